From an optimization exercise on the open Yosys and OpenROAD flow, aimed at small area, a short achievable clock period and few clock cycles; shortcuts taken in it are not production practice. Where RTL was checked, it was by simulation tests only, not by an equivalence proof against the original. The runs stand in the order in which they began. Some may have run side by side, so a run need not build on the results above it, and the first need not be the original design. Some runs may be left out. An edit can pass the tests and still lose a function that they never use. Function not checked in runs 2 and 3: the RTL went through the layout flow alone. No activity file was given, so power comes from the tool's default toggle rates.

==> flow/design.v <==
`timescale 1ns/1ps
package cpu_pkg;
	localparam int WORD_W = 16;
	localparam int REG_ADDR_W = 3;
	localparam int NUM_REGS = 8;
	localparam int OPC_W = 5;
	localparam int SHAMT_W = 4;
	localparam int APB_ADDR_W = 8;
	localparam logic [APB_ADDR_W-1:0] CTRL_ADDR = 8'hff;  
	localparam int OPC_HI = 15;
	localparam int OPC_LO = 11;
	localparam int RS_HI = 10;
	localparam int RS_LO = 8;
	localparam int RD_HI = 7;
	localparam int RD_LO = 5;
	localparam int SH_HI = 4;
	localparam int SH_LO = 1;
	localparam logic [OPC_W-1:0] NOP = 5'd0;
	localparam logic [OPC_W-1:0] MOV = 5'd1;
	localparam logic [OPC_W-1:0] ADD = 5'd2;
	localparam logic [OPC_W-1:0] SUB = 5'd3;
	localparam logic [OPC_W-1:0] AND = 5'd4;
	localparam logic [OPC_W-1:0] OR  = 5'd5;
	localparam logic [OPC_W-1:0] NOT = 5'd6;
	localparam logic [OPC_W-1:0] INC = 5'd7;
	localparam logic [OPC_W-1:0] SHL = 5'd8;
	localparam logic [OPC_W-1:0] SHR = 5'd9;
	localparam logic [OPC_W-1:0] LDM = 5'd10;  
	localparam logic [OPC_W-1:0] IN  = 5'd11;
	localparam logic [OPC_W-1:0] OUT = 5'd12;
	localparam logic [OPC_W-1:0] HLT = 5'd13;
	localparam int DEC_W = OPC_W + 2 * REG_ADDR_W + SHAMT_W + 3 * WORD_W;
	localparam int EXEC_W = 1 + REG_ADDR_W + WORD_W + 1;
endpackage
`timescale 1ns/1ps
import cpu_pkg::*;
module register_file (
	input logic clk,
	input logic reset,
	input logic wb_we,
	input logic [cpu_pkg::REG_ADDR_W-1:0] wb_waddr,
	input logic [cpu_pkg::WORD_W-1:0] wb_wdata,
	input logic [cpu_pkg::REG_ADDR_W-1:0] rs_addr,
	input logic [cpu_pkg::REG_ADDR_W-1:0] rd_addr,
	output logic [cpu_pkg::WORD_W-1:0] rs_data,
	output logic [cpu_pkg::WORD_W-1:0] rd_data
);
	logic [WORD_W-1:0] regs [NUM_REGS];
	always_ff @(posedge clk) begin
		if (reset) begin
			for (int i = 0; i < NUM_REGS; i++) begin
				regs[i] <= '0;
			end
		end else if (wb_we) begin
			regs[wb_waddr] <= wb_wdata;
		end
	end
	always_comb begin
		if (wb_we && wb_waddr == rs_addr) begin
			rs_data = wb_wdata;
		end else begin
			rs_data = regs[rs_addr];
		end
		if (wb_we && wb_waddr == rd_addr) begin
			rd_data = wb_wdata;
		end else begin
			rd_data = regs[rd_addr];
		end
	end
endmodule
`timescale 1ns/1ps
import cpu_pkg::*;
module fetch_decode #(
	parameter int IMEM_DEPTH = 64  
) (
	input logic clk,
	input logic reset,
	input logic psel,
	input logic penable,
	input logic pwrite,
	input logic [cpu_pkg::APB_ADDR_W-1:0] paddr,
	input logic [cpu_pkg::WORD_W-1:0] pwdata,
	output logic [cpu_pkg::WORD_W-1:0] prdata,
	output logic pready,
	output logic pslverr,
	input logic wb_we,
	input logic [cpu_pkg::REG_ADDR_W-1:0] wb_waddr,
	input logic [cpu_pkg::WORD_W-1:0] wb_wdata,
	output logic [cpu_pkg::DEC_W-1:0] dec,
	output logic dec_valid
);
	localparam int IDX_W = (IMEM_DEPTH > 1) ? $clog2(IMEM_DEPTH) : 1;
	logic [WORD_W-1:0] imem [IMEM_DEPTH];
	logic [APB_ADDR_W-1:0] pc;
	logic [APB_ADDR_W-1:0] pc_plus1;
	logic [APB_ADDR_W-1:0] pc_step;
	logic running;
	logic halted;
	logic access;
	logic ctrl_sel;
	logic imem_sel;
	logic start;
	logic imem_we;
	logic [WORD_W-1:0] instr;
	logic [WORD_W-1:0] next_word;
	logic [OPC_W-1:0] opcode;
	logic [REG_ADDR_W-1:0] rs;
	logic [REG_ADDR_W-1:0] rd;
	logic [WORD_W-1:0] rs_val;
	logic [WORD_W-1:0] rd_val;
	assign access = psel & penable;
	assign ctrl_sel = (paddr == CTRL_ADDR);
	assign imem_sel = (paddr < IMEM_DEPTH);
	assign start = access & pwrite & ctrl_sel & pwdata[0];
	assign imem_we = access & pwrite & imem_sel & ~running;  
	assign pready = access;
	assign pslverr = access & ((~ctrl_sel & ~imem_sel) | (imem_sel & pwrite & running));
	always_comb begin
		if (ctrl_sel) begin
			prdata = {{(WORD_W-2){1'b0}}, halted, running};
		end else if (imem_sel) begin
			prdata = imem[paddr[IDX_W-1:0]];
		end else begin
			prdata = '0;
		end
	end
	always_ff @(posedge clk) begin
		if (imem_we) begin
			imem[paddr[IDX_W-1:0]] <= pwdata;
		end
	end
	assign pc_plus1 = pc + 1'b1;
	assign instr = (pc < IMEM_DEPTH) ? imem[pc[IDX_W-1:0]] : '0;
	assign next_word = (pc_plus1 < IMEM_DEPTH) ? imem[pc_plus1[IDX_W-1:0]] : '0;
	assign opcode = instr[OPC_HI:OPC_LO];
	assign rs = instr[RS_HI:RS_LO];
	assign rd = instr[RD_HI:RD_LO];
	assign pc_step = (opcode == LDM) ? APB_ADDR_W'(2) : APB_ADDR_W'(1);
	always_ff @(posedge clk) begin
		if (reset) begin
			pc <= '0;
			running <= 1'b0;
			halted <= 1'b0;
		end else if (start) begin
			pc <= '0;
			running <= 1'b1;
			halted <= 1'b0;
		end else if (running) begin
			if (opcode == HLT) begin
				running <= 1'b0;
				halted <= 1'b1;
			end else begin
				pc <= pc + pc_step;
			end
		end
	end
	register_file u_regs (
		.clk(clk),
		.reset(reset),
		.wb_we(wb_we),
		.wb_waddr(wb_waddr),
		.wb_wdata(wb_wdata),
		.rs_addr(rs),
		.rd_addr(rd),
		.rs_data(rs_val),
		.rd_data(rd_val)
	);
	assign dec = {opcode, rs, rd, instr[SH_HI:SH_LO], rs_val, rd_val, next_word};
	assign dec_valid = running & (opcode != HLT);  
endmodule
`timescale 1ns/1ps
module stage_reg #(
	parameter int WIDTH = 1
) (
	input logic clk,
	input logic reset,
	input logic [WIDTH-1:0] in_data,
	input logic in_valid,
	output logic [WIDTH-1:0] out_data,
	output logic out_valid
);
	always_ff @(posedge clk) begin
		if (reset) begin
			out_data <= '0;
			out_valid <= 1'b0;
		end else begin
			out_data <= in_data;
			out_valid <= in_valid;  
		end
	end
endmodule
`timescale 1ns/1ps
import cpu_pkg::*;
module execute_unit (
	input logic clk,
	input logic reset,
	input logic [cpu_pkg::DEC_W-1:0] dec,
	input logic dec_valid,
	output logic [cpu_pkg::EXEC_W-1:0] ex,
	output logic ex_valid,
	input logic [cpu_pkg::EXEC_W-1:0] wbs,
	input logic wbs_valid,
	output logic wb_we,
	output logic [cpu_pkg::REG_ADDR_W-1:0] wb_waddr,
	output logic [cpu_pkg::WORD_W-1:0] wb_wdata,
	input logic [cpu_pkg::WORD_W-1:0] in_value,
	output logic [cpu_pkg::WORD_W-1:0] out_value,
	output logic out_valid,
	output logic [2:0] flags  
);
	logic [OPC_W-1:0] d_opcode;
	logic [REG_ADDR_W-1:0] d_rs;
	logic [REG_ADDR_W-1:0] d_rd;
	logic [SHAMT_W-1:0] d_shamt;
	logic [WORD_W-1:0] d_rs_val;
	logic [WORD_W-1:0] d_rd_val;
	logic [WORD_W-1:0] d_imm;
	logic w_we;
	logic [REG_ADDR_W-1:0] w_rd;
	logic [WORD_W-1:0] w_result;
	logic w_is_out;
	logic [WORD_W-1:0] op_s;  
	logic [WORD_W-1:0] op_d;  
	logic [WORD_W-1:0] result;
	logic [WORD_W:0] wide;
	logic carry;
	logic alu_op;
	logic we;
	logic is_out;
	assign {d_opcode, d_rs, d_rd, d_shamt, d_rs_val, d_rd_val, d_imm} = dec;
	assign {w_we, w_rd, w_result, w_is_out} = wbs;
	assign op_s = (wbs_valid && w_we && w_rd == d_rs) ? w_result : d_rs_val;
	assign op_d = (wbs_valid && w_we && w_rd == d_rd) ? w_result : d_rd_val;
	always_comb begin
		wide = '0;
		result = '0;
		carry = flags[0];  
		alu_op = 1'b0;
		we = 1'b0;
		is_out = 1'b0;
		case (d_opcode)
			MOV: begin
				result = op_s;
				we = 1'b1;
			end
			ADD, SUB, INC: begin
				if (d_opcode == ADD) begin
					wide = {1'b0, op_d} + {1'b0, op_s};
				end else if (d_opcode == SUB) begin
					wide = {1'b0, op_d} - {1'b0, op_s};  
				end else begin
					wide = {1'b0, op_s} + 1'b1;
				end
				result = wide[WORD_W-1:0];
				carry = wide[WORD_W];
				alu_op = 1'b1;
				we = 1'b1;
			end
			AND, OR, NOT: begin
				if (d_opcode == AND) begin
					result = op_d & op_s;
				end else if (d_opcode == OR) begin
					result = op_d | op_s;
				end else begin
					result = ~op_s;
				end
				alu_op = 1'b1;
				we = 1'b1;
			end
			SHL: begin
				wide = {1'b0, op_s} << d_shamt;  
				result = wide[WORD_W-1:0];
				carry = wide[WORD_W];
				alu_op = 1'b1;
				we = 1'b1;
			end
			SHR: begin
				wide = {op_s, 1'b0} >> d_shamt;  
				result = wide[WORD_W:1];
				carry = wide[0];
				alu_op = 1'b1;
				we = 1'b1;
			end
			LDM: begin
				result = d_imm;
				we = 1'b1;
			end
			IN: begin
				result = in_value;
				we = 1'b1;
			end
			OUT: begin
				result = op_s;
				is_out = 1'b1;
			end
			default: begin
			end
		endcase
	end
	assign ex = {we, d_rd, result, is_out};
	assign ex_valid = dec_valid;
	always_ff @(posedge clk) begin
		if (reset) begin
			flags <= '0;
		end else if (dec_valid && alu_op) begin
			flags[2] <= (result == '0);
			flags[1] <= result[WORD_W-1];
			flags[0] <= carry;
		end
	end
	assign wb_we = wbs_valid & w_we;
	assign wb_waddr = w_rd;
	assign wb_wdata = w_result;
	always_ff @(posedge clk) begin
		if (reset) begin
			out_valid <= 1'b0;
			out_value <= '0;
		end else begin
			out_valid <= ex_valid & is_out;
			if (ex_valid && is_out) begin
				out_value <= result;
			end
		end
	end
endmodule
`timescale 1ns/1ps
import cpu_pkg::*;
module cpu_top #(
	parameter int IMEM_DEPTH = 64
) (
	input logic clk,
	input logic reset,
	input logic psel,
	input logic penable,
	input logic pwrite,
	input logic [7:0] paddr,
	input logic [15:0] pwdata,
	output logic [15:0] prdata,
	output logic pready,
	output logic pslverr,
	input logic [15:0] in_value,
	output logic [15:0] out_value,
	output logic out_valid,
	output logic [2:0] flags  
);
	logic wb_we;
	logic [REG_ADDR_W-1:0] wb_waddr;
	logic [WORD_W-1:0] wb_wdata;
	logic [DEC_W-1:0] dec_d;
	logic [DEC_W-1:0] dec_q;
	logic dec_d_valid;
	logic dec_q_valid;
	logic [EXEC_W-1:0] ex_d;
	logic [EXEC_W-1:0] ex_q;
	logic ex_d_valid;
	logic ex_q_valid;
	fetch_decode #(
		.IMEM_DEPTH(IMEM_DEPTH)
	) u_fetch (
		.clk(clk),
		.reset(reset),
		.psel(psel),
		.penable(penable),
		.pwrite(pwrite),
		.paddr(paddr),
		.pwdata(pwdata),
		.prdata(prdata),
		.pready(pready),
		.pslverr(pslverr),
		.wb_we(wb_we),
		.wb_waddr(wb_waddr),
		.wb_wdata(wb_wdata),
		.dec(dec_d),
		.dec_valid(dec_d_valid)
	);
	stage_reg #(.WIDTH(DEC_W)) u_de_reg (
		.clk(clk),
		.reset(reset),
		.in_data(dec_d),
		.in_valid(dec_d_valid),
		.out_data(dec_q),
		.out_valid(dec_q_valid)
	);
	stage_reg #(.WIDTH(EXEC_W)) u_ew_reg (
		.clk(clk),
		.reset(reset),
		.in_data(ex_d),
		.in_valid(ex_d_valid),
		.out_data(ex_q),
		.out_valid(ex_q_valid)
	);
	execute_unit u_exec (
		.clk(clk),
		.reset(reset),
		.dec(dec_q),
		.dec_valid(dec_q_valid),
		.ex(ex_d),
		.ex_valid(ex_d_valid),
		.wbs(ex_q),
		.wbs_valid(ex_q_valid),
		.wb_we(wb_we),
		.wb_waddr(wb_waddr),
		.wb_wdata(wb_wdata),
		.in_value(in_value),
		.out_value(out_value),
		.out_valid(out_valid),
		.flags(flags)
	);
endmodule
==> flow/run.sh <==
#!/bin/bash
# synth_recipe.tcl (not shown) runs the flow's synth.tcl, then flattens the netlist and writes it again
# the make line also repeats each setting of config.mk as NAME=value (left out here)
make -C /OpenROAD-flow-scripts/flow DESIGN_CONFIG=/design/flow/config.mk WORK_HOME=/design/flow/orfs CLKGATE_MAP_FILE= SYNTH_SCRIPT=/design/flow/synth_recipe.tcl finish
==> flow/config.mk <==
export PLATFORM = sky130hd
export DESIGN_NAME = cpu_top
export DESIGN_NICKNAME = cpu_top
export VERILOG_FILES = /design/flow/design.v
export SDC_FILE = /design/flow/constraint.sdc
export NUM_CORES = 4
export LEC_CHECK = 0
export CAP_MARGIN = 20
export CORE_MARGIN = 2
export CORE_UTILIZATION = 40
export SLEW_MARGIN = 20
==> flow/constraint.sdc <==
create_clock -name core_clock -period 8.0 [get_ports {clk}]
set_input_delay 1.6000 -clock core_clock [delete_from_list [all_inputs] [get_ports {clk}]]
set_output_delay 1.6000 -clock core_clock [all_outputs]
set_load 0.01 [all_outputs]
==> results by group, run 1 <==
GRT
  – Largest net degree at the start of global routing: 79
  – GRT overflow: 0
  – First-pass GRT wire length: 385000 um
  – Vias in the first global route: 49359
  – Tot GR Track Use: 30.2%
  – Initial antenna violation count: 17

Pwr
  – Maximum vdd ir drop: 0.207 mV
  – Lkg Pwr: 24.2 nW
  – Power Dens Cells: between 150 and 200 mW/mm2

Timing
  – Peak Freq: 130 MHz
  – Setup TNS: 0 ns
  – Final max-slew violation count: 0
  – Clock skew: slightly below 0.04 ns
  – Tmin final: between 7 and 8 ns
  – Final hold violations: 0
  – Final period utilization: 95.9%
  – Slew margin rel.: 18.2%
  – # setup viols final: 0
  – RSZ-0062 raised after global routing: no
  – Setup ws final: 0.330 ns
  – Worst-Margin Slew: 1.22 ns

Clocking
  – Clk latency of the worst-skew pair: 0.81 ns
  – Clk slew on worst S/H paths: 0.05 ns
  – TritonCTS clock tree: built
  – PostCTS Resize Cnt: 0
  – Root buffer cell: clkbuf_16
  – Post-CTS Setup Bufs: 0
  – Num CTS Buffers: 135
  – Clk buf depth: 3
  – CTS Hold Bufs: 0
  – Clk sinks: 1273
  – H-Tree Level Count: 4

Floorplanning
  – Chip Width: roughly 420 um
  – Initial Utilization: 40.3%
  – Num rows: roughly 150
  – Boundary pin count: 83
  – Die area: between 0.15 and 0.2 mm2
  – Die height: approximately 420 um
  – Core Region: about 0.17 mm2

Place
  – Hpwl dp: 179000 um
  – Placer Congestion: a little under 1
  – Port bufs: 82
  – Placed cells: 6955
  – Placement Setup Slack: slightly above 0.5 ns

Final layout
  – Most frequent cells in the layout: edfxtp_1 (1152), mux4_2 (636), a22oi_1 (346)
  – FILL cells: 15125
  – Post-layout util: 45.3%
  – Area growth from synthesis to layout: 12.3%
  – Non-Filler Instances: 7208
  – Most common cell after layout, fill and taps aside: edfxtp_1
  – Nets: 4868
  – Layout cell share with drive strength beyond 1: 26.1%

Route
  – Final wirelength: 277000 um
  – 1st-pass router iterations: 9
  – Drc violations: 0
  – Vias: 52044
  – Initial DRC count: about 8700
  – Antenna Violating Nets Remaining: 0
  – Via/cell ratio: 7.22
  – WL per Instance: 38.4 um

Yosys
  – Synth warn: 5
  – Asr flop ratio synth: 0%
  – Prevailing post-synth register cell: edfxtp_1
  – Number of synthesized flops with an enable pin: 1152
  – Sequential share of the synthesized area: 52.8%
  – #FFs+latches synth: 1273
  – Distinct cells, synth: 85
  – Cell Area, Synth: 0.0702 mm2
  – Synth Net Count: 4872
  – Yosys top cell area share: 49.3%
  – Synth top area cells: edfxtp_1 (49%), mux4_2 (20%), a22oi_1 (3.7%)
  – Synth area leader: edfxtp_1
  – Syn Inst Count: approximately 4800
  – Mapped Avg Cell Area: 14.7 um2

Run status
  – Status: timing/DRC/antenna clean

Critical path
  – Kind of critical path: primary input to primary output
  – Worst Setup End Kind: primary output
  – Worst Path Required: 6.40 ns
  – Slowest cell delay on critical path: slightly above 0.8 ns
  – Crit path top cell by count: buf_4
  – Critical Path Start Type: primary input
  – Crit path max fanout: 11
  – CP max-delay cell: clkdlybuf4s50_1
  – Worst-path cell chain: clkdlybuf4s50_1, nand2_1, nor2_4, buf_4, buf_4, a22oi_1, a31oi_1, nor4_1, a21oi_1, buf_4, clkdlybuf4s50_1
  – Crit path DAT: a little over 6 ns

Worst hold path
  – Worst Hold Class: flop to flop

Run
  – Max-capacitance violation count: 0
## worst max-delay path: cells and delay by family
family          cells  cell delay, ns
buf+inv             5            2.13
compound gates      3            1.30
simple gates        3            1.02
## logic make-up after synthesis
family | after synthesis | share of synthesized area [%]
compound gates | 1129 | 12.0
fa+ha+maj | 55 | 1.01
xor+xnor | 39 | 0.487
mux | 883 | 24.1
buf+inv | 519 | 3.23
simple gates | 874 | 6.43
flops | 1273 | 52.8
## synth_stat cells, types with 18 or more instances
cell,instances
edfxtp_1,1152
mux4_2,636
a22oi_1,346
clkbuf_1,273
nor2_1,249
mux2i_1,172
and2_1,133
nand2_1,124
dfxtp_1,121
a21oi_1,119
a221oi_1,103
a22o_1,95
a31oi_1,94
a211oi_1,86
buf_1,82
nor3_1,65
inv_1,63
mux2_2,61
o21ai_0,58
buf_2,57
nand4_1,54
ha_1,52
nand3_1,49
nor2b_1,46
o221ai_1,39
nor4_1,37
a211o_1,31
buf_6,23
o21ai_1,21
xnor2_1,21
and3_1,18
xor2_1,18
## registers in the layout (all words and copies together) (netlist names), named ones only
signal               cells
u_exec.flags             3
u_exec.out_value        16
u_fetch.running          1
u_exec.out_valid         1
u_fetch.pc               8
u_ew_reg.out_data       20
u_de_reg.out_data       63
u_fetch.halted           1
u_fetch.u_regs.regs    128
u_de_reg.out_valid       1
u_fetch.imem          1024
u_ew_reg.out_valid       1
## area by class of cell
cell class                      count  area (um2)  area share, %
Clock inverter                     69         728          0.925
Multi-Input combinational cell   2980       31300           39.8
Inverter                           67         251          0.319
Antenna cell                        5        12.5         0.0159
Tap cell                         2325        2910           3.69
Timing Repair Buffer              311        2850           3.62
Sequential cell                  1273       37000           47.0
Clock buffer                      178        3640           4.63
## layer usage
metal / track usage [%] / share of wire (%) / routed length (um)
met5: 0 / 0.069 / 192
met1: 38.9 / 35 / 98000
met4: 15.7 / 6.0 / 16700
met3: 9.61 / 14 / 37500
met2: 45.8 / 45 / 124000
## per-stage QoR
step	total power, mW	instance area (um2)	hold WS (ns)
floorplan	7.79	70200	0.437
global placement	8.18	74300	0.457
detailed placement	8.19	74300	0.457
CTS	14.4	78700	0.467
global route	14.7	78700	0.487
finish	14.4	78800	0.464
## path summary, 6_finish.rpt
check                         from               to  slack [ns]  cells after the start
min                u_exec.flags[2]  u_exec.flags[2]        0.46                      2
min reg2reg        u_exec.flags[2]  u_exec.flags[2]        0.46                      2
max                       paddr[2]        prdata[8]        0.33                     11
max reg2reg  u_ew_reg.out_data[18]  u_exec.flags[2]        1.82                     16
## power by group
group	switching [mW]	total, mW	internal, mW	leakage (nW)
clock network	2.75	6.34	3.59	2.13
registers	0.0446	7.32	7.28	11.5
logic	0.538	0.759	0.221	10.5
total	3.33	14.4	11.1	24.2
Testbench counts, summed over its fixed seeds: cycles 10,514.
==> run 2, diff against run 1 <==
==> flow/design.v (replaced) <==
`timescale 1ns/1ps
package cpu_pkg;
	localparam int WORD_W = 16;
	localparam int REG_ADDR_W = 3;
	localparam int NUM_REGS = 8;
	localparam int OPC_W = 5;
	localparam int SHAMT_W = 4;
	localparam int APB_ADDR_W = 8;
	localparam logic [APB_ADDR_W-1:0] CTRL_ADDR = 8'hff;  
	localparam int OPC_HI = 15;
	localparam int OPC_LO = 11;
	localparam int RS_HI = 10;
	localparam int RS_LO = 8;
	localparam int RD_HI = 7;
	localparam int RD_LO = 5;
	localparam int SH_HI = 4;
	localparam int SH_LO = 1;
	localparam logic [OPC_W-1:0] NOP = 5'd0;
	localparam logic [OPC_W-1:0] MOV = 5'd1;
	localparam logic [OPC_W-1:0] ADD = 5'd2;
	localparam logic [OPC_W-1:0] SUB = 5'd3;
	localparam logic [OPC_W-1:0] AND = 5'd4;
	localparam logic [OPC_W-1:0] OR  = 5'd5;
	localparam logic [OPC_W-1:0] NOT = 5'd6;
	localparam logic [OPC_W-1:0] INC = 5'd7;
	localparam logic [OPC_W-1:0] SHL = 5'd8;
	localparam logic [OPC_W-1:0] SHR = 5'd9;
	localparam logic [OPC_W-1:0] LDM = 5'd10;  
	localparam logic [OPC_W-1:0] IN  = 5'd11;
	localparam logic [OPC_W-1:0] OUT = 5'd12;
	localparam logic [OPC_W-1:0] HLT = 5'd13;
	localparam int DEC_W = OPC_W + 2 * REG_ADDR_W + SHAMT_W + 3 * WORD_W;
	localparam int EXEC_W = 1 + REG_ADDR_W + WORD_W + 1;
	localparam int C_MOV = 0;
	localparam int C_SUB = 1;
	localparam int C_INC = 2;
	localparam int C_AND = 3;
	localparam int C_OR = 4;
	localparam int C_SHL = 5;
	localparam int C_SHR = 6;
	localparam int C_LDM = 7;
	localparam int C_IN = 8;
	localparam int C_OUT = 9;
	localparam int C_HLT = 10;
	localparam int C_ARITH = 11;  
	localparam int C_LOGIC = 12;  
	localparam int C_ALU = 13;  
	localparam int C_WE = 14;  
	localparam int NCTL = 15;
	localparam int C_SH = NCTL;  
	localparam int C_RD = NCTL + SHAMT_W;  
	localparam int C_RS = C_RD + NUM_REGS;  
	localparam int CTL_W = C_RS + NUM_REGS;
endpackage
`timescale 1ns/1ps
import cpu_pkg::*;
module register_file (
	input logic clk,
	input logic reset,
	input logic wb_we,
	input logic [cpu_pkg::NUM_REGS-1:0] wb_sel,
	input logic [cpu_pkg::WORD_W-1:0] wb_wdata,
	input logic [cpu_pkg::NUM_REGS-1:0] rs_sel,
	input logic [cpu_pkg::NUM_REGS-1:0] rd_sel,
	output logic [cpu_pkg::WORD_W-1:0] rs_data,
	output logic [cpu_pkg::WORD_W-1:0] rd_data
);
	logic [WORD_W-1:0] regs [NUM_REGS];
	always_ff @(posedge clk) begin
		for (int i = 0; i < NUM_REGS; i++) begin
			if (reset) begin
				regs[i] <= '0;
			end else if (wb_we && wb_sel[i]) begin
				regs[i] <= wb_wdata;
			end
		end
	end
	always_comb begin
		rs_data = '0;
		rd_data = '0;
		for (int i = 0; i < NUM_REGS; i++) begin
			rs_data = rs_data | ({WORD_W{rs_sel[i]}} & regs[i]);
			rd_data = rd_data | ({WORD_W{rd_sel[i]}} & regs[i]);
		end
	end
endmodule
`timescale 1ns/1ps
import cpu_pkg::*;
module fetch_decode (
	input logic clk,
	input logic adv,
	input logic [cpu_pkg::WORD_W-1:0] pwdata,
	input logic [5:0] apb_word,
	input logic apb_write,  
	output logic apb_at_tap,  
	output logic [cpu_pkg::WORD_W-1:0] tap_word,
	output logic [cpu_pkg::CTL_W-1:0] ctl,
	output logic [cpu_pkg::WORD_W-1:0] imm,
	output logic f_hlt
);
	localparam int NPOS = 32;
	logic [NPOS*WORD_W-1:0] ring_e;
	logic [NPOS*WORD_W-1:0] ring_o;
	logic [4:0] u;
	logic [4:0] u_dec;
	logic [4:0] apb_pos;
	logic [1:0] tap;
	logic [3:0] wr_e;
	logic [3:0] wr_o;
	always_ff @(posedge clk) begin
		apb_pos <= apb_word[5:1] + u_dec;
	end
	assign apb_at_tap = (apb_pos[2:0] == 3'd1);
	assign tap = apb_pos[4:3];
	always_comb begin
		case (tap)
			2'd0: tap_word = apb_word[0] ? ring_o[1*WORD_W +: WORD_W] : ring_e[1*WORD_W +: WORD_W];
			2'd1: tap_word = apb_word[0] ? ring_o[9*WORD_W +: WORD_W] : ring_e[9*WORD_W +: WORD_W];
			2'd2: tap_word = apb_word[0] ? ring_o[17*WORD_W +: WORD_W] : ring_e[17*WORD_W +: WORD_W];
			default: tap_word = apb_word[0] ? ring_o[25*WORD_W +: WORD_W] : ring_e[25*WORD_W +: WORD_W];
		endcase
	end
	for (genvar j = 0; j < 4; j++) begin : g_wr
		assign wr_e[j] = apb_write & apb_at_tap & (tap == j) & ~apb_word[0];
		assign wr_o[j] = apb_write & apb_at_tap & (tap == j) & apb_word[0];
	end
	always_ff @(posedge clk) begin
		u <= u_dec;
	end
	assign u_dec = u - 1'b1;
	for (genvar i = 0; i < NPOS; i++) begin : g_ring
		if (i % 8 == 0) begin : g_tap
			always_ff @(posedge clk) begin
				ring_e[i*WORD_W +: WORD_W] <= wr_e[i/8] ? pwdata : ring_e[((i+1)%NPOS)*WORD_W +: WORD_W];
				ring_o[i*WORD_W +: WORD_W] <= wr_o[i/8] ? pwdata : ring_o[((i+1)%NPOS)*WORD_W +: WORD_W];
			end
		end else begin : g_plain
			always_ff @(posedge clk) begin
				ring_e[i*WORD_W +: WORD_W] <= ring_e[((i+1)%NPOS)*WORD_W +: WORD_W];
				ring_o[i*WORD_W +: WORD_W] <= ring_o[((i+1)%NPOS)*WORD_W +: WORD_W];
			end
		end
	end
	logic [5:0] pc;
	logic [4:0] pos_e;
	logic [4:0] pos_o;
	logic [WORD_W-1:0] w_e;
	logic [WORD_W-1:0] w_o;
	logic [WORD_W-1:0] w;
	logic [WORD_W-1:0] w_next;
	logic f_ldm;
	assign w_e = ring_e[pos_e*WORD_W +: WORD_W];
	assign w_o = ring_o[pos_o*WORD_W +: WORD_W];
	assign w = pc[0] ? w_o : w_e;
	assign w_next = pc[0] ? w_e : w_o;
	assign f_ldm = (w[OPC_HI:OPC_LO] == LDM);
	assign f_hlt = (w[OPC_HI:OPC_LO] == HLT);
	logic [OPC_W-1:0] op;
	logic [NCTL-1:0] c;
	assign op = w[OPC_HI:OPC_LO];
	always_comb begin
		c = '0;
		c[C_MOV] = (op == MOV);
		c[C_SUB] = (op == SUB);
		c[C_INC] = (op == INC);
		c[C_AND] = (op == AND);
		c[C_OR] = (op == OR);
		c[C_SHL] = (op == SHL);
		c[C_SHR] = (op == SHR);
		c[C_LDM] = (op == LDM);
		c[C_IN] = (op == IN);
		c[C_OUT] = (op == OUT);
		c[C_HLT] = (op == HLT);
		c[C_ARITH] = (op == ADD) | (op == SUB) | (op == INC);
		c[C_LOGIC] = (op == AND) | (op == OR) | (op == NOT);
		c[C_ALU] = c[C_ARITH] | c[C_LOGIC] | c[C_SHL] | c[C_SHR];
		c[C_WE] = c[C_ALU] | c[C_MOV] | c[C_LDM] | c[C_IN];
	end
	always_ff @(posedge clk) begin
		ctl <= {NUM_REGS'(1) << w[RS_HI:RS_LO], NUM_REGS'(1) << w[RD_HI:RD_LO], w[SH_HI:SH_LO], c};
		imm <= (pc == 6'd63) ? '0 : w_next;  
		if (!adv) begin
			pc <= '0;
			pos_e <= u_dec;
			pos_o <= u_dec;
		end else if (f_ldm) begin
			pc <= pc + 6'd2;
		end else begin
			pc <= pc + 6'd1;
			if (pc[0]) begin
				pos_e <= pos_e - 1'b1;
			end else begin
				pos_o <= pos_o - 1'b1;
			end
		end
	end
endmodule
`timescale 1ns/1ps
module stage_reg #(
	parameter int WIDTH = 1
) (
	input logic clk,
	input logic reset,
	input logic [WIDTH-1:0] in_data,
	input logic in_valid,
	output logic [WIDTH-1:0] out_data,
	output logic out_valid
);
	always_ff @(posedge clk) begin
		if (reset) begin
			out_data <= '0;
			out_valid <= 1'b0;
		end else begin
			out_data <= in_data;
			out_valid <= in_valid;  
		end
	end
endmodule
`timescale 1ns/1ps
import cpu_pkg::*;
module execute_unit (
	input logic clk,
	input logic reset,
	input logic xv,
	input logic [cpu_pkg::CTL_W-1:0] ctl,
	input logic [cpu_pkg::WORD_W-1:0] imm,
	input logic [cpu_pkg::WORD_W-1:0] in_value,
	output logic [cpu_pkg::WORD_W-1:0] out_value,
	output logic out_valid,
	output logic [2:0] flags  
);
	logic [SHAMT_W-1:0] sh;
	logic [WORD_W-1:0] s;
	logic [WORD_W-1:0] d;
	logic is_mov, is_sub, is_and, is_or, is_inc, is_shl, is_shr;
	logic is_ldm, is_in, is_out;
	logic is_arith, is_logic, we, alu_op;
	assign sh = ctl[C_SH +: SHAMT_W];
	assign is_mov = ctl[C_MOV];
	assign is_sub = ctl[C_SUB];
	assign is_inc = ctl[C_INC];
	assign is_and = ctl[C_AND];
	assign is_or = ctl[C_OR];
	assign is_shl = ctl[C_SHL];
	assign is_shr = ctl[C_SHR];
	assign is_ldm = ctl[C_LDM];
	assign is_in = ctl[C_IN];
	assign is_out = ctl[C_OUT];
	assign is_arith = ctl[C_ARITH];
	assign is_logic = ctl[C_LOGIC];
	assign alu_op = ctl[C_ALU];
	assign we = ctl[C_WE];
	logic [WORD_W-1:0] result;
	register_file u_regs (
		.clk(clk),
		.reset(reset),
		.wb_we(xv & we),
		.wb_sel(ctl[C_RD +: NUM_REGS]),
		.wb_wdata(result),
		.rs_sel(ctl[C_RS +: NUM_REGS]),
		.rd_sel(ctl[C_RD +: NUM_REGS]),
		.rs_data(s),
		.rd_data(d)
	);
	logic [WORD_W-1:0] a_in;
	logic [WORD_W-1:0] b_in;
	logic cin;
	logic [WORD_W:0] sum;
	logic [WORD_W-1:0] kill;
	logic z_arith;
	logic c_arith;
	assign a_in = is_inc ? '0 : d;
	assign b_in = is_sub ? ~s : s;
	assign cin = is_sub | is_inc;
	assign sum = {1'b0, a_in} + {1'b0, b_in} + {{WORD_W{1'b0}}, cin};
	assign c_arith = sum[WORD_W] ^ is_sub;
	assign kill = {a_in[WORD_W-2:0] | b_in[WORD_W-2:0], cin};
	assign z_arith = ((a_in ^ b_in) == kill);
	logic [WORD_W-1:0] lg;
	assign lg = is_and ? (d & s) : is_or ? (d | s) : ~s;
	logic [WORD_W:0] shl_w;
	logic [WORD_W:0] shr_w;
	logic [WORD_W-1:0] lo_or;  
	logic [WORD_W-1:0] hi_or;  
	logic z_shl;
	logic z_shr;
	assign shl_w = {1'b0, s} << sh;
	assign shr_w = {s, 1'b0} >> sh;
	always_comb begin
		lo_or[0] = s[0];
		for (int k = 1; k < WORD_W; k++) begin
			lo_or[k] = lo_or[k-1] | s[k];
		end
		hi_or[WORD_W-1] = s[WORD_W-1];
		for (int k = WORD_W - 2; k >= 0; k--) begin
			hi_or[k] = hi_or[k+1] | s[k];
		end
	end
	assign z_shl = ~lo_or[4'(WORD_W - 1) - sh];
	assign z_shr = ~hi_or[sh];
	always_comb begin
		result = ({WORD_W{is_arith}} & sum[WORD_W-1:0])
			| ({WORD_W{is_logic}} & lg)
			| ({WORD_W{is_shl}} & shl_w[WORD_W-1:0])
			| ({WORD_W{is_shr}} & shr_w[WORD_W:1])
			| ({WORD_W{is_mov}} & s)
			| ({WORD_W{is_ldm}} & imm)
			| ({WORD_W{is_in}} & in_value);
	end
	logic z_new;
	logic c_new;
	always_comb begin
		if (is_arith) begin
			z_new = z_arith;
			c_new = c_arith;
		end else if (is_shl) begin
			z_new = z_shl;
			c_new = shl_w[WORD_W];
		end else if (is_shr) begin
			z_new = z_shr;
			c_new = shr_w[0];
		end else begin
			z_new = ~|lg;
			c_new = flags[0];
		end
	end
	always_ff @(posedge clk) begin
		if (reset) begin
			flags <= '0;
		end else if (xv && alu_op) begin
			flags <= {z_new, result[WORD_W-1], c_new};
		end
	end
	always_ff @(posedge clk) begin
		if (reset) begin
			out_valid <= 1'b0;
		end else begin
			out_valid <= xv & is_out;
		end
		out_value <= s;
	end
endmodule
`timescale 1ns/1ps
import cpu_pkg::*;
module cpu_top #(
	parameter int IMEM_DEPTH = 64
) (
	input logic clk,
	input logic reset,
	input logic psel,
	input logic penable,
	input logic pwrite,
	input logic [7:0] paddr,
	input logic [15:0] pwdata,
	output logic [15:0] prdata,
	output logic pready,
	output logic pslverr,
	input logic [15:0] in_value,
	output logic [15:0] out_value,
	output logic out_valid,
	output logic [2:0] flags  
);
	logic running;
	logic halted;
	logic start_q;  
	logic xv;  
	logic halt_now;
	logic adv;  
	logic [CTL_W-1:0] ctl;  
	logic [WORD_W-1:0] imm;  
	logic f_hlt;
	logic [WORD_W-1:0] tap_word;
	logic apb_at_tap;
	logic ctrl_sel;
	logic imem_sel;
	logic done_q;
	logic err_q;
	logic [WORD_W-1:0] rdata_q;
	logic capture;
	logic cap_err;
	logic start_d;
	logic running_d;
	logic halted_d;
	assign ctrl_sel = (paddr == CTRL_ADDR);
	assign imem_sel = (paddr[7:6] == 2'b00);
	assign cap_err = ~ctrl_sel & (~imem_sel | (pwrite & running));
	assign capture = psel & ~done_q & (ctrl_sel | cap_err | (penable & apb_at_tap));
	assign start_d = capture & ctrl_sel & pwrite & pwdata[0] & ~running & ~reset;
	always_ff @(posedge clk) begin
		if (reset) begin
			done_q <= 1'b0;
			err_q <= 1'b0;
			start_q <= 1'b0;
		end else begin
			done_q <= capture;
			err_q <= cap_err;
			start_q <= start_d;
		end
	end
	always_ff @(posedge clk) begin
		rdata_q <= ctrl_sel ? {{(WORD_W-2){1'b0}}, halted_d, running_d} : tap_word;
	end
	assign pready = done_q;
	assign pslverr = err_q;
	assign prdata = rdata_q;
	assign xv = start_q | running;
	assign halt_now = xv & (f_hlt | ctl[C_HLT]);
	assign adv = ~reset & (start_d | (xv & ~halt_now));
	always_comb begin
		running_d = running;
		halted_d = halted;
		if (reset) begin
			running_d = 1'b0;
			halted_d = 1'b0;
		end else if (xv) begin
			running_d = ~halt_now;
			halted_d = halt_now;
		end
	end
	always_ff @(posedge clk) begin
		running <= running_d;
		halted <= halted_d;
	end
	fetch_decode u_fetch (
		.clk(clk),
		.adv(adv),
		.pwdata(pwdata),
		.apb_word(paddr[5:0]),
		.apb_write(capture & imem_sel & pwrite & ~cap_err),
		.apb_at_tap(apb_at_tap),
		.tap_word(tap_word),
		.ctl(ctl),
		.imm(imm),
		.f_hlt(f_hlt)
	);
	execute_unit u_exec (
		.clk(clk),
		.reset(reset),
		.xv(xv),
		.ctl(ctl),
		.imm(imm),
		.in_value(in_value),
		.out_value(out_value),
		.out_valid(out_valid),
		.flags(flags)
	);
endmodule
--- a/flow/config.mk
+++ b/flow/config.mk
@@ -7,5 +7,7 @@
 export LEC_CHECK = 0
+export ABC_CLOCK_PERIOD_IN_PS = 3000
 export CAP_MARGIN = 20
 export CORE_MARGIN = 2
-export CORE_UTILIZATION = 40
+export CORE_UTILIZATION = 60
+export SETUP_SLACK_MARGIN = 5.0
 export SLEW_MARGIN = 20
==> run 2 against run 1 <==
Against the previous run:
- still clean
- worst hold slack got worse by 0.16 ns
- fmax rose by 97%
- synthesized area decreased by 36%
- synthesized cell count down 22%
- final cell count shrank 31%
- die area decreased by 57%
- count of clock-buffer cells in the layout fell by 22
==> results by group, run 2 <==
Timing
  – Peak Freq: 257 MHz
  – # setup viols final: 0
  – Clock skew: between 0.05 and 0.06 ns
  – Worst-Margin Slew: 1.16 ns
  – Setup TNS: 0 ns
  – Final hold violations: 0
  – Final max-slew violation count: 0
  – Final period utilization: 48.7%
  – Final hold slack: 0.305 ns
  – Tmin final: 3.90 ns
  – RSZ-0062 raised after global routing: yes
  – Slew margin rel.: 22.2%

Critical path
  – Worst Setup End Kind: flop
  – Worst Path Required: 8.62 ns
  – Crit path DAT: around 4.5 ns
  – Family with the most delay on the worst path: compound AO/OA/AOI/OAI gates
  – FF-to-FF path depth: 18
  – Critical Path Start Type: flop
  – CP max-delay cell: fa_2
  – Flop-to-flop setup slack: 4.10 ns
  – Slowest cell delay on critical path: 0.36 ns
  – Kind of critical path: flop to flop
  – Worst-path cell chain: buf_12, a22oi_2, and4_4, inv_6, xnor2_4, fa_2, inv_2, fa_2, a21o_1, a21o_1, a2111oi_4, o211ai_1, a41oi_2, buf_4, xnor2_4, a21oi_4, buf_12, a211oi_2
  – Crit path max fanout: 8
  – Reg2reg start: u_fetch.ctl[33]
  – CP Buf/Inv Count: 5
  – Worst flop-to-flop path endpoint: u_exec.u_regs.regs[7][14]

Yosys
  – Number of synthesized flops with an enable pin: 10
  – Syn Inst Count: 3700
  – Post-synthesis mux area share: 19.4%
  – Prevailing post-synth register cell: dfxtp_1
  – Simple-gate share of the synthesized area: 6.45%
  – #FFs+latches synth: around 1300
  – Adder-cell area share of the yosys netlist: 1.24%
  – Top-count cell post-synth: dfxtp_1
  – Synth warn: 5
  – Yosys top cell area share: 56.1%
  – Distinct cells, synth: 80
  – Synth top area cells: dfxtp_1 (56%), mux4_2 (7.8%), mux2i_1 (7.6%)
  – Mapped Avg Cell Area: 12.2 um2
  – Xor and xnor area share after synthesis: 1.17%
  – Asr flop ratio synth: 0%
  – Cell Area, Synth: 0.0450 mm2
  – Sequential share of the synthesized area: a little under three fifths
  – Synth area leader: dfxtp_1
  – Top cells by count, synth: dfxtp_1 (1260), mux2i_1 (340), nor2_1 (265)
  – Main combinational cell family by area after synthesis: multiplexers
  – Compound-gate portion of the synthesized area: 11.8%
  – Synth Net Count: 3787

Floorplanning
  – Die area: 0.0772 mm2
  – Chip Width: 278 um
  – Num rows: 100
  – Core Region: 0.0743 mm2
  – Boundary pin count: 83
  – Initial Utilization: 60.5%
  – Die height: 278 um

Run status
  – Status: timing/DRC/antenna clean

Run
  – Max-capacitance violation count: 0

GRT
  – Initial antenna violation count: 9
  – GRT overflow: 0
  – Tot GR Track Use: between 30% and 40%
  – Largest net degree at the start of global routing: 100
  – First-pass GRT wire length: 201000 um
  – Vias in the first global route: 32344

Clocking
  – TritonCTS clock tree: built
  – H-Tree Level Count: 3
  – CTS Hold Bufs: 0
  – Clk latency of the worst-skew pair: 0.71 ns
  – Num CTS Buffers: approximately 120
  – Root buffer cell: clkbuf_16
  – Clk buf depth: 3
  – Clk sinks: 1270
  – Clk slew on worst S/H paths: 0.07 ns

Route
  – WL per Instance: roughly 27 um
  – Initial DRC count: 3427
  – Final wirelength: 135000 um
  – Vias: 32237
  – Via/cell ratio: 6.50
  – Drc violations: 0
  – 1st-pass router iterations: 7
  – Antenna Violating Nets Remaining: 0

Final layout
  – Area growth from synthesis to layout: 22.1%
  – FILL cells: 4890
  – Most frequent cells in the layout: dfxtp_1 (1248), mux2i_1 (328), nor2_1 (254)
  – Most common cell after layout, fill and taps aside: dfxtp_1
  – Nets: 3975
  – Post-layout util: 73.9%
  – Layout cell share with drive strength beyond 1: 26.8%
  – Final Cell Area: 0.0549 mm2

Worst hold path
  – Worst Hold Class: flop to flop
  – Hold Path End: u_fetch.ring_o[193]
  – Hold_sp: u_fetch.ring_o[209]
  – Hold Crit Depth: 0

Place
  – Hpwl dp: about 83000 um
  – Placer Congestion: 0.987
  – Port bufs: 82
  – Placed cell areas: between 0.04 and 0.05 mm2
==> run 2: cell count changes in the layout (fill, tap and decap cells not counted), moves of 67 or more <==
cell / delta
a211oi_2: +67
a221oi_1: -94
a22o_1: -77
a22oi_1: -209
a31oi_1: -87
and2_1: -110
dfxtp_1: +1134
edfxtp_1: -1142
mux2_4: +70
mux2i_1: +156
mux4_2: -479
==> run 2: timing repair <==
item,in CTS,in global routing
endpoints found under the setup margin,378,247
setup buffers,131,46
pin swaps,88,62
resized for setup,377,141
gates cloned,7,4
==> run 2: worst max-delay path by stage <==
stage	start	to	slack, ns	cells after the start
2_1_floorplan	u_fetch.ctl[29]	u_exec.u_regs.regs[0][14]	4.42	18
3_3_place_gp	paddr[6]	u_fetch.ring_e[132]	3.13	9
3_5_place_dp	paddr[6]	u_fetch.ring_e[132]	3.14	9
4_1_cts	u_fetch.ctl[27]	u_exec.flags[0]	4.08	17
5_1_grt	u_fetch.ctl[33]	u_exec.u_regs.regs[4][12]	3.96	17
6_report	u_fetch.ctl[33]	u_exec.u_regs.regs[7][14]	4.10	18
==> run 2: area by class of cell <==
type | instances | area, um2 | share of cell area (%)
Clock inverter | 64 | 831 | 1.51
Multi-Input combinational cell | 2084 | 20000 | 36.4
Clock buffer | 156 | 3290 | 6.00
Sequential cell | 1270 | 25600 | 46.5
Timing Repair Buffer | 344 | 3740 | 6.80
Inverter | 72 | 283 | 0.515
Tap cell | 969 | 1210 | 2.21
Antenna cell | 4 | 10.0 | 0.0182
==> run 2: stage by stage <==
step                      worst slack (ns)  std cells
after floorplan                       4.42       3700
after global placement                3.13       4551
after detailed placement              3.14       4551
after CTS                             4.08       4909
after global routing                  3.96       4963
final                                 4.10       4963
==> run 2: metal layers <==
layer | vias up | part of all wire, % | global-route usage (%)
li1 | 14137 | - | -
met1 | 16220 | 41 | 45.9
met2 | 1478 | 46 | 53.1
met3 | 400 | 8.2 | 6.59
met4 | 2 | 4.5 | 15.6
met5 | - | 0.0096 | 0
==> run 2: kinds of logic (layout without fill, tap and decap cells) <==
family / after synthesis / after routing
AOI/OAI and AO/OA: 738 / 738
xor gates and xnor gates: 60 / 60
adders and majority gates: 43 / 43
buffers and inverters: 347 / 636
DFF: 1270 / 1270
muxes: 641 / 641
other: 0 / 4
and+or+nand+nor: 601 / 602
Power of run 2 is not shown: the default activity estimate is doubtful for this run.
==> run 3, diff against run 2 <==
--- a/flow/design.v
+++ b/flow/design.v
@@ -68,7 +68,6 @@
 	logic [WORD_W-1:0] regs [NUM_REGS];
+	logic [NUM_REGS-1:0] valid;
 	always_ff @(posedge clk) begin
 		for (int i = 0; i < NUM_REGS; i++) begin
-			if (reset) begin
-				regs[i] <= '0;
-			end else if (wb_we && wb_sel[i]) begin
+			if (wb_we && wb_sel[i]) begin
 				regs[i] <= wb_wdata;
@@ -77,2 +76,9 @@
 	end
+	always_ff @(posedge clk) begin
+		if (reset) begin
+			valid <= '0;
+		end else if (wb_we) begin
+			valid <= valid | wb_sel;
+		end
+	end
 	always_comb begin
@@ -81,4 +87,4 @@
 		for (int i = 0; i < NUM_REGS; i++) begin
-			rs_data = rs_data | ({WORD_W{rs_sel[i]}} & regs[i]);
-			rd_data = rd_data | ({WORD_W{rd_sel[i]}} & regs[i]);
+			rs_data = rs_data | ({WORD_W{rs_sel[i] & valid[i]}} & regs[i]);
+			rd_data = rd_data | ({WORD_W{rd_sel[i] & valid[i]}} & regs[i]);
 		end
@@ -274,3 +280,20 @@
 	assign cin = is_sub | is_inc;
-	assign sum = {1'b0, a_in} + {1'b0, b_in} + {{WORD_W{1'b0}}, cin};
+	logic [WORD_W:0] gk [6];
+	logic [WORD_W:0] pk [6];
+	always_comb begin
+		gk[0] = {a_in & b_in, cin};
+		pk[0] = {a_in ^ b_in, 1'b0};
+		for (int l = 0; l < 5; l++) begin
+			for (int i = 0; i <= WORD_W; i++) begin
+				if (i >= (1 << l)) begin
+					gk[l+1][i] = gk[l][i] | (pk[l][i] & gk[l][i-(1<<l)]);
+					pk[l+1][i] = pk[l][i] & pk[l][i-(1<<l)];
+				end else begin
+					gk[l+1][i] = gk[l][i];
+					pk[l+1][i] = pk[l][i];
+				end
+			end
+		end
+	end
+	assign sum = {gk[5][WORD_W], (a_in ^ b_in) ^ gk[5][WORD_W-1:0]};
 	assign c_arith = sum[WORD_W] ^ is_sub;
@@ -300,5 +323,5 @@
 	assign z_shr = ~hi_or[sh];
+	logic [WORD_W-1:0] other;
 	always_comb begin
-		result = ({WORD_W{is_arith}} & sum[WORD_W-1:0])
-			| ({WORD_W{is_logic}} & lg)
+		other = ({WORD_W{is_logic}} & lg)
 			| ({WORD_W{is_shl}} & shl_w[WORD_W-1:0])
@@ -309,2 +332,3 @@
 	end
+	assign result = is_arith ? sum[WORD_W-1:0] : other;
 	logic z_new;
--- a/flow/config.mk
+++ b/flow/config.mk
@@ -7,6 +7,5 @@
 export LEC_CHECK = 0
-export ABC_CLOCK_PERIOD_IN_PS = 3000
 export CAP_MARGIN = 20
 export CORE_MARGIN = 2
-export CORE_UTILIZATION = 60
+export CORE_UTILIZATION = 75
 export SETUP_SLACK_MARGIN = 5.0
==> run 3 against run 2 <==
Against the previous run:
- synthesized cell count is 9.2% lower
- the run now fails in 5_1_grt
- synthesized area rose by 0.95%
==> results by group, run 3 <==
Run status
  – Status: aborted with a tool error
  – Failed at: 5_1_grt
  – Log Error: [ERROR GRT-0232] Routing congestion too high. Check the congestion heatmap in the GUI.

Floorplanning
  – Boundary pin count: 83
  – Chip Width: 250 um
  – Num rows: 90
  – Initial Utilization: 75.5%
  – Die height: 250 um

Yosys
  – Synth Net Count: 3446
  – Top-count cell post-synth: dfxtp_1
  – Syn Inst Count: 3359
  – Prevailing post-synth register cell: dfxtp_1
  – Synth top area cells: dfxtp_1 (50%), mux4_2 (13%), edfxtp_1 (9.1%)
  – #FFs+latches synth: ~1300
  – Mapped Avg Cell Area: 13.5 um2
  – Distinct cells, synth: 81
  – Yosys top cell area share: 50.3%
  – Sequential share of the synthesized area: between 50 and 60%
  – Cell Area, Synth: 0.0454 mm2
  – Synth area leader: dfxtp_1
  – Number of synthesized flops with an enable pin: 138
  – Asr flop ratio synth: 0%
  – Top cells by count, synth: dfxtp_1 (1140), mux4_2 (257), mux2i_1 (220)
  – Synth warn: 7

Timing
  – Worst setup endpoint after the global-route repair_timing: u_fetch.pc[4]$_SDFF_PN0_/D
  – Worst EP Category: register data pin

Clocking
  – Root buffer cell: clkbuf_16
  – H-Tree Level Count: 3
  – Clk buf depth: 3
  – Num CTS Buffers: 112
  – Clk sinks: 1278
  – CTS Hold Bufs: 0

GRT
  – Tot GR Track Use: 91.2%
  – GRT overflow: 1853
  – Largest net degree at the start of global routing: 51

Place
  – Hpwl dp: 86300 um
  – Placer Congestion: 1.08
  – Placed cells: 4046
  – Port bufs: 82
## run 3: kinds of logic after synthesis
| kind of cell | count (synthesis) | share of synthesized area, % |
|---|---|---|
| AOI/OAI and AO/OA | 520 | 8.23 |
| DFF | 1278 | 59.4 |
| xor gates and xnor gates | 60 | 1.16 |
| buffers and inverters | 302 | 2.74 |
| muxes | 621 | 21.2 |
| adders and majority gates | 43 | 1.21 |
| and+or+nand+nor | 535 | 6.09 |
## run 3: power groups by stage
stage / sequential [mW] / combinational (mW) / clock, mW
after global placement: 6.62 / 0.0738 / 0
after floorplan: 6.61 / 0.0293 / 0
after CTS: 6.47 / 0.0814 / 5.60
after detailed placement: 6.62 / 0.0764 / 0
## run 3: routing by layer
metal	global-route usage, %	overflow
met1	88.9	16
met2	106	1200
met3	77.8	50
met5	42.6	4
met4	97.4	583
## run 3: through the flow
step                setup slack [ns]  instance area (um2)
floorplan                       4.52                46300
global placement                3.00                47100
detailed placement              2.84                47100
CTS                             4.41                54200
## run 3: repair_timing
item,in CTS
setup endpoints to repair,380
pin swaps,87
cloned,21
gates resized for setup,419
setup buffers,163
## run 3: worst max path at each step
stage	from	endpoint	slack [ns]	cells after the start
after floorplan	paddr[7]	u_fetch.ring_e[133]	4.52	7
after CTS	u_exec.u_regs.valid[0]	u_exec.flags[1]	4.41	17
after global placement	paddr[0]	u_fetch.ring_e[129]	3.00	8
after detailed placement	paddr[0]	u_fetch.ring_e[128]	2.84	8
==> run 4, diff against run 3 <==
--- a/flow/design.v
+++ b/flow/design.v
@@ -42,4 +42,4 @@
 	localparam int C_IN = 8;
-	localparam int C_OUT = 9;
-	localparam int C_HLT = 10;
+	localparam int C_OUT = 9;  
+	localparam int C_HLT = 10;  
 	localparam int C_ARITH = 11;  
@@ -48,3 +48,4 @@
 	localparam int C_WE = 14;  
-	localparam int NCTL = 15;
+	localparam int C_OFWD = 15;  
+	localparam int NCTL = 16;
 	localparam int C_SH = NCTL;  
@@ -52,3 +53,4 @@
 	localparam int C_RS = C_RD + NUM_REGS;  
-	localparam int CTL_W = C_RS + NUM_REGS;
+	localparam int C_ORS = C_RS + NUM_REGS;  
+	localparam int CTL_W = C_ORS + NUM_REGS;
 endpackage
@@ -64,4 +66,6 @@
 	input logic [cpu_pkg::NUM_REGS-1:0] rd_sel,
+	input logic [cpu_pkg::NUM_REGS-1:0] os_sel,
 	output logic [cpu_pkg::WORD_W-1:0] rs_data,
-	output logic [cpu_pkg::WORD_W-1:0] rd_data
+	output logic [cpu_pkg::WORD_W-1:0] rd_data,
+	output logic [cpu_pkg::WORD_W-1:0] os_data
 );
@@ -86,2 +90,3 @@
 		rd_data = '0;
+		os_data = '0;
 		for (int i = 0; i < NUM_REGS; i++) begin
@@ -89,2 +94,3 @@
 			rd_data = rd_data | ({WORD_W{rd_sel[i] & valid[i]}} & regs[i]);
+			os_data = os_data | ({WORD_W{os_sel[i] & valid[i]}} & regs[i]);
 		end
@@ -154,13 +160,67 @@
 	logic [WORD_W-1:0] w_o;
-	logic [WORD_W-1:0] w;
-	logic [WORD_W-1:0] w_next;
-	logic f_ldm;
 	assign w_e = ring_e[pos_e*WORD_W +: WORD_W];
 	assign w_o = ring_o[pos_o*WORD_W +: WORD_W];
-	assign w = pc[0] ? w_o : w_e;
-	assign w_next = pc[0] ? w_e : w_o;
-	assign f_ldm = (w[OPC_HI:OPC_LO] == LDM);
-	assign f_hlt = (w[OPC_HI:OPC_LO] == HLT);
+	localparam int DW = 5 + NCTL + SHAMT_W + 2 * NUM_REGS + 2 * REG_ADDR_W;
+	logic [DW-1:0] dv_e, dv_o, dv0, dv1;
+	word_decode u_dec_e (.w(w_e), .dv(dv_e));
+	word_decode u_dec_o (.w(w_o), .dv(dv_o));
+	assign dv0 = pc[0] ? dv_o : dv_e;
+	assign dv1 = pc[0] ? dv_e : dv_o;
+	logic d0_ldm, d0_nop, d0_out, d0_hlt, d0_oth;
+	logic d1_ldm, d1_nop, d1_out, d1_hlt, d1_oth;
+	logic [NCTL-1:0] d0_c, d1_c;
+	logic [SHAMT_W-1:0] d0_sh, d1_sh;
+	logic [NUM_REGS-1:0] d0_rd, d1_rd, d0_rs, d1_rs;
+	logic [REG_ADDR_W-1:0] d0_rd_a, d1_rd_a, d0_rs_a, d1_rs_a;
+	assign {d0_ldm, d0_nop, d0_out, d0_hlt, d0_oth, d0_c, d0_sh, d0_rd, d0_rs, d0_rd_a, d0_rs_a} = dv0;
+	assign {d1_ldm, d1_nop, d1_out, d1_hlt, d1_oth, d1_c, d1_sh, d1_rd, d1_rs, d1_rd_a, d1_rs_a} = dv1;
+	assign f_hlt = d0_hlt;
+	logic a_from0;  
+	logic a_from1;  
+	logic o_from0;
+	logic o_from1;
+	logic step2;
+	assign a_from0 = d0_oth | d0_ldm;
+	assign a_from1 = (d0_nop | d0_out) & d1_oth;
+	assign o_from0 = d0_out;
+	assign o_from1 = (d0_nop | d0_oth) & d1_out;
+	assign step2 = d0_ldm | (d0_nop & (d1_nop | d1_out | d1_oth))
+		| (d0_out & (d1_nop | d1_oth)) | (d0_oth & (d1_nop | d1_out));
+	logic [NCTL-1:0] c_b;
+	always_comb begin
+		c_b = a_from1 ? d1_c : (a_from0 ? d0_c : '0);
+		c_b[C_OUT] = o_from0 | o_from1;
+		c_b[C_HLT] = d0_hlt;
+		c_b[C_OFWD] = d0_oth & o_from1 & (d1_rs_a == d0_rd_a);
+	end
+	always_ff @(posedge clk) begin
+		ctl <= {o_from0 ? d0_rs : d1_rs,
+			a_from1 ? d1_rs : d0_rs,
+			a_from1 ? d1_rd : d0_rd,
+			a_from1 ? d1_sh : d0_sh,
+			c_b};
+		imm <= (pc == 6'd63) ? '0 : (pc[0] ? w_e : w_o);  
+		if (!adv) begin
+			pc <= '0;
+			pos_e <= u_dec;
+			pos_o <= u_dec;
+		end else if (step2) begin
+			pc <= pc + 6'd2;
+		end else begin
+			pc <= pc + 6'd1;
+			if (pc[0]) begin
+				pos_e <= pos_e - 1'b1;
+			end else begin
+				pos_o <= pos_o - 1'b1;
+			end
+		end
+	end
+endmodule
+module word_decode (
+	input logic [cpu_pkg::WORD_W-1:0] w,
+	output logic [5+cpu_pkg::NCTL+cpu_pkg::SHAMT_W+2*cpu_pkg::NUM_REGS+2*cpu_pkg::REG_ADDR_W-1:0] dv
+);
 	logic [OPC_W-1:0] op;
 	logic [NCTL-1:0] c;
+	logic ldm, nop, out, hlt, oth;
 	assign op = w[OPC_HI:OPC_LO];
@@ -177,4 +237,2 @@
 		c[C_IN] = (op == IN);
-		c[C_OUT] = (op == OUT);
-		c[C_HLT] = (op == HLT);
 		c[C_ARITH] = (op == ADD) | (op == SUB) | (op == INC);
@@ -184,20 +242,10 @@
 	end
-	always_ff @(posedge clk) begin
-		ctl <= {NUM_REGS'(1) << w[RS_HI:RS_LO], NUM_REGS'(1) << w[RD_HI:RD_LO], w[SH_HI:SH_LO], c};
-		imm <= (pc == 6'd63) ? '0 : w_next;  
-		if (!adv) begin
-			pc <= '0;
-			pos_e <= u_dec;
-			pos_o <= u_dec;
-		end else if (f_ldm) begin
-			pc <= pc + 6'd2;
-		end else begin
-			pc <= pc + 6'd1;
-			if (pc[0]) begin
-				pos_e <= pos_e - 1'b1;
-			end else begin
-				pos_o <= pos_o - 1'b1;
-			end
-		end
-	end
+	assign ldm = (op == LDM);
+	assign out = (op == OUT);
+	assign hlt = (op == HLT);
+	assign nop = (op == NOP) | (op >= 5'd14);
+	assign oth = c[C_WE] & ~ldm;
+	assign dv = {ldm, nop, out, hlt, oth, c, w[SH_HI:SH_LO],
+		NUM_REGS'(1) << w[RD_HI:RD_LO], NUM_REGS'(1) << w[RS_HI:RS_LO],
+		w[RD_HI:RD_LO], w[RS_HI:RS_LO]};
 endmodule
@@ -240,2 +288,3 @@
 	logic [WORD_W-1:0] d;
+	logic [WORD_W-1:0] o_s;  
 	logic is_mov, is_sub, is_and, is_or, is_inc, is_shl, is_shr;
@@ -267,4 +316,6 @@
 		.rd_sel(ctl[C_RD +: NUM_REGS]),
+		.os_sel(ctl[C_ORS +: NUM_REGS]),
 		.rs_data(s),
-		.rd_data(d)
+		.rd_data(d),
+		.os_data(o_s)
 	);
@@ -363,3 +414,3 @@
 		end
-		out_value <= s;
+		out_value <= ctl[C_OFWD] ? result : o_s;
 	end
==> run 4 against run 3 <==
Against the previous run:
- the flow again stops in 5_1_grt
- synthesized cell count up 9.6%
- synthesized area is 3.8% higher
==> results by group, run 4 <==
Run status
  – Status: aborted with a tool error
  – Failed at: 5_1_grt
  – Log Error: [ERROR GRT-0116] Global routing finished with congestion. Check the congestion regions in the DRC Viewer.

Yosys
  – Post-synthesis mux area share: 20.3%
  – Xor and xnor area share after synthesis: 1.13%
  – Mapped Avg Cell Area: 12.8 um2
  – Sequential share of the synthesized area: between 50% and 60%
  – Yosys top cell area share: 48.8%
  – Asr flop ratio synth: 0%
  – Distinct cells, synth: 82
  – Cell Area, Synth: 0.0471 mm2
  – #FFs+latches synth: 1287
  – Simple-gate share of the synthesized area: 8.08%
  – Syn Inst Count: 3682
  – Number of synthesized flops with an enable pin: about 140
  – Synth warn: 8
  – Synth area leader: dfxtp_1
  – Top cells by count, synth: dfxtp_1 (1149), mux4_2 (243), mux2i_1 (231)
  – Compound-gate portion of the synthesized area: 8.88%
  – Synth top area cells: dfxtp_1 (49%), mux4_2 (12%), edfxtp_1 (8.8%)
  – Prevailing post-synth register cell: dfxtp_1
  – Synth Net Count: between 3000 and 4000
  – Main combinational cell family by area after synthesis: multiplexers
  – Top-count cell post-synth: dfxtp_1
  – Adder-cell area share of the yosys netlist: around 1.2%

GRT
  – Vias in the first global route: ~47000
  – First-pass GRT wire length: 340000 um
  – Tot GR Track Use: 73.5%
  – Largest net degree at the start of global routing: between 60 and 70
  – GRT overflow: 90

Place
  – Hpwl dp: a little over 90000 um
  – Placer Congestion: 1.02
  – Placed cell areas: 0.0491 mm2
  – Port bufs: 82
  – Placement Setup Slack: 2.27 ns

Clocking
  – H-Tree Level Count: 3
  – CTS Hold Bufs: 0
  – Root buffer cell: clkbuf_16
  – Clk sinks: 1287
  – Clk buf depth: 3
  – Num CTS Buffers: 111

Floorplanning
  – Initial Utilization: 76.1%
  – Boundary pin count: 83
  – Num rows: between 90 and 100
  – Chip Width: 255 um
  – Die height: 255 um
-- run 4: changes by cell type after synthesis, sizes merged, moves of 14 or more --
cell    delta
a211oi    -14
a22o      -43
a22oi     +73
clkbuf    +40
mux2      +14
mux4      -14
nand2     +26
nand3    +132
nand4     +35
nor3      +24
o21ai     +16
-- run 4: routing by layer --
| metal | GRT overflow | GRT usage, % |
|---|---|---|
| met5 | 0 | 24.2 |
| met4 | 46 | 71.4 |
| met3 | 4 | 55.5 |
| met2 | 39 | 90.6 |
| met1 | 1 | 75.8 |
-- run 4: power groups by stage --
stage                     Sequential (mW)  Combinational, mW  Clock (mW)
after CTS                            6.51             0.0970        5.72
after detailed placement             6.66             0.0862           0
after global placement               6.66             0.0830           0
after floorplan                      6.65             0.0329           0
-- run 4: kinds of logic after synthesis --
group / count (synthesis)
AOI/OAI and AO/OA: 580
xor gates and xnor gates: 61
DFF: 1287
adders and majority gates: 43
muxes: 632
buffers and inverters: 329
and+or+nand+nor: 750
-- run 4: worst max-delay path by stage --
stage                                      endpoint  slack [ns]  depth (start not counted)
after CTS                 u_exec.u_regs.regs[0][15]        4.33                         16
after detailed placement        u_fetch.ring_e[133]        2.27                         10
after global placement          u_fetch.ring_e[396]        2.74                          9
after floorplan           u_exec.u_regs.regs[0][14]        4.53                         18
-- run 4: per-stage QoR --
step           hold slack [ns]  std cells
3_3_place_gp             0.328       4415
2_1_floorplan            0.324       3682
3_5_place_dp             0.331       4415
4_1_cts                  0.311       4835
-- run 4: repair_timing --
item | 4_1_cts
gates cloned | 31
pin swaps | 111
endpoints found under the setup margin | 418
gates resized for setup | 528
setup buffers | 180
Testbench counts for the RTL of run 4, summed over its fixed seeds: cycles 7,164.
==> run 5, diff against run 4 <==
--- a/flow/config.mk
+++ b/flow/config.mk
@@ -9,3 +9,3 @@
 export CORE_MARGIN = 2
-export CORE_UTILIZATION = 75
+export CORE_UTILIZATION = 62
 export SETUP_SLACK_MARGIN = 5.0
==> run 5 against run 4 <==
Against the previous run:
- the run now finishes clean
- synthesized cell count did not move
- synthesized area did not move
==> results by group, run 5 <==
Run status
  – Status: timing/DRC/antenna clean

Yosys
  – Synth top area cells: dfxtp_1 (49%), mux4_2 (12%), edfxtp_1 (8.8%)
  – Distinct cells, synth: just over 80
  – Sequential share of the synthesized area: 57.6%
  – Top-count cell post-synth: dfxtp_1
  – Mapped Avg Cell Area: 12.8 um2
  – Number of synthesized flops with an enable pin: 138
  – Cell Area, Synth: about 0.047 mm2
  – Syn Inst Count: 3682
  – Yosys top cell area share: about half
  – #FFs+latches synth: 1287
  – Synth Net Count: 3769
  – Prevailing post-synth register cell: dfxtp_1
  – Asr flop ratio synth: 0%
  – Synth warn: 8
  – Top cells by count, synth: dfxtp_1 (1149), mux4_2 (243), mux2i_1 (231)
  – Synth area leader: dfxtp_1

Critical path
  – Worst Setup End Kind: flop
  – Critical Path Start Type: flop
  – Kind of critical path: flop to flop
  – CP Buf/Inv Count: 6
  – CP max-delay cell: mux4_2
  – FF-to-FF path depth: 16
  – Worst-path cell chain: buf_6, buf_12, buf_8, buf_6, mux4_2, a22o_1, a221oi_4, buf_12, nand3_4, nor2_4, and3_1, o211ai_1, buf_4, o211ai_4, mux2i_2, mux2i_1
  – Worst flop-to-flop path endpoint: u_fetch.pc[4]
  – Reg2reg start: u_fetch.pos_e[1]
  – Crit path DAT: about 4.6 ns
  – Crit path max fanout: 6
  – Family with the most delay on the worst path: multiplexers
  – Slowest cell delay on critical path: around 0.45 ns
  – Worst Path Required: 8.60 ns
  – Flop-to-flop setup slack: 4.01 ns

Final layout
  – Most frequent cells in the layout: dfxtp_1 (1136), mux4_2 (243), buf_4 (241)
  – Area growth from synthesis to layout: 27.6%
  – Layout cell share with drive strength beyond 1: 34.4%
  – Most common cell after layout, fill and taps aside: dfxtp_1
  – FILL cells: 4133
  – Nets: 4169

GRT
  – Initial antenna violation count: 5
  – Tot GR Track Use: between 30% and 40%
  – GRT overflow: 0
  – Largest net degree at the start of global routing: a little over 50
  – Vias in the first global route: 35660
  – First-pass GRT wire length: 231000 um

Worst hold path
  – Worst Hold Class: flop to flop
  – Hold_sp: u_fetch.ring_e[425]
  – Hold Path End: u_fetch.ring_e[409]
  – Hold Crit Depth: 0

Clocking
  – Num CTS Buffers: 118
  – CTS Hold Bufs: 0
  – Clk slew on worst S/H paths: 0.07 ns
  – TritonCTS clock tree: built
  – Clk latency of the worst-skew pair: 0.73 ns
  – Clk buf depth: 3
  – Root buffer cell: clkbuf_16
  – H-Tree Level Count: 3
  – Clk sinks: between 1000 and 1500

Floorplanning
  – Initial Utilization: 62.4%
  – Chip Width: 280 um
  – Die height: 280 um
  – Boundary pin count: 83
  – Die area: just under 0.08 mm2
  – Core Region: 0.0756 mm2
  – Num rows: ~100

Place
  – Hpwl dp: 90300 um
  – Port bufs: 82
  – Placer Congestion: 0.950
  – Placement Setup Slack: 2.74 ns

Timing
  – Peak Freq: about 250 MHz
  – # setup viols final: 0
  – Clock skew: 0.0687 ns
  – Tmin final: 3.99 ns
  – Setup ws final: between 4 and 5 ns
  – Final max-slew violation count: 0
  – RSZ-0062 raised after global routing: yes
  – Final period utilization: 49.8%
  – Final hold violations: 0
  – Slew margin rel.: 15.4%
  – Setup TNS: 0 ns
  – Worst-Margin Slew: 1.27 ns

Run
  – Max-capacitance violation count: 0

Route
  – Vias: between 30000 and 40000
  – Via/cell ratio: 6.93
  – Final wirelength: 162000 um
  – WL per Instance: ~31 um
  – Initial DRC count: 4886
  – Antenna Violating Nets Remaining: 0
  – 1st-pass router iterations: 27
  – Drc violations: 0
-- run 5: cell counts after synthesis --
No cell type changed its count.
-- run 5: metrics by stage --
step,cells,utilization (%),area (um2),hold slack (ns)
2_1_floorplan,3682,-,48100,0.324
3_3_place_gp,4562,65.2,49300,0.327
4_1_cts,5050,77.2,58300,0.297
3_5_place_dp,4563,65.2,49300,0.332
5_1_grt,5160,79.6,60100,0.311
6_report,5162,79.6,60100,0.322
-- run 5: layer usage --
metal / GRT usage [%] / part of all wire [%]
met3: 9.92 / 11
met2: 61.0 / 45
met4: 24.0 / 7.7
met5: 0 / 0.0068
met1: 50.8 / 37
-- run 5: layout make-up --
type                            count  area (um2)  share of cell area (%)
Clock buffer                      172        3470                    5.77
Sequential cell                  1287       27200                    45.2
Timing Repair inverter              1        7.51                  0.0125
Inverter                           69         278                   0.462
Tap cell                          978        1220                    2.03
Multi-Input combinational cell   2083       21500                    35.7
Clock inverter                     47         608                    1.01
Antenna cell                        3        7.51                  0.0125
Timing Repair Buffer              522        5870                    9.75
-- run 5: repair_timing --
action                                  in CTS  in global routing
endpoints found under the hold margin        0                  0
pin swaps                                  126                121
gates resized for setup                    555                218
setup buffers                              226                104
endpoints found under the setup margin     404                323
gates cloned                                42                  5
-- run 5: cells by family (layout without fill, tap and decap cells) --
logic type	after synthesis	count (layout)	synth area share, %
AO/OA/AOI/OAI	580	593	8.88
other	0	3	0
flip-flops	1287	1287	57.6
adder cells (fa/ha/maj)	43	43	1.17
AND/OR/NAND/NOR	750	754	8.08
multiplexers	632	632	20.3
XOR/XNOR	61	61	1.13
buffers and inverters	329	811	2.86
-- run 5: how the worst max path moves through the flow --
stage / startpoint / endpoint / cells past startpoint
CTS: u_exec.u_regs.valid[1] / u_exec.u_regs.regs[3][15] / 17
floorplan: u_fetch.ctl[34] / u_exec.u_regs.regs[0][14] / 18
detailed placement: paddr[0] / u_fetch.ring_e[384] / 9
finish: u_fetch.pos_e[1] / u_fetch.pc[4] / 16
global route: u_fetch.pos_o[0] / u_fetch.pc[4] / 14
global placement: paddr[0] / u_fetch.ring_e[390] / 9
Power of run 5 is not shown: the default activity estimate is doubtful for this run.
==> run 6, diff against run 5 <==
--- a/flow/design.v
+++ b/flow/design.v
@@ -102,3 +102,4 @@
 	input logic clk,
-	input logic adv,
+	input logic go,  
+	input logic xv,  
 	input logic [cpu_pkg::WORD_W-1:0] pwdata,
@@ -108,5 +109,5 @@
 	output logic [cpu_pkg::WORD_W-1:0] tap_word,
-	output logic [cpu_pkg::CTL_W-1:0] ctl,
-	output logic [cpu_pkg::WORD_W-1:0] imm,
-	output logic f_hlt
+	output logic [cpu_pkg::CTL_W-1:0] bnd,
+	output logic [cpu_pkg::WORD_W-1:0] bnd_imm,
+	output logic d_hlt
 );
@@ -135,4 +136,4 @@
 	for (genvar j = 0; j < 4; j++) begin : g_wr
-		assign wr_e[j] = apb_write & apb_at_tap & (tap == j) & ~apb_word[0];
-		assign wr_o[j] = apb_write & apb_at_tap & (tap == j) & apb_word[0];
+		assign wr_e[j] = apb_write & (tap == j) & ~apb_word[0];
+		assign wr_o[j] = apb_write & (tap == j) & apb_word[0];
 	end
@@ -155,15 +156,27 @@
 	end
-	logic [5:0] pc;
-	logic [4:0] pos_e;
-	logic [4:0] pos_o;
-	logic [WORD_W-1:0] w_e;
-	logic [WORD_W-1:0] w_o;
-	assign w_e = ring_e[pos_e*WORD_W +: WORD_W];
-	assign w_o = ring_o[pos_o*WORD_W +: WORD_W];
+	logic [6:0] fk;
+	logic [4:0] pos;
+	logic [WORD_W-1:0] f_e;
+	logic [WORD_W-1:0] f_o;
+	logic [NPOS-1:0] pos_oh;
+	logic [WORD_W-1:0] r_e;
+	logic [WORD_W-1:0] r_o;
+	assign pos_oh = (fk[6:5] != 2'b00) ? '0 : (NPOS'(1) << pos);
+	always_comb begin
+		r_e = '0;
+		r_o = '0;
+		for (int i = 0; i < NPOS; i++) begin
+			r_e = r_e | ({WORD_W{pos_oh[i]}} & ring_e[i*WORD_W +: WORD_W]);
+			r_o = r_o | ({WORD_W{pos_oh[i]}} & ring_o[i*WORD_W +: WORD_W]);
+		end
+	end
+	assign f_e = r_e;
+	assign f_o = r_o;
+	logic [WORD_W-1:0] q [4];
+	logic [2:0] cnt;
+	logic tog;
 	localparam int DW = 5 + NCTL + SHAMT_W + 2 * NUM_REGS + 2 * REG_ADDR_W;
-	logic [DW-1:0] dv_e, dv_o, dv0, dv1;
-	word_decode u_dec_e (.w(w_e), .dv(dv_e));
-	word_decode u_dec_o (.w(w_o), .dv(dv_o));
-	assign dv0 = pc[0] ? dv_o : dv_e;
-	assign dv1 = pc[0] ? dv_e : dv_o;
+	logic [DW-1:0] dv0, dv1;
+	word_decode u_dec0 (.w(q[0]), .dv(dv0));
+	word_decode u_dec1 (.w(q[1]), .dv(dv1));
 	logic d0_ldm, d0_nop, d0_out, d0_hlt, d0_oth;
@@ -176,3 +189,3 @@
 	assign {d1_ldm, d1_nop, d1_out, d1_hlt, d1_oth, d1_c, d1_sh, d1_rd, d1_rs, d1_rd_a, d1_rs_a} = dv1;
-	assign f_hlt = d0_hlt;
+	assign d_hlt = d0_hlt;
 	logic a_from0;  
@@ -181,3 +194,3 @@
 	logic o_from1;
-	logic step2;
+	logic two;  
 	assign a_from0 = d0_oth | d0_ldm;
@@ -186,3 +199,3 @@
 	assign o_from1 = (d0_nop | d0_oth) & d1_out;
-	assign step2 = d0_ldm | (d0_nop & (d1_nop | d1_out | d1_oth))
+	assign two = d0_ldm | (d0_nop & (d1_nop | d1_out | d1_oth))
 		| (d0_out & (d1_nop | d1_oth)) | (d0_oth & (d1_nop | d1_out));
@@ -195,21 +208,60 @@
 	end
+	assign bnd = {o_from0 ? d0_rs : d1_rs,
+		a_from1 ? d1_rs : d0_rs,
+		a_from1 ? d1_rd : d0_rd,
+		a_from1 ? d1_sh : d0_sh,
+		c_b};
+	assign bnd_imm = q[1];
+	logic c3;  
+	logic c4;  
+	logic [WORD_W-1:0] n1 [4];  
+	logic [WORD_W-1:0] n2 [4];  
+	logic [WORD_W-1:0] q2s;
+	logic [WORD_W-1:0] q3s;
+	assign q2s = tog ? f_e : q[2];
+	assign q3s = tog ? f_o : q[3];
+	assign c3 = cnt[2] | (cnt[1] & cnt[0]);
+	assign c4 = cnt[2];
+	assign n1[0] = q[1];
+	assign n1[1] = c3 ? q2s : f_e;
+	assign n1[2] = c4 ? q3s : (c3 ? f_e : f_o);
+	assign n1[3] = f_o;
+	assign n2[0] = c3 ? q2s : f_e;
+	assign n2[1] = c4 ? q3s : (c3 ? f_e : f_o);
+	assign n2[2] = c4 ? f_e : f_o;
+	assign n2[3] = f_o;
 	always_ff @(posedge clk) begin
-		ctl <= {o_from0 ? d0_rs : d1_rs,
-			a_from1 ? d1_rs : d0_rs,
-			a_from1 ? d1_rd : d0_rd,
-			a_from1 ? d1_sh : d0_sh,
-			c_b};
-		imm <= (pc == 6'd63) ? '0 : (pc[0] ? w_e : w_o);  
-		if (!adv) begin
-			pc <= '0;
-			pos_e <= u_dec;
-			pos_o <= u_dec;
-		end else if (step2) begin
-			pc <= pc + 6'd2;
+		if (!go) begin
+			cnt <= 3'd4;
+			if (!tog) begin
+				q[0] <= f_e;
+				q[1] <= f_o;
+			end else begin
+				q[2] <= f_e;
+				q[3] <= f_o;
+			end
+			if (tog || apb_write) begin
+				tog <= 1'b0;
+				fk <= 7'd0;
+				pos <= u_dec;  
+			end else begin
+				tog <= 1'b1;
+				fk <= 7'd1;
+				pos <= u;  
+			end
 		end else begin
-			pc <= pc + 6'd1;
-			if (pc[0]) begin
-				pos_e <= pos_e - 1'b1;
+			for (int j = 0; j < 4; j++) begin
+				q[j] <= two ? n2[j] : n1[j];
+			end
+			tog <= 1'b0;
+			if (!xv) begin
+				cnt <= two ? 3'd2 : 3'd3;
+				fk <= 7'd2;
+				pos <= u + 1'b1;
+			end else if (two || !c4) begin
+				cnt <= two ? cnt : cnt + 1'b1;
+				fk <= fk + 1'b1;
 			end else begin
-				pos_o <= pos_o - 1'b1;
+				cnt <= 3'd3;
+				pos <= pos - 1'b1;
 			end
@@ -278,4 +330,5 @@
 	input logic xv,
-	input logic [cpu_pkg::CTL_W-1:0] ctl,
-	input logic [cpu_pkg::WORD_W-1:0] imm,
+	input logic [cpu_pkg::CTL_W-1:0] bnd,  
+	input logic [cpu_pkg::WORD_W-1:0] bnd_imm,
+	output logic x_hlt,  
 	input logic [cpu_pkg::WORD_W-1:0] in_value,
@@ -285,6 +338,35 @@
 );
-	logic [SHAMT_W-1:0] sh;
-	logic [WORD_W-1:0] s;
-	logic [WORD_W-1:0] d;
+	logic [CTL_W-1:0] ctl;  
+	logic [WORD_W-1:0] imm;
+	logic [WORD_W-1:0] s;  
+	logic [WORD_W-1:0] d;  
 	logic [WORD_W-1:0] o_s;  
+	logic [WORD_W-1:0] result;
+	logic x_we;
+	logic [WORD_W-1:0] rd_s, rd_d, rd_o;
+	register_file u_regs (
+		.clk(clk),
+		.reset(reset),
+		.wb_we(x_we),
+		.wb_sel(ctl[C_RD +: NUM_REGS]),
+		.wb_wdata(result),
+		.rs_sel(bnd[C_RS +: NUM_REGS]),
+		.rd_sel(bnd[C_RD +: NUM_REGS]),
+		.os_sel(bnd[C_ORS +: NUM_REGS]),
+		.rs_data(rd_s),
+		.rd_data(rd_d),
+		.os_data(rd_o)
+	);
+	logic hit_s, hit_d, hit_o;
+	assign hit_s = x_we & |(bnd[C_RS +: NUM_REGS] & ctl[C_RD +: NUM_REGS]);
+	assign hit_d = x_we & |(bnd[C_RD +: NUM_REGS] & ctl[C_RD +: NUM_REGS]);
+	assign hit_o = x_we & |(bnd[C_ORS +: NUM_REGS] & ctl[C_RD +: NUM_REGS]);
+	always_ff @(posedge clk) begin
+		ctl <= bnd;
+		imm <= bnd_imm;
+		s <= hit_s ? result : rd_s;
+		d <= hit_d ? result : rd_d;
+		o_s <= hit_o ? result : rd_o;
+	end
+	logic [SHAMT_W-1:0] sh;
 	logic is_mov, is_sub, is_and, is_or, is_inc, is_shl, is_shr;
@@ -307,16 +389,4 @@
 	assign we = ctl[C_WE];
-	logic [WORD_W-1:0] result;
-	register_file u_regs (
-		.clk(clk),
-		.reset(reset),
-		.wb_we(xv & we),
-		.wb_sel(ctl[C_RD +: NUM_REGS]),
-		.wb_wdata(result),
-		.rs_sel(ctl[C_RS +: NUM_REGS]),
-		.rd_sel(ctl[C_RD +: NUM_REGS]),
-		.os_sel(ctl[C_ORS +: NUM_REGS]),
-		.rs_data(s),
-		.rd_data(d),
-		.os_data(o_s)
-	);
+	assign x_we = xv & we;
+	assign x_hlt = ctl[C_HLT];
 	logic [WORD_W-1:0] a_in;
@@ -442,6 +512,6 @@
 	logic halt_now;
-	logic adv;  
-	logic [CTL_W-1:0] ctl;  
-	logic [WORD_W-1:0] imm;  
-	logic f_hlt;
+	logic go;  
+	logic [CTL_W-1:0] bnd;  
+	logic [WORD_W-1:0] bnd_imm;
+	logic d_hlt;  
 	logic [WORD_W-1:0] tap_word;
@@ -450,3 +520,3 @@
 	logic imem_sel;
-	logic done_q;
+	logic rdy;  
 	logic err_q;
@@ -455,2 +525,3 @@
 	logic cap_err;
+	logic mem_wr;
 	logic start_d;
@@ -461,3 +532,4 @@
 	assign cap_err = ~ctrl_sel & (~imem_sel | (pwrite & running));
-	assign capture = psel & ~done_q & (ctrl_sel | cap_err | (penable & apb_at_tap));
+	assign capture = psel & ~rdy & (ctrl_sel | cap_err | (penable & apb_at_tap));
+	assign mem_wr = capture & imem_sel & pwrite & ~cap_err;
 	assign start_d = capture & ctrl_sel & pwrite & pwdata[0] & ~running & ~reset;
@@ -465,3 +537,3 @@
 		if (reset) begin
-			done_q <= 1'b0;
+			rdy <= 1'b0;
 			err_q <= 1'b0;
@@ -469,3 +541,3 @@
 		end else begin
-			done_q <= capture;
+			rdy <= capture;
 			err_q <= cap_err;
@@ -477,8 +549,9 @@
 	end
-	assign pready = done_q;
+	assign pready = rdy;
 	assign pslverr = err_q;
 	assign prdata = rdata_q;
+	logic x_hlt;
 	assign xv = start_q | running;
-	assign halt_now = xv & (f_hlt | ctl[C_HLT]);
-	assign adv = ~reset & (start_d | (xv & ~halt_now));
+	assign halt_now = xv & (d_hlt | x_hlt);
+	assign go = ~reset & (start_d | (xv & ~halt_now));
 	always_comb begin
@@ -500,11 +573,12 @@
 		.clk(clk),
-		.adv(adv),
+		.go(go),
+		.xv(xv),
 		.pwdata(pwdata),
 		.apb_word(paddr[5:0]),
-		.apb_write(capture & imem_sel & pwrite & ~cap_err),
+		.apb_write(mem_wr),
 		.apb_at_tap(apb_at_tap),
 		.tap_word(tap_word),
-		.ctl(ctl),
-		.imm(imm),
-		.f_hlt(f_hlt)
+		.bnd(bnd),
+		.bnd_imm(bnd_imm),
+		.d_hlt(d_hlt)
 	);
@@ -514,4 +588,5 @@
 		.xv(xv),
-		.ctl(ctl),
-		.imm(imm),
+		.bnd(bnd),
+		.bnd_imm(bnd_imm),
+		.x_hlt(x_hlt),
 		.in_value(in_value),
--- a/flow/config.mk
+++ b/flow/config.mk
@@ -10,3 +10,3 @@
 export CORE_UTILIZATION = 62
-export SETUP_SLACK_MARGIN = 5.0
+export SETUP_SLACK_MARGIN = 4.7
 export SLEW_MARGIN = 20
==> run 6 against run 5 <==
Against the previous run:
- critical path depth shrank 5
- count of clock-buffer cells in the layout up 18
- still clean
- clock skew down 0.024 ns
- synthesized cell count increased by 27%
- synthesized area rose by 8.3%
- fmax is 9.7% higher
- die area is 8.2% higher
- design area is 0.83% higher
- sequential share of layout area rose by 3.3 points
- global-route usage rose by 2.4 points
==> results by group, run 6 <==
Pwr
  – Clock power share: about 40%
  – Sequential power share: 46.7%
  – Power Dens Cells: 266 mW/mm2
  – Switching share of power: 27.1%
  – Combinational power share: between 10% and 20%
  – Lkg Pwr: 23.4 nW
  – Cell Int Power: ~12 mW
  – Maximum vdd ir drop: 0.240 mV
  – Final Power: about 16 mW
  – Sw power: around 4.4 mW

Route
  – Initial DRC count: between 5000 and 6000
  – WL per Instance: about 32 um
  – Via/cell ratio: roughly 7.1
  – Antenna Violating Nets Remaining: 0
  – 1st-pass router iterations: 9
  – Vias: 42166
  – Final wirelength: ~190000 um
  – Drc violations: 0

Timing
  – Slew margin rel.: 10.4%
  – Peak Freq: about 280 MHz
  – Clock skew: 0.0444 ns
  – # setup viols final: 0
  – RSZ-0062 raised after global routing: yes
  – Final period utilization: between 40% and 50%
  – Final max-slew violation count: 0
  – Worst-Margin Slew: 1.34 ns
  – Tmin final: 3.63 ns
  – Final hold violations: 0
  – Setup TNS: 0 ns

Place
  – Placed cell areas: between 0.05 and 0.06 mm2
  – Hpwl dp: 99000 um
  – Placer Congestion: 0.972
  – Port bufs: 82

Clocking
  – Clk latency of the worst-skew pair: ~0.76 ns
  – Clk slew on worst S/H paths: approximately 0.060 ns
  – H-Tree Level Count: 4
  – TritonCTS clock tree: built
  – Clk buf depth: 3
  – Clk sinks: 1382
  – Num CTS Buffers: 134
  – Root buffer cell: clkbuf_16

Floorplanning
  – Initial Utilization: 62.4%
  – Die height: 291 um
  – Chip Width: ~290 um
  – Boundary pin count: 83
  – Die area: 0.0846 mm2
  – Core Region: approximately 0.082 mm2
  – Num rows: 105

Final layout
  – Layout cell share with drive strength beyond 1: 19.3%
  – Post-layout util: 74.1%
  – Area growth from synthesis to layout: 18.8%
  – Nets: 4876
  – Final Cell Area: 0.0606 mm2
  – Most frequent cells in the layout: dfxtp_1 (1196), nand3_1 (637), a22oi_1 (216)
  – Most common cell after layout, fill and taps aside: dfxtp_1

Yosys
  – Top-count cell post-synth: dfxtp_1
  – Mapped Avg Cell Area: 10.9 um2
  – Yosys top cell area share: 47.5%
  – Cell Area, Synth: between 0.05 and 0.06 mm2
  – Asr flop ratio synth: 0%
  – Top cells by count, synth: dfxtp_1 (1211), nand3_1 (669), a22oi_1 (232)
  – Syn Inst Count: 4680
  – Synth area leader: dfxtp_1
  – #FFs+latches synth: roughly 1400
  – Synth Net Count: 4772
  – Sequential share of the synthesized area: 57.6%
  – Prevailing post-synth register cell: dfxtp_1
  – Number of synthesized flops with an enable pin: 171
  – Distinct cells, synth: 93
  – Synth top area cells: dfxtp_1 (47%), edfxtp_1 (10%), nand3_1 (6.6%)
  – Synth warn: 14

Critical path
  – Crit path DAT: 4.21 ns
  – Worst Setup End Kind: flop
  – CP max-delay cell: nor4bb_4
  – Worst-path cell chain: buf_6, nor4bb_4, clkbuf_16, nand3_1, nand4_1, nor4_1, nand4_1, buf_4, a22oi_1, a21oi_1, o22a_1
  – Crit path top cell by count: nand4_1
  – Kind of critical path: flop to flop
  – Slowest cell delay on critical path: 1.12 ns
  – Crit path max fanout: 32
  – Critical Path Start Type: flop
  – Worst Path Required: roughly 8.6 ns

Run
  – Max-capacitance violation count: 0

GRT
  – GRT overflow: 0
  – First-pass GRT wire length: 264000 um
  – Initial antenna violation count: 5
  – Vias in the first global route: 40141
  – Tot GR Track Use: 42.1%
  – Largest net degree at the start of global routing: 65

Run status
  – Status: timing/DRC/antenna clean

Worst hold path
  – Worst Hold Class: flop to flop
run 6: changes by cell type after synthesis, sizes merged, moves of 35 or more:
cell / change
nor2: +46
buf: +83
nand4: +126
mux2i: -120
a22o: +82
a221oi: +37
mux4: -203
dfxtp: +62
nand3: +453
o221ai: -51
o21a: +35
clkbuf: +42
a22oi: +92
run 6: power by group through the flow:
stage                     registers [mW]  logic [mW]  clock network, mW
after global placement              7.69        1.62                  0
final                               7.54        2.12               6.50
after floorplan                     7.56        1.17                  0
after global routing                7.55        2.20               6.80
after detailed placement            7.69        1.63                  0
after CTS                           7.53        1.86               6.50
run 6: cells by family (layout without fill, tap and decap cells):
kind of cell	after synthesis	after routing	synth area share (%)
AOI/OAI and AO/OA	890	890	13.0
xor gates and xnor gates	66	66	1.13
adders and majority gates	47	47	1.18
buffers and inverters	478	671	3.83
DFF	1382	1382	57.6
muxes	335	335	8.00
other	0	5	0
and+or+nand+nor	1482	1494	15.3
run 6: final cells by class:
type / instances / area, um2
sequential: 1382 / 29400
fill: 5518 / 21200
multi-input combinational: 2832 / 21000
timing repair buffer: 340 / 3940
clock buffer: 190 / 3910
tap: 1070 / 1340
clock inverter: 47 / 682
inverter: 93 / 363
antenna: 5 / 12.5
timing repair inverter: 1 / 5.00
run 6: metrics by stage:
| stage | hold WS [ns] | setup slack, ns | instances |
|---|---|---|---|
| after CTS | 0.329 | 4.66 | 5865 |
| after detailed placement | 0.331 | 2.84 | 5519 |
| after floorplan | 0.323 | 4.57 | 4680 |
| after global placement | 0.326 | 2.86 | 5519 |
| final | 0.334 | 4.37 | 5960 |
| after global routing | 0.341 | 4.38 | 5955 |
run 6: worst paths after layout:
check / from / to / slack, ns / cells after the start
setup reg to reg: u_fetch.fk[6] / u_fetch.q[1][0] / 4.37 / 11
hold reg to reg: u_fetch.ring_e[62] / u_fetch.ring_e[46] / 0.33 / 0
hold / removal: u_fetch.ring_e[62] / u_fetch.ring_e[46] / 0.33 / 0
setup / recovery: u_fetch.fk[6] / u_fetch.q[1][0] / 4.37 / 11
run 6: worst max-delay path: cells and delay by family (launching register included):
| family | cells | cell delay (ns) |
|---|---|---|
| AND/OR/NAND/NOR | 5 | 1.64 |
| buffers and inverters | 3 | 0.86 |
| flip-flops | 1 | 0.52 |
| AO/OA/AOI/OAI | 3 | 0.43 |
run 6: per-layer routing:
| layer | routed length [um] | track usage, % | up-vias |
|---|---|---|---|
| met3 | 23100 | 9.50 | 932 |
| met1 | 66100 | 51.7 | 20100 |
| met4 | 16800 | 30.5 | 2 |
| li1 | - | - | 17757 |
| met5 | 13 | 0 | - |
| met2 | 82500 | 65.4 | 3375 |
run 6: what timing repair did:
item / CTS / global route
pin swaps: 31 / 61
gates cloned: 35 / 16
hold buffers: 0 / 0
setup buffers: 74 / 72
endpoints found under the setup margin: 413 / 235
gates resized for setup: 174 / 173
Testbench counts for the RTL of run 6, summed over its fixed seeds: cycles 7,164.
==> run 7, diff against run 6 <==
--- a/flow/design.v
+++ b/flow/design.v
@@ -424,22 +424,23 @@
 	assign lg = is_and ? (d & s) : is_or ? (d | s) : ~s;
-	logic [WORD_W:0] shl_w;
-	logic [WORD_W:0] shr_w;
+	logic [WORD_W-1:0] sx;  
+	logic [WORD_W:0] shw;  
+	logic [WORD_W-1:0] sh_res;
 	logic [WORD_W-1:0] lo_or;  
-	logic [WORD_W-1:0] hi_or;  
-	logic z_shl;
-	logic z_shr;
-	assign shl_w = {1'b0, s} << sh;
-	assign shr_w = {s, 1'b0} >> sh;
+	logic z_sh;
 	always_comb begin
-		lo_or[0] = s[0];
-		for (int k = 1; k < WORD_W; k++) begin
-			lo_or[k] = lo_or[k-1] | s[k];
+		for (int k = 0; k < WORD_W; k++) begin
+			sx[k] = is_shr ? s[WORD_W-1-k] : s[k];
 		end
-		hi_or[WORD_W-1] = s[WORD_W-1];
-		for (int k = WORD_W - 2; k >= 0; k--) begin
-			hi_or[k] = hi_or[k+1] | s[k];
+	end
+	assign shw = {1'b0, sx} << sh;
+	always_comb begin
+		for (int k = 0; k < WORD_W; k++) begin
+			sh_res[k] = is_shr ? shw[WORD_W-1-k] : shw[k];
+		end
+		lo_or[0] = sx[0];
+		for (int k = 1; k < WORD_W; k++) begin
+			lo_or[k] = lo_or[k-1] | sx[k];
 		end
 	end
-	assign z_shl = ~lo_or[4'(WORD_W - 1) - sh];
-	assign z_shr = ~hi_or[sh];
+	assign z_sh = ~lo_or[4'(WORD_W - 1) - sh];
 	logic [WORD_W-1:0] other;
@@ -447,4 +448,3 @@
 		other = ({WORD_W{is_logic}} & lg)
-			| ({WORD_W{is_shl}} & shl_w[WORD_W-1:0])
-			| ({WORD_W{is_shr}} & shr_w[WORD_W:1])
+			| ({WORD_W{is_shl | is_shr}} & sh_res)
 			| ({WORD_W{is_mov}} & s)
@@ -460,8 +460,5 @@
 			c_new = c_arith;
-		end else if (is_shl) begin
-			z_new = z_shl;
-			c_new = shl_w[WORD_W];
-		end else if (is_shr) begin
-			z_new = z_shr;
-			c_new = shr_w[0];
+		end else if (is_shl | is_shr) begin
+			z_new = z_sh;
+			c_new = shw[WORD_W];
 		end else begin
--- a/flow/config.mk
+++ b/flow/config.mk
@@ -10,2 +10,4 @@
 export CORE_UTILIZATION = 62
+export CTS_CLUSTER_DIAMETER = 80
+export CTS_CLUSTER_SIZE = 20
 export SETUP_SLACK_MARGIN = 4.7
==> run 7 against run 6 <==
Against the previous run:
- register-to-register slack better by 0.15 ns
- flip-flop and latch count stayed put
- synthesized cell count is 12% lower
- critical path type unchanged
- largest power group unchanged
- critical endpoint is now u_fetch.q[1][6]
==> results by group, run 7 <==
Run
  – Max-capacitance violation count: 0

Critical path
  – Worst Setup End Kind: flop
  – Slowest cell delay on critical path: 0.62 ns
  – Kind of critical path: flop to flop
  – Family with the most delay on the worst path: simple AND/OR/NAND/NOR gates
  – Worst-path cell chain: buf_6, ha_1, nor4b_4, and2_2, buf_8, a22oi_2, nand4_1, or4_4, mux2_4, a21oi_2, a221oi_1
  – Worst Path Required: 8.41 ns
  – Crit path max fanout: 32
  – Critical Path Start Type: flop
  – Crit path DAT: 3.88 ns
  – CP Buf/Inv Count: 2
  – Flop-to-flop setup slack: 4.52 ns
  – CP max-delay cell: or4_4

Route
  – WL per Instance: 35.3 um
  – Final wirelength: 189000 um
  – Drc violations: 0
  – Vias: 39504
  – Initial DRC count: 5838
  – Antenna Violating Nets Remaining: 0
  – 1st-pass router iterations: 8
  – Via/cell ratio: roughly 7.4

Yosys
  – Syn Inst Count: between 4000 and 5000
  – Synth warn: 14
  – #FFs+latches synth: 1382
  – Top cells by count, synth: dfxtp_1 (1211), a22oi_1 (535), clkbuf_1 (196)
  – Top-count cell post-synth: dfxtp_1
  – Number of synthesized flops with an enable pin: around 170
  – Asr flop ratio synth: 0%
  – Synth area leader: dfxtp_1
  – Sequential share of the synthesized area: 59.0%
  – Mapped Avg Cell Area: 12.0 um2
  – Yosys top cell area share: 48.7%
  – Synth top area cells: dfxtp_1 (49%), edfxtp_1 (10%), a22oi_1 (8.1%)
  – Cell Area, Synth: 0.0498 mm2
  – Distinct cells, synth: 97
  – Synth Net Count: ~4200
  – Prevailing post-synth register cell: dfxtp_1

Pwr
  – Maximum vdd ir drop: 0.196 mV
  – Lkg Pwr: around 23 nW
  – Power Dens Cells: 230 mW/mm2
  – Final Power: 13.5 mW

GRT
  – Tot GR Track Use: 42.8%
  – GRT overflow: 0
  – Initial antenna violation count: 8
  – Largest net degree at the start of global routing: 47
  – Vias in the first global route: approximately 38000
  – First-pass GRT wire length: 259000 um

Floorplanning
  – Die area: 0.0826 mm2
  – Die height: 287 um
  – Chip Width: roughly 290 um
  – Initial Utilization: 62.8%
  – Boundary pin count: 83
  – Num rows: 103
  – Core Region: 0.0793 mm2

Timing
  – Final period utilization: 43.5%
  – # setup viols final: 0
  – Clock skew: 0.0540 ns
  – Worst-Margin Slew: 1.17 ns
  – Final hold violations: 0
  – Final max-slew violation count: 0
  – Slew margin rel.: 22.0%
  – Peak Freq: 288 MHz
  – Setup TNS: 0 ns
  – RSZ-0062 raised after global routing: yes
  – Tmin final: 3.48 ns

Clocking
  – Root buffer cell: clkbuf_16
  – H-Tree Level Count: 3
  – Clk buf depth: 3
  – Clk latency of the worst-skew pair: about 0.7 ns
  – Num CTS Buffers: 80
  – CTS Hold Bufs: 0
  – Clk slew on worst S/H paths: around 0.090 ns
  – Clk sinks: approximately 1400
  – TritonCTS clock tree: built

Run status
  – Status: timing/DRC/antenna clean

Final layout
  – Nets: around 4400
  – Layout cell share with drive strength beyond 1: 23.1%
  – Area growth from synthesis to layout: 17.7%
  – FILL cells: around 5200
  – Most frequent cells in the layout: dfxtp_1 (1187), a22oi_1 (483), edfxtp_1 (171)
  – Most common cell after layout, fill and taps aside: dfxtp_1
  – Non-Filler Instances: approximately 5400

Place
  – Placer Congestion: around 0.92
  – Port bufs: 82
  – Hpwl dp: approximately 100000 um
  – Placed cells: 5019

Worst hold path
  – Worst Hold Class: flop to flop
-- run 7: worst paths after layout --
check                       from                  end  cells after the start
max reg2reg       u_fetch.pos[0]      u_fetch.q[1][6]                     11
min reg2reg  u_fetch.ring_e[171]  u_fetch.ring_e[155]                      0
max               u_fetch.pos[0]      u_fetch.q[1][6]                     11
min          u_fetch.ring_e[171]  u_fetch.ring_e[155]                      0
-- run 7: kinds of logic after synthesis --
kind of cell    Yosys count  share of synthesized area [%]
simple gates            795                           9.38
mux                     368                           9.07
compound gates         1070                           16.4
xor+xnor                 66                           1.16
flops                  1382                           59.0
fa+ha+maj                47                           1.21
buf+inv                 412                           3.78
-- run 7: timing repair --
action	4_1_cts	5_1_grt
gates resized for setup	317	249
pin swaps	50	109
setup buffers	110	90
setup endpoints to repair	422	276
cloned	20	17
-- run 7: power breakdown --
group	internal, mW	total, mW	switching (mW)	leakage, nW
Sequential	7.30	7.55	0.250	11.4
Clock	1.87	4.19	2.32	1.10
Combinational	0.656	1.75	1.09	10.1
Total	9.82	13.5	3.66	22.6
-- run 7: metal layers --
metal  GRT usage (%)  vias to the layer above  share of wire, %
met4            31.7                        4               9.6
met3            9.66                     1037                12
met5               0                        -             0.013
met1            51.2                    19189                34
li1                -                    15892                 -
met2            67.9                     3382                44
-- run 7: worst register-to-register path: stages, from the launching register on --
cell and delay, ns:
edfxtp_1 0.46, buf_6 0.17, ha_1 0.25, nor4b_4 0.18, and2_2 0.22, buf_8 0.20
a22oi_2 0.41, nand4_1 0.14, or4_4 0.62, mux2_4 0.32, a21oi_2 0.16, a221oi_1 0.11
-- run 7: layout make-up --
type	instances	area [um2]	share of cell area, %
sequential	1382	29400	50.2
multi-input combinational	2353	20600	35.2
timing repair buffer	383	4600	7.86
clock buffer	94	2060	3.52
tap	1050	1310	2.24
inverter	89	344	0.587
clock inverter	12	209	0.357
antenna	2	5.00	0.00854
-- run 7: stage by stage --
stage               cell area, um2  hold WS (ns)  util (%)  setup WS, ns
finish                       58600         0.336      73.9          4.52
global route                 58600         0.341      73.9          4.57
CTS                          56100         0.329      70.7          4.62
detailed placement           51100         0.329      64.5          3.38
global placement             51100         0.327      64.5          3.20
floorplan                    50000         0.323         -          4.57
Testbench counts for the RTL of run 7, summed over its fixed seeds: cycles 7,164.
==> run 8, diff against run 7 <==
--- a/flow/design.v
+++ b/flow/design.v
@@ -107,2 +107,3 @@
 	input logic apb_write,  
+	input logic refill,  
 	output logic apb_at_tap,  
@@ -119,2 +120,3 @@
 	logic [4:0] apb_pos;
+	logic apb_bank;  
 	logic [1:0] tap;
@@ -124,2 +126,3 @@
 		apb_pos <= apb_word[5:1] + u_dec;
+		apb_bank <= apb_word[0];
 	end
@@ -129,6 +132,6 @@
 		case (tap)
-			2'd0: tap_word = apb_word[0] ? ring_o[1*WORD_W +: WORD_W] : ring_e[1*WORD_W +: WORD_W];
-			2'd1: tap_word = apb_word[0] ? ring_o[9*WORD_W +: WORD_W] : ring_e[9*WORD_W +: WORD_W];
-			2'd2: tap_word = apb_word[0] ? ring_o[17*WORD_W +: WORD_W] : ring_e[17*WORD_W +: WORD_W];
-			default: tap_word = apb_word[0] ? ring_o[25*WORD_W +: WORD_W] : ring_e[25*WORD_W +: WORD_W];
+			2'd0: tap_word = apb_bank ? ring_o[1*WORD_W +: WORD_W] : ring_e[1*WORD_W +: WORD_W];
+			2'd1: tap_word = apb_bank ? ring_o[9*WORD_W +: WORD_W] : ring_e[9*WORD_W +: WORD_W];
+			2'd2: tap_word = apb_bank ? ring_o[17*WORD_W +: WORD_W] : ring_e[17*WORD_W +: WORD_W];
+			default: tap_word = apb_bank ? ring_o[25*WORD_W +: WORD_W] : ring_e[25*WORD_W +: WORD_W];
 		endcase
@@ -136,4 +139,4 @@
 	for (genvar j = 0; j < 4; j++) begin : g_wr
-		assign wr_e[j] = apb_write & (tap == j) & ~apb_word[0];
-		assign wr_o[j] = apb_write & (tap == j) & apb_word[0];
+		assign wr_e[j] = apb_write & (tap == j) & ~apb_bank;
+		assign wr_o[j] = apb_write & (tap == j) & apb_bank;
 	end
@@ -160,2 +163,4 @@
 	logic [WORD_W-1:0] f_o;
+	logic [6:0] fk_n;
+	logic [4:0] pos_n;
 	logic [NPOS-1:0] pos_oh;
@@ -163,3 +168,7 @@
 	logic [WORD_W-1:0] r_o;
-	assign pos_oh = (fk[6:5] != 2'b00) ? '0 : (NPOS'(1) << pos);
+	always_ff @(posedge clk) begin
+		fk <= fk_n;
+		pos <= pos_n;
+		pos_oh <= (fk_n[6:5] != 2'b00) ? '0 : (NPOS'(1) << pos_n);
+	end
 	always_comb begin
@@ -232,2 +241,22 @@
 	assign n2[3] = f_o;
+	always_comb begin
+		if (!go) begin
+			if (tog || refill) begin
+				fk_n = 7'd0;
+				pos_n = u_dec;  
+			end else begin
+				fk_n = 7'd1;
+				pos_n = u;  
+			end
+		end else if (!xv) begin
+			fk_n = 7'd2;  
+			pos_n = u + 1'b1;
+		end else if (two || !c4) begin
+			fk_n = fk + 1'b1;
+			pos_n = pos;
+		end else begin
+			fk_n = fk;
+			pos_n = pos - 1'b1;
+		end
+	end
 	always_ff @(posedge clk) begin
@@ -242,11 +271,3 @@
 			end
-			if (tog || apb_write) begin
-				tog <= 1'b0;
-				fk <= 7'd0;
-				pos <= u_dec;  
-			end else begin
-				tog <= 1'b1;
-				fk <= 7'd1;
-				pos <= u;  
-			end
+			tog <= ~tog & ~refill;
 		end else begin
@@ -258,10 +279,6 @@
 				cnt <= two ? 3'd2 : 3'd3;
-				fk <= 7'd2;
-				pos <= u + 1'b1;
 			end else if (two || !c4) begin
 				cnt <= two ? cnt : cnt + 1'b1;
-				fk <= fk + 1'b1;
 			end else begin
 				cnt <= 3'd3;
-				pos <= pos - 1'b1;
 			end
@@ -529,5 +546,14 @@
 	assign cap_err = ~ctrl_sel & (~imem_sel | (pwrite & running));
-	assign capture = psel & ~rdy & (ctrl_sel | cap_err | (penable & apb_at_tap));
-	assign mem_wr = capture & imem_sel & pwrite & ~cap_err;
+	logic acc_q;  
+	logic memw_q;  
+	logic memr_q;  
+	logic cap_mem;
+	assign cap_mem = acc_q & ~rdy & apb_at_tap & ((memw_q & ~running) | memr_q);
+	assign capture = (psel & ~rdy & (ctrl_sel | cap_err)) | cap_mem;
+	assign mem_wr = cap_mem & memw_q;
 	assign start_d = capture & ctrl_sel & pwrite & pwdata[0] & ~running & ~reset;
+	logic stale;  
+	logic late_q;  
+	logic start_now;
+	assign start_now = start_d & ~stale;
 	always_ff @(posedge clk) begin
@@ -537,6 +563,10 @@
 			start_q <= 1'b0;
+			late_q <= 1'b0;
+			acc_q <= 1'b0;
 		end else begin
+			acc_q <= psel & ~(penable & rdy);
 			rdy <= capture;
 			err_q <= cap_err;
-			start_q <= start_d;
+			start_q <= start_now;
+			late_q <= start_d & stale;
 		end
@@ -544,2 +574,6 @@
 	always_ff @(posedge clk) begin
+		memw_q <= pwrite & imem_sel;
+		memr_q <= ~pwrite & imem_sel;
+	end
+	always_ff @(posedge clk) begin
 		rdata_q <= ctrl_sel ? {{(WORD_W-2){1'b0}}, halted_d, running_d} : tap_word;
@@ -552,3 +586,3 @@
 	assign halt_now = xv & (d_hlt | x_hlt);
-	assign go = ~reset & (start_d | (xv & ~halt_now));
+	assign go = ~reset & (start_now | late_q | (xv & ~halt_now));
 	always_comb begin
@@ -562,2 +596,5 @@
 			halted_d = halt_now;
+		end else if (late_q) begin
+			running_d = 1'b1;
+			halted_d = 1'b0;
 		end
@@ -565,2 +602,3 @@
 	always_ff @(posedge clk) begin
+		stale <= reset;
 		running <= running_d;
@@ -575,2 +613,3 @@
 		.apb_write(mem_wr),
+		.refill(mem_wr | reset | halt_now),
 		.apb_at_tap(apb_at_tap),
--- a/flow/config.mk
+++ b/flow/config.mk
@@ -12,3 +12,3 @@
 export CTS_CLUSTER_SIZE = 20
-export SETUP_SLACK_MARGIN = 4.7
+export SETUP_SLACK_MARGIN = 4.9
 export SLEW_MARGIN = 20
==> run 8 against run 7 <==
Against the previous run:
- final cell count fell by 1.2%
- core utilization is 2.0 points lower
- non-clock buffer count decreased by 63
- global-route usage is 3.3 points lower
- design area is 2.7% lower
- clock skew hardly changed
- worst hold slack worse by 0.023 ns
- via count is 4.3% lower
- die area is essentially flat
- combinational power fell by 59%
- first-iteration DRC count shrank 9.8%
==> results by group, run 8 <==
Yosys
  – Sequential share of the synthesized area: 60.4%
  – Distinct cells, synth: 90
  – Synth top area cells: dfxtp_1 (51%), edfxtp_1 (9.9%), a22oi_1 (7.0%)
  – Synth Net Count: 4186
  – Xor and xnor area share after synthesis: 1.13%
  – Compound-gate portion of the synthesized area: 17.3%
  – Synth warn: 14
  – Yosys top cell area share: 50.5%
  – Post-synthesis mux area share: 9.78%
  – Asr flop ratio synth: 0%
  – Top cells by count, synth: dfxtp_1 (1256), a22oi_1 (463), clkbuf_1 (240)
  – Number of synthesized flops with an enable pin: ~160
  – Mapped Avg Cell Area: 12.1 um2
  – Cell Area, Synth: around 0.050 mm2
  – Syn Inst Count: roughly 4100
  – Adder-cell area share of the yosys netlist: 1.11%
  – Main combinational cell family by area after synthesis: compound AO/OA/AOI/OAI gates
  – Synth area leader: dfxtp_1
  – Prevailing post-synth register cell: dfxtp_1
  – #FFs+latches synth: 1420
  – Top-count cell post-synth: dfxtp_1
  – Simple-gate share of the synthesized area: 7.29%

Run
  – Max-capacitance violation count: 0

Timing
  – Final max-slew violation count: 0
  – # setup viols final: 0
  – Peak Freq: 285 MHz
  – Tmin final: ~3.5 ns
  – RSZ-0062 raised after global routing: yes
  – Slew margin rel.: approximately a fifth
  – Setup TNS: 0 ns
  – Worst-Margin Slew: around 1.2 ns
  – Clock skew: 0.0544 ns
  – Final hold violations: 0
  – Final period utilization: 43.8%

Pwr
  – Maximum vdd ir drop: 0.279 mV
  – Lkg Pwr: 21.8 nW
  – Power Dens Cells: 217 mW/mm2

Critical path
  – Slowest cell delay on critical path: 0.60 ns
  – Crit path max fanout: 5
  – Critical Path Start Type: primary input
  – Worst Setup End Kind: flop
  – Kind of critical path: primary input to flop
  – Crit path DAT: 4.11 ns
  – Family with the most delay on the worst path: compound AO/OA/AOI/OAI gates
  – Worst Path Required: 8.60 ns
  – CP max-delay cell: or4b_4
  – Worst setup startpoint: pwrite
  – Worst-path cell chain: buf_8, a211oi_4, or4b_4, a211oi_4, buf_4, o211ai_1, buf_4, o221a_4, o22ai_4, nand4_1, nor2_1
  – CP Buf/Inv Count: 3
  – Reg2reg start: u_fetch.q[0][14]

Final layout
  – Most frequent cells in the layout: dfxtp_1 (1200), a22oi_1 (463), mux2_2 (202)
  – Sequential Area: 0.0302 mm2
  – Multi-input logic area: 0.0195 mm2
  – Area growth from synthesis to layout: 14.5%
  – Nets: 4312
  – FILL cells: 5439
  – Most common cell after layout, fill and taps aside: dfxtp_1
  – Post-layout util: 71.9%
  – Layout cell share with drive strength beyond 1: about a fifth

Route
  – Drc violations: 0
  – WL per Instance: 31.7 um
  – Via/cell ratio: 7.13
  – Final wirelength: around 170000 um
  – 1st-pass router iterations: 12
  – Antenna Violating Nets Remaining: 0
  – Vias: 37801
  – Initial DRC count: 5266

Clocking
  – Clk slew on worst S/H paths: 0.08 ns
  – CTS Hold Bufs: 0
  – Clk latency of the worst-skew pair: just under 0.7 ns
  – Clk sinks: 1420
  – H-Tree Level Count: 3
  – Num CTS Buffers: between 80 and 90
  – TritonCTS clock tree: built
  – Root buffer cell: clkbuf_16
  – Clk buf depth: 3

Floorplanning
  – Die area: 0.0825 mm2
  – Core Region: 0.0793 mm2
  – Boundary pin count: 83
  – Die height: roughly 290 um
  – Initial Utilization: 62.8%
  – Num rows: 103
  – Chip Width: 287 um

Place
  – Hpwl dp: 93900 um
  – Port bufs: about 80
  – Placer Congestion: 0.947

GRT
  – First-pass GRT wire length: 242000 um
  – Tot GR Track Use: 39.5%
  – Vias in the first global route: roughly 37000
  – GRT overflow: 0
  – Initial antenna violation count: 2
  – Largest net degree at the start of global routing: 83

Worst hold path
  – Worst Hold Class: flop to flop
  – Hold_sp: u_fetch.ring_e[459]

Run status
  – Status: timing/DRC/antenna clean
==> run 8: cell count changes after synthesis, moves of 41 or more <==
cell      previous run  this run
mux2_2             186       227
dfxtp_1           1211      1256
a22o_1             108       177
and3_1             170        12
buf_2               73         9
clkbuf_1           196       240
a22oi_1            535       463
a221oi_1            31       117
==> run 8: report_power, final <==
part | switching, mW | leakage [nW] | internal [mW] | total (mW)
sequential | 0.0825 | 11.8 | 7.29 | 7.37
combinational | 0.442 | 8.93 | 0.271 | 0.713
clock | 2.34 | 1.15 | 1.95 | 4.29
==> run 8: final timing paths <==
path | cells after the start | slack [ns] | end
worst min-delay path | 0 | 0.31 | u_fetch.ring_e[443]
worst max-delay path | 11 | 4.49 | u_fetch.pos_oh[5]
worst max register to register | 13 | 4.74 | u_exec.d[4]
worst min register to register | 0 | 0.31 | u_fetch.ring_e[443]
==> run 8: kinds of logic (layout without fill, tap and decap cells) <==
logic type,Yosys count,count (layout)
other,0,2
xor gates and xnor gates,64,64
muxes,392,392
adders and majority gates,43,43
and+or+nand+nor,680,684
buffers and inverters,371,518
AOI/OAI and AO/OA,1128,1130
DFF,1420,1420
==> run 8: cell type report <==
class / count / share of cell area (%)
antenna: 2 / 0.00878
clock buffer: 102 / 3.82
tap: 1050 / 2.31
timing repair inverter: 2 / 0.0241
multi-input combinational: 2313 / 34.3
sequential: 1420 / 52.9
timing repair buffer: 320 / 5.69
clock inverter: 9 / 0.334
inverter: 85 / 0.597
==> run 8: repair_timing <==
action                     CTS  global route
pin swaps                   53            65
gates resized for setup    293           148
gates cloned                17             8
setup buffers              102            54
setup endpoints to repair  388           303
==> run 8: worst reg2reg max path, cell delays in order (launching register included) <==
cell,delay (ns)
edfxtp_1,0.50
and4bb_2,0.33
o41ai_4,0.32
nor3_2,0.11
buf_6,0.16
buf_6,0.11
mux2_4,0.32
a22o_1,0.25
o41ai_4,0.31
buf_6,0.20
buf_12,0.12
buf_16,0.14
nor2b_1,0.08
a31oi_4,0.22
==> run 8: metrics by stage <==
stage / power (mW) / worst slack, ns / hold WS, ns / cell area, um2 / instances
4_1_cts: 12.3 / 4.59 / 0.317 / 55700 / 5238
3_3_place_gp: 8.08 / 2.59 / 0.331 / 51400 / 5008
5_1_grt: 12.7 / 4.41 / 0.321 / 57000 / 5302
3_5_place_dp: 8.10 / 2.53 / 0.337 / 51400 / 5008
6_report: 12.4 / 4.49 / 0.313 / 57000 / 5303
2_1_floorplan: 7.88 / 4.27 / 0.323 / 49900 / 4098
==> run 8: metal layers <==
metal	part of all wire, %	up-vias	global-route usage, %
li1	-	15752	-
met1	38	18614	50.7
met2	46	2722	62.9
met3	10	713	8.07
met4	6.1	0	21.5
met5	0	-	0
Testbench counts for the RTL of run 8, summed over its fixed seeds: cycles 7,164.
==> run 9, diff against run 8 <==
--- a/flow/config.mk
+++ b/flow/config.mk
@@ -9,3 +9,3 @@
 export CORE_MARGIN = 2
-export CORE_UTILIZATION = 62
+export CORE_UTILIZATION = 67
 export CTS_CLUSTER_DIAMETER = 80
==> run 9 against run 8 <==
Against the previous run:
- still clean
- worst hold slack gained 0.014 ns
- final cell count shrank 1.2%
- combinational power grew 1%
- first-iteration DRC count grew 21%
- critical path depth shrank 1
- synthesized area is the same
- worst setup slack gained 0.039 ns
- fmax grew 1.1%
- power shrank 0.37%
- design area grew 0.76%
- highest routed layer unchanged
==> results by group, run 9 <==
Run status
  – Status: timing/DRC/antenna clean

Critical path
  – Kind of critical path: primary input to flop
  – Worst Path Required: 8.60 ns
  – Crit path max fanout: 6
  – Crit path DAT: 4.07 ns
  – Critical Path Start Type: primary input
  – Worst Setup End Kind: flop

Yosys
  – Sequential share of the synthesized area: 60.4%
  – Synth Net Count: 4186
  – #FFs+latches synth: about 1400
  – Mapped Avg Cell Area: approximately 12 um2
  – Cell Area, Synth: 0.0498 mm2
  – Top cells by count, synth: dfxtp_1 (1256), a22oi_1 (463), clkbuf_1 (240)
  – Asr flop ratio synth: 0%
  – Syn Inst Count: 4098
  – Top-count cell post-synth: dfxtp_1
  – Yosys top cell area share: 50.5%
  – Prevailing post-synth register cell: dfxtp_1
  – Distinct cells, synth: 90
  – Number of synthesized flops with an enable pin: 164
  – Synth area leader: dfxtp_1
  – Synth top area cells: dfxtp_1 (51%), edfxtp_1 (9.9%), a22oi_1 (7.0%)
  – Synth warn: 14

Clocking
  – Clk latency of the worst-skew pair: between 0.6 and 0.7 ns
  – CTS Hold Bufs: 0
  – Clk sinks: about 1400
  – Num CTS Buffers: 82
  – Clk slew on worst S/H paths: 0.08 ns
  – TritonCTS clock tree: built
  – Root buffer cell: clkbuf_16
  – H-Tree Level Count: 3
  – Clk buf depth: 3

Final layout
  – Layout cell share with drive strength beyond 1: a little over a fifth
  – Most frequent cells in the layout: dfxtp_1 (1204), a22oi_1 (463), mux2_2 (203)
  – Non-Filler Instances: 5242
  – Most common cell after layout, fill and taps aside: dfxtp_1
  – Area growth from synthesis to layout: 15.4%
  – Nets: around 4300

GRT
  – Tot GR Track Use: 41.6%
  – Largest net degree at the start of global routing: 83
  – GRT overflow: 0
  – First-pass GRT wire length: 240000 um
  – Initial antenna violation count: 3
  – Vias in the first global route: approximately 38000

Route
  – Met1 Routed Length: ~61000 um
  – Met2 Routed Length: 75700 um
  – Via/cell ratio: ~7.4
  – Drc violations: 0
  – 1st-pass router iterations: 9
  – Initial DRC count: between 6000 and 7000
  – WL per Instance: 32.3 um
  – Vias: 38715
  – Final wirelength: between 150000 and 200000 um
  – Antenna Violating Nets Remaining: 0
  – Uppermost routed layer: met4
  – Met3 routed WL: 20500 um

Timing
  – Final hold violations: 0
  – Tmin final: 3.47 ns
  – Setup TNS: 0 ns
  – Peak Freq: about 290 MHz
  – # setup viols final: 0
  – Final hold slack: 0.326 ns
  – Final max-slew violation count: 0
  – RSZ-0062 raised after global routing: yes
  – Clock skew: 0.0340 ns
  – Slew margin rel.: 21.2%
  – Final period utilization: 43.3%
  – Worst-Margin Slew: 1.18 ns

Pwr
  – Sw power: 2.86 mW
  – Clock power share: 34.4%
  – Maximum vdd ir drop: 0.250 mV
  – Sequential power share: 59.8%
  – Power Dens Cells: 215 mW/mm2
  – Combinational power share: 5.8%
  – Switching share of power: 23.2%
  – Lkg Pwr: 22.0 nW
  – Cell Int Power: roughly 9.5 mW

Place
  – Port bufs: a little over 80
  – Placed cells: 4920
  – Hpwl dp: between 90000 and 100000 um
  – Placer Congestion: roughly 0.96

Floorplanning
  – Die area: 0.0765 mm2
  – Boundary pin count: 83
  – Chip Width: 277 um
  – Core Region: 0.0732 mm2
  – Die height: 277 um
  – Initial Utilization: 68.0%
  – Num rows: between 90 and 100

Run
  – Max-capacitance violation count: 0

Worst hold path
  – Worst Hold Class: flop to flop
## run 9: cell counts after synthesis
Identical to the previous run, type by type.
## run 9: worst max-delay path, stage by stage
cell	delay [ns]
buf_8	0.08
a211oi_4	0.05
or4b_4	0.56
a211oi_4	0.37
o211ai_1	0.30
o221a_4	0.40
a2bb2oi_4	0.18
buf_6	0.14
or2_4	0.26
nor2_1	0.10
## run 9: power groups by stage
stage | Sequential, mW | Clock, mW | Combinational (mW)
after floorplan | 7.49 | 0 | 0.382
after global placement | 7.54 | 0 | 0.535
after detailed placement | 7.55 | 0 | 0.546
after CTS | 7.37 | 4.22 | 0.625
after global routing | 7.38 | 4.48 | 0.748
final | 7.37 | 4.24 | 0.720
## run 9: layout make-up
class	instances	area, um2
fillers	4351	15800
clock buffers	103	2130
clock inverters	10	163
diodes	2	5.00
multi-input cells	2318	19800
flip-flops and latches	1420	30200
inverters	85	332
repair buffers	345	3610
well taps	959	1200
## run 9: per-stage QoR
stage	total power [mW]	cell area, um2	setup WS [ns]	util [%]
floorplan	7.88	49900	4.27	-
global placement	8.08	51300	2.57	70.1
detailed placement	8.09	51300	2.51	70.1
CTS	12.2	55600	4.63	76.0
global route	12.6	57400	4.47	78.4
finish	12.3	57400	4.53	78.4
## run 9: per-layer routing
metal | up-vias | track usage [%]
li1 | 15824 | -
met1 | 18780 | 53.2
met2 | 3249 | 65.0
met3 | 862 | 9.12
met4 | 0 | 25.3
met5 | - | 0
## run 9: path summary, 6_finish.rpt
kind	cells past startpoint	slack [ns]	end	startpoint
worst max-delay path	10	4.53	u_fetch.pos_oh[19]	pwrite
worst min-delay path	0	0.33	u_fetch.ring_o[179]	u_fetch.ring_o[195]
worst max register to register	16	4.60	u_exec.d[0]	u_fetch.q[0][13]
worst min register to register	0	0.33	u_fetch.ring_o[179]	u_fetch.ring_o[195]
## run 9: cell families after synthesis
| family | count (synthesis) | synth area share, % |
|---|---|---|
| adder cells (fa/ha/maj) | 43 | 1.11 |
| XOR/XNOR | 64 | 1.13 |
| multiplexers | 392 | 9.78 |
| AO/OA/AOI/OAI | 1128 | 17.3 |
| AND/OR/NAND/NOR | 680 | 7.30 |
| flip-flops | 1420 | 60.4 |
| buffers and inverters | 371 | 2.94 |
## run 9: repair_timing
action | in CTS | in global routing
setup buffers | 106 | 68
gates cloned | 18 | 15
endpoints found under the setup margin | 372 | 289
resized for setup | 314 | 213
pin swaps | 64 | 92
==> run 10, diff against run 9 <==
--- a/flow/design.v
+++ b/flow/design.v
@@ -102,4 +102,6 @@
 	input logic clk,
-	input logic go,  
-	input logic xv,  
+	input logic rst,
+	input logic start_now,  
+	input logic late,  
+	input logic run_go,  
 	input logic [cpu_pkg::WORD_W-1:0] pwdata,
@@ -171,3 +173,4 @@
 		pos <= pos_n;
-		pos_oh <= (fk_n[6:5] != 2'b00) ? '0 : (NPOS'(1) << pos_n);
+		pos_oh <= rst ? (NPOS'(1) << u_dec) : start_now ? (NPOS'(1) << (u + 1'b1))
+			: (fk_a[6:5] != 2'b00) ? '0 : (NPOS'(1) << pos_a);
 	end
@@ -241,46 +244,69 @@
 	assign n2[3] = f_o;
+	logic [6:0] fk_a;  
+	logic [4:0] pos_a;
 	always_comb begin
-		if (!go) begin
-			if (tog || refill) begin
-				fk_n = 7'd0;
-				pos_n = u_dec;  
+		if (run_go) begin
+			if (two || !c4) begin
+				fk_a = fk + 1'b1;  
+				pos_a = pos;
 			end else begin
-				fk_n = 7'd1;
-				pos_n = u;  
+				fk_a = fk;
+				pos_a = pos - 1'b1;
 			end
-		end else if (!xv) begin
-			fk_n = 7'd2;  
+		end else if (late) begin
+			fk_a = 7'd2;  
+			pos_a = u + 1'b1;
+		end else if (tog || refill) begin
+			fk_a = 7'd0;  
+			pos_a = u_dec;
+		end else begin
+			fk_a = 7'd1;  
+			pos_a = u;
+		end
+	end
+	always_comb begin
+		if (rst) begin
+			fk_n = 7'd0;
+			pos_n = u_dec;
+		end else if (start_now) begin
+			fk_n = 7'd2;
 			pos_n = u + 1'b1;
-		end else if (two || !c4) begin
-			fk_n = fk + 1'b1;
-			pos_n = pos;
 		end else begin
-			fk_n = fk;
-			pos_n = pos - 1'b1;
+			fk_n = fk_a;
+			pos_n = pos_a;
 		end
 	end
-	always_ff @(posedge clk) begin
-		if (!go) begin
-			cnt <= 3'd4;
-			if (!tog) begin
-				q[0] <= f_e;
-				q[1] <= f_o;
-			end else begin
-				q[2] <= f_e;
-				q[3] <= f_o;
-			end
-			tog <= ~tog & ~refill;
+	logic [WORD_W-1:0] qs [4];
+	logic [WORD_W-1:0] qi [4];
+	logic [2:0] cnt_a;
+	always_comb begin
+		for (int j = 0; j < 4; j++) begin
+			qs[j] = two ? n2[j] : n1[j];
+			qi[j] = q[j];
+		end
+		if (!tog) begin
+			qi[0] = f_e;
+			qi[1] = f_o;
 		end else begin
-			for (int j = 0; j < 4; j++) begin
-				q[j] <= two ? n2[j] : n1[j];
-			end
-			tog <= 1'b0;
-			if (!xv) begin
-				cnt <= two ? 3'd2 : 3'd3;
-			end else if (two || !c4) begin
-				cnt <= two ? cnt : cnt + 1'b1;
+			qi[2] = f_e;
+			qi[3] = f_o;
+		end
+		if (run_go) begin
+			if (two || !c4) begin
+				cnt_a = two ? cnt : cnt + 1'b1;
 			end else begin
-				cnt <= 3'd3;
+				cnt_a = 3'd3;
 			end
+		end else if (late) begin
+			cnt_a = two ? 3'd2 : 3'd3;
+		end else begin
+			cnt_a = 3'd4;
+		end
+	end
+	always_ff @(posedge clk) begin
+		for (int j = 0; j < 4; j++) begin
+			q[j] <= rst ? qi[j] : (start_now | late | run_go) ? qs[j] : qi[j];
 		end
+		cnt <= rst ? 3'd4 : start_now ? (two ? 3'd2 : 3'd3) : cnt_a;
+		tog <= ~rst & ~start_now & ~late & ~run_go & ~tog & ~refill;
 	end
@@ -526,3 +552,2 @@
 	logic halt_now;
-	logic go;  
 	logic [CTL_W-1:0] bnd;  
@@ -586,3 +611,2 @@
 	assign halt_now = xv & (d_hlt | x_hlt);
-	assign go = ~reset & (start_now | late_q | (xv & ~halt_now));
 	always_comb begin
@@ -608,4 +632,6 @@
 		.clk(clk),
-		.go(go),
-		.xv(xv),
+		.rst(reset),
+		.start_now(start_now),
+		.late(late_q),
+		.run_go(xv & ~halt_now),
 		.pwdata(pwdata),
@@ -613,3 +639,3 @@
 		.apb_write(mem_wr),
-		.refill(mem_wr | reset | halt_now),
+		.refill(mem_wr | halt_now),
 		.apb_at_tap(apb_at_tap),
==> run 10 against run 9 <==
Against the previous run:
- largest cell class unchanged
- critical path depth increased by 1
- count of clock-buffer cells in the layout decreased by 7
- worst hold slack improved by 0.0035 ns
- register-to-register slack improved by 0.24 ns
- worst setup slack improved by 0.30 ns
- sequential power increased by 0.7%
- fmax increased by 9.6%
- first-iteration DRC count decreased by 5.0%
- clock skew decreased by 0.0033 ns
- wire length decreased by 0.32%
- still clean
- final cell count increased by 4.4%
- critical endpoint is now u_exec.s[11]
- flip-flop and latch count unchanged
==> results by group, run 10 <==
Route
  – 1st-pass router iterations: 10
  – Initial DRC count: 6059
  – Final wirelength: 169000 um
  – WL per Instance: 30.8 um
  – Via/cell ratio: 7.26
  – Antenna Violating Nets Remaining: 0
  – Drc violations: 0
  – Vias: 39741

Floorplanning
  – Die area: 0.0776 mm2
  – Initial Utilization: 67.7%
  – Num rows: 100
  – Boundary pin count: 83
  – Die height: 279 um
  – Core Region: about 0.075 mm2
  – Chip Width: around 280 um

Critical path
  – Kind of critical path: flop to flop
  – Slowest cell delay on critical path: 0.58 ns
  – Worst-path cell chain: nor4_4, a311oi_4, a2111oi_4, buf_6, clkbuf_16, mux2i_1, buf_4, and2_4, a2111oi_0, and3_1, mux2i_1
  – Worst Path Required: 8.54 ns
  – Crit path top cell by count: mux2i_1
  – CP max-delay cell: a2111oi_0
  – Worst Setup End Kind: flop
  – Crit path DAT: 3.70 ns
  – Critical Path Start Type: flop
  – Crit path max fanout: 14

Timing
  – Peak Freq: ~320 MHz
  – Setup ws final: 4.84 ns
  – Setup TNS: 0 ns
  – Final max-slew violation count: 0
  – Clock skew: 0.0307 ns
  – RSZ-0062 raised after global routing: yes
  – Slew margin rel.: 16.5%
  – Final period utilization: between 30% and 40%
  – Worst-Margin Slew: 1.25 ns
  – Tmin final: around 3.2 ns
  – Final hold violations: 0
  – # setup viols final: 0

Yosys
  – Prevailing post-synth register cell: dfxtp_1
  – Top-count cell post-synth: dfxtp_1
  – Mapped Avg Cell Area: 11.3 um2
  – Distinct cells, synth: between 80 and 90
  – Synth top area cells: dfxtp_1 (51%), a22oi_1 (9.0%), edfxtp_1 (7.6%)
  – Synth Net Count: 4541
  – Synth area leader: dfxtp_1
  – #FFs+latches synth: 1420
  – Syn Inst Count: approximately 4400
  – Cell Area, Synth: 0.0505 mm2
  – Sequential share of the synthesized area: 58.8%
  – Top cells by count, synth: dfxtp_1 (1292), a22oi_1 (608), clkbuf_1 (271)
  – Synth warn: 18
  – Number of synthesized flops with an enable pin: 128
  – Asr flop ratio synth: 0%
  – Yosys top cell area share: approximately half

GRT
  – Tot GR Track Use: 42.1%
  – Vias in the first global route: 38182
  – Largest net degree at the start of global routing: around 70
  – Initial antenna violation count: 2
  – First-pass GRT wire length: 244000 um
  – GRT overflow: 0

Place
  – Placed cell areas: 0.0521 mm2
  – Port bufs: 82
  – Hpwl dp: between 90000 and 100000 um
  – Placement Setup Slack: around 2.9 ns
  – Placer Congestion: between 0.9 and 1

Run
  – Max-capacitance violation count: 0

Pwr
  – Sw power: 3.00 mW
  – Lkg Pwr: about 21 nW
  – Clock power share: 33.8%
  – Cell Int Power: 9.51 mW
  – Final Power: 12.5 mW
  – Sequential power share: between 50% and 60%
  – Switching share of power: 24.0%
  – Combinational power share: 6.9%
  – Power Dens Cells: 222 mW/mm2
  – Maximum vdd ir drop: 0.215 mV

Clocking
  – Clk latency of the worst-skew pair: 0.68 ns
  – Clk buf depth: 3
  – Root buffer cell: clkbuf_16
  – Clk slew on worst S/H paths: around 0.09 ns
  – H-Tree Level Count: 3
  – Num CTS Buffers: between 80 and 90
  – Clk sinks: 1420
  – TritonCTS clock tree: built

Run status
  – Status: timing/DRC/antenna clean

Worst hold path
  – Worst Hold Class: flop to flop

Final layout
  – FILL cells: 5124
  – Layout cell share with drive strength beyond 1: 16.0%
  – Nets: 4576
  – Number of diodes: 0
  – Most common cell after layout, fill and taps aside: dfxtp_1
  – Area growth from synthesis to layout: 11.6%
  – Final Cell Area: between 0.05 and 0.06 mm2
  – Sequential Area: 0.0298 mm2
  – Multi-input logic area: around 0.02 mm2
  – Most frequent cells in the layout: dfxtp_1 (1226), a22oi_1 (605), nand2_1 (187)
[run 10: cell types whose count changed after synthesis, sizes merged, moves of 36 or more]
cell / change
a221oi: -82
edfxtp: -36
nand4: +70
and3: +55
or4: -38
mux2: -69
dfxtp: +36
a22oi: +145
nand2: +83
o21ai: +71
a21oi: +71
a22o: -113
[run 10: worst paths after layout]
check                       from                  end  slack, ns  depth (start not counted)
max             u_fetch.q[0][11]         u_exec.s[11]       4.84                         11
min          u_fetch.ring_e[215]  u_fetch.ring_e[199]       0.33                          0
max reg2reg     u_fetch.q[0][11]         u_exec.s[11]       4.84                         11
min reg2reg  u_fetch.ring_e[215]  u_fetch.ring_e[199]       0.33                          0
[run 10: what timing repair did]
item | in CTS | in global routing
pin swaps | 20 | 34
hold buffers | 0 | 0
resized for setup | 187 | 131
gates cloned | 11 | 6
endpoints found under the setup margin | 342 | 264
setup buffers | 29 | 45
[run 10: cell families after synthesis]
logic type,Yosys count,share of synthesized area [%]
XOR/XNOR,71,1.23
multiplexers,330,8.15
AND/OR/NAND/NOR,911,9.56
flip-flops,1420,58.8
AO/OA/AOI/OAI,1241,17.7
adder cells (fa/ha/maj),47,1.19
buffers and inverters,429,3.34
[run 10: routing by layer]
metal | vias to the layer above | wire length [um] | GRT usage, %
li1 | 16704 | - | -
met1 | 19188 | 64300 | 57.1
met2 | 3113 | 72500 | 63.2
met3 | 730 | 22600 | 11.5
met4 | 6 | 9110 | 19.0
met5 | - | 110 | 0.375
[run 10: power groups by stage]
stage / clock (mW) / sequential [mW] / combinational [mW]
6_report: 4.23 / 7.42 / 0.860
5_1_grt: 4.48 / 7.43 / 0.908
4_1_cts: 4.22 / 7.42 / 0.766
3_5_place_dp: 0 / 7.58 / 0.718
3_3_place_gp: 0 / 7.58 / 0.714
2_1_floorplan: 0 / 7.49 / 0.520
[run 10: stage by stage]
step	hold WS, ns	util [%]	instances
finish	0.330	75.5	5475
floorplan	0.326	-	4449
global route	0.346	75.5	5475
CTS	0.340	74.3	5424
global placement	0.332	69.9	5278
detailed placement	0.336	69.9	5278
[run 10: layout make-up]
cell class | count | share of cell area (%)
Clock buffer | 96 | 3.77
Clock inverter | 10 | 0.307
Inverter | 105 | 0.724
Multi-Input combinational cell | 2603 | 35.3
Sequential cell | 1420 | 52.9
Tap cell | 969 | 2.15
Timing Repair Buffer | 271 | 4.78
Timing Repair inverter | 1 | 0.00888
[run 10: critical path: cells and delay by family (launching register included)]
family | cells | cell delay (ns)
buf+inv | 3 | 0.50
flops | 1 | 0.39
simple gates | 3 | 0.93
mux | 2 | 0.15
compound gates | 3 | 1.05
Testbench counts for the RTL of run 10, summed over its fixed seeds: cycles 7,164.
==> run 11, diff against run 10 <==
--- a/flow/config.mk
+++ b/flow/config.mk
@@ -12,3 +12,3 @@
 export CTS_CLUSTER_SIZE = 20
-export SETUP_SLACK_MARGIN = 4.9
+export SETUP_SLACK_MARGIN = 5.0
 export SLEW_MARGIN = 20
==> run 11 against run 10 <==
Against the previous run:
- still clean
- register-to-register slack worse by 0.02 ns
- clock skew up 0.023 ns
- combinational power up 9.7%
- first-iteration DRC count up 7.2%
- worst setup slack worse by 0.023 ns
- wire length up 1.6%
- power up 0.30%
- global-route usage up 0.29 points
- highest routed layer unchanged
==> results by group, run 11 <==
Final layout
  – Area growth from synthesis to layout: 13.2%
  – Most common cell after layout, fill and taps aside: dfxtp_1
  – Most frequent cells in the layout: dfxtp_1 (1226), a22oi_1 (602), buf_4 (188)
  – FILL cells: 4927
  – Nets: 4625
  – Non-Filler Instances: 5524
  – Multi-input logic area: 0.0205 mm2
  – Sequential Area: 0.0298 mm2
  – Layout cell share with drive strength beyond 1: between 10% and 20%

Yosys
  – Adder-cell area share of the yosys netlist: approximately 1.2%
  – Distinct cells, synth: 85
  – Compound-gate portion of the synthesized area: 17.7%
  – Top cells by count, synth: dfxtp_1 (1292), a22oi_1 (608), clkbuf_1 (271)
  – Mapped Avg Cell Area: 11.3 um2
  – Simple-gate share of the synthesized area: approximately a tenth
  – Number of synthesized flops with an enable pin: 128
  – Top-count cell post-synth: dfxtp_1
  – Main combinational cell family by area after synthesis: compound AO/OA/AOI/OAI gates
  – #FFs+latches synth: 1420
  – Synth warn: 18
  – Xor and xnor area share after synthesis: about 1.2%
  – Post-synthesis mux area share: about 8.1%
  – Synth top area cells: dfxtp_1 (51%), a22oi_1 (9.0%), edfxtp_1 (7.6%)
  – Asr flop ratio synth: 0%
  – Cell Area, Synth: 0.0505 mm2
  – Syn Inst Count: 4449
  – Synth Net Count: 4541
  – Prevailing post-synth register cell: dfxtp_1
  – Synth area leader: dfxtp_1
  – Sequential share of the synthesized area: 58.8%
  – Yosys top cell area share: 51.2%

Clocking
  – Root buffer cell: clkbuf_16
  – Clk buf depth: 3
  – Num CTS Buffers: 81
  – TritonCTS clock tree: built
  – H-Tree Level Count: 3
  – Clk latency of the worst-skew pair: 0.68 ns
  – Clk slew on worst S/H paths: 0.09 ns
  – Clk sinks: 1420
  – CTS Hold Bufs: 0

Run
  – Max-capacitance violation count: 0

Critical path
  – Crit path DAT: 3.72 ns
  – Crit path top cell by count: buf_6
  – Worst Setup End Kind: flop
  – Worst Path Required: about 8.5 ns
  – Crit path max fanout: 8
  – Critical Path Start Type: flop
  – Worst-path cell chain: nor4_4, a311oi_4, a2111oi_4, buf_4, buf_16, mux2_4, and2_4, buf_6, buf_6, a22oi_1, and4_1, mux2i_2
  – Kind of critical path: flop to flop
  – Slowest cell delay on critical path: 0.38 ns
  – CP max-delay cell: dfxtp_4

Floorplanning
  – Num rows: 100
  – Boundary pin count: 83
  – Core Region: 0.0746 mm2
  – Chip Width: ~280 um
  – Die area: just under 0.08 mm2
  – Die height: between 200 and 300 um
  – Initial Utilization: 67.7%

Timing
  – Final max-slew violation count: 0
  – Setup TNS: 0 ns
  – Worst-Margin Slew: 1.22 ns
  – Final hold slack: around 0.33 ns
  – Slew margin rel.: between 15 and 20%
  – Final period utilization: 39.8%
  – Final hold violations: 0
  – Tmin final: 3.18 ns
  – # setup viols final: 0
  – RSZ-0062 raised after global routing: yes
  – Peak Freq: between 300 and 400 MHz
  – Clock skew: between 0.05 and 0.06 ns

Route
  – 1st-pass router iterations: 9
  – Via/cell ratio: 7.26
  – Initial DRC count: 6497
  – Vias: 40113
  – Final wirelength: 171000 um
  – Antenna Violating Nets Remaining: 0
  – Drc violations: 0
  – WL per Instance: between 30 and 40 um

GRT
  – Largest net degree at the start of global routing: just over 90
  – Vias in the first global route: around 38000
  – Initial antenna violation count: 5
  – First-pass GRT wire length: 245000 um
  – Tot GR Track Use: between 40% and 50%
  – GRT overflow: 0

Pwr
  – Lkg Pwr: 21.8 nW
  – Power Dens Cells: 220 mW/mm2
  – Final Power: 12.6 mW
  – Maximum vdd ir drop: approximately 0.19 mV

Worst hold path
  – Worst Hold Class: flop to flop

Place
  – Placer Congestion: 1.01
  – Placed cells: 5277
  – Port bufs: 82
  – Hpwl dp: 97500 um

Run status
  – Status: timing/DRC/antenna clean
## run 11: cell counts after synthesis
Identical to the previous run, type by type.
## run 11: worst max-delay path, delay by kind of cell (launching register included)
kind | cells | cell delay [ns]
compound gates | 3 | 0.67
buf+inv | 4 | 0.62
flops | 1 | 0.38
mux | 2 | 0.48
simple gates | 3 | 0.91
## run 11: repair_timing
action / 4_1_cts / 5_1_grt
pin swaps: 32 / 72
gates cloned: 11 / 8
endpoints found under the setup margin: 352 / 290
gates resized for setup: 248 / 196
setup buffers: 52 / 71
## run 11: final timing paths
check | depth (start not counted) | startpoint | slack [ns] | endpoint
worst max-delay path | 12 | u_fetch.q[0][13] | 4.82 | u_exec.d[11]
worst min-delay path | 0 | u_fetch.ring_o[251] | 0.33 | u_fetch.ring_o[235]
worst max register to register | 12 | u_fetch.q[0][13] | 4.82 | u_exec.d[11]
worst min register to register | 0 | u_fetch.ring_o[251] | 0.33 | u_fetch.ring_o[235]
## run 11: area by class of cell
class | count | area share (%)
Inverter | 105 | 0.733
Timing Repair Buffer | 314 | 5.13
Antenna cell | 3 | 0.0131
Sequential cell | 1420 | 52.2
Clock buffer | 95 | 3.71
Multi-Input combinational cell | 2610 | 35.9
Clock inverter | 7 | 0.239
Tap cell | 969 | 2.12
Timing Repair inverter | 1 | 0.0131
## run 11: per-stage QoR
step | setup slack [ns] | area [um2] | util (%)
floorplan | 4.79 | 50600 | -
CTS | 4.90 | 55800 | 74.8
global route | 4.77 | 57200 | 76.7
finish | 4.82 | 57200 | 76.7
global placement | 2.60 | 52100 | 69.9
detailed placement | 2.54 | 52100 | 69.9
## run 11: cells by family (layout without fill, tap and decap cells)
| logic type | after synthesis | in the layout |
|---|---|---|
| multiplexers | 330 | 330 |
| AND/OR/NAND/NOR | 911 | 921 |
| buffers and inverters | 429 | 522 |
| flip-flops | 1420 | 1420 |
| XOR/XNOR | 71 | 71 |
| other | 0 | 3 |
| adder cells (fa/ha/maj) | 47 | 47 |
| AO/OA/AOI/OAI | 1241 | 1241 |
## run 11: where the power goes
part           internal [mW]  switching (mW)  leakage, nW
Clock                   1.90            2.29         1.10
Combinational          0.357           0.586         9.00
Sequential              7.29           0.126         11.7
Total                   9.55            3.00         21.8
## run 11: layer usage
metal  vias up  share of wire (%)  wire (um)  track usage, %
met5         -              0.037         64               0
li1      16828                  -          -               -
met1     19440                 40      67700            60.1
met4         6                4.7       8030            17.7
met2      3207                 41      70700            60.0
met3       632                 14      24800            13.5
==> run 12, diff against run 11 <==
--- a/flow/config.mk
+++ b/flow/config.mk
@@ -10,5 +10,5 @@
 export CORE_UTILIZATION = 67
-export CTS_CLUSTER_DIAMETER = 80
-export CTS_CLUSTER_SIZE = 20
-export SETUP_SLACK_MARGIN = 5.0
+export CTS_CLUSTER_DIAMETER = 85
+export CTS_CLUSTER_SIZE = 24
+export SETUP_SLACK_MARGIN = 4.9
 export SLEW_MARGIN = 20
==> run 12 against run 11 <==
Against the previous run:
- design area decreased by 2.1%
- final cell count decreased by 1.2%
- global-route usage decreased by 0.38 points
- via count decreased by 1.4%
==> results by group, run 12 <==
Timing
  – Slew margin rel.: around 20%
  – Peak Freq: 320 MHz
  – Clock skew: 0.0447 ns
  – Tmin final: roughly 3.1 ns
  – Final period utilization: 39.0%
  – Setup ws final: 4.88 ns
  – Final hold violations: 0
  – Setup TNS: 0 ns
  – # setup viols final: 0
  – Worst-Margin Slew: around 1.2 ns
  – Final max-slew violation count: 0
  – RSZ-0062 raised after global routing: yes

Route
  – Vias: 39561
  – Antenna Violating Nets Remaining: 0
  – WL per Instance: 30.9 um
  – 1st-pass router iterations: 8
  – Final wirelength: about 170000 um
  – Drc violations: 0
  – Via/cell ratio: 7.25
  – Initial DRC count: a little over 6000

Yosys
  – Top cells by count, synth: dfxtp_1 (1292), a22oi_1 (608), clkbuf_1 (271)
  – Synth top area cells: dfxtp_1 (51%), a22oi_1 (9.0%), edfxtp_1 (7.6%)
  – Distinct cells, synth: 85
  – Prevailing post-synth register cell: dfxtp_1
  – Top-count cell post-synth: dfxtp_1
  – Syn Inst Count: 4449
  – Synth Net Count: 4541
  – Cell Area, Synth: 0.0505 mm2
  – #FFs+latches synth: 1420
  – Synth area leader: dfxtp_1
  – Sequential share of the synthesized area: about 60%
  – Asr flop ratio synth: 0%
  – Mapped Avg Cell Area: 11.3 um2
  – Yosys top cell area share: 51.2%
  – Number of synthesized flops with an enable pin: 128
  – Synth warn: 18

Clocking
  – Num CTS Buffers: 69
  – Clk buf depth: 3
  – Clk latency of the worst-skew pair: 0.67 ns
  – CTS Hold Bufs: 0
  – Clk sinks: 1420
  – H-Tree Level Count: 3
  – TritonCTS clock tree: built
  – Clk slew on worst S/H paths: 0.10 ns
  – Root buffer cell: clkbuf_16

Critical path
  – Kind of critical path: flop to flop
  – Worst Setup End Kind: flop
  – Worst Path Required: 8.54 ns
  – Crit path max fanout: 14
  – Critical Path Start Type: flop
  – Crit path DAT: 3.66 ns

Final layout
  – Sequential Area: 0.0298 mm2
  – Nets: 4559
  – Most frequent cells in the layout: dfxtp_1 (1226), a22oi_1 (607), nand2_1 (187)
  – Area growth from synthesis to layout: 10.9%
  – Final Cell Area: 0.0560 mm2
  – FILL cells: 5171
  – Multi-input logic area: between 0.015 and 0.02 mm2
  – Most common cell after layout, fill and taps aside: dfxtp_1
  – Layout cell share with drive strength beyond 1: between 10% and 20%

Pwr
  – Power Dens Cells: 218 mW/mm2
  – Lkg Pwr: 21.3 nW
  – Maximum vdd ir drop: about 0.21 mV

Place
  – Hpwl dp: 97300 um
  – Port bufs: 82
  – Placement Setup Slack: slightly below 3 ns
  – Placed cell areas: approximately 0.052 mm2
  – Placer Congestion: around 1

Floorplanning
  – Die height: 279 um
  – Die area: 0.0776 mm2
  – Boundary pin count: 83
  – Chip Width: 279 um
  – Core Region: 0.0746 mm2
  – Initial Utilization: 67.7%
  – Num rows: 100

GRT
  – Largest net degree at the start of global routing: between 60 and 70
  – First-pass GRT wire length: between 200000 and 250000 um
  – Tot GR Track Use: 42.0%
  – GRT overflow: 0
  – Vias in the first global route: 37904
  – Initial antenna violation count: 4

Run
  – Max-capacitance violation count: 0

Worst hold path
  – Worst Hold Class: flop to flop

Run status
  – Status: timing/DRC/antenna clean
run 12: power breakdown:
group | switching, mW | internal (mW) | leakage [nW]
Combinational | 0.548 | 0.309 | 8.67
Clock | 2.27 | 1.63 | 0.951
Sequential | 0.136 | 7.29 | 11.7
run 12: worst paths after layout:
path	start	end	slack (ns)	cells after the start
max	u_fetch.q[0][14]	u_exec.s[12]	4.88	11
min	u_fetch.ring_e[345]	u_fetch.ring_e[329]	0.32	0
max reg2reg	u_fetch.q[0][14]	u_exec.s[12]	4.88	11
min reg2reg	u_fetch.ring_e[345]	u_fetch.ring_e[329]	0.32	0
run 12: area by class of cell:
type | instances | share of cell area [%]
repair inverters | 1 | 0.00894
well taps | 969 | 2.17
clock buffers | 81 | 3.20
flip-flops and latches | 1420 | 53.3
multi-input cells | 2602 | 35.6
diodes | 2 | 0.00894
clock inverters | 10 | 0.302
inverters | 105 | 0.715
repair buffers | 268 | 4.76
run 12: layer usage:
metal	up-vias	wire length (um)	track usage, %
li1	16677	-	-
met1	19096	65200	57.3
met2	3128	72600	62.9
met3	660	22500	11.7
met4	0	8490	18.2
met5	-	0	0
run 12: cell families (layout without fill, tap and decap cells):
family	Yosys count	in the layout	synth area share, %
fa+ha+maj	47	47	1.19
xor+xnor	71	71	1.23
mux	330	330	8.15
buf+inv	429	465	3.34
simple gates	911	913	9.56
flops	1420	1420	58.8
other cells	0	2	0
compound gates	1241	1241	17.7
run 12: what timing repair did:
| action | CTS | global route |
|---|---|---|
| setup buffers | 34 | 36 |
| setup endpoints to repair | 342 | 269 |
| gates resized for setup | 183 | 133 |
| cloned | 11 | 6 |
| pin swaps | 17 | 33 |
run 12: stage by stage:
stage / instances / hold slack, ns / power [mW] / utilization, %
6_report: 5458 / 0.325 / 12.2 / 75.1
5_1_grt: 5456 / 0.335 / 12.5 / 75.1
4_1_cts: 5414 / 0.319 / 12.1 / 73.9
3_5_place_dp: 5278 / 0.336 / 8.30 / 69.9
3_3_place_gp: 5278 / 0.332 / 8.29 / 69.9
2_1_floorplan: 4449 / 0.326 / 8.01 / -
run 12: worst max-delay path, stage by stage (launching register included):
cell,delay [ns]
dfxtp_2,0.50
nor4_4,0.11
a311oi_4,0.44
a2111oi_4,0.06
buf_4,0.17
bufbuf_16,0.28
mux2i_4,0.19
buf_4,0.22
and3_1,0.22
a2111oi_1,0.41
and3_1,0.30
mux2i_1,0.09

port drivers added, routing unchanged:
How much do the figures lean on ideal ports? The routed layouts below were timed once more, with nothing changed but the port constraints.
Step 1, drivers: a clkbuf_16 drives clk and a buf_2 each remaining input, both assumed.
Step 2, shift: input delay + t, output delay - t, t = (earliest + latest rising clock arrival at the registers) / 2. This alone moves slack from input paths to output paths.
Slacks: no drivers / after step 1 / after step 2; pairs: no drivers / after step 1.
run | t, ns | slack for setup (ns) | hold WS [ns] | worst slew at a driven data input, ns
run 1 | 0.881 | 0.330 / 0.303 / 0.303 | 0.464 / 0.464 / 0.464 | 0.10
run 2 | 0.755 | 4.102 / 4.102 / 4.102 | 0.305 / 0.305 / 0.305 | 0.16
run 5 | 0.772 | 4.015 / 4.015 / 3.937 | 0.322 / 0.322 / 0.322 | 0.11
run 6 | 0.808 | 4.369 / 4.369 / 3.891 | 0.334 / 0.334 / 0.334 | 0.09
run 7 | 0.730 | 4.523 / 4.523 / 4.039 | 0.336 / 0.336 / 0.336 | 0.08
run 8 | 0.726 | 4.494 / 4.508 / 3.783 | 0.313 / 0.313 / 0.313 | 0.12
run 9 | 0.728 | 4.533 / 4.537 / 3.810 | 0.326 / 0.326 / 0.326 | 0.11
run 10 | 0.737 | 4.838 / 4.838 / 4.278 | 0.330 / 0.330 / 0.330 | 0.06
run 11 | 0.724 | 4.815 / 4.815 / 4.241 | 0.332 / 0.332 / 0.332 | 0.09
run 12 | 0.722 | 4.876 / 4.876 / 4.260 | 0.325 / 0.325 / 0.325 | 0.06
After both steps every run listed still meets setup and hold. For run 9, which loses most, drivers alone change the setup slack by +0.004 ns; drivers and shift together by -0.723 ns.
